Background: an optimization exercise with open tools, aiming at small area, a short achievable clock period and few clock cycles per item. Do not read the settings as production practice.
In this exercise RTL edits were held to simulation tests only and were not proved equivalent to the original.
Order is by start time. A run may have started before the one above it ended, and the first run may already hold edits.
Not every run is shown, and edits may drop behaviour that the tests do not exercise.
Power is estimated from default activity; no workload was simulated.

### design/flow/config.mk
export PLATFORM = sky130hd
export DESIGN_NAME = signed_integer_to_radix_digits_unit
export DESIGN_NICKNAME = signed_integer_to_radix_digits_unit
export VERILOG_FILES = /design/flow/design.v
export SDC_FILE = /design/flow/constraint.sdc
export NUM_CORES = 4
export LEC_CHECK = 0
export CAP_MARGIN = 20
export CORE_MARGIN = 2
export CORE_UTILIZATION = 40
export SLEW_MARGIN = 20
### design/flow/constraint.sdc
create_clock -name core_clock -period 11.0 [get_ports {clock}]
set_input_delay 2.2000 -clock core_clock [delete_from_list [all_inputs] [get_ports {clock}]]
set_output_delay 2.2000 -clock core_clock [all_outputs]
set_load 0.01 [all_outputs]
### design/flow/design.v
`timescale 1ns / 1ps
`default_nettype none
package sitrd_pkg;
   localparam int NUM_W      = 32;
   localparam int SYM_W      = 8;
   localparam int RADIX_W    = 5;
   localparam int DIGIT_W    = 4;
   localparam int SYM_COUNT  = 16;
   localparam int COUNT_W    = 6;
   localparam int MAX_DIGITS = 32;
   localparam int MAX_BASE   = 16;
   localparam int CSR_DATA_W = 64;
   localparam int CSR_ADDR_W = 5;
   localparam logic [1:0] REG_RADIX        = 2'd0;
   localparam logic [1:0] REG_SYMBOLS_LOW  = 2'd1;
   localparam logic [1:0] REG_SYMBOLS_HIGH = 2'd2;
   localparam logic [RADIX_W-1:0]    RADIX_RESET        = 5'd10;
   localparam logic [CSR_DATA_W-1:0] SYMBOLS_LOW_RESET  = 64'h3736_3534_3332_3130;
   localparam logic [CSR_DATA_W-1:0] SYMBOLS_HIGH_RESET = 64'h0000_0000_0000_3938;
   localparam logic [SYM_W-1:0] SYM_PLUS  = 8'h2B;
   localparam logic [SYM_W-1:0] SYM_MINUS = 8'h2D;
   typedef struct packed {
      logic load;
      logic mul;
      logic div;
      logic out_sign;
      logic out_digit;
      logic out_error;
   } dp_cmd_type;
   typedef struct packed {
      logic err;
      logic neg;
      logic mag_zero;
      logic count_zero;
      logic count_full;
      logic last_digit;
   } dp_status_type;
endpackage
`default_nettype wire
`timescale 1ns / 1ps
`default_nettype none
module sitrd_ctrl (
   input  wire logic                     clock,
   input  wire logic                     reset,
   input  wire logic                     req_tvalid,
   output logic                          req_tready,
   output logic                          rsp_tvalid,
   input  wire logic                     rsp_tready,
   input  wire sitrd_pkg::dp_status_type status,
   output sitrd_pkg::dp_cmd_type         cmd
);
   localparam logic [2:0] ST_IDLE   = 3'd0;
   localparam logic [2:0] ST_MUL    = 3'd1;
   localparam logic [2:0] ST_DIV    = 3'd2;
   localparam logic [2:0] ST_SIGN   = 3'd3;
   localparam logic [2:0] ST_DIGITS = 3'd4;
   localparam logic [2:0] ST_ERROR  = 3'd5;
   logic [2:0] state_ff, state_in;
   logic       valid_ff, valid_in;
   logic       slot_free;
   logic       out_load;
   assign slot_free  = !valid_ff || rsp_tready;
   assign req_tready = (state_ff == ST_IDLE);
   assign rsp_tvalid = valid_ff;
   always_comb begin
      state_in = state_ff;
      cmd      = '0;
      case (state_ff)
         ST_IDLE: begin
            if (req_tvalid) begin
               cmd.load = 1'b1;
               state_in = ST_MUL;
            end
         end
         ST_MUL: begin
            if (status.err) begin
               state_in = ST_ERROR;
            end else if (!status.count_zero && (status.mag_zero || status.count_full)) begin
               state_in = status.neg ? ST_SIGN : ST_DIGITS;
            end else begin
               cmd.mul  = 1'b1;
               state_in = ST_DIV;
            end
         end
         ST_DIV: begin
            cmd.div  = 1'b1;
            state_in = ST_MUL;
         end
         ST_SIGN: begin
            if (slot_free) begin
               cmd.out_sign = 1'b1;
               state_in     = ST_DIGITS;
            end
         end
         ST_DIGITS: begin
            if (slot_free) begin
               cmd.out_digit = 1'b1;
               if (status.last_digit) begin
                  state_in = ST_IDLE;
               end
            end
         end
         ST_ERROR: begin
            if (slot_free) begin
               cmd.out_error = 1'b1;
               state_in      = ST_IDLE;
            end
         end
         default: begin
            state_in = ST_IDLE;
         end
      endcase
   end
   assign out_load = cmd.out_sign || cmd.out_digit || cmd.out_error;
   assign valid_in = out_load || (valid_ff && !rsp_tready);
   always_ff @(posedge clock) begin
      if (reset) begin
         state_ff <= ST_IDLE;
         valid_ff <= 1'b0;
      end else begin
         state_ff <= state_in;
         valid_ff <= valid_in;
      end
   end
endmodule
`default_nettype wire
`timescale 1ns / 1ps
`default_nettype none
module sitrd_datapath #(
   parameter int MAX_BASE = sitrd_pkg::MAX_BASE
) (
   input  wire logic                                   clock,
   input  wire logic                                   reset,
   input  wire sitrd_pkg::dp_cmd_type                  cmd,
   output sitrd_pkg::dp_status_type                    status,
   input  wire logic signed [sitrd_pkg::NUM_W-1:0]     number,
   input  wire logic [sitrd_pkg::RADIX_W-1:0]          radix,
   input  wire logic [sitrd_pkg::CSR_DATA_W-1:0]       symbols_low,
   input  wire logic [sitrd_pkg::CSR_DATA_W-1:0]       symbols_high,
   output logic [sitrd_pkg::SYM_W-1:0]                 symbol,
   output logic                                        last,
   output logic                                        base_error
);
   localparam int NW = sitrd_pkg::NUM_W;
   localparam int RW = sitrd_pkg::RADIX_W;
   localparam int DW = sitrd_pkg::DIGIT_W;
   localparam int SW = sitrd_pkg::SYM_W;
   localparam int CW = sitrd_pkg::COUNT_W;
   function automatic logic [NW-1:0] recip(input logic [RW-1:0] n);
      logic [NW-1:0] m;
      case (n)
         5'd2:    m = 32'h8000_0000;
         5'd3:    m = 32'h5555_5555;
         5'd4:    m = 32'h4000_0000;
         5'd5:    m = 32'h3333_3333;
         5'd6:    m = 32'h2AAA_AAAA;
         5'd7:    m = 32'h2492_4924;
         5'd8:    m = 32'h2000_0000;
         5'd9:    m = 32'h1C71_C71C;
         5'd10:   m = 32'h1999_9999;
         5'd11:   m = 32'h1745_D174;
         5'd12:   m = 32'h1555_5555;
         5'd13:   m = 32'h13B1_3B13;
         5'd14:   m = 32'h1249_2492;
         5'd15:   m = 32'h1111_1111;
         5'd16:   m = 32'h1000_0000;
         default: m = '0;
      endcase
      recip = m;
   endfunction
   logic [SW-1:0]   syms [0:sitrd_pkg::SYM_COUNT-1];
   logic [RW-1:0]   n;
   logic            alpha_ok;
   logic [NW-1:0]   mag_ff, mag_in;
   logic [NW-1:0]   qest_ff;
   logic            neg_ff;
   logic            err_ff;
   logic [CW-1:0]   count_ff, count_in;
   logic [DW-1:0]   digits_ff [0:sitrd_pkg::MAX_DIGITS-1];
   logic [NW-1:0]   raw;
   logic [2*NW-1:0] prod;
   logic [NW+RW-1:0] qn;
   logic [NW-1:0]   rem_full;
   logic            rem_ge;
   logic [NW-1:0]   rem_fix;
   logic [DW-1:0]   digit_new;
   logic [DW-1:0]   digit_top;
   logic [SW-1:0]   symbol_ff;
   logic            last_ff;
   logic            error_ff;
   always_comb begin
      for (int k = 0; k < sitrd_pkg::SYM_COUNT / 2; k++) begin
         syms[k]                             = symbols_low[k*SW +: SW];
         syms[k + sitrd_pkg::SYM_COUNT / 2] = symbols_high[k*SW +: SW];
      end
   end
   assign n = (radix > RW'(MAX_BASE)) ? RW'(MAX_BASE) : radix;
   always_comb begin
      alpha_ok = (n >= RW'(2));
      for (int i = 0; i < MAX_BASE; i++) begin
         if (RW'(i) < n) begin
            if (syms[i] == '0 || syms[i] == sitrd_pkg::SYM_PLUS ||
                syms[i] == sitrd_pkg::SYM_MINUS) begin
               alpha_ok = 1'b0;
            end
            for (int j = i + 1; j < MAX_BASE; j++) begin
               if (RW'(j) < n && syms[j] == syms[i]) begin
                  alpha_ok = 1'b0;
               end
            end
         end
      end
   end
   assign raw       = number;
   assign prod      = (2*NW)'(mag_ff) * (2*NW)'(recip(n));
   assign qn        = (NW+RW)'(qest_ff) * (NW+RW)'(n);
   assign rem_full  = mag_ff - qn[NW-1:0];
   assign rem_ge    = (rem_full >= NW'(n));
   assign rem_fix   = rem_ge ? (rem_full - NW'(n)) : rem_full;
   assign digit_new = rem_fix[DW-1:0];
   assign digit_top = digits_ff[count_ff[CW-2:0] - (CW-1)'(1)];
   always_comb begin
      mag_in   = mag_ff;
      count_in = count_ff;
      if (cmd.load) begin
         mag_in   = raw[NW-1] ? (NW'(0) - raw) : raw;
         count_in = '0;
      end else if (cmd.div) begin
         mag_in   = rem_ge ? (qest_ff + NW'(1)) : qest_ff;
         count_in = count_ff + CW'(1);
      end else if (cmd.out_digit) begin
         count_in = count_ff - CW'(1);
      end
   end
   always_ff @(posedge clock) begin
      if (reset) begin
         count_ff <= '0;
      end else begin
         count_ff <= count_in;
      end
   end
   always_ff @(posedge clock) begin
      mag_ff <= mag_in;
      if (cmd.load) begin
         neg_ff <= raw[NW-1];
         err_ff <= !alpha_ok;
      end
      if (cmd.mul) begin
         qest_ff <= prod[2*NW-1:NW];
      end
      if (cmd.div) begin
         digits_ff[count_ff[CW-2:0]] <= digit_new;
      end
      if (cmd.out_sign) begin
         symbol_ff <= sitrd_pkg::SYM_MINUS;
         last_ff   <= 1'b0;
         error_ff  <= 1'b0;
      end else if (cmd.out_digit) begin
         symbol_ff <= syms[digit_top];
         last_ff   <= (count_ff == CW'(1));
         error_ff  <= 1'b0;
      end else if (cmd.out_error) begin
         symbol_ff <= '0;
         last_ff   <= 1'b1;
         error_ff  <= 1'b1;
      end
   end
   assign status.err        = err_ff;
   assign status.neg        = neg_ff;
   assign status.mag_zero   = (mag_ff == '0);
   assign status.count_zero = (count_ff == '0);
   assign status.count_full = (count_ff == CW'(sitrd_pkg::MAX_DIGITS));
   assign status.last_digit = (count_ff == CW'(1));
   assign symbol     = symbol_ff;
   assign last       = last_ff;
   assign base_error = error_ff;
endmodule
`default_nettype wire
`timescale 1ns / 1ps
`default_nettype none
module signed_integer_to_radix_digits_unit #(
   parameter int MAX_BASE = sitrd_pkg::MAX_BASE
) (
   input  wire logic                                  clock,
   input  wire logic                                  reset,
   input  wire logic                                  req_tvalid,
   output logic                                       req_tready,
   input  wire logic signed [sitrd_pkg::NUM_W-1:0]    req_tdata,    
   output logic                                       rsp_tvalid,
   input  wire logic                                  rsp_tready,
   output logic [sitrd_pkg::SYM_W-1:0]                rsp_tdata,    
   output logic                                       rsp_tlast,
   output logic                                       rsp_tuser,    
   input  wire logic                                  csr_psel,
   input  wire logic                                  csr_penable,
   input  wire logic                                  csr_pwrite,
   input  wire logic [sitrd_pkg::CSR_ADDR_W-1:0]      csr_paddr,
   input  wire logic [sitrd_pkg::CSR_DATA_W-1:0]      csr_pwdata,
   output logic [sitrd_pkg::CSR_DATA_W-1:0]           csr_prdata,
   output logic                                       csr_pready
);
   logic [sitrd_pkg::RADIX_W-1:0]    radix_ff;
   logic [sitrd_pkg::CSR_DATA_W-1:0] symbols_low_ff;
   logic [sitrd_pkg::CSR_DATA_W-1:0] symbols_high_ff;
   logic                             csr_write;
   logic [1:0]                       csr_index;
   sitrd_pkg::dp_cmd_type    cmd;
   sitrd_pkg::dp_status_type status;
   assign csr_pready = 1'b1;
   assign csr_write  = csr_psel && csr_penable && csr_pwrite && csr_pready;
   assign csr_index  = csr_paddr[4:3];
   always_ff @(posedge clock) begin
      if (reset) begin
         radix_ff        <= sitrd_pkg::RADIX_RESET;
         symbols_low_ff  <= sitrd_pkg::SYMBOLS_LOW_RESET;
         symbols_high_ff <= sitrd_pkg::SYMBOLS_HIGH_RESET;
      end else if (csr_write) begin
         case (csr_index)
            sitrd_pkg::REG_RADIX:        radix_ff <= csr_pwdata[sitrd_pkg::RADIX_W-1:0];
            sitrd_pkg::REG_SYMBOLS_LOW:  symbols_low_ff  <= csr_pwdata;
            sitrd_pkg::REG_SYMBOLS_HIGH: symbols_high_ff <= csr_pwdata;
            default: begin
            end
         endcase
      end
   end
   always_comb begin
      case (csr_index)
         sitrd_pkg::REG_RADIX:        csr_prdata = sitrd_pkg::CSR_DATA_W'(radix_ff);
         sitrd_pkg::REG_SYMBOLS_LOW:  csr_prdata = symbols_low_ff;
         sitrd_pkg::REG_SYMBOLS_HIGH: csr_prdata = symbols_high_ff;
         default:                     csr_prdata = '0;
      endcase
   end
   sitrd_ctrl u_ctrl (
      .clock      (clock),
      .reset      (reset),
      .req_tvalid (req_tvalid),
      .req_tready (req_tready),
      .rsp_tvalid (rsp_tvalid),
      .rsp_tready (rsp_tready),
      .status     (status),
      .cmd        (cmd)
   );
   sitrd_datapath #(
      .MAX_BASE (MAX_BASE)
   ) u_datapath (
      .clock        (clock),
      .reset        (reset),
      .cmd          (cmd),
      .status       (status),
      .number       (req_tdata),
      .radix        (radix_ff),
      .symbols_low  (symbols_low_ff),
      .symbols_high (symbols_high_ff),
      .symbol       (rsp_tdata),
      .last         (rsp_tlast),
      .base_error   (rsp_tuser)
   );
endmodule
`default_nettype wire
### design/flow/run.sh
#!/bin/bash
# synth_recipe.tcl (not shown) runs the flow's synth.tcl, then flattens the netlist and writes it again
# the make line also repeats each setting of config.mk as NAME=value (left out here)
make -C /OpenROAD-flow-scripts/flow DESIGN_CONFIG=/design/flow/config.mk WORK_HOME=/design/flow/orfs CLKGATE_MAP_FILE= SYNTH_SCRIPT=/design/flow/synth_recipe.tcl finish
==> impl_metrics.tcl, run 1 <==
set metrics [dict create \
    yosys_warnings 4 \
    antenna_found_initial 23 \
    ff2ff_path_depth 31 \
    fin_crit_sh 0.951 \
    crit_start "radix_ff[1]" \
    grtUsageTotal 0.300 \
    dp_hpwl_um 189000 \
    synth.distinct_cells 81 \
    drt_iter0_drc 6089 \
    cp_max_fo 15 \
    grt-ovfl-total 0 \
    r2r_slack_ns 0.54 \
    timing_worst_setup_path_type "reg2reg" \
    synth_area_um2 65200 \
    slowest_stage "fa_1" \
    htreeDepth 2 \
    ys_seq_area_frac 0.136 \
    die_w_um 408 \
    rows 148 \
    nNetsFinal 8751 \
    gp_congestion 0.980 \
    synth_top_area_share 0.309 \
    syn_to_final_growth_pct 9.47 \
    cp_slowest_stage_delay_ns 0.63 \
    cp.arrival_ns 10.78 \
    grt_pass1_vias 56542 \
    rr_startpoint "radix_ff[1]" \
    critPathCaptureType "flop" \
    endpoint "u_datapath.qest_ff[31]" \
    cp_common_cell "fa_1" \
    slew_headroom 0.159 \
    fmaxAchievable_mhz 95.6 \
    maxSlewViolCount 0 \
    yosys-top-cells-area "fa_1, xnor2_1, edfxtp_1" \
    die-area_um2 166000 \
    status "no timing/DRC/antenna violations" \
    period_needed_ns 10.46 \
    skew_ns 0.0537 \
    routed_via_density 5.76 \
    worst_slew_pin_slew_ns 1.26 \
    finalHoldViolCount 0 \
    cts.sinks 347 \
    setup_violations 0 \
    core_area_um2 162000 \
    layout-drive-gt1-share 0.0606 \
    setup_tns_ns 0 \
    synth_edf_count 194 \
    initial_utilization 0.402 \
    post-place-ws_ns 0.507 \
    synth_cells 7397 \
    ant_nets 0 \
    syn_nets 8822 \
    clkTransAtPathRegs_ns 0.08 \
    synth_area_per_cell_um2 8.81 \
    rsz0062_at_grt "no" \
    clockBufferDepth 3 \
    cts_tree "done" \
    numCtsBuffers 39 \
    cp.required_ns 11.32 \
    wl_um 252000 \
    firstDrtPassIters 6 \
    synth-main-ff-cell "edfxtp_1" \
    ys_ff_latch 347 \
    drv_cap 0 \
    drcViolationCount 0 \
    r2r-end "u_datapath.qest_ff[31]" \
    ios 185 \
    final_common_cell "inv_1" \
    final_cell_mix "inv_1, fa_1, nand2_1" \
    synth_area_leader_cell "fa_1" \
    fp.dieH_um 408 \
    num_vias 54933 \
    grt_max_degree 84 \
    fillers 15851 \
    critPathLaunchType "flop" \
    grt_pass1_wl_um 373000 \
    io_buffers 180 \
    fin_ws_ns 0.543 \
    clk_latency_ns 0.61 \
    routedWlPerCell_um 26.4 \
    holdCritPathClass "reg2reg" \
    cts_root_buf "clkbuf_16" \
    synth_async_sr_flop_share 0 \
    cts_hold_buf 0 \
]
-- critical path, delay by kind of cell (launching register included) --
family	cells	cell delay [ns]
and+or+nand+nor	5	1.14
DFF	1	0.32
xor gates and xnor gates	1	0.08
adders and majority gates	10	5.01
AOI/OAI and AO/OA	9	2.51
buffers and inverters	6	1.05
-- repair_timing --
item | CTS | global route
resized for setup | 0 | 2
setup buffers | 0 | 7
endpoints found under the setup margin | 0 | 1
-- stage by stage --
stage               instances  hold WS, ns  area, um^2   util
floorplan                7397        0.480       65200      -
CTS                      9522        0.523       71300  0.439
finish                   9534        0.518       71400  0.440
global route             9533        0.539       71400  0.440
global placement         9451        0.488       69800  0.430
detailed placement       9452        0.503       69800  0.431
-- synth_stat cells (10+ instances only) --
library cell	number
fa_1	1007
a22oi_1	43
xor2_1	241
o21ai_1	13
or3_1	21
a31oi_1	78
and3_1	41
o21ai_0	82
nor3b_1	10
or2_2	10
o21a_1	21
mux2i_1	24
inv_1	1189
nand3b_1	43
a22o_1	67
mux4_2	38
o31ai_1	35
nor4_1	107
edfxtp_1	194
clkbuf_1	374
xnor2_1	826
o21bai_1	12
nand4_1	227
nand2b_1	16
a41oi_1	11
ha_1	310
or4_1	42
buf_2	13
dfxtp_1	153
nand2_1	981
nand3_1	66
o22ai_1	14
and2_1	188
buf_1	178
nor2b_1	57
nor3_1	114
a211oi_1	15
a21oi_1	216
a21o_1	30
nor2_1	169
-- layout make-up --
type / instances / area (um^2) / area share
clock inverters: 20 / 325 / 0.00456
clock buffers: 50 / 1100 / 0.0154
inverters: 1191 / 4470 / 0.0626
well taps: 2175 / 2720 / 0.0381
repair buffers: 459 / 3980 / 0.0557
diodes: 4 / 10.0 / 0.000140
multi-input cells: 5288 / 49900 / 0.699
flip-flops and latches: 347 / 8890 / 0.125
-- worst min path at each step --
stage | from | end | slack, ns | cells past startpoint
3_3_place_gp | u_datapath.symbol_ff[6] | u_datapath.symbol_ff[6] | 0.49 | 2
3_5_place_dp | u_datapath.symbol_ff[6] | u_datapath.symbol_ff[6] | 0.50 | 2
5_1_grt | u_datapath.symbol_ff[6] | u_datapath.symbol_ff[6] | 0.54 | 2
2_1_floorplan | u_datapath.symbol_ff[4] | u_datapath.symbol_ff[4] | 0.48 | 2
4_1_cts | u_datapath.symbol_ff[6] | u_datapath.symbol_ff[6] | 0.52 | 2
6_report | u_datapath.symbol_ff[6] | u_datapath.symbol_ff[6] | 0.52 | 2
-- registers in the layout, indices dropped and copies added, names as in the netlist --
signal	cells
u_datapath.digits_ff	128
symbols_high_ff	64
symbols_low_ff	64
u_datapath.mag_ff	32
u_datapath.qest_ff	32
u_datapath.symbol_ff	8
u_datapath.count_ff	6
radix_ff	5
u_ctrl.state_ff	3
u_ctrl.valid_ff	1
u_datapath.err_ff	1
u_datapath.error_ff	1
u_datapath.last_ff	1
u_datapath.neg_ff	1
-- routing by layer --
metal  vias to the layer above  routed length [um]  global-route usage
met5                         -                  79                   0
met4                        14               15900               0.154
met3                       843               25400              0.0598
met2                      3274              109000               0.457
met1                     27484              101000               0.404
li1                      23318                   -                   -
-- cells by family (layout without fill, tap and decap cells) --
family                     count (synthesis)  after routing  synth area share
adders and majority gates               1317           1317             0.369
other                                      1              5         0.0000575
muxes                                     66             66            0.0175
buffers and inverters                   1763           1720             0.103
and+or+nand+nor                         2108           2109             0.157
AOI/OAI and AO/OA                        726            726            0.0737
xor gates and xnor gates                1069           1069             0.144
DFF                                      347            347             0.136
Testbench counts, summed over its fixed seeds: cycles 111,773, items 4,800.
Power of run 1 is not shown: default switching activity piles up to over one toggle a cycle in this logic, so the estimate is an artifact.
==> inputs of run 2 (changes only) <==
==> design/flow/design.v (replaced) <==
`timescale 1ns / 1ps
`default_nettype none
package sitrd_pkg;
   localparam int NUM_W      = 32;
   localparam int SYM_W      = 8;
   localparam int RADIX_W    = 5;
   localparam int DIGIT_W    = 4;
   localparam int SYM_COUNT  = 16;
   localparam int COUNT_W    = 6;
   localparam int MAX_DIGITS = 32;
   localparam int MAX_BASE   = 16;
   localparam int CSR_DATA_W = 64;
   localparam int CSR_ADDR_W = 5;
   localparam logic [1:0] REG_RADIX        = 2'd0;
   localparam logic [1:0] REG_SYMBOLS_LOW  = 2'd1;
   localparam logic [1:0] REG_SYMBOLS_HIGH = 2'd2;
   localparam logic [RADIX_W-1:0]    RADIX_RESET        = 5'd10;
   localparam logic [CSR_DATA_W-1:0] SYMBOLS_LOW_RESET  = 64'h3736_3534_3332_3130;
   localparam logic [CSR_DATA_W-1:0] SYMBOLS_HIGH_RESET = 64'h0000_0000_0000_3938;
   localparam logic [SYM_W-1:0] SYM_PLUS  = 8'h2B;
   localparam logic [SYM_W-1:0] SYM_MINUS = 8'h2D;
   typedef struct packed {
      logic load;
      logic mul;
      logic div;
      logic out_sign;
      logic out_digit;
      logic out_error;
   } dp_cmd_type;
   typedef struct packed {
      logic err;
      logic neg;
      logic mag_zero;
      logic count_zero;
      logic count_full;
      logic last_digit;
   } dp_status_type;
endpackage
`default_nettype wire
`timescale 1ns / 1ps
`timescale 1ns / 1ps
`timescale 1ns / 1ps
`default_nettype none
module signed_integer_to_radix_digits_unit #(
   parameter int MAX_BASE = sitrd_pkg::MAX_BASE
) (
   input  wire logic                                  clock,
   input  wire logic                                  reset,
   input  wire logic                                  req_tvalid,
   output logic                                       req_tready,
   input  wire logic signed [sitrd_pkg::NUM_W-1:0]    req_tdata,
   output logic                                       rsp_tvalid,
   input  wire logic                                  rsp_tready,
   output logic [sitrd_pkg::SYM_W-1:0]                rsp_tdata,
   output logic                                       rsp_tlast,
   output logic                                       rsp_tuser,
   input  wire logic                                  csr_psel,
   input  wire logic                                  csr_penable,
   input  wire logic                                  csr_pwrite,
   input  wire logic [sitrd_pkg::CSR_ADDR_W-1:0]      csr_paddr,
   input  wire logic [sitrd_pkg::CSR_DATA_W-1:0]      csr_pwdata,
   output logic [sitrd_pkg::CSR_DATA_W-1:0]           csr_prdata,
   output logic                                       csr_pready
);
   localparam int QW = 42;    
   localparam int CH = 11;    
   logic [4:0]  radix_ff;
   logic [63:0] symbols_low_ff;
   logic [63:0] symbols_high_ff;
   logic        csr_write;
   logic [1:0]  csr_index;
   assign csr_pready = 1'b1;
   assign csr_write  = csr_psel && csr_penable && csr_pwrite;
   assign csr_index  = csr_paddr[4:3];
   always_ff @(posedge clock) begin
      if (reset) begin
         radix_ff        <= sitrd_pkg::RADIX_RESET;
         symbols_low_ff  <= sitrd_pkg::SYMBOLS_LOW_RESET;
         symbols_high_ff <= sitrd_pkg::SYMBOLS_HIGH_RESET;
      end else if (csr_write) begin
         case (csr_index)
            2'd0:    radix_ff        <= csr_pwdata[4:0];
            2'd1:    symbols_low_ff  <= csr_pwdata;
            2'd2:    symbols_high_ff <= csr_pwdata;
            default: ;
         endcase
      end
   end
   always_comb begin
      case (csr_index)
         2'd0:    csr_prdata = {59'd0, radix_ff};
         2'd1:    csr_prdata = symbols_low_ff;
         2'd2:    csr_prdata = symbols_high_ff;
         default: csr_prdata = '0;
      endcase
   end
   logic [7:0] syms [0:15];
   always_comb begin
      for (int k = 0; k < 8; k++) begin
         syms[k]     = symbols_low_ff[k*8 +: 8];
         syms[k + 8] = symbols_high_ff[k*8 +: 8];
      end
   end
   logic [4:0] n;         
   assign n = (radix_ff > 5'd16) ? 5'd16 : radix_ff;
   logic       cfg_pow2;        
   logic [1:0] cfg_wm1;         
   logic [3:0] cfg_k0, cfg_k1;  
   logic       cfg_n0;          
   logic [3:0] cfg_n;           
   always_ff @(posedge clock) begin
      cfg_pow2 <= (n == 5'd2) || (n == 5'd4) || (n == 5'd8) || (n == 5'd16) || (n < 5'd2);
      cfg_wm1  <= (n <= 5'd2) ? 2'd0 : (n <= 5'd4) ? 2'd1 : (n <= 5'd8) ? 2'd2 : 2'd3;
      cfg_k0   <= n[4:1] + {3'd0, n[0]};
      cfg_k1   <= n[4:1];
      cfg_n0   <= n[0];
      cfg_n    <= n[3:0];
   end
   logic       chk_busy;
   logic [3:0] chk_k;
   logic       chk_bad;
   logic       alpha_ok;
   logic [3:0] sym_idx;
   logic [7:0] sym_out;
   logic [15:0] chk_eq;
   logic       chk_hit;
   logic       chk_end;
   assign sym_out = syms[sym_idx];
   always_comb begin
      for (int j = 0; j < 16; j++)
         chk_eq[j] = (syms[j] == sym_out) && (4'(j) > chk_k) && (5'(j) < n);
      chk_hit = (5'(chk_k) < n) &&
                ((sym_out == 8'h00) || (sym_out == sitrd_pkg::SYM_PLUS) ||
                 (sym_out == sitrd_pkg::SYM_MINUS) || (|chk_eq));
      chk_end = (chk_k == 4'd15) || (5'(chk_k) + 5'd1 >= n);
   end
   always_ff @(posedge clock) begin
      if (reset) begin
         chk_busy <= 1'b0;
         chk_k    <= '0;
         chk_bad  <= 1'b0;
         alpha_ok <= 1'b1;
      end else if (csr_write) begin
         chk_busy <= 1'b1;
         chk_k    <= '0;
         chk_bad  <= 1'b0;
      end else if (chk_busy) begin
         chk_k   <= chk_k + 4'd1;
         chk_bad <= chk_bad || chk_hit;
         if (chk_end) begin
            chk_busy <= 1'b0;
            alpha_ok <= !(chk_bad || chk_hit) && (n >= 5'd2);
         end
      end
   end
   logic [31:0]   x_ff;
   logic          neg_c;
   logic [QW-1:0] q_ff, q_next;
   logic [5:0]    qcnt_ff, qcnt_next;
   logic          c_busy, c_done;      
   logic          dstart;              
   logic [1:0]    cpos_ff, cpos;
   logic [3:0]    r_ff, r_in;
   logic [CH-1:0] cbits, qbits;
   logic [3:0]    r_out;
   logic          digit_ok;            
   logic [3:0]    digit;
   logic          last_digit;
   logic [31:0]   x_next;
   logic          transfer;
   logic          o_free;
   logic nz2, nz1;
   assign nz2 = |x_ff[31:22];
   assign nz1 = |x_ff[21:11];
   assign cpos = dstart ? (nz2 ? 2'd2 : nz1 ? 2'd1 : 2'd0) : cpos_ff;
   assign r_in = dstart ? 4'd0 : r_ff;
   always_comb begin
      case (cpos)
         2'd2:    cbits = {1'b0, x_ff[31:22]};
         2'd1:    cbits = x_ff[21:11];
         default: cbits = x_ff[10:0];
      endcase
   end
   always_comb begin
      logic [3:0] rr, kk, dd;
      logic       bb, ge;
      rr = r_in;
      for (int i = CH - 1; i >= 0; i--) begin
         bb = cbits[i];
         kk = bb ? cfg_k1 : cfg_k0;
         ge = (rr >= kk);
         dd = rr - kk;
         qbits[i] = ge;
         rr = ge ? {dd[2:0], bb ^ cfg_n0} : {rr[2:0], bb};
      end
      r_out = rr;
   end
   logic [31:0] x_shr;
   logic [3:0]  pdigit;
   always_comb begin
      case (cfg_wm1)
         2'd0:    begin x_shr = {1'b0, x_ff[31:1]}; pdigit = {3'b0, x_ff[0]};   end
         2'd1:    begin x_shr = {2'b0, x_ff[31:2]}; pdigit = {2'b0, x_ff[1:0]}; end
         2'd2:    begin x_shr = {3'b0, x_ff[31:3]}; pdigit = {1'b0, x_ff[2:0]}; end
         default: begin x_shr = {4'b0, x_ff[31:4]}; pdigit = x_ff[3:0];         end
      endcase
   end
   always_comb begin
      x_next     = x_ff;
      digit_ok   = 1'b0;
      digit      = '0;
      last_digit = 1'b0;
      if (cfg_pow2) begin
         x_next     = x_shr;
         digit_ok   = 1'b1;
         digit      = pdigit;
         last_digit = (x_shr == '0);
      end else begin
         case (cpos)
            2'd2:    x_next[31:22] = qbits[9:0];
            2'd1:    x_next[21:11] = qbits;
            default: x_next[10:0]  = qbits;
         endcase
         digit_ok   = (cpos == 2'd0);
         digit      = r_out;
         last_digit = (x_ff[31:11] == '0) && (r_in == 4'd0) &&
                      (x_ff[10:4] == '0) && (x_ff[3:0] < cfg_n);
      end
   end
   always_comb begin
      q_next = q_ff;
      if (c_busy && digit_ok) begin
         case (cfg_wm1)
            2'd0:    q_next = {digit[0],   q_ff[QW-1:1]};
            2'd1:    q_next = {digit[1:0], q_ff[QW-1:2]};
            2'd2:    q_next = {digit[2:0], q_ff[QW-1:3]};
            default: q_next = {digit[3:0], q_ff[QW-1:4]};
         endcase
      end
      qcnt_next = qcnt_ff + ((c_busy && digit_ok) ? 6'd1 : 6'd0);
   end
   logic c_finish;    
   assign c_finish  = c_busy && digit_ok && last_digit;
   assign transfer  = (c_finish || c_done) && o_free && !chk_busy;
   assign req_tready = !c_busy && !c_done;
   always_ff @(posedge clock) begin
      if (reset) begin
         c_busy <= 1'b0;
         c_done <= 1'b0;
      end else begin
         if (req_tvalid && req_tready) begin
            c_busy <= 1'b1;
         end else if (c_finish) begin
            c_busy <= 1'b0;
            c_done <= !transfer;
         end else if (transfer) begin
            c_done <= 1'b0;
         end
      end
   end
   always_ff @(posedge clock) begin
      if (req_tvalid && req_tready) begin
         x_ff    <= req_tdata[31] ? (32'd0 - req_tdata) : req_tdata;
         neg_c   <= req_tdata[31];
         qcnt_ff <= '0;
         dstart  <= 1'b1;
         r_ff    <= '0;
         cpos_ff <= '0;
      end else if (c_busy) begin
         x_ff    <= x_next;
         q_ff    <= q_next;
         qcnt_ff <= qcnt_next;
         r_ff    <= r_out;
         dstart  <= digit_ok;
         cpos_ff <= cpos - 2'd1;
      end
   end
   logic [QW-1:0] s_ff;
   logic [5:0]    ocnt;
   logic          osign, oerr, o_valid;
   logic [3:0]    o_digit;
   always_comb begin
      case (cfg_wm1)
         2'd0:    o_digit = {3'b0, s_ff[QW-1]};
         2'd1:    o_digit = {2'b0, s_ff[QW-1:QW-2]};
         2'd2:    o_digit = {1'b0, s_ff[QW-1:QW-3]};
         default: o_digit = s_ff[QW-1:QW-4];
      endcase
   end
   assign sym_idx  = chk_busy ? chk_k : o_digit;
   assign o_free   = !o_valid || (rsp_tready && (oerr || (!osign && ocnt == 6'd1)));
   assign rsp_tvalid = o_valid;
   assign rsp_tdata  = oerr ? 8'h00 : osign ? sitrd_pkg::SYM_MINUS : sym_out;
   assign rsp_tlast  = oerr || (!osign && ocnt == 6'd1);
   assign rsp_tuser  = oerr;
   always_ff @(posedge clock) begin
      if (reset) begin
         o_valid <= 1'b0;
      end else if (transfer) begin
         o_valid <= 1'b1;
      end else if (o_valid && rsp_tready && rsp_tlast) begin
         o_valid <= 1'b0;
      end
   end
   always_ff @(posedge clock) begin
      if (transfer) begin
         s_ff  <= c_done ? q_ff : q_next;
         ocnt  <= c_done ? qcnt_ff : qcnt_next;
         osign <= neg_c && alpha_ok;
         oerr  <= !alpha_ok;
      end else if (o_valid && rsp_tready) begin
         if (osign) begin
            osign <= 1'b0;
         end else begin
            case (cfg_wm1)
               2'd0:    s_ff <= {s_ff[QW-2:0], 1'b0};
               2'd1:    s_ff <= {s_ff[QW-3:0], 2'b0};
               2'd2:    s_ff <= {s_ff[QW-4:0], 3'b0};
               default: s_ff <= {s_ff[QW-5:0], 4'b0};
            endcase
            ocnt <= ocnt - 6'd1;
         end
      end
   end
endmodule
`default_nettype wire
==> run 2 against run 1 <==
Against the previous run:
- the layout now fails its checks (negative setup slack)
- first-iteration DRC count decreased by 63%
- synthesized area down 65%
- core utilization rose by 5.5 points
- die area down 65%
- sequential share of layout area increased by 13 points
- highest routed layer unchanged
- synthesized cell count shrank 63%
- non-clock buffer count decreased by 82
- cell area down 61%
- sequential cell count fell by 54
- worst setup slack got worse by 5.7 ns
==> impl_metrics.tcl, run 2 <==
set metrics [dict create \
    status "finished with violations" \
    so_faults "negative setup slack" \
    drcViolationCount 0 \
    ant_nets 0 \
    critPathCaptureType "flop" \
    synth.distinct_cells 99 \
    io_buffers 180 \
    synth_cells 2762 \
    syn_to_final_growth_pct 22.7 \
    skew_ns 0.0152 \
    die_w_um 243 \
    yosys_warnings 2 \
    die-area_um2 58900 \
    routedWlPerCell_um 24.0 \
    cp_max_fo 5 \
    finalHoldViolCount 0 \
    htreeDepth 2 \
    gp_congestion 1.02 \
    fin_ws_ns -5.16 \
    num_vias 22846 \
    clk_latency_ns 0.57 \
    multiInputGateArea_um2 15000 \
    grt_pass1_vias 21876 \
    ys_seq_area_frac 0.313 \
    yosys-top-cells-area "edfxtp_1, dfxtp_1, nand2_1" \
    ios 185 \
    synth_top_area_share 0.165 \
    clockBufferDepth 3 \
    clkTransAtPathRegs_ns 0.06 \
    slew_headroom 0.186 \
    grt-ovfl-total 0 \
    final_cell_mix "nand2_1, a21oi_1, buf_4" \
    synth-xor-area-share 0.0450 \
    cts_hold_buf 0 \
    ys_ff_latch 293 \
    worst_slew_pin_slew_ns 1.19 \
    synth_comb_area_leader "compound AO/OA/AOI/OAI gates" \
    antenna_found_initial 2 \
    rsz0062_at_grt "yes" \
    fp.dieH_um 243 \
    wl_um 90000 \
    numCtsBuffers 36 \
    synth_compound_area_frac 0.208 \
    drv_cap 0 \
    setup_tns_ns -91.05 \
    grtUsageTotal 0.295 \
    synth_area_per_cell_um2 8.25 \
    synth_edf_count 125 \
    final_common_cell "nand2_1" \
    cp.arrival_ns 16.44 \
    core_area_um2 56400 \
    dp_hpwl_um 64600 \
    fmaxAchievable_mhz 61.9 \
    cts.sinks 293 \
    synth_area_leader_cell "edfxtp_1" \
    maxSlewViolCount 0 \
    syn_nets 2951 \
    drt_iter0_drc 2268 \
    synth_area_um2 22800 \
    grt_max_degree 96 \
    synthMuxAreaShare 0.132 \
    setup_violations 24 \
    fillers 5350 \
    nNetsFinal 3160 \
    synth_common_cells "nand2_1, a21oi_1, dfxtp_1" \
    cts_tree "done" \
    yosysMostFrequentCell "nand2_1" \
    layout-drive-gt1-share 0.156 \
    synth-simple-area-share 0.199 \
    cp_slowest_stage_delay_ns 0.54 \
    cts_root_buf "clkbuf_16" \
    fin_crit_sh 1.47 \
    initial_utilization 0.404 \
    timing_worst_setup_path_type "reg2reg" \
    cp.required_ns 11.28 \
    cp_common_cell "a21o_1" \
    synthAdderAreaFrac 0.0481 \
    grt_pass1_wl_um 135000 \
    synth_async_sr_flop_share 0 \
    timing.critical_path.buf_inv 5 \
    rows 87 \
    routed_via_density 6.09 \
    period_needed_ns 16.16 \
    firstDrtPassIters 12 \
    critPathLaunchType "flop" \
    slowest_stage "or4_4" \
    crit_family "adder cells" \
    holdCritPathClass "reg2reg" \
    synth-main-ff-cell "dfxtp_1" \
    seqCellArea_um2 7130 \
]
## run 2: changes by cell type after synthesis, sizes merged, moves of 124 or more
| cell | before | now |
|---|---|---|
| xnor2 | 827 | 59 |
| ha | 310 | 70 |
| xor2 | 241 | 58 |
| buf | 198 | 74 |
| nand2 | 981 | 616 |
| fa | 1007 | 11 |
| and2 | 188 | 5 |
| mux2i | 24 | 165 |
| clkbuf | 374 | 132 |
| inv | 1189 | 96 |
| nand4 | 227 | 21 |
## run 2: cell families (layout without fill, tap and decap cells)
logic type                 after synthesis  after routing
muxes                                  240            240
other                                    1              2
xor gates and xnor gates               117            117
buffers and inverters                  304            539
DFF                                    293            293
adders and majority gates               81             81
and+or+nand+nor                       1024           1024
AOI/OAI and AO/OA                      702            702
## run 2: layout make-up
cell class                 instances  share of cell area
clock inverter                     8             0.00443
antenna                            1           0.0000896
sequential                       293               0.255
clock buffer                      56              0.0367
tap                              756              0.0339
inverter                          98              0.0133
multi-input combinational       2165               0.538
timing repair buffer             377               0.118
## run 2: timing repair
item | 4_1_cts | 5_1_grt
setup buffers | 21 | 16
resized for setup | 46 | 27
setup endpoints to repair | 24 | 27
pin swaps | 26 | 33
## run 2: metal layers
| metal | up-vias | part of all wire | track usage |
|---|---|---|---|
| met5 | - | 0.00037 | 0 |
| met4 | 4 | 0.029 | 0.0877 |
| met3 | 176 | 0.091 | 0.0584 |
| met2 | 1030 | 0.43 | 0.442 |
| met1 | 11212 | 0.45 | 0.430 |
| li1 | 10424 | - | - |
## run 2: stage by stage
step / worst slack (ns) / area (um^2) / hold WS, ns / cells / util
global route: -5.93 / 27900 / 0.496 / 3753 / 0.495
finish: -5.16 / 27900 / 0.468 / 3754 / 0.495
floorplan: -5.08 / 23100 / 0.430 / 2762 / -
global placement: -4.76 / 26100 / 0.450 / 3652 / 0.464
detailed placement: -5.39 / 26100 / 0.459 / 3652 / 0.464
CTS: -4.95 / 27700 / 0.472 / 3737 / 0.491
## run 2: final timing paths
path | slack (ns) | end | cells after the start | startpoint
worst max-delay path | -5.16 | s_ff[40] | 95 | x_ff[23]
worst min-delay path | 0.47 | alpha_ok | 1 | chk_bad
worst max register to register | -5.16 | s_ff[40] | 95 | x_ff[23]
worst min register to register | 0.47 | alpha_ok | 1 | chk_bad
## run 2: worst reg2reg max path: cells and delay by family (launching register included)
kind	cells	cell delay, ns
compound gates	31	4.07
fa+ha+maj	23	5.88
flops	1	0.40
buf+inv	5	0.48
simple gates	24	3.25
mux	2	0.41
xor+xnor	10	1.39
Testbench counts for the RTL of run 2, summed over its fixed seeds: cycles 54,100, items 4,800.
Power of run 2 is left out for the same reason.
==> inputs of run 3 (changes only) <==
--- a/design/flow/design.v
+++ b/design/flow/design.v
@@ -64,5 +64,5 @@
 );
    localparam int QW = 42;    
-   localparam int CH = 11;    
+   localparam int CH = 4;     
    logic [4:0]  radix_ff;
    logic [63:0] symbols_low_ff;
@@ -154,124 +154,162 @@
       end
    end
+   localparam int NC = 32 / CH;
+   localparam int TW = 3;     
    logic [31:0]   x_ff;
    logic          neg_c;
-   logic [QW-1:0] q_ff, q_next;
-   logic [5:0]    qcnt_ff, qcnt_next;
-   logic          c_busy, c_done;      
-   logic          dstart;              
-   logic [1:0]    cpos_ff, cpos;
-   logic [3:0]    r_ff, r_in;
-   logic [CH-1:0] cbits, qbits;
-   logic [3:0]    r_out;
-   logic          digit_ok;            
-   logic [3:0]    digit;
-   logic          last_digit;
-   logic [31:0]   x_next;
-   logic          transfer;
-   logic          o_free;
-   logic nz2, nz1;
-   assign nz2 = |x_ff[31:22];
-   assign nz1 = |x_ff[21:11];
-   assign cpos = dstart ? (nz2 ? 2'd2 : nz1 ? 2'd1 : 2'd0) : cpos_ff;
-   assign r_in = dstart ? 4'd0 : r_ff;
-   always_comb begin
-      case (cpos)
-         2'd2:    cbits = {1'b0, x_ff[31:22]};
-         2'd1:    cbits = x_ff[21:11];
-         default: cbits = x_ff[10:0];
-      endcase
+   logic          c_busy;
+   logic [TW-1:0] top_ff;
+   logic [3:0]    rreg [1:NC-1];
+   logic          vreg [1:NC-1];
+   logic          zreg [1:NC-1];
+   logic [3:0]    rin  [0:NC-1];
+   logic          vin  [0:NC-1];
+   logic          zin  [0:NC-1];
+   logic [3:0]    rout [0:NC-1];
+   logic [CH-1:0] qb   [0:NC-1];
+   logic [QW-1:0] q_ff, q1_ff;
+   logic [5:0]    qcnt_ff, q1cnt;
+   logic          q_full, q1_full, q_neg, q1_neg;
+   logic          q_to_q1, q1_to_s, q_free, q1_free, o_free;
+   always_comb begin
+      for (int c = 0; c < NC; c++) begin
+         if (top_ff == TW'(c) || c == NC - 1) begin
+            rin[c] = '0;
+            vin[c] = (top_ff == TW'(c)) && c_busy && !cfg_pow2;
+            zin[c] = 1'b0;
+         end else begin
+            rin[c] = rreg[c+1];
+            vin[c] = vreg[c+1];
+            zin[c] = zreg[c+1];
+         end
+      end
    end
    always_comb begin
-      logic [3:0] rr, kk, dd;
-      logic       bb, ge;
-      rr = r_in;
-      for (int i = CH - 1; i >= 0; i--) begin
-         bb = cbits[i];
-         kk = bb ? cfg_k1 : cfg_k0;
-         ge = (rr >= kk);
-         dd = rr - kk;
-         qbits[i] = ge;
-         rr = ge ? {dd[2:0], bb ^ cfg_n0} : {rr[2:0], bb};
+      for (int c = 0; c < NC; c++) begin
+         logic [3:0] rr, kk, dd;
+         logic       bb, ge;
+         rr = rin[c];
+         for (int i = CH - 1; i >= 0; i--) begin
+            bb = x_ff[c * CH + i];
+            kk = bb ? cfg_k1 : cfg_k0;
+            ge = (rr >= kk);
+            dd = rr - kk;
+            qb[c][i] = ge;
+            rr = ge ? {dd[2:0], bb ^ cfg_n0} : {rr[2:0], bb};
+         end
+         rout[c] = rr;
       end
-      r_out = rr;
    end
-   logic [31:0] x_shr;
-   logic [3:0]  pdigit;
+   logic [31:0] x_shr1, x_shr2;
+   logic [7:0]  pbits;
    always_comb begin
       case (cfg_wm1)
-         2'd0:    begin x_shr = {1'b0, x_ff[31:1]}; pdigit = {3'b0, x_ff[0]};   end
-         2'd1:    begin x_shr = {2'b0, x_ff[31:2]}; pdigit = {2'b0, x_ff[1:0]}; end
-         2'd2:    begin x_shr = {3'b0, x_ff[31:3]}; pdigit = {1'b0, x_ff[2:0]}; end
-         default: begin x_shr = {4'b0, x_ff[31:4]}; pdigit = x_ff[3:0];         end
+         2'd0:    begin x_shr1 = x_ff >> 1; x_shr2 = x_ff >> 2; pbits = {6'd0, x_ff[1:0]}; end
+         2'd1:    begin x_shr1 = x_ff >> 2; x_shr2 = x_ff >> 4; pbits = {4'd0, x_ff[3:0]}; end
+         2'd2:    begin x_shr1 = x_ff >> 3; x_shr2 = x_ff >> 6; pbits = {2'd0, x_ff[5:0]}; end
+         default: begin x_shr1 = x_ff >> 4; x_shr2 = x_ff >> 8; pbits = x_ff[7:0];          end
       endcase
    end
+   logic dvalid;       
+   logic two;          
+   logic last_digit;
+   logic stall;
+   logic c_finish;
    always_comb begin
-      x_next     = x_ff;
-      digit_ok   = 1'b0;
-      digit      = '0;
-      last_digit = 1'b0;
       if (cfg_pow2) begin
-         x_next     = x_shr;
-         digit_ok   = 1'b1;
-         digit      = pdigit;
-         last_digit = (x_shr == '0);
+         dvalid     = c_busy;
+         two        = (x_shr1 != '0);
+         last_digit = (x_shr2 == '0);
       end else begin
-         case (cpos)
-            2'd2:    x_next[31:22] = qbits[9:0];
-            2'd1:    x_next[21:11] = qbits;
-            default: x_next[10:0]  = qbits;
-         endcase
-         digit_ok   = (cpos == 2'd0);
-         digit      = r_out;
-         last_digit = (x_ff[31:11] == '0) && (r_in == 4'd0) &&
-                      (x_ff[10:4] == '0) && (x_ff[3:0] < cfg_n);
+         dvalid     = vin[0];
+         two        = 1'b0;
+         last_digit = !zin[0] && (rin[0] == 4'd0) &&
+                      (x_ff[CH-1:0] < {{(CH > 4 ? CH - 4 : 0){1'b0}}, cfg_n});
       end
    end
+   assign stall    = dvalid && !q_free;
+   assign c_finish = dvalid && q_free && last_digit;
+   assign o_free   = !o_valid || (rsp_tready && rsp_tlast);
+   assign q1_to_s  = q1_full && o_free && !chk_busy;
+   assign q1_free  = !q1_full || q1_to_s;
+   assign q_to_q1  = q_full && q1_free;
+   assign q_free   = !q_full || q_to_q1;
+   assign req_tready = !c_busy || c_finish;
+   logic [31:0]   mag_in;
+   logic [TW-1:0] top_in;
    always_comb begin
-      q_next = q_ff;
-      if (c_busy && digit_ok) begin
-         case (cfg_wm1)
-            2'd0:    q_next = {digit[0],   q_ff[QW-1:1]};
-            2'd1:    q_next = {digit[1:0], q_ff[QW-1:2]};
-            2'd2:    q_next = {digit[2:0], q_ff[QW-1:3]};
-            default: q_next = {digit[3:0], q_ff[QW-1:4]};
-         endcase
-      end
-      qcnt_next = qcnt_ff + ((c_busy && digit_ok) ? 6'd1 : 6'd0);
+      mag_in = req_tdata[31] ? (32'd0 - req_tdata) : req_tdata;
+      top_in = '0;
+      for (int c = 1; c < NC; c++)
+         if (|mag_in[c * CH +: CH]) top_in = TW'(c);
    end
-   logic c_finish;    
-   assign c_finish  = c_busy && digit_ok && last_digit;
-   assign transfer  = (c_finish || c_done) && o_free && !chk_busy;
-   assign req_tready = !c_busy && !c_done;
    always_ff @(posedge clock) begin
       if (reset) begin
-         c_busy <= 1'b0;
-         c_done <= 1'b0;
+         c_busy  <= 1'b0;
+         q_full  <= 1'b0;
+         q1_full <= 1'b0;
       end else begin
-         if (req_tvalid && req_tready) begin
-            c_busy <= 1'b1;
-         end else if (c_finish) begin
-            c_busy <= 1'b0;
-            c_done <= !transfer;
-         end else if (transfer) begin
-            c_done <= 1'b0;
-         end
+         if (req_tvalid && req_tready) c_busy <= 1'b1;
+         else if (c_finish)            c_busy <= 1'b0;
+         if (c_finish)     q_full <= 1'b1;
+         else if (q_to_q1) q_full <= 1'b0;
+         if (q_to_q1)      q1_full <= 1'b1;
+         else if (q1_to_s) q1_full <= 1'b0;
       end
    end
    always_ff @(posedge clock) begin
       if (req_tvalid && req_tready) begin
-         x_ff    <= req_tdata[31] ? (32'd0 - req_tdata) : req_tdata;
-         neg_c   <= req_tdata[31];
+         x_ff   <= mag_in;
+         top_ff <= top_in;
+         neg_c  <= req_tdata[31];
+      end else if (c_busy && !stall) begin
+         if (cfg_pow2) begin
+            x_ff <= x_shr2;
+         end else begin
+            for (int c = 0; c < NC; c++)
+               if (vin[c]) x_ff[c * CH +: CH] <= qb[c];
+         end
+      end
+   end
+   always_ff @(posedge clock) begin
+      for (int c = 1; c < NC; c++) begin
+         if (reset || c_finish || (req_tvalid && req_tready)) begin
+            vreg[c] <= 1'b0;
+         end else if (!stall) begin
+            vreg[c] <= vin[c];
+            rreg[c] <= rout[c];
+            zreg[c] <= zin[c] || (|qb[c]);
+         end
+      end
+   end
+   always_ff @(posedge clock) begin
+      if (dvalid && q_free) begin
+         if (cfg_pow2 && two) begin
+            case (cfg_wm1)
+               2'd0:    q_ff <= {pbits[1:0], q_ff[QW-1:2]};
+               2'd1:    q_ff <= {pbits[3:0], q_ff[QW-1:4]};
+               2'd2:    q_ff <= {pbits[5:0], q_ff[QW-1:6]};
+               default: q_ff <= {pbits[7:0], q_ff[QW-1:8]};
+            endcase
+         end else begin
+            logic [3:0] d;
+            d = cfg_pow2 ? pbits[3:0] : rout[0];
+            case (cfg_wm1)
+               2'd0:    q_ff <= {d[0],   q_ff[QW-1:1]};
+               2'd1:    q_ff <= {d[1:0], q_ff[QW-1:2]};
+               2'd2:    q_ff <= {d[2:0], q_ff[QW-1:3]};
+               default: q_ff <= {d[3:0], q_ff[QW-1:4]};
+            endcase
+         end
+         qcnt_ff <= (q_full ? 6'd0 : qcnt_ff) + ((cfg_pow2 && two) ? 6'd2 : 6'd1);
+      end else if (q_to_q1) begin
          qcnt_ff <= '0;
-         dstart  <= 1'b1;
-         r_ff    <= '0;
-         cpos_ff <= '0;
-      end else if (c_busy) begin
-         x_ff    <= x_next;
-         q_ff    <= q_next;
-         qcnt_ff <= qcnt_next;
-         r_ff    <= r_out;
-         dstart  <= digit_ok;
-         cpos_ff <= cpos - 2'd1;
+      end
+      if (reset) qcnt_ff <= '0;
+      if (c_finish) q_neg <= neg_c;
+      if (q_to_q1) begin
+         q1_ff  <= q_ff;
+         q1cnt  <= qcnt_ff;
+         q1_neg <= q_neg;
       end
    end
@@ -289,5 +327,4 @@
    end
    assign sym_idx  = chk_busy ? chk_k : o_digit;
-   assign o_free   = !o_valid || (rsp_tready && (oerr || (!osign && ocnt == 6'd1)));
    assign rsp_tvalid = o_valid;
    assign rsp_tdata  = oerr ? 8'h00 : osign ? sitrd_pkg::SYM_MINUS : sym_out;
@@ -297,5 +334,5 @@
       if (reset) begin
          o_valid <= 1'b0;
-      end else if (transfer) begin
+      end else if (q1_to_s) begin
          o_valid <= 1'b1;
       end else if (o_valid && rsp_tready && rsp_tlast) begin
@@ -304,8 +341,8 @@
    end
    always_ff @(posedge clock) begin
-      if (transfer) begin
-         s_ff  <= c_done ? q_ff : q_next;
-         ocnt  <= c_done ? qcnt_ff : qcnt_next;
-         osign <= neg_c && alpha_ok;
+      if (q1_to_s) begin
+         s_ff  <= q1_ff;
+         ocnt  <= q1cnt;
+         osign <= q1_neg && alpha_ok;
          oerr  <= !alpha_ok;
       end else if (o_valid && rsp_tready) begin
==> run 3 against run 2 <==
Against the previous run:
- now clean on timing, DRC and antenna
- maximum frequency rose by 99%
- critical path depth shrank 59
- synthesized cell count rose by 30%
- synthesized area increased by 34%
- worst setup slack better by 8.0 ns
- routed wire length is 21% higher
- register-to-register slack better by 8.0 ns
- critical endpoint is now q_ff[41]
==> impl_metrics.tcl, run 3 <==
set metrics [dict create \
    routedWlPerCell_um 23.5 \
    finalHoldViolCount 0 \
    ant_nets 0 \
    holdCritPathClass "reg2reg" \
    cp.required_ns 11.37 \
    grt_pass1_wl_um 165000 \
    yosys-top-cells-area "edfxtp_1, dfxtp_1, nand2_1" \
    yosysMostFrequentCell "nand2_1" \
    drv_cap 0 \
    gp_congestion 1.04 \
    fp.dieH_um 281 \
    io_buffers 180 \
    syn_nets 3892 \
    rows 101 \
    cts_hold_buf 0 \
    synth_area_um2 30600 \
    ys_ff_latch 382 \
    period_needed_ns 8.11 \
    critPathCaptureType "flop" \
    synth_edf_count 213 \
    ios 185 \
    critPathLaunchType "flop" \
    clockBufferDepth 3 \
    clkTransAtPathRegs_ns 0.06 \
    placed_area_um2 33000 \
    antenna_found_initial 0 \
    cts_root_buf "clkbuf_16" \
    fin_ws_ns 2.89 \
    synth.distinct_cells 96 \
    ys_seq_area_frac 0.320 \
    synth_area_per_cell_um2 8.50 \
    cp_slowest_stage_delay_ns 0.56 \
    dp_hpwl_um 75500 \
    crit_family "compound AO/OA/AOI/OAI gates" \
    slowest_stage "edfxtp_1" \
    timing.critical_path.buf_inv 4 \
    power.density_nw_per_um2 216 \
    nNetsFinal 3898 \
    layout-drive-gt1-share 0.0900 \
    finalInstanceArea_um2 34600 \
    fmaxAchievable_mhz 123 \
    leakagePower_uw 0.0133 \
    synth_top_area_share 0.209 \
    synth_async_sr_flop_share 0 \
    post_cts_buffers 0 \
    status "no timing/DRC/antenna violations" \
    synth-main-ff-cell "edfxtp_1" \
    r2r_slack_ns 2.89 \
    rsz0062_at_grt "no" \
    maxSlewViolCount 0 \
    timing_worst_setup_path_type "reg2reg" \
    final_cell_mix "nand2_1, nor2_1, a21oi_1" \
    synth_area_leader_cell "edfxtp_1" \
    numCtsBuffers 46 \
    yosys_warnings 10 \
    drcViolationCount 0 \
    clk_latency_ns 0.62 \
    final_common_cell "nand2_1" \
    post-place-ws_ns 2.98 \
    num_vias 28433 \
    htreeDepth 2 \
    fin_crit_sh 0.738 \
    worst_slew_pin_slew_ns 1.20 \
    firstDrtPassIters 9 \
    synth_cells 3603 \
    cts_tree "done" \
    grtUsageTotal 0.269 \
    antennaDiodeCount 0 \
    peakVddDrop_uv 179 \
    grt-ovfl-total 0 \
    cts_resized 0 \
    grt_max_degree 183 \
    dp.cells 4539 \
    syn_to_final_growth_pct 13.1 \
    die_w_um 281 \
    routed_via_density 6.15 \
    grt_pass1_vias 26499 \
    setup_tns_ns 0 \
    cp_max_fo 9 \
    fin_cells 4623 \
    slew_headroom 0.189 \
    synth_common_cells "nand2_1, nor2_1, a21oi_1" \
    core_area_um2 75800 \
    power_uw 7480 \
    wl_um 108000 \
    cp.arrival_ns 8.48 \
    initial_utilization 0.404 \
    die-area_um2 78700 \
    skew_ns 0.0218 \
    cp_common_cell "nand2_1" \
    setup_violations 0 \
    cts.sinks 382 \
    drt_iter0_drc 3050 \
]
[run 3: logic make-up (layout without fill, tap and decap cells)]
kind of cell             Yosys count  after routing  synth area share
AO/OA/AOI/OAI                    938            938             0.207
XOR/XNOR                         122            122            0.0349
adder cells (fa/ha/maj)          181            181            0.0818
buffers and inverters            403            445            0.0531
flip-flops                       382            382             0.320
multiplexers                     286            286             0.111
other                              2              2          0.000245
AND/OR/NAND/NOR                 1289           1289             0.193
[run 3: routing by layer]
layer | routed length, um | share of wire | GRT usage | vias to the layer above
li1 | - | - | - | 13176
met1 | 46400 | 0.43 | 0.362 | 13726
met2 | 48900 | 0.45 | 0.425 | 1257
met3 | 8850 | 0.082 | 0.0506 | 274
met4 | 4350 | 0.040 | 0.106 | 0
met5 | 0 | 0 | 0 | -
[run 3: worst paths after layout]
check | startpoint | end | cells past startpoint
worst max-delay path | top_ff[0] | q_ff[41] | 36
worst min-delay path | q_ff[0] | q1_ff[0] | 0
worst max register to register | top_ff[0] | q_ff[41] | 36
worst min register to register | q_ff[0] | q1_ff[0] | 0
[run 3: power breakdown]
part	total (uW)	internal [uW]	switching (uW)
logic	3880	1660	2220
clock network	1610	943	671
registers	1990	1770	215
total	7480	4370	3110
[run 3: stage by stage]
stage	util	hold slack, ns
final	0.456	0.427
after global routing	0.456	0.442
after CTS	0.456	0.433
after detailed placement	0.435	0.415
after global placement	0.435	0.405
after floorplan	-	0.400
[run 3: worst register-to-register path: cells and delay by family (launching register included)]
kind,cells,cell delay [ns]
compound gates,13,3.45
simple gates,12,1.36
mux,3,1.17
fa+ha+maj,4,1.04
flops,1,0.56
buf+inv,4,0.30
[run 3: final cells by class]
cell class,count,area (um^2)
Multi-Input combinational cell,2818,19300
Clock inverter,23,287
Fill cell,7480,41200
Clock buffer,61,1310
Tap cell,978,1220
Sequential cell,382,9790
Timing Repair Buffer,239,2250
Inverter,122,458
Testbench counts for the RTL of run 3, summed over its fixed seeds: cycles 42,637, items 4,800.
==> inputs of run 4 (changes only) <==
--- a/design/flow/design.v
+++ b/design/flow/design.v
@@ -154,10 +154,10 @@
       end
    end
-   localparam int NC = 32 / CH;
-   localparam int TW = 3;     
-   logic [31:0]   x_ff;
+   localparam int NC = (32 + CH - 1) / CH;    
+   localparam int XW = NC * CH;               
+   logic [XW-1:0] x_ff;
    logic          neg_c;
    logic          c_busy;
-   logic [TW-1:0] top_ff;
+   logic [NC-1:0] top_ff;      
    logic [3:0]    rreg [1:NC-1];
    logic          vreg [1:NC-1];
@@ -174,7 +174,7 @@
    always_comb begin
       for (int c = 0; c < NC; c++) begin
-         if (top_ff == TW'(c) || c == NC - 1) begin
+         if (top_ff[c] || c == NC - 1) begin
             rin[c] = '0;
-            vin[c] = (top_ff == TW'(c)) && c_busy && !cfg_pow2;
+            vin[c] = top_ff[c] && c_busy && !cfg_pow2;
             zin[c] = 1'b0;
          end else begin
@@ -201,5 +201,5 @@
       end
    end
-   logic [31:0] x_shr1, x_shr2;
+   logic [XW-1:0] x_shr1, x_shr2;
    logic [7:0]  pbits;
    always_comb begin
@@ -224,6 +224,5 @@
          dvalid     = vin[0];
          two        = 1'b0;
-         last_digit = !zin[0] && (rin[0] == 4'd0) &&
-                      (x_ff[CH-1:0] < {{(CH > 4 ? CH - 4 : 0){1'b0}}, cfg_n});
+         last_digit = !zin[0] && ({rin[0], x_ff[CH-1:0]} < (CH+4)'(cfg_n));
       end
    end
@@ -236,11 +235,13 @@
    assign q_free   = !q_full || q_to_q1;
    assign req_tready = !c_busy || c_finish;
-   logic [31:0]   mag_in;
-   logic [TW-1:0] top_in;
+   logic [31:0]   mag32;
+   logic [XW-1:0] mag_in;
+   logic [NC-1:0] top_in;
    always_comb begin
-      mag_in = req_tdata[31] ? (32'd0 - req_tdata) : req_tdata;
+      mag32  = req_tdata[31] ? (32'd0 - req_tdata) : req_tdata;
+      mag_in = XW'(mag32);
       top_in = '0;
-      for (int c = 1; c < NC; c++)
-         if (|mag_in[c * CH +: CH]) top_in = TW'(c);
+      for (int c = NC - 1; c >= 0; c--)
+         if (top_in == '0 && (c == 0 || |mag_in[c * CH +: CH])) top_in[c] = 1'b1;
    end
    always_ff @(posedge clock) begin
--- a/design/flow/config.mk
+++ b/design/flow/config.mk
@@ -9,3 +9,4 @@
 export CORE_MARGIN = 2
 export CORE_UTILIZATION = 40
+export SETUP_SLACK_MARGIN = 5
 export SLEW_MARGIN = 20
==> run 4 against run 3 <==
Against the previous run:
- still clean on timing, DRC and antenna
- register-to-register slack better by 1.8 ns
- non-clock buffer count up 216
- maximum frequency up 28%
- first-iteration DRC count up 15%
- via count up 4.8%
- combinational power up 31%
- clock power about the same
- sequential share of layout area down 2.3 points
- critical path type unchanged
- largest cell class unchanged
==> impl_metrics.tcl, run 4 <==
set metrics [dict create \
    period_needed_ns 6.33 \
    die-area_um2 78900 \
    drv_cap 0 \
    status "no timing/DRC/antenna violations" \
    final_cell_mix "nand2_1, nor2_1, a21oi_1" \
    drcViolationCount 0 \
    initial_utilization 0.404 \
    fp.dieH_um 281 \
    skew_ns 0.0198 \
    synth_async_sr_flop_share 0 \
    critPathCaptureType "flop" \
    clockBufferDepth 3 \
    routed_via_density 6.13 \
    power.density_nw_per_um2 228 \
    timing_worst_setup_path_type "reg2reg" \
    cts.sinks 387 \
    fin_ws_ns 4.67 \
    leakagePower_uw 0.0149 \
    clkTransAtPathRegs_ns 0.07 \
    grtUsageTotal 0.293 \
    rr_startpoint "x_ff[3]" \
    synth_cells 3578 \
    antennaDiodeCount 0 \
    r2r_slack_ns 4.67 \
    power_uw 8750 \
    rows 101 \
    grt_pass1_wl_um 177000 \
    clk_latency_ns 0.60 \
    synth-main-ff-cell "edfxtp_1" \
    ios 185 \
    numCtsBuffers 47 \
    grt_pass1_vias 28029 \
    cts_root_buf "clkbuf_16" \
    critPathLaunchType "flop" \
    slew_headroom 0.208 \
    ant_nets 0 \
    r2r-end "q_ff[40]" \
    maxSlewViolCount 0 \
    dp_hpwl_um 76600 \
    yosys-top-cells-area "edfxtp_1, dfxtp_1, ha_1" \
    routedWlPerCell_um 24.7 \
    nNetsFinal 4084 \
    gp_congestion 1.05 \
    post-place-ws_ns 3.72 \
    holdCritPathClass "reg2reg" \
    firstDrtPassIters 9 \
    synth_area_per_cell_um2 8.57 \
    yosysMostFrequentCell "nand2_1" \
    fmaxAchievable_mhz 158 \
    finalHoldViolCount 0 \
    synth_top_area_share 0.214 \
    final_common_cell "nand2_1" \
    synth.distinct_cells 98 \
    ff2ff_path_depth 33 \
    synth_edf_count 218 \
    syn_to_final_growth_pct 25.2 \
    ys_ff_latch 387 \
    setup_violations 0 \
    num_vias 29796 \
    hold-path-cell-count 0 \
    die_w_um 281 \
    fillers 7074 \
    fin_crit_sh 0.576 \
    crit_start "x_ff[3]" \
    cts_tree "done" \
    drt_iter0_drc 3505 \
    layout-drive-gt1-share 0.199 \
    core_area_um2 75900 \
    setup_tns_ns 0 \
    cts_hold_buf 0 \
    ys_seq_area_frac 0.324 \
    synth_area_leader_cell "edfxtp_1" \
    slowest_stage "mux4_2" \
    yosys_warnings 10 \
    peakVddDrop_uv 194 \
    synth_area_um2 30700 \
    worst_slew_pin_slew_ns 1.18 \
    grt-ovfl-total 0 \
    cp.arrival_ns 6.67 \
    antenna_found_initial 3 \
    io_buffers 180 \
    htreeDepth 2 \
    cp_slowest_stage_delay_ns 0.52 \
    cp.required_ns 11.34 \
    rsz0062_at_grt "yes" \
    wl_um 120000 \
    grt_max_degree 87 \
    min_to "q1_ff[0]" \
    min_from "q_ff[0]" \
    syn_nets 3867 \
    synth_common_cells "nand2_1, nor2_1, a21oi_1" \
    cp_max_fo 5 \
    cp_common_cell "nand2_1" \
]
==> run 4: changes by cell type after synthesis, sizes merged, moves of 15 or more <==
cell | previous run | this run
a21oi | 251 | 296
nand2 | 515 | 474
nor2b | 15 | 38
o21ai | 166 | 145
a22oi | 48 | 29
and2 | 28 | 10
mux2i | 166 | 182
xnor2 | 66 | 81
==> run 4: power breakdown <==
| group | internal (uW) | total (uW) | leakage (uW) | switching (uW) |
|---|---|---|---|---|
| Clock | 927 | 1610 | 0.000749 | 684 |
| Sequential | 1810 | 2050 | 0.00338 | 241 |
| Combinational | 2430 | 5090 | 0.0108 | 2660 |
==> run 4: cells by family after synthesis <==
group                    synth area share
flip-flops                          0.324
buffers and inverters              0.0543
XOR/XNOR                           0.0406
AO/OA/AOI/OAI                       0.199
adder cells (fa/ha/maj)            0.0817
multiplexers                        0.114
other                            0.000245
AND/OR/NAND/NOR                     0.186
==> run 4: timing repair <==
item / 4_1_cts / 5_1_grt
setup endpoints to repair: 147 / 82
pin swaps: 58 / 78
gates resized for setup: 207 / 186
gates cloned: 9 / 4
setup buffers: 127 / 75
==> run 4: area by class of cell <==
cell class | instances | area [um^2] | share of cell area
clock inverter | 28 | 305 | 0.00796
timing repair buffer | 455 | 4480 | 0.117
sequential | 387 | 9960 | 0.260
clock buffer | 58 | 1250 | 0.0325
inverter | 130 | 502 | 0.0131
multi-input combinational | 2774 | 20600 | 0.536
tap | 1030 | 1290 | 0.0336
==> run 4: stage by stage <==
step / std cells / utilization / hold slack [ns] / cell area [um^2]
5_1_grt: 4862 / 0.505 / 0.436 / 38400
2_1_floorplan: 3578 / - / 0.400 / 30800
3_3_place_gp: 4561 / 0.438 / 0.401 / 33200
3_5_place_dp: 4561 / 0.438 / 0.413 / 33200
6_report: 4862 / 0.505 / 0.422 / 38400
4_1_cts: 4783 / 0.486 / 0.426 / 36900
==> run 4: how the worst max path moves through the flow <==
stage          slack (ns)           end
6_report             4.67      q_ff[40]
5_1_grt              4.43      q_ff[40]
4_1_cts              4.63  rsp_tdata[6]
3_5_place_dp         3.72      x_ff[20]
3_3_place_gp         3.75    req_tready
2_1_floorplan        4.78    req_tready
==> run 4: critical path: cells and delay by family (launching register included) <==
| kind | cells | cell delay [ns] |
|---|---|---|
| compound gates | 11 | 1.76 |
| mux | 4 | 1.58 |
| fa+ha+maj | 6 | 1.31 |
| simple gates | 9 | 0.58 |
| flops | 1 | 0.48 |
| xor+xnor | 1 | 0.18 |
| buf+inv | 2 | 0.15 |
==> run 4: per-layer routing <==
layer,global-route usage,up-vias,wire (um),share of wire
li1,-,13451,-,-
met1,0.363,14313,46300,0.38
met2,0.476,1564,55400,0.46
met3,0.0593,464,10700,0.089
met4,0.163,4,7880,0.065
met5,0,-,62,0.00052
Testbench counts for the RTL of run 4, summed over its fixed seeds: cycles 42,637, items 4,800.
==> inputs of run 5 (changes only) <==
--- a/design/flow/design.v
+++ b/design/flow/design.v
@@ -229,5 +229,5 @@
    assign stall    = dvalid && !q_free;
    assign c_finish = dvalid && q_free && last_digit;
-   assign o_free   = !o_valid || (rsp_tready && rsp_tlast);
+   assign o_free   = !s_valid || (out_load && s_last);
    assign q1_to_s  = q1_full && o_free && !chk_busy;
    assign q1_free  = !q1_full || q1_to_s;
@@ -317,6 +317,12 @@
    logic [QW-1:0] s_ff;
    logic [5:0]    ocnt;
-   logic          osign, oerr, o_valid;
+   logic          osign, oerr, s_valid;
    logic [3:0]    o_digit;
+   logic [7:0]    s_byte;
+   logic          s_last;
+   logic          out_load;
+   logic          o_valid;
+   logic [7:0]    out_data;
+   logic          out_last, out_user;
    always_comb begin
       case (cfg_wm1)
@@ -328,18 +334,28 @@
    end
    assign sym_idx  = chk_busy ? chk_k : o_digit;
+   assign s_byte   = oerr ? 8'h00 : osign ? sitrd_pkg::SYM_MINUS : sym_out;
+   assign s_last   = oerr || (!osign && ocnt == 6'd1);
+   assign out_load = s_valid && (!o_valid || rsp_tready);
    assign rsp_tvalid = o_valid;
-   assign rsp_tdata  = oerr ? 8'h00 : osign ? sitrd_pkg::SYM_MINUS : sym_out;
-   assign rsp_tlast  = oerr || (!osign && ocnt == 6'd1);
-   assign rsp_tuser  = oerr;
+   assign rsp_tdata  = out_data;
+   assign rsp_tlast  = out_last;
+   assign rsp_tuser  = out_user;
    always_ff @(posedge clock) begin
       if (reset) begin
          o_valid <= 1'b0;
-      end else if (q1_to_s) begin
-         o_valid <= 1'b1;
-      end else if (o_valid && rsp_tready && rsp_tlast) begin
-         o_valid <= 1'b0;
+         s_valid <= 1'b0;
+      end else begin
+         if (out_load)        o_valid <= 1'b1;
+         else if (rsp_tready) o_valid <= 1'b0;
+         if (q1_to_s)                 s_valid <= 1'b1;
+         else if (out_load && s_last) s_valid <= 1'b0;
       end
    end
    always_ff @(posedge clock) begin
+      if (out_load) begin
+         out_data <= s_byte;
+         out_last <= s_last;
+         out_user <= oerr;
+      end
       if (q1_to_s) begin
          s_ff  <= q1_ff;
@@ -347,5 +363,5 @@
          osign <= q1_neg && alpha_ok;
          oerr  <= !alpha_ok;
-      end else if (o_valid && rsp_tready) begin
+      end else if (out_load) begin
          if (osign) begin
             osign <= 1'b0;
==> run 5 against run 4 <==
Against the previous run:
- still clean
- register-to-register slack worse by 0.20 ns
- cell count grew 0.25%
- combinational power is essentially flat
- synthesized area rose by 1.6%
- critical path depth down 1
- via count fell by 0.75%
==> impl_metrics.tcl, run 5 <==
set metrics [dict create \
    wl_um 115000 \
    grtUsageTotal 0.275 \
    skew_ns 0.0162 \
    ant_nets 0 \
    placed_area_um2 33700 \
    postLayoutCoreUtil 0.489 \
    rows 102 \
    setup_tns_ns 0 \
    htreeDepth 2 \
    finalHoldViolCount 0 \
    cp.arrival_ns 6.87 \
    clk_latency_ns 0.62 \
    cts_root_buf "clkbuf_16" \
    finalInstanceArea_um2 37800 \
    initial_utilization 0.403 \
    critPathLaunchType "flop" \
    worst_slew_pin_slew_ns 1.17 \
    layout-drive-gt1-share 0.165 \
    hold-path-cell-count 0 \
    final_common_cell "nand2_1" \
    fmaxAchievable_mhz 153 \
    gp_congestion 1.00 \
    ys_seq_area_frac 0.329 \
    rsz0062_at_grt "yes" \
    cp.required_ns 11.34 \
    io_buffers 180 \
    synth_area_um2 31100 \
    r2r_slack_ns 4.47 \
    drv_cap 0 \
    timing_worst_setup_path_type "reg2reg" \
    antenna_found_initial 0 \
    synth_area_leader_cell "edfxtp_1" \
    maxSlewViolCount 0 \
    holdCritPathClass "reg2reg" \
    antennaDiodeCount 0 \
    fp.dieH_um 283 \
    firstDrtPassIters 8 \
    min_from "q_ff[0]" \
    leakagePower_uw 0.0146 \
    slew_headroom 0.215 \
    yosysMostFrequentCell "nand2_1" \
    synth_area_per_cell_um2 8.60 \
    ff2ff_path_depth 32 \
    ys_ff_latch 398 \
    final_cell_mix "nand2_1, nor2_1, a21oi_1" \
    cts_hold_buf 0 \
    power.density_nw_per_um2 234 \
    rr_startpoint "x_ff[3]" \
    routed_via_density 6.07 \
    grt_pass1_vias 27936 \
    grt_pass1_wl_um 173000 \
    numCtsBuffers 49 \
    synth_common_cells "nand2_1, nor2_1, a21oi_1" \
    cp_slowest_stage_delay_ns 0.51 \
    clkTransAtPathRegs_ns 0.06 \
    ios 185 \
    min_to "q1_ff[0]" \
    peakVddDrop_uv 242 \
    synth_top_area_share 0.220 \
    synth_cells 3618 \
    routedWlPerCell_um 23.6 \
    syn_nets 3907 \
    grt-ovfl-total 0 \
    nNetsFinal 4084 \
    grt_max_degree 98 \
    setup_violations 0 \
    synth_async_sr_flop_share 0 \
    die_w_um 283 \
    yosys_warnings 10 \
    die-area_um2 80100 \
    drcViolationCount 0 \
    cts.sinks 398 \
    fin_crit_sh 0.594 \
    synth_edf_count 228 \
    fin_cells 4874 \
    slowest_stage "edfxtp_1" \
    cts_tree "done" \
    num_vias 29574 \
    clockBufferDepth 3 \
    cp_max_fo 6 \
    synth.distinct_cells 102 \
    dp_hpwl_um 75300 \
    status "no timing/DRC/antenna violations" \
    core_area_um2 77200 \
    synth-main-ff-cell "edfxtp_1" \
    period_needed_ns 6.53 \
    r2r-end "q_ff[41]" \
    dp.cells 4602 \
    critPathCaptureType "flop" \
    syn_to_final_growth_pct 21.3 \
    yosys-top-cells-area "edfxtp_1, dfxtp_1, nand2_1" \
    drt_iter0_drc 2810 \
]
[run 5: logic make-up after synthesis]
kind of cell | synth area share
compound gates | 0.204
xor+xnor | 0.0326
other cells | 0.000241
fa+ha+maj | 0.0805
mux | 0.118
flops | 0.329
simple gates | 0.183
buf+inv | 0.0521
[run 5: area by class of cell]
class / count / area, um^2
Fill cell: 7271 / 39500
Multi-Input combinational cell: 2818 / 20200
Sequential cell: 398 / 10300
Timing Repair Buffer: 410 / 3900
Clock buffer: 64 / 1350
Tap cell: 1040 / 1300
Inverter: 118 / 447
Clock inverter: 26 / 273
[run 5: worst max-delay path, delay by kind of cell, from the launching register on]
family | cells | cell delay [ns]
compound gates | 9 | 1.67
fa+ha+maj | 7 | 1.57
mux | 4 | 1.33
simple gates | 8 | 0.57
flops | 1 | 0.51
xor+xnor | 2 | 0.35
buf+inv | 2 | 0.24
[run 5: how the worst max path moves through the flow]
stage	startpoint	endpoint	slack [ns]	depth (start not counted)
floorplan	rsp_tready	req_tready	4.57	8
global placement	rsp_tready	req_tready	3.01	10
detailed placement	rsp_tready	req_tready	3.04	10
CTS	rsp_tready	req_tready	4.56	10
global route	x_ff[3]	q_ff[41]	4.21	33
finish	x_ff[3]	q_ff[41]	4.47	32
[run 5: per-layer routing]
layer,share of wire,global-route usage,routed length [um],vias up
met3,0.080,0.0448,9180,371
met1,0.39,0.345,45300,14212
li1,-,-,-,13554
met2,0.48,0.463,54800,1437
met5,0,0,0,-
met4,0.051,0.125,5900,0
[run 5: timing repair]
action,in CTS,in global routing
setup endpoints to repair,144,68
setup buffers,126,49
cloned,6,1
gates resized for setup,147,73
pin swaps,66,63
[run 5: per-stage QoR]
step / power, uW / setup WS (ns) / hold WS, ns
final: 8820 / 4.47 / 0.424
after global routing: 9330 / 4.21 / 0.431
after CTS: 8270 / 4.56 / 0.426
after detailed placement: 5810 / 3.04 / 0.412
after global placement: 5760 / 3.01 / 0.404
after floorplan: 4910 / 4.57 / 0.400
[run 5: power by group]
part           total [uW]  switching [uW]  leakage, uW  internal [uW]
combinational        5080            2640       0.0104           2440
clock                1660             691     0.000802            966
sequential           2090             229      0.00347           1860
Testbench counts for the RTL of run 5, summed over its fixed seeds: cycles 42,685, items 4,800.
==> inputs of run 6 (changes only) <==
--- a/design/flow/design.v
+++ b/design/flow/design.v
@@ -201,16 +201,15 @@
       end
    end
-   logic [XW-1:0] x_shr1, x_shr2;
-   logic [7:0]  pbits;
+   logic [XW-1:0] x_shr;
+   logic [3:0]    pdigit;
    always_comb begin
       case (cfg_wm1)
-         2'd0:    begin x_shr1 = x_ff >> 1; x_shr2 = x_ff >> 2; pbits = {6'd0, x_ff[1:0]}; end
-         2'd1:    begin x_shr1 = x_ff >> 2; x_shr2 = x_ff >> 4; pbits = {4'd0, x_ff[3:0]}; end
-         2'd2:    begin x_shr1 = x_ff >> 3; x_shr2 = x_ff >> 6; pbits = {2'd0, x_ff[5:0]}; end
-         default: begin x_shr1 = x_ff >> 4; x_shr2 = x_ff >> 8; pbits = x_ff[7:0];          end
+         2'd0:    begin x_shr = x_ff >> 1; pdigit = {3'd0, x_ff[0]};   end
+         2'd1:    begin x_shr = x_ff >> 2; pdigit = {2'd0, x_ff[1:0]}; end
+         2'd2:    begin x_shr = x_ff >> 3; pdigit = {1'd0, x_ff[2:0]}; end
+         default: begin x_shr = x_ff >> 4; pdigit = x_ff[3:0];         end
       endcase
    end
    logic dvalid;       
-   logic two;          
    logic last_digit;
    logic stall;
@@ -219,9 +218,7 @@
       if (cfg_pow2) begin
          dvalid     = c_busy;
-         two        = (x_shr1 != '0);
-         last_digit = (x_shr2 == '0);
+         last_digit = (x_shr == '0);
       end else begin
          dvalid     = vin[0];
-         two        = 1'b0;
          last_digit = !zin[0] && ({rin[0], x_ff[CH-1:0]} < (CH+4)'(cfg_n));
       end
@@ -266,5 +263,5 @@
       end else if (c_busy && !stall) begin
          if (cfg_pow2) begin
-            x_ff <= x_shr2;
+            x_ff <= x_shr;
          end else begin
             for (int c = 0; c < NC; c++)
@@ -286,22 +283,13 @@
    always_ff @(posedge clock) begin
       if (dvalid && q_free) begin
-         if (cfg_pow2 && two) begin
-            case (cfg_wm1)
-               2'd0:    q_ff <= {pbits[1:0], q_ff[QW-1:2]};
-               2'd1:    q_ff <= {pbits[3:0], q_ff[QW-1:4]};
-               2'd2:    q_ff <= {pbits[5:0], q_ff[QW-1:6]};
-               default: q_ff <= {pbits[7:0], q_ff[QW-1:8]};
-            endcase
-         end else begin
-            logic [3:0] d;
-            d = cfg_pow2 ? pbits[3:0] : rout[0];
-            case (cfg_wm1)
-               2'd0:    q_ff <= {d[0],   q_ff[QW-1:1]};
-               2'd1:    q_ff <= {d[1:0], q_ff[QW-1:2]};
-               2'd2:    q_ff <= {d[2:0], q_ff[QW-1:3]};
-               default: q_ff <= {d[3:0], q_ff[QW-1:4]};
-            endcase
-         end
-         qcnt_ff <= (q_full ? 6'd0 : qcnt_ff) + ((cfg_pow2 && two) ? 6'd2 : 6'd1);
+         logic [3:0] d;
+         d = cfg_pow2 ? pdigit : rout[0];
+         case (cfg_wm1)
+            2'd0:    q_ff <= {d[0],   q_ff[QW-1:1]};
+            2'd1:    q_ff <= {d[1:0], q_ff[QW-1:2]};
+            2'd2:    q_ff <= {d[2:0], q_ff[QW-1:3]};
+            default: q_ff <= {d[3:0], q_ff[QW-1:4]};
+         endcase
+         qcnt_ff <= (q_full ? 6'd0 : qcnt_ff) + 6'd1;
       end else if (q_to_q1) begin
          qcnt_ff <= '0;
==> run 6 against run 5 <==
Against the previous run:
- still clean
- core utilization rose by 0.99 points
- clock power fell by 5%
- sequential power is essentially flat
- die area is 5.9% lower
- clock-buffer cell count rose by 1
- largest cell class unchanged
- highest routed layer is now met5
==> impl_metrics.tcl, run 6 <==
set metrics [dict create \
    status "no timing/DRC/antenna violations" \
    yosys_warnings 10 \
    maxSlewViolCount 0 \
    holdCritPathClass "reg2reg" \
    setup_tns_ns 0 \
    syn_to_final_growth_pct 23.9 \
    cp_max_fo 5 \
    drcViolationCount 0 \
    routedWlPerCell_um 23.3 \
    syn_nets 3443 \
    fmaxAchievable_mhz 158 \
    cts_root_buf "clkbuf_16" \
    fp.dieH_um 275 \
    routed_via_density 5.99 \
    crit_start "x_ff[23]" \
    io_buffers 180 \
    power.density_nw_per_um2 241 \
    r2r-end "x_ff[20]" \
    synth_area_um2 29300 \
    rows 99 \
    initial_utilization 0.403 \
    drv_cap 0 \
    pwr-share-clk 0.180 \
    layout-drive-gt1-share 0.207 \
    cts_hold_buf 0 \
    cp_slowest_stage_delay_ns 0.48 \
    synth_area_leader_cell "edfxtp_1" \
    power_uw 8740 \
    leakagePower_uw 0.0141 \
    ff2ff_path_depth 32 \
    fin_crit_sh 0.576 \
    synth-simple-area-share 0.154 \
    slew_headroom 0.229 \
    cts.sinks 398 \
    peakVddDrop_uv 384 \
    cts_tree "done" \
    p_comb_frac 0.583 \
    finalHoldViolCount 0 \
    num_vias 26297 \
    antenna_found_initial 7 \
    synth_cells 3156 \
    synthAdderAreaFrac 0.0845 \
    final_cell_mix "nand2_1, nor2_1, edfxtp_1" \
    swShare 0.394 \
    synth-xor-area-share 0.0428 \
    synthMuxAreaShare 0.147 \
    cp.arrival_ns 6.67 \
    cp_common_cell "a21o_1" \
    dp_hpwl_um 66400 \
    yosysMostFrequentCell "nand2_1" \
    skew_ns 0.0246 \
    final_common_cell "nand2_1" \
    ys_ff_latch 398 \
    ios 185 \
    endpoint "x_ff[20]" \
    seqCellArea_um2 10300 \
    grt-ovfl-total 0 \
    nNetsFinal 3680 \
    ys_seq_area_frac 0.350 \
    fillers 6718 \
    synth_common_cells "nand2_1, nor2_1, a21oi_1" \
    yosys-top-cells-area "edfxtp_1, dfxtp_1, ha_1" \
    worst_slew_pin_slew_ns 1.15 \
    period_needed_ns 6.34 \
    setup_violations 0 \
    synth.distinct_cells 94 \
    hold-path-cell-count 0 \
    die_w_um 275 \
    slowest_stage "edfxtp_1" \
    p_int_uw 5290 \
    r2r_slack_ns 4.66 \
    synth_comb_area_leader "compound AO/OA/AOI/OAI gates" \
    drt_iter0_drc 2817 \
    critPathLaunchType "flop" \
    clkTransAtPathRegs_ns 0.06 \
    wl_um 102000 \
    ant_nets 0 \
    synth_async_sr_flop_share 0 \
    synth_area_per_cell_um2 9.28 \
    gp_congestion 1.03 \
    grt_pass1_vias 24699 \
    critPathCaptureType "flop" \
    p_seq_frac 0.237 \
    die-area_um2 75400 \
    grt_pass1_wl_um 153000 \
    htreeDepth 2 \
    timing_worst_setup_path_type "reg2reg" \
    grtUsageTotal 0.262 \
    synth_edf_count 228 \
    power_switching_uw 3440 \
    rsz0062_at_grt "yes" \
    clk_latency_ns 0.61 \
    synth_compound_area_frac 0.174 \
    synth_top_area_share 0.234 \
    numCtsBuffers 47 \
    clockBufferDepth 3 \
    grt_max_degree 87 \
    core_area_um2 72700 \
    multiInputGateArea_um2 18700 \
    rr_startpoint "x_ff[23]" \
    synth-main-ff-cell "edfxtp_1" \
    cp.required_ns 11.33 \
    firstDrtPassIters 6 \
]
[run 6: cell count changes after synthesis, sizes merged, moves of 13 or more]
cell | previous run | this run
o211ai | 32 | 19
xnor2 | 60 | 83
inv | 116 | 101
o21ai | 147 | 105
mux4 | 36 | 76
a21oi | 329 | 255
nand2 | 508 | 456
clkbuf | 222 | 172
nor3 | 92 | 33
nor2 | 382 | 276
a211oi | 48 | 28
mux2 | 95 | 80
[run 6: kinds of logic (layout without fill, tap and decap cells)]
family / Yosys count / after routing
muxes: 324 / 324
other: 2 / 4
xor gates and xnor gates: 143 / 143
AOI/OAI and AO/OA: 755 / 755
buffers and inverters: 348 / 624
DFF: 398 / 398
and+or+nand+nor: 1007 / 1007
adders and majority gates: 179 / 179
[run 6: repair_timing]
| action | 4_1_cts | 5_1_grt |
|---|---|---|
| gates cloned | 9 | 0 |
| pin swaps | 73 | 138 |
| resized for setup | 122 | 121 |
| setup endpoints to repair | 136 | 87 |
| setup buffers | 125 | 71 |
| hold endpoints to repair | 0 | 0 |
[run 6: how the worst min path moves through the flow]
stage             from        to
2_1_floorplan  q_ff[0]  q1_ff[0]
3_3_place_gp   q_ff[0]  q1_ff[0]
3_5_place_dp   q_ff[0]  q1_ff[0]
4_1_cts        q_ff[0]  q1_ff[0]
5_1_grt        q_ff[0]  q1_ff[0]
6_report       q_ff[0]  q1_ff[0]
[run 6: critical path, delay by kind of cell, from the launching register on]
kind	cells	cell delay [ns]
multiplexers	2	0.40
XOR/XNOR	3	0.68
buffers and inverters	4	0.38
flip-flops	1	0.48
adder cells (fa/ha/maj)	7	1.92
AND/OR/NAND/NOR	5	0.31
AO/OA/AOI/OAI	11	1.90
[run 6: power by group through the flow]
stage          logic [uW]  registers [uW]  clock network [uW]
2_1_floorplan        3040            1930                   0
3_3_place_gp         3630            2110                   0
3_5_place_dp         3670            2110                   0
4_1_cts              4420            2060                1600
5_1_grt              5540            2090                1660
6_report             5090            2070                1570
[run 6: layout make-up]
type                       count  share of cell area
inverter                     104              0.0108
tap                          959              0.0331
sequential                   398               0.283
antenna                        2            0.000138
multi-input combinational   2410               0.516
clock inverter                23             0.00552
timing repair buffer         432               0.114
clock buffer                  65              0.0371
[run 6: per-layer routing]
layer  up-vias  track usage  wire (um)
met2      1156        0.401      45600
met3       285       0.0549       8440
met5         -            0         61
li1      12030            -          -
met1     12816        0.368      44100
met4        10       0.0885       3970
[run 6: per-stage QoR]
| step | util | hold slack, ns | instances | instance area, um^2 | worst slack (ns) |
|---|---|---|---|---|---|
| 2_1_floorplan | - | 0.400 | 3156 | 29700 | 4.61 |
| 3_3_place_gp | 0.442 | 0.401 | 4098 | 32100 | 3.21 |
| 3_5_place_dp | 0.442 | 0.410 | 4098 | 32100 | 3.18 |
| 4_1_cts | 0.484 | 0.422 | 4320 | 35200 | 4.71 |
| 5_1_grt | 0.499 | 0.439 | 4393 | 36300 | 4.36 |
| 6_report | 0.499 | 0.428 | 4393 | 36300 | 4.66 |
Testbench counts for the RTL of run 6, summed over its fixed seeds: cycles 44,716, items 4,800.
==> inputs of run 7 (changes only) <==
--- a/design/flow/design.v
+++ b/design/flow/design.v
@@ -64,5 +64,4 @@
 );
    localparam int QW = 42;    
-   localparam int CH = 4;     
    logic [4:0]  radix_ff;
    logic [63:0] symbols_low_ff;
@@ -154,6 +153,6 @@
       end
    end
-   localparam int NC = (32 + CH - 1) / CH;    
-   localparam int XW = NC * CH;               
+   localparam int NC = 8;     
+   localparam int XW = 32;
    logic [XW-1:0] x_ff;
    logic          neg_c;
@@ -167,5 +166,5 @@
    logic          zin  [0:NC-1];
    logic [3:0]    rout [0:NC-1];
-   logic [CH-1:0] qb   [0:NC-1];
+   logic [4:0]    qb   [0:NC-1];
    logic [QW-1:0] q_ff, q1_ff;
    logic [5:0]    qcnt_ff, q1cnt;
@@ -190,6 +189,7 @@
          logic       bb, ge;
          rr = rin[c];
-         for (int i = CH - 1; i >= 0; i--) begin
-            bb = x_ff[c * CH + i];
+         qb[c] = '0;
+         for (int i = 4; i >= 0; i--) if (i < ((c == 0) ? 3 : (c == NC - 1) ? 5 : 4)) begin
+            bb = x_ff[((c == 0) ? 0 : 4 * c - 1) + i];
             kk = bb ? cfg_k1 : cfg_k0;
             ge = (rr >= kk);
@@ -221,5 +221,5 @@
       end else begin
          dvalid     = vin[0];
-         last_digit = !zin[0] && ({rin[0], x_ff[CH-1:0]} < (CH+4)'(cfg_n));
+         last_digit = !zin[0] && ({rin[0], x_ff[2:0]} < 7'(cfg_n));
       end
    end
@@ -240,5 +240,5 @@
       top_in = '0;
       for (int c = NC - 1; c >= 0; c--)
-         if (top_in == '0 && (c == 0 || |mag_in[c * CH +: CH])) top_in[c] = 1'b1;
+         if (top_in == '0 && (c == 0 || |(mag_in >> ((c == 0) ? 0 : 4 * c - 1)))) top_in[c] = 1'b1;
    end
    always_ff @(posedge clock) begin
@@ -266,5 +266,6 @@
          end else begin
             for (int c = 0; c < NC; c++)
-               if (vin[c]) x_ff[c * CH +: CH] <= qb[c];
+               for (int i = 0; i < 5; i++)
+                  if (i < ((c == 0) ? 3 : (c == NC - 1) ? 5 : 4) && vin[c]) x_ff[((c == 0) ? 0 : 4 * c - 1) + i] <= qb[c][i];
          end
       end
==> run 7 against run 6 <==
Against the previous run:
- combinational power is 3% lower
- worst hold slack worse by 0.0019 ns
- total power is 2.4% lower
- synthesized area decreased by 0.55%
- non-clock buffer count shrank 3
- clock power is 3% lower
- maximum frequency fell by 3.4%
- clock skew is 0.0090 ns higher
- synthesized cell count decreased by 2.5%
- via count shrank 3.3%
- largest power group unchanged
==> impl_metrics.tcl, run 7 <==
set metrics [dict create \
    slowest_stage "edfxtp_1" \
    synth_cells 3077 \
    clkTransAtPathRegs_ns 0.06 \
    synth_edf_count 228 \
    dp.cells 4010 \
    grt_pass1_wl_um 148000 \
    fmaxAchievable_mhz 152 \
    grt-ovfl-total 0 \
    final_common_cell "nand2_1" \
    critPathLaunchType "flop" \
    grtUsageTotal 0.251 \
    holdCritPathClass "reg2reg" \
    maxSlewViolCount 0 \
    grt_use_met3 0.0330 \
    drcViolationCount 0 \
    die_w_um 274 \
    peakVddDrop_uv 502 \
    worst_slew_pin_slew_ns 1.20 \
    slew_headroom 0.197 \
    grt_pass1_vias 25013 \
    setup_violations 0 \
    htreeDepth 2 \
    yosys_warnings 10 \
    cp.arrival_ns 6.84 \
    synth_async_sr_flop_share 0 \
    ys_seq_area_frac 0.352 \
    gp_congestion 0.975 \
    period_needed_ns 6.56 \
    yosysMostFrequentCell "nand2_1" \
    syn_to_final_growth_pct 23.2 \
    ys_ff_latch 398 \
    clockBufferDepth 3 \
    drv_cap 0 \
    cp_max_fo 7 \
    multiInputGateArea_um2 18500 \
    synth_top_area_share 0.235 \
    rows 98 \
    fillers 6515 \
    synth_area_um2 29100 \
    routedWlPerCell_um 22.7 \
    grt_max_degree 86 \
    cts_root_buf "clkbuf_16" \
    final_cell_mix "nand2_1, edfxtp_1, nor2_1" \
    synth_area_per_cell_um2 9.46 \
    cts_tree "done" \
    initial_utilization 0.406 \
    dp_hpwl_um 63600 \
    rsz0062_at_grt "yes" \
    leakagePower_uw 0.0140 \
    nNetsFinal 3605 \
    wl_um 97500 \
    numCtsBuffers 46 \
    fin_cells 4303 \
    layout-drive-gt1-share 0.204 \
    core_area_um2 71700 \
    fp.dieH_um 274 \
    syn_nets 3364 \
    synth-main-ff-cell "edfxtp_1" \
    synth_common_cells "nand2_1, edfxtp_1, nor2_1" \
    fin_crit_sh 0.596 \
    finalHoldViolCount 0 \
    yosys-top-cells-area "edfxtp_1, dfxtp_1, mux2i_1" \
    die-area_um2 75000 \
    use_met1 0.338 \
    busiest_layer "met2" \
    firstDrtPassIters 5 \
    r2r_slack_ns 4.44 \
    synth.distinct_cells 95 \
    setup_tns_ns 0 \
    cp_common_cell "a21o_1" \
    seqCellArea_um2 10300 \
    synth_area_leader_cell "edfxtp_1" \
    cts.sinks 398 \
    drt_iter0_drc 2378 \
    clk_latency_ns 0.60 \
    power.density_nw_per_um2 238 \
    status "no timing/DRC/antenna violations" \
    ios 185 \
    timing_worst_setup_path_type "reg2reg" \
    critPathCaptureType "flop" \
    skew_ns 0.0335 \
    cp_slowest_stage_delay_ns 0.47 \
    ant_nets 0 \
    io_buffers 180 \
    power_uw 8530 \
    routed_via_density 5.91 \
    cts_hold_buf 0 \
    cp.required_ns 11.28 \
    antenna_found_initial 1 \
    antennaDiodeCount 0 \
    use_met2 0.412 \
    num_vias 25429 \
]
[run 7: final cells by class]
class	instances	area share
multi-input cells	2349	0.516
repair buffers	429	0.114
well taps	950	0.0331
clock buffers	63	0.0375
flip-flops and latches	398	0.286
inverters	94	0.00997
clock inverters	20	0.00370
[run 7: critical path: cells and delay by family (launching register included)]
kind,cells,cell delay [ns]
AO/OA/AOI/OAI,10,1.72
AND/OR/NAND/NOR,9,0.89
flip-flops,1,0.47
adder cells (fa/ha/maj),8,1.84
multiplexers,2,0.65
XOR/XNOR,3,0.53
buffers and inverters,2,0.11
[run 7: worst paths after layout]
check                 from       to  depth (start not counted)
setup reg to reg  x_ff[31]  zreg[7]                         34
hold / removal       neg_c    q_neg                          0
hold reg to reg      neg_c    q_neg                          0
setup / recovery  x_ff[31]  zreg[7]                         34
[run 7: power by group]
part | total (uW) | internal, uW | switching [uW]
clock network | 1520 | 860 | 655
registers | 2060 | 1860 | 206
logic | 4950 | 2480 | 2470
[run 7: cell families (layout without fill, tap and decap cells)]
kind of cell / after synthesis / in the layout / share of synthesized area
flops: 398 / 398 / 0.352
buf+inv: 330 / 606 / 0.0474
mux: 333 / 333 / 0.150
xor+xnor: 208 / 208 / 0.0626
compound gates: 633 / 633 / 0.144
simple gates: 994 / 994 / 0.158
fa+ha+maj: 179 / 179 / 0.0849
other cells: 2 / 2 / 0.000258
[run 7: repair_timing]
| action | CTS | global route |
|---|---|---|
| pin swaps | 127 | 112 |
| setup buffers | 156 | 46 |
| resized for setup | 157 | 85 |
| setup endpoints to repair | 114 | 81 |
| gates cloned | 6 | 2 |
[run 7: stage by stage]
step	hold slack, ns	cell area (um^2)	setup slack, ns	util
floorplan	0.400	29500	4.91	-
global placement	0.403	31800	3.71	0.443
detailed placement	0.407	31800	3.61	0.443
CTS	0.421	35200	4.48	0.490
global route	0.425	35900	4.22	0.500
finish	0.426	35900	4.44	0.500
[run 7: per-layer routing]
layer | wire [um] | part of all wire
met1 | 41300 | 0.42
met2 | 46100 | 0.47
met3 | 6480 | 0.066
met4 | 3580 | 0.037
met5 | 17 | 0.00017
Testbench counts for the RTL of run 7, summed over its fixed seeds: cycles 45,109, items 4,800.
==> inputs of run 8 (changes only) <==
--- a/design/flow/design.v
+++ b/design/flow/design.v
@@ -153,5 +153,5 @@
       end
    end
-   localparam int NC = 8;     
+   localparam int NC = 9;     
    localparam int XW = 32;
    logic [XW-1:0] x_ff;
@@ -190,5 +190,5 @@
          rr = rin[c];
          qb[c] = '0;
-         for (int i = 4; i >= 0; i--) if (i < ((c == 0) ? 3 : (c == NC - 1) ? 5 : 4)) begin
+         for (int i = 4; i >= 0; i--) if (i < ((c == 0) ? 3 : (c == NC - 1) ? 1 : 4)) begin
             bb = x_ff[((c == 0) ? 0 : 4 * c - 1) + i];
             kk = bb ? cfg_k1 : cfg_k0;
@@ -231,5 +231,5 @@
    assign q_to_q1  = q_full && q1_free;
    assign q_free   = !q_full || q_to_q1;
-   assign req_tready = !c_busy || c_finish;
+   assign req_tready = !c_busy || (dvalid && last_digit && !q_full);
    logic [31:0]   mag32;
    logic [XW-1:0] mag_in;
@@ -267,5 +267,5 @@
             for (int c = 0; c < NC; c++)
                for (int i = 0; i < 5; i++)
-                  if (i < ((c == 0) ? 3 : (c == NC - 1) ? 5 : 4) && vin[c]) x_ff[((c == 0) ? 0 : 4 * c - 1) + i] <= qb[c][i];
+                  if (i < ((c == 0) ? 3 : (c == NC - 1) ? 1 : 4) && vin[c]) x_ff[((c == 0) ? 0 : 4 * c - 1) + i] <= qb[c][i];
          end
       end
==> run 8 against run 7 <==
Against the previous run:
- cell count rose by 3.7%
- global-route usage is 1.5 points higher
- register-to-register slack better by 0.39 ns
- worst setup slack better by 0.39 ns
==> impl_metrics.tcl, run 8 <==
set metrics [dict create \
    status "no timing/DRC/antenna violations" \
    initial_utilization 0.404 \
    min_to "q1_ff[0]" \
    fin_cells 4461 \
    drcViolationCount 0 \
    io_buffers 180 \
    cp.required_ns 11.32 \
    routedWlPerCell_um 24.3 \
    rows 100 \
    leakagePower_uw 0.0147 \
    ant_nets 0 \
    maxSlewViolCount 0 \
    ys_ff_latch 405 \
    cp_slowest_stage_delay_ns 0.37 \
    yosys_warnings 18 \
    timing_worst_setup_path_type "reg2reg" \
    grt-ovfl-total 0 \
    holdCritPathClass "reg2reg" \
    num_vias 27627 \
    worst_slew_pin_slew_ns 1.19 \
    cp_common_cell "a21o_1" \
    met1_length_um 43600 \
    setup_tns_ns 0 \
    ios 185 \
    clockBufferDepth 3 \
    setup_violations 0 \
    cts_root_buf "clkbuf_16" \
    drt_iter0_drc 3081 \
    die-area_um2 77400 \
    r2r_slack_ns 4.83 \
    routed_via_density 6.19 \
    synth_area_um2 30100 \
    fp.dieH_um 278 \
    nNetsFinal 3741 \
    synth_top_area_share 0.234 \
    rsz0062_at_grt "yes" \
    yosysMostFrequentCell "nand2_1" \
    grt_max_degree 79 \
    slew_headroom 0.205 \
    grtUsageTotal 0.266 \
    skew_ns 0.0475 \
    synth_area_leader_cell "edfxtp_1" \
    yosys-top-cells-area "edfxtp_1, dfxtp_1, mux4_2" \
    wl_met2_um 49500 \
    drv_cap 0 \
    period_needed_ns 6.17 \
    dp_hpwl_um 67100 \
    r2r-end "rreg[5][0]" \
    fin_ws_ns 4.83 \
    synth_async_sr_flop_share 0 \
    min_from "q_ff[0]" \
    synth.distinct_cells 94 \
    die_w_um 278 \
    clkTransAtPathRegs_ns 0.06 \
    grt_pass1_wl_um 161000 \
    synth_common_cells "nand2_1, nor2_1, edfxtp_1" \
    wl_um 109000 \
    cts_tree "done" \
    dp.cells 4138 \
    cts.sinks 405 \
    numCtsBuffers 47 \
    core_area_um2 74400 \
    synth_area_per_cell_um2 9.42 \
    grt_pass1_vias 26351 \
    hold-path-cell-count 0 \
    power.density_nw_per_um2 237 \
    fmaxAchievable_mhz 162 \
    synth-main-ff-cell "edfxtp_1" \
    cts_hold_buf 0 \
    syn_to_final_growth_pct 25.5 \
    finalHoldViolCount 0 \
    layout-drive-gt1-share 0.226 \
    firstDrtPassIters 6 \
    clk_latency_ns 0.61 \
    synth_cells 3191 \
    cp_max_fo 5 \
    post-place-ws_ns 3.90 \
    peakVddDrop_uv 358 \
    final_common_cell "nand2_1" \
    gp_congestion 1.03 \
    ff2ff_path_depth 34 \
    syn_nets 3478 \
    slowest_stage "dfxtp_4" \
    fin_crit_sh 0.561 \
    critPathLaunchType "flop" \
    wl_met3_um 9870 \
    cp.arrival_ns 6.49 \
    rr_startpoint "cfg_n[1]" \
    synth_edf_count 234 \
    whs_ns 0.427 \
    ys_seq_area_frac 0.348 \
    critPathCaptureType "flop" \
    highest_layer "met5" \
    antenna_found_initial 3 \
    final_cell_mix "nand2_1, edfxtp_1, nor2_1" \
    htreeDepth 2 \
]
==> run 8: changes by cell type after synthesis, sizes merged, moves of 16 or more <==
| cell | before | now |
|---|---|---|
| mux2 | 69 | 93 |
| o221ai | 2 | 18 |
| a22o | 59 | 77 |
| xnor2 | 136 | 53 |
| inv | 91 | 114 |
| a22oi | 7 | 53 |
| nand2 | 449 | 428 |
| clkbuf | 166 | 190 |
| xor2 | 72 | 50 |
| o22ai | 11 | 29 |
| nor2 | 222 | 245 |
==> run 8: cell type report <==
class	instances	area (um^2)
clock inverter	20	158
tap	969	1210
clock buffer	66	1340
fill	6728	36700
multi-input combinational	2421	19500
antenna	1	2.50
inverter	114	440
sequential	405	10500
timing repair buffer	465	4580
==> run 8: report_power, final <==
group	total, uW	switching (uW)	leakage [uW]	internal (uW)
clock	1550	659	0.000728	893
combinational	5320	2610	0.0104	2710
sequential	2080	207	0.00354	1870
total	8950	3470	0.0147	5480
==> run 8: metrics by stage <==
step,area [um^2],utilization,total power (uW)
final,37700,0.507,8950
after global routing,37700,0.507,9430
after CTS,36600,0.492,8150
after detailed placement,32800,0.440,5650
after global placement,32800,0.440,5600
after floorplan,30400,-,4850
==> run 8: how the worst max path moves through the flow <==
stage,start,to,slack (ns),cells past startpoint
2_1_floorplan,x_ff[10],rreg[2][0],5.00,30
3_3_place_gp,csr_paddr[4],csr_prdata[1],3.90,6
3_5_place_dp,csr_paddr[4],csr_prdata[1],3.90,6
4_1_cts,cfg_wm1[1],req_tready,4.84,8
5_1_grt,cfg_n[1],rreg[5][0],4.59,33
6_report,cfg_n[1],rreg[5][0],4.83,34
==> run 8: worst max-delay path: cells and delay by family (launching register included) <==
kind	cells	cell delay (ns)
simple gates	7	0.49
flops	1	0.37
xor+xnor	3	0.49
mux	1	0.16
compound gates	11	2.10
buf+inv	5	0.42
fa+ha+maj	7	1.87
==> run 8: routing by layer <==
| layer | track usage | vias to the layer above |
|---|---|---|
| met5 | 0 | - |
| met4 | 0.114 | 4 |
| met3 | 0.0576 | 390 |
| met2 | 0.429 | 1436 |
| met1 | 0.345 | 13462 |
| li1 | - | 12335 |
==> run 8: cells by family (layout without fill, tap and decap cells) <==
group                    count (synthesis)  count (layout)  share of synthesized area
AND/OR/NAND/NOR                       1003            1003                      0.154
AO/OA/AOI/OAI                          785             785                      0.181
flip-flops                             405             405                      0.348
buffers and inverters                  365             665                     0.0494
multiplexers                           349             349                      0.155
adder cells (fa/ha/maj)                179             179                     0.0822
XOR/XNOR                               103             103                     0.0300
other                                    2               3                   0.000250
==> run 8: what timing repair did <==
action                                  in CTS  in global routing
setup buffers                              164                 60
resized for setup                          201                129
endpoints found under the setup margin     137                 76
pin swaps                                  127                105
gates cloned                                 9                  3
Testbench counts for the RTL of run 8, summed over its fixed seeds: cycles 45,341, items 4,800.
==> inputs of run 9 (changes only) <==
--- a/design/flow/design.v
+++ b/design/flow/design.v
@@ -201,4 +201,14 @@
       end
    end
+   logic [NC-1:0] qnz;
+   always_comb begin
+      for (int c = 0; c < NC; c++) begin
+         logic [8:0] v;
+         v = 9'(rin[c]);
+         for (int i = 4; i >= 0; i--)
+            if (i < ((c == 0) ? 3 : (c == NC - 1) ? 1 : 4)) v = {v[7:0], x_ff[((c == 0) ? 0 : 4 * c - 1) + i]};
+         qnz[c] = (v >= 9'(cfg_n));
+      end
+   end
    logic [XW-1:0] x_shr;
    logic [3:0]    pdigit;
@@ -278,5 +288,5 @@
             vreg[c] <= vin[c];
             rreg[c] <= rout[c];
-            zreg[c] <= zin[c] || (|qb[c]);
+            zreg[c] <= zin[c] || qnz[c];
          end
       end
==> design/flow/flow/run.sh (new file) <==
#!/bin/bash
# The standard layout, with timing repair aiming further below the clock period.
set -euo pipefail
bash standard.sh SETUP_SLACK_MARGIN=7 finish > standard_flow.log 2>&1
==> design/flow/standard.sh (new file) <==
#!/bin/bash
# synth_recipe.tcl (not shown) runs the flow's synth.tcl, then flattens the netlist and writes it again
# the make line also repeats each setting of config.mk as NAME=value (left out here)
make -C /OpenROAD-flow-scripts/flow DESIGN_CONFIG=/design/flow/config.mk WORK_HOME=/design/flow/orfs CLKGATE_MAP_FILE= SYNTH_SCRIPT=/design/flow/synth_recipe.tcl "${@:-finish}"
removed: design/flow/run.sh
==> run 9 against run 8 <==
Against the previous run:
- non-clock buffer count grew 118
- worst setup slack lost 0.072 ns
- still clean on timing, DRC and antenna
- global-route usage grew 0.24 points
- maximum frequency shrank 1.1%
- clock skew shrank 0.022 ns
- critical endpoint is now rreg[7][2]
- sequential share of layout area shrank 1.5 points
- synthesized cell count shrank 0.13%
- cell area grew 5.7%
==> impl_metrics.tcl, run 9 <==
set metrics [dict create \
    ff2ff_path_depth 30 \
    endpoint "rreg[7][2]" \
    timing.critical_path.buf_inv 2 \
    critPathCaptureType "flop" \
    cp.required_ns 11.35 \
    synth_top_area_share 0.232 \
    final_cell_mix "nand2_1, buf_4, edfxtp_1" \
    cts_root_buf "clkbuf_16" \
    initial_utilization 0.405 \
    grt_pass1_vias 26009 \
    grtUsageTotal 0.269 \
    synth_common_cells "nand2_1, edfxtp_1, mux2i_1" \
    fin_crit_sh 0.568 \
    wl_um 111000 \
    ant_nets 0 \
    numCtsBuffers 48 \
    yosysMostFrequentCell "nand2_1" \
    drcViolationCount 0 \
    synth-main-ff-cell "edfxtp_1" \
    peakVddDrop_uv 333 \
    antennaDiodeCount 0 \
    skew_ns 0.0257 \
    cp_slowest_stage_delay_ns 0.49 \
    grt_pass1_wl_um 162000 \
    cp_common_cell "a21o_1" \
    yosys-top-cells-area "edfxtp_1, dfxtp_1, mux2i_1" \
    rows 100 \
    crit_family "adder cells" \
    r2r_slack_ns 4.76 \
    num_vias 27501 \
    r2r-end "rreg[7][2]" \
    synth_async_sr_flop_share 0 \
    slowest_stage "edfxtp_1" \
    synth_area_um2 30300 \
    drt_iter0_drc 3060 \
    routedWlPerCell_um 24.1 \
    rr_startpoint "x_ff[30]" \
    layout-drive-gt1-share 0.293 \
    io_buffers 180 \
    synth_edf_count 234 \
    status "no timing/DRC/antenna violations" \
    firstDrtPassIters 7 \
    cp.arrival_ns 6.59 \
    ios 185 \
    seqCellArea_um2 10500 \
    maxSlewViolCount 0 \
    setup_tns_ns 0 \
    synth_area_leader_cell "edfxtp_1" \
    timing_worst_setup_path_type "reg2reg" \
    syn_to_final_growth_pct 31.8 \
    htreeDepth 2 \
    synth.distinct_cells 95 \
    final_common_cell "nand2_1" \
    rsz0062_at_grt "yes" \
    crit_cells 30 \
    setup_violations 0 \
    postLayoutCoreUtil 0.534 \
    grt-ovfl-total 0 \
    ys_seq_area_frac 0.345 \
    finalInstanceArea_um2 39900 \
    fp.dieH_um 279 \
    cp_max_fo 4 \
    multiInputGateArea_um2 20300 \
    whs_ns 0.418 \
    synth_area_per_cell_um2 9.49 \
    die_w_um 279 \
    slew_headroom 0.308 \
    fmaxAchievable_mhz 160 \
    routed_via_density 5.99 \
    clkTransAtPathRegs_ns 0.06 \
    yosys_warnings 18 \
    worst_slew_pin_slew_ns 1.04 \
    synth_cells 3187 \
    core_area_um2 74700 \
    cts_hold_buf 0 \
    dp_hpwl_um 65900 \
    cts.sinks 405 \
    cts_tree "done" \
    clockBufferDepth 3 \
    power.density_nw_per_um2 239 \
    leakagePower_uw 0.0163 \
    ys_ff_latch 405 \
    antenna_found_initial 0 \
    clk_latency_ns 0.62 \
    fillers 6472 \
    period_needed_ns 6.24 \
    placed_area_um2 33300 \
    syn_nets 3503 \
    holdCritPathClass "reg2reg" \
    nNetsFinal 3898 \
    critPathLaunchType "flop" \
    drv_cap 0 \
    crit_start "x_ff[30]" \
    die-area_um2 77900 \
    grt_max_degree 87 \
    gp_congestion 1.03 \
    finalHoldViolCount 0 \
]
==> run 9: cell count changes after synthesis, sizes merged, moves of 13 or more <==
cell    before  now
a211o       31   11
a22oi       53   29
ha         148  177
nand2b      14   33
mux2i      173  223
o221ai      18    5
nor2       245  212
xnor2       53   80
nand4       48   23
o22ai       29   12
==> run 9: worst register-to-register path: cells and delay by family, from the launching register on <==
family / cells / cell delay [ns]
flops: 1 / 0.49
mux: 2 / 0.67
buf+inv: 2 / 0.08
xor+xnor: 3 / 0.53
simple gates: 5 / 0.41
compound gates: 10 / 1.74
fa+ha+maj: 8 / 2.08
==> run 9: kinds of logic after synthesis <==
family                     Yosys count  synth area share
AOI/OAI and AO/OA                  702             0.156
xor gates and xnor gates           139            0.0402
adders and majority gates          208            0.0937
buffers and inverters              350            0.0455
DFF                                405             0.345
muxes                              389             0.165
other                                2          0.000248
and+or+nand+nor                    992             0.153
==> run 9: per-layer routing <==
layer,GRT usage,wire length [um]
met1,0.363,46200
met5,0,0
met4,0.106,4960
met2,0.426,50100
met3,0.0495,9380
==> run 9: final cells by class <==
class	count	share of cell area
multi-input cells	2432	0.508
flip-flops and latches	405	0.263
repair buffers	583	0.147
clock buffers	62	0.0334
well taps	969	0.0304
inverters	112	0.0108
clock inverters	28	0.00791
==> run 9: stage by stage <==
stage	setup WS (ns)	power [uW]	std cells
3_3_place_gp	4.00	6070	4139
5_1_grt	4.51	10100	4591
6_report	4.76	9520	4591
2_1_floorplan	4.99	5330	3187
4_1_cts	4.83	8810	4475
3_5_place_dp	4.00	6130	4139
==> run 9: worst min-delay path by stage <==
| stage | from | end | slack [ns] | cells past startpoint |
|---|---|---|---|---|
| 6_report | q_ff[0] | q1_ff[0] | 0.42 | 0 |
| 2_1_floorplan | q_ff[0] | q1_ff[0] | 0.40 | 0 |
| 3_5_place_dp | q_ff[0] | q1_ff[0] | 0.41 | 0 |
| 4_1_cts | q_ff[0] | q1_ff[0] | 0.42 | 0 |
| 5_1_grt | q_ff[0] | q1_ff[0] | 0.43 | 0 |
| 3_3_place_gp | q_ff[0] | q1_ff[0] | 0.40 | 0 |
==> run 9: what timing repair did <==
action	in CTS	in global routing
pin swaps	152	144
endpoints found under the setup margin	474	290
setup buffers	227	106
gates cloned	19	10
resized for setup	556	213
==> run 9: report_power, final <==
part           internal (uW)  switching, uW  total, uW
sequential              1920            239       2160
clock                    982            682       1660
combinational           3050           2640       5700
Testbench counts for the RTL of run 9, summed over its fixed seeds: cycles 45,341, items 4,800.
==> inputs of run 10 (changes only) <==
==> design/flow/run.sh (new file) <==
#!/bin/bash
# synth_recipe.tcl (not shown) runs the flow's synth.tcl, then flattens the netlist and writes it again
# the make line also repeats each setting of config.mk as NAME=value (left out here)
make -C /OpenROAD-flow-scripts/flow DESIGN_CONFIG=/design/flow/config.mk WORK_HOME=/design/flow/orfs CLKGATE_MAP_FILE= SYNTH_SCRIPT=/design/flow/synth_recipe.tcl finish
removed: design/flow/flow/run.sh
removed: design/flow/standard.sh
==> run 10 against run 9 <==
Against the previous run:
- critical endpoint is now rreg[2][2]
- critical path depth is 1 higher
- die area stayed put
- total power is 1.1% lower
- core utilization is 3.3 points lower
- still clean
- non-clock buffer count is 149 lower
- cell area is 6.2% lower
==> impl_metrics.tcl, run 10 <==
set metrics [dict create \
    status "no timing/DRC/antenna violations" \
    drt_iter0_drc 2802 \
    synth_area_per_cell_um2 9.49 \
    period_needed_ns 6.33 \
    antennaDiodeCount 0 \
    clk_latency_ns 0.61 \
    power_switching_uw 3510 \
    use_met2 0.402 \
    timing_worst_setup_path_type "reg2reg" \
    crit_family "adder cells" \
    setup_violations 0 \
    routedWlPerCell_um 23.2 \
    p_seq_frac 0.229 \
    final_cell_mix "nand2_1, edfxtp_1, nor2_1" \
    finalHoldViolCount 0 \
    busiest_layer "met2" \
    ant_nets 0 \
    p_comb_frac 0.587 \
    cts_hold_buf 0 \
    routed_via_density 5.98 \
    firstDrtPassIters 9 \
    drv_cap 0 \
    io_buffers 180 \
    grt_pass1_vias 25103 \
    maxSlewViolCount 0 \
    postLayoutCoreUtil 0.501 \
    power.density_nw_per_um2 252 \
    drcViolationCount 0 \
    cts_root_buf "clkbuf_16" \
    skew_ns 0.0299 \
    ios 185 \
    pwr-share-clk 0.185 \
    cp.arrival_ns 6.66 \
    p_int_uw 5900 \
    cts.sinks 405 \
    cp.required_ns 11.34 \
    fmaxAchievable_mhz 158 \
    grt_max_degree 79 \
    leakagePower_uw 0.0149 \
    wl_um 103000 \
    final_common_cell "nand2_1" \
    critPathLaunchType "flop" \
    numCtsBuffers 48 \
    peakVddDrop_uv 517 \
    nNetsFinal 3750 \
    holdCritPathClass "reg2reg" \
    ys_ff_latch 405 \
    synth_area_leader_cell "edfxtp_1" \
    ys_seq_area_frac 0.345 \
    synth_async_sr_flop_share 0 \
    synth_common_cells "nand2_1, edfxtp_1, mux2i_1" \
    grt-ovfl-total 0 \
    rsz0062_at_grt "yes" \
    initial_utilization 0.405 \
    yosys-top-cells-area "edfxtp_1, dfxtp_1, mux2i_1" \
    htreeDepth 2 \
    core_area_um2 74700 \
    grt_use_met3 0.0490 \
    layout-drive-gt1-share 0.207 \
    fillers 6841 \
    critPathCaptureType "flop" \
    antenna_found_initial 2 \
    grtUsageTotal 0.257 \
    synth_top_area_share 0.232 \
    timing.critical_path.buf_inv 3 \
    synth_cells 3187 \
    synth.distinct_cells 95 \
    slew_headroom 0.244 \
    slowest_stage "edfxtp_1" \
    cp_common_cell "a21o_1" \
    clkTransAtPathRegs_ns 0.06 \
    use_met1 0.356 \
    syn_to_final_growth_pct 23.7 \
    synth_area_um2 30300 \
    cp_slowest_stage_delay_ns 0.47 \
    die-area_um2 77900 \
    dp_hpwl_um 66500 \
    yosysMostFrequentCell "nand2_1" \
    worst_slew_pin_slew_ns 1.13 \
    fp.dieH_um 279 \
    gp_congestion 1.01 \
    syn_nets 3503 \
    rows 100 \
    synth-main-ff-cell "edfxtp_1" \
    clockBufferDepth 3 \
    cp_max_fo 5 \
    setup_tns_ns 0 \
    cts_tree "done" \
    swShare 0.373 \
    die_w_um 279 \
    num_vias 26569 \
    synth_edf_count 234 \
    grt_pass1_wl_um 156000 \
    yosys_warnings 18 \
    fin_crit_sh 0.575 \
]
run 10: area by class of cell:
class	instances	area, um^2	area share
well taps	969	1210	0.0324
inverters	112	427	0.0114
clock inverters	23	338	0.00903
clock buffers	65	1400	0.0374
repair buffers	434	4120	0.110
flip-flops and latches	405	10500	0.280
multi-input cells	2433	19500	0.520
run 10: metal layers:
metal,vias to the layer above,routed length (um)
met5,-,10
met4,2,4050
li1,12137,-
met2,1209,46100
met1,12965,43900
met3,256,9000
run 10: power by group through the flow:
stage	clock network, uW	registers, uW	logic [uW]
after CTS	1770	2140	4750
after global routing	1830	2170	5990
final	1740	2150	5520
after detailed placement	0	2190	3900
after global placement	0	2190	3840
after floorplan	0	2010	3250
run 10: what timing repair did:
item,in CTS,in global routing
setup buffers,127,78
gates cloned,5,1
resized for setup,127,105
endpoints found under the setup margin,105,71
pin swaps,100,104
run 10: per-stage QoR:
stage | hold slack [ns] | instance area (um^2) | setup slack [ns] | instances | total power (uW)
after global routing | 0.442 | 37400 | 4.43 | 4441 | 9990
after detailed placement | 0.405 | 33100 | 3.51 | 4142 | 6090
final | 0.416 | 37400 | 4.67 | 4441 | 9420
after CTS | 0.418 | 36400 | 4.73 | 4362 | 8660
after floorplan | 0.400 | 30700 | 4.88 | 3187 | 5260
after global placement | 0.403 | 33100 | 3.49 | 4142 | 6040
run 10: kinds of logic (layout without fill, tap and decap cells):
group           after synthesis  count (layout)  synth area share
flops                       405             405             0.345
other cells                   2               2          0.000248
simple gates                992             993             0.153
fa+ha+maj                   208             208            0.0937
mux                         389             389             0.165
buf+inv                     350             634            0.0455
xor+xnor                    139             139            0.0402
compound gates              702             702             0.156
run 10: path summary, 6_finish.rpt:
| check | from | to | slack [ns] | cells past startpoint |
|---|---|---|---|---|
| min | q_neg | q1_neg | 0.42 | 0 |
| min reg2reg | q_neg | q1_neg | 0.42 | 0 |
| max reg2reg | x_ff[10] | rreg[2][2] | 4.67 | 31 |
| max | x_ff[10] | rreg[2][2] | 4.67 | 31 |
==> inputs of run 11 (changes only) <==
==> design/flow/design.v: back to that of run 6 <==
--- a/design/flow/config.mk
+++ b/design/flow/config.mk
@@ -6,7 +6,7 @@
 export NUM_CORES = 4
 export LEC_CHECK = 0
-export CAP_MARGIN = 20
+export CAP_MARGIN = 5
 export CORE_MARGIN = 2
 export CORE_UTILIZATION = 40
 export SETUP_SLACK_MARGIN = 5
-export SLEW_MARGIN = 20
+export SLEW_MARGIN = 5
==> run 11 against run 10 <==
Against the previous run:
- still clean on timing, DRC and antenna
- synthesized cell count is 0.97% lower
- clock power fell by 9.8%
- combinational power fell by 7.8%
- die area decreased by 3.2%
- routed wire length decreased by 0.88%
- core utilization is 0.21 points lower
- clock skew is 0.0050 ns lower
- register-to-register slack got worse by 0.02 ns
- sequential power shrank 4%
- first-iteration DRC count is 0.79% higher
==> impl_metrics.tcl, run 11 <==
set metrics [dict create \
    status "no timing/DRC/antenna violations" \
    cp_max_fo 5 \
    io_buffers 180 \
    cp.arrival_ns 6.67 \
    pwr-share-clk 0.180 \
    postLayoutCoreUtil 0.499 \
    cp_common_cell "a21o_1" \
    yosys-top-cells-area "edfxtp_1, dfxtp_1, ha_1" \
    ys_seq_area_frac 0.350 \
    finalInstanceArea_um2 36300 \
    synth.distinct_cells 94 \
    rows 99 \
    antenna_found_initial 7 \
    synth_top_area_share 0.234 \
    p_comb_frac 0.583 \
    clkTransAtPathRegs_ns 0.06 \
    grt_max_degree 87 \
    synth_async_sr_flop_share 0 \
    rsz0062_at_grt "yes" \
    fp.dieH_um 275 \
    timing_worst_setup_path_type "reg2reg" \
    final_cell_mix "nand2_1, nor2_1, edfxtp_1" \
    layout-drive-gt1-share 0.206 \
    critPathCaptureType "flop" \
    min_from "q_ff[0]" \
    fin_crit_sh 0.577 \
    syn_to_final_growth_pct 23.9 \
    power.density_nw_per_um2 241 \
    synth_edf_count 228 \
    cts_root_buf "clkbuf_16" \
    synth_area_per_cell_um2 9.28 \
    grt-ovfl-total 0 \
    slowest_stage "edfxtp_1" \
    yosys_warnings 10 \
    ys_ff_latch 398 \
    peakVddDrop_uv 384 \
    fillers 6718 \
    p_int_uw 5290 \
    synth_common_cells "nand2_1, nor2_1, a21oi_1" \
    ios 185 \
    drt_iter0_drc 2824 \
    drcViolationCount 0 \
    fin_cells 4393 \
    clk_latency_ns 0.62 \
    maxSlewViolCount 0 \
    firstDrtPassIters 7 \
    num_vias 26266 \
    drv_cap 0 \
    dp.cells 4098 \
    power_uw 8730 \
    setup_tns_ns 0 \
    cp_slowest_stage_delay_ns 0.48 \
    grt_pass1_wl_um 153000 \
    holdCritPathClass "reg2reg" \
    clockBufferDepth 3 \
    fmaxAchievable_mhz 158 \
    finalHoldViolCount 0 \
    swShare 0.394 \
    final_common_cell "nand2_1" \
    yosysMostFrequentCell "nand2_1" \
    die_w_um 275 \
    ant_nets 0 \
    critPathLaunchType "flop" \
    cts_tree "done" \
    leakagePower_uw 0.0141 \
    dp_hpwl_um 66400 \
    numCtsBuffers 47 \
    r2r_slack_ns 4.66 \
    core_area_um2 72700 \
    grt_pass1_vias 24699 \
    p_seq_frac 0.237 \
    routed_via_density 5.98 \
    rr_startpoint "x_ff[23]" \
    slew_headroom 0.138 \
    synth_cells 3156 \
    wl_um 102000 \
    worst_slew_pin_slew_ns 1.29 \
    htreeDepth 2 \
    setup_violations 0 \
    synth_area_um2 29300 \
    multiInputGateArea_um2 18700 \
    gp_congestion 1.03 \
    cp.required_ns 11.33 \
    crit_start "x_ff[23]" \
    nNetsFinal 3680 \
    placed_area_um2 32100 \
    synth_area_leader_cell "edfxtp_1" \
    syn_nets 3443 \
    grtUsageTotal 0.262 \
    period_needed_ns 6.34 \
    cts.sinks 398 \
    synth-main-ff-cell "edfxtp_1" \
    initial_utilization 0.403 \
    skew_ns 0.0249 \
    power_switching_uw 3440 \
    seqCellArea_um2 10300 \
    routedWlPerCell_um 23.3 \
    cts_hold_buf 0 \
    die-area_um2 75400 \
]
## run 11: changes by cell type in the layout (fill, tap and decap cells not counted), sizes merged, moves of 11 or more
cell,change
a21oi,+34
ha,-29
mux2i,-55
nand2,+20
nand2b,-13
nor2,+64
nor2b,-24
nor4,-11
o21ai,-16
o22ai,+11
## run 11: final timing paths
kind	endpoint	cells after the start
max	x_ff[20]	32
min	q1_ff[0]	0
max reg2reg	x_ff[20]	32
min reg2reg	q1_ff[0]	0
## run 11: final cells by class
| class | instances | share of cell area |
|---|---|---|
| Tap cell | 959 | 0.0331 |
| Antenna cell | 2 | 0.000138 |
| Clock inverter | 23 | 0.00552 |
| Multi-Input combinational cell | 2410 | 0.516 |
| Clock buffer | 65 | 0.0371 |
| Sequential cell | 398 | 0.283 |
| Timing Repair Buffer | 432 | 0.114 |
| Inverter | 104 | 0.0108 |
## run 11: through the flow
step / setup WS, ns / hold WS, ns
6_report: 4.66 / 0.428
5_1_grt: 4.36 / 0.439
4_1_cts: 4.71 / 0.422
3_5_place_dp: 3.18 / 0.410
3_3_place_gp: 3.21 / 0.401
2_1_floorplan: 4.61 / 0.400
## run 11: cells by family (layout without fill, tap and decap cells)
family,Yosys count,in the layout,share of synthesized area
compound gates,755,755,0.174
xor+xnor,143,143,0.0428
fa+ha+maj,179,179,0.0845
buf+inv,348,624,0.0481
flops,398,398,0.350
mux,324,324,0.147
other cells,2,4,0.000257
simple gates,1007,1007,0.154
## run 11: what timing repair did
item	CTS	global route
gates cloned	9	0
pin swaps	73	138
resized for setup	122	121
setup endpoints to repair	136	87
setup buffers	125	71
## run 11: routing by layer
layer / wire, um / GRT usage / up-vias
li1: - / - / 12028
met1: 43900 / 0.368 / 12803
met2: 45400 / 0.401 / 1130
met3: 8780 / 0.0549 / 295
met4: 4080 / 0.0885 / 10
met5: 61 / 0 / -
## run 11: critical path: cells and delay by family, from the launching register on
family | cells | cell delay (ns)
simple gates | 5 | 0.31
flops | 1 | 0.48
fa+ha+maj | 7 | 1.92
xor+xnor | 3 | 0.68
mux | 2 | 0.40
buf+inv | 4 | 0.38
compound gates | 11 | 1.90
## run 11: power groups by stage
stage / sequential (uW) / combinational, uW / clock (uW)
after floorplan: 1930 / 3040 / 0
after global placement: 2110 / 3630 / 0
after detailed placement: 2110 / 3670 / 0
after CTS: 2060 / 4420 / 1600
after global routing: 2090 / 5540 / 1660
final: 2070 / 5090 / 1570
Testbench counts for the RTL of run 11, summed over its fixed seeds: cycles 44,716, items 4,800.
==> inputs of run 12 (changes only) <==
--- a/design/flow/config.mk
+++ b/design/flow/config.mk
@@ -6,7 +6,8 @@
 export NUM_CORES = 4
 export LEC_CHECK = 0
-export CAP_MARGIN = 5
+export CAP_MARGIN = 20
 export CORE_MARGIN = 2
 export CORE_UTILIZATION = 40
+export CTS_BUF_LIST = sky130_fd_sc_hd__clkbuf_4 sky130_fd_sc_hd__clkbuf_8
 export SETUP_SLACK_MARGIN = 5
-export SLEW_MARGIN = 5
+export SLEW_MARGIN = 20
==> run 12 against run 11 <==
Against the previous run:
- via count up 0.78%
- register-to-register slack better by 0.09 ns
- worst setup slack better by 0.088 ns
- synthesized cell count is the same
- cell count increased by 1.1%
- sequential power hardly changed
- routed wire length is 0.93% higher
- sequential share of layout area down 0.22 points
- worst hold slack got worse by 0.0082 ns
- combinational power decreased by 2%
- total power down 0.22%
==> impl_metrics.tcl, run 12 <==
set metrics [dict create \
    status "no timing/DRC/antenna violations" \
    clockBufferDepth 3 \
    synth_common_cells "nand2_1, nor2_1, a21oi_1" \
    timing_worst_setup_path_type "reg2reg" \
    drcViolationCount 0 \
    holdCritPathClass "reg2reg" \
    synth.distinct_cells 94 \
    grt_pass1_wl_um 155000 \
    rows 99 \
    cp.arrival_ns 6.64 \
    synth_area_um2 29300 \
    p_seq_frac 0.238 \
    finalHoldViolCount 0 \
    placed_area_um2 32100 \
    yosys-top-cells-area "edfxtp_1, dfxtp_1, ha_1" \
    clkTransAtPathRegs_ns 0.05 \
    cts.sinks 398 \
    ff2ff_path_depth 32 \
    synth-main-ff-cell "edfxtp_1" \
    nNetsFinal 3709 \
    rsz0062_at_grt "yes" \
    initial_utilization 0.403 \
    synth_area_leader_cell "edfxtp_1" \
    wl_um 103000 \
    syn_to_final_growth_pct 24.9 \
    dp_hpwl_um 66400 \
    cp.required_ns 11.38 \
    routedWlPerCell_um 23.2 \
    grt-ovfl-total 0 \
    core_area_um2 72700 \
    slew_headroom 0.207 \
    cts_tree "done" \
    fin_ws_ns 4.75 \
    critPathCaptureType "flop" \
    die-area_um2 75400 \
    final_cell_mix "nand2_1, nor2_1, edfxtp_1" \
    gp_congestion 1.03 \
    finalInstanceArea_um2 36600 \
    power.density_nw_per_um2 238 \
    htreeDepth 3 \
    leakagePower_uw 0.0143 \
    fillers 6688 \
    ios 185 \
    numCtsBuffers 74 \
    layout-drive-gt1-share 0.220 \
    cp_max_fo 5 \
    io_buffers 180 \
    setup_violations 0 \
    swShare 0.390 \
    period_needed_ns 6.25 \
    min_from "q_ff[0]" \
    grtUsageTotal 0.267 \
    cts_root_buf "clkbuf_8" \
    power_switching_uw 3400 \
    ys_seq_area_frac 0.350 \
    seqCellArea_um2 10300 \
    critPathLaunchType "flop" \
    slowest_stage "edfxtp_1" \
    final_common_cell "nand2_1" \
    grt_pass1_vias 25256 \
    syn_nets 3443 \
    num_vias 26472 \
    synth_async_sr_flop_share 0 \
    clk_latency_ns 0.70 \
    die_w_um 275 \
    worst_slew_pin_slew_ns 1.18 \
    fmaxAchievable_mhz 160 \
    ys_ff_latch 398 \
    ant_nets 0 \
    rr_startpoint "x_ff[19]" \
    dp.cells 4098 \
    yosysMostFrequentCell "nand2_1" \
    post-place-ws_ns 3.18 \
    synth_edf_count 228 \
    multiInputGateArea_um2 18800 \
    hold-path-cell-count 0 \
    p_int_uw 5320 \
    synth_top_area_share 0.234 \
    min_to "q1_ff[0]" \
    drt_iter0_drc 2724 \
    p_comb_frac 0.573 \
    postLayoutCoreUtil 0.503 \
    r2r_slack_ns 4.75 \
    grt_max_degree 87 \
    synth_cells 3156 \
    firstDrtPassIters 8 \
    pwr-share-clk 0.189 \
    fin_crit_sh 0.569 \
    synth_area_per_cell_um2 9.28 \
    antenna_found_initial 7 \
    setup_tns_ns 0 \
    cp_slowest_stage_delay_ns 0.50 \
    cp_common_cell "a21o_1" \
    cts_hold_buf 0 \
    fin_cells 4443 \
    peakVddDrop_uv 374 \
    yosys_warnings 10 \
    routed_via_density 5.96 \
    maxSlewViolCount 0 \
    skew_ns 0.0535 \
    drv_cap 0 \
    fp.dieH_um 275 \
    r2r-end "x_ff[16]" \
]
[run 12: cell types whose count changed in the layout (fill, tap and decap cells not counted), sizes merged]
cell	before	now
diode	2	1
clkbuf	65	105
bufinv	1	8
inv	107	104
clkinv	16	22
bufbuf	6	7
[run 12: area by class of cell]
cell class / count / area share
inverter: 104 / 0.0107
sequential: 398 / 0.281
clock buffer: 104 / 0.0357
tap: 959 / 0.0328
multi-input combinational: 2410 / 0.515
clock inverter: 33 / 0.0101
timing repair buffer: 434 / 0.115
antenna: 1 / 0.0000684
[run 12: metal layers]
| metal | track usage | up-vias | part of all wire |
|---|---|---|---|
| li1 | - | 12096 | - |
| met1 | 0.369 | 12834 | 0.43 |
| met2 | 0.407 | 1226 | 0.44 |
| met3 | 0.0613 | 306 | 0.089 |
| met4 | 0.102 | 10 | 0.039 |
| met5 | 0 | - | 0.00059 |
[run 12: logic make-up (layout without fill, tap and decap cells)]
logic type,after synthesis,in the layout,share of synthesized area
xor+xnor,143,143,0.0428
fa+ha+maj,179,179,0.0845
compound gates,755,755,0.174
other cells,2,3,0.000257
mux,324,324,0.147
simple gates,1007,1007,0.154
buf+inv,348,675,0.0481
flops,398,398,0.350
[run 12: worst max-delay path: cells and delay by family (launching register included)]
kind,cells,cell delay [ns]
mux,2,0.63
fa+ha+maj,8,1.98
simple gates,6,0.47
compound gates,11,1.77
buf+inv,2,0.08
flops,1,0.50
xor+xnor,3,0.55
[run 12: timing repair]
| action | 4_1_cts | 5_1_grt |
|---|---|---|
| gates resized for setup | 158 | 97 |
| pin swaps | 118 | 116 |
| endpoints found under the setup margin | 134 | 85 |
| cloned | 10 | 0 |
| setup buffers | 151 | 46 |
[run 12: power groups by stage]
stage               Clock, uW  Combinational, uW  Sequential, uW
floorplan                   0               3040            1930
global placement            0               3630            2110
detailed placement          0               3670            2110
CTS                      1670               4520            2060
global route             1740               5450            2090
finish                   1650               5000            2070
[run 12: worst max path at each step]
stage               startpoint          to  slack, ns  cells after the start
floorplan           rsp_tready  req_tready       4.61                      8
global placement    rsp_tready  req_tready       3.21                     12
detailed placement  rsp_tready  req_tready       3.18                     12
CTS                   x_ff[19]    x_ff[16]       4.76                     33
global route          x_ff[19]    x_ff[16]       4.49                     32
finish                x_ff[19]    x_ff[16]       4.75                     32
[run 12: stage by stage]
stage | hold slack [ns] | total power [uW]
after floorplan | 0.400 | 4970
after global placement | 0.401 | 5730
after detailed placement | 0.410 | 5770
after CTS | 0.422 | 8260
after global routing | 0.439 | 9280
final | 0.420 | 8720
==> inputs of run 13 (changes only) <==
--- a/design/flow/design.v
+++ b/design/flow/design.v
@@ -109,4 +109,5 @@
    logic       cfg_n0;          
    logic [3:0] cfg_n;           
+   logic [4:0] cfg_negn;        
    always_ff @(posedge clock) begin
       cfg_pow2 <= (n == 5'd2) || (n == 5'd4) || (n == 5'd8) || (n == 5'd16) || (n < 5'd2);
@@ -116,4 +117,5 @@
       cfg_n0   <= n[0];
       cfg_n    <= n[3:0];
+      cfg_negn <= 5'd0 - n;
    end
    logic       chk_busy;
@@ -187,14 +189,11 @@
    always_comb begin
       for (int c = 0; c < NC; c++) begin
-         logic [3:0] rr, kk, dd;
-         logic       bb, ge;
+         logic [3:0] rr;
+         logic [5:0] sm;
          rr = rin[c];
          for (int i = CH - 1; i >= 0; i--) begin
-            bb = x_ff[c * CH + i];
-            kk = bb ? cfg_k1 : cfg_k0;
-            ge = (rr >= kk);
-            dd = rr - kk;
-            qb[c][i] = ge;
-            rr = ge ? {dd[2:0], bb ^ cfg_n0} : {rr[2:0], bb};
+            sm = {1'b0, rr, x_ff[c * CH + i]} + {1'b0, cfg_negn};
+            qb[c][i] = sm[5];
+            rr = sm[5] ? sm[3:0] : {rr[2:0], x_ff[c * CH + i]};
          end
          rout[c] = rr;
==> run 13 against run 12 <==
Against the previous run:
- critical path depth rose by 4
- largest cell class unchanged
- total power rose by 20%
- sequential cell count fell by 1
- routed wire length rose by 1.4%
- largest power group unchanged
- worst setup slack got worse by 0.36 ns
==> impl_metrics.tcl, run 13 <==
set metrics [dict create \
    dp_hpwl_um 66500 \
    core_area_um2 69900 \
    p_int_uw 6310 \
    firstDrtPassIters 5 \
    die_w_um 270 \
    period_needed_ns 6.61 \
    ys_seq_area_frac 0.363 \
    crit_family "compound AO/OA/AOI/OAI gates" \
    skew_ns 0.0401 \
    timing.critical_path.buf_inv 4 \
    synth.distinct_cells 96 \
    synth_common_cells "nand2_1, a21oi_1, nor2_1" \
    io_buffers 180 \
    cp.arrival_ns 7.03 \
    antenna_found_initial 1 \
    critPathCaptureType "flop" \
    fmaxAchievable_mhz 151 \
    grtUsageTotal 0.273 \
    synth_async_sr_flop_share 0 \
    power_switching_uw 4150 \
    rows 97 \
    leakagePower_uw 0.0143 \
    maxSlewViolCount 0 \
    setup_tns_ns 0 \
    p_comb_frac 0.658 \
    grt-ovfl-total 0 \
    routedWlPerCell_um 24.0 \
    synth_area_um2 28200 \
    post-place-ws_ns 3.24 \
    synth_edf_count 228 \
    cts_hold_buf 0 \
    cp.required_ns 11.42 \
    synth_cells 3017 \
    slowest_stage "edfxtp_1" \
    routed_via_density 5.91 \
    clkTransAtPathRegs_ns 0.06 \
    r2r_slack_ns 4.39 \
    synth_area_leader_cell "edfxtp_1" \
    ios 185 \
    syn_nets 3332 \
    yosys-top-cells-area "edfxtp_1, dfxtp_1, ha_1" \
    final_cell_mix "nand2_1, nor2_1, edfxtp_1" \
    slew_headroom 0.270 \
    pwr-share-clk 0.144 \
    p_seq_frac 0.197 \
    grt_max_degree 89 \
    finalInstanceArea_um2 36000 \
    drt_iter0_drc 2751 \
    status "no timing/DRC/antenna violations" \
    nNetsFinal 3686 \
    setup_violations 0 \
    cp_common_cell "a21oi_2" \
    synth-main-ff-cell "edfxtp_1" \
    ant_nets 0 \
    grt_pass1_vias 24999 \
    finalHoldViolCount 0 \
    peakVddDrop_uv 662 \
    cts_root_buf "clkbuf_8" \
    clk_latency_ns 0.68 \
    initial_utilization 0.403 \
    rsz0062_at_grt "yes" \
    layout-drive-gt1-share 0.219 \
    whs_ns 0.424 \
    syn_to_final_growth_pct 27.6 \
    cts_tree "done" \
    synth_top_area_share 0.243 \
    yosys_warnings 10 \
    cts.sinks 397 \
    yosysMostFrequentCell "nand2_1" \
    htreeDepth 3 \
    timing_worst_setup_path_type "reg2reg" \
    numCtsBuffers 72 \
    cp_max_fo 5 \
    placed_area_um2 31100 \
    gp_congestion 0.975 \
    synth_area_per_cell_um2 9.35 \
    fin_ws_ns 4.39 \
    num_vias 25796 \
    power.density_nw_per_um2 291 \
    critPathLaunchType "flop" \
    cp_slowest_stage_delay_ns 0.45 \
    holdCritPathClass "reg2reg" \
    clockBufferDepth 3 \
    power_uw 10500 \
    wl_um 105000 \
    drv_cap 0 \
    drcViolationCount 0 \
    die-area_um2 72600 \
    ys_ff_latch 397 \
    fin_crit_sh 0.601 \
    grt_pass1_wl_um 154000 \
    swShare 0.396 \
    worst_slew_pin_slew_ns 1.09 \
    final_common_cell "nand2_1" \
    fp.dieH_um 270 \
]
run 13: final timing paths:
| check | from | to | depth (start not counted) |
|---|---|---|---|
| max | x_ff[3] | q_ff[40] | 36 |
| min | q_ff[0] | q1_ff[0] | 0 |
| max reg2reg | x_ff[3] | q_ff[40] | 36 |
| min reg2reg | q_ff[0] | q1_ff[0] | 0 |
run 13: repair_timing:
item | in CTS | in global routing
resized for setup | 165 | 130
endpoints found under the hold margin | 0 | 0
pin swaps | 79 | 150
endpoints found under the setup margin | 115 | 86
setup buffers | 148 | 72
cloned | 9 | 2
run 13: power groups by stage:
stage | combinational (uW) | sequential, uW | clock [uW]
4_1_cts | 5690 | 2050 | 1540
3_5_place_dp | 4410 | 2080 | 0
2_1_floorplan | 3490 | 2030 | 0
5_1_grt | 7430 | 2070 | 1600
3_3_place_gp | 4220 | 2080 | 0
6_report | 6890 | 2060 | 1510
run 13: logic make-up (layout without fill, tap and decap cells):
family | after synthesis | in the layout | synth area share
XOR/XNOR | 192 | 192 | 0.0596
AO/OA/AOI/OAI | 716 | 716 | 0.163
flip-flops | 397 | 397 | 0.363
adder cells (fa/ha/maj) | 208 | 208 | 0.100
buffers and inverters | 295 | 701 | 0.0421
other | 2 | 4 | 0.000266
multiplexers | 230 | 230 | 0.113
AND/OR/NAND/NOR | 977 | 977 | 0.159
run 13: final cells by class:
type	instances	area, um^2
antenna	2	5.00
clock buffer	101	1290
clock inverter	25	224
fill	6412	33900
inverter	121	464
multi-input combinational	2325	18200
sequential	397	10300
tap	940	1180
timing repair buffer	454	4420
run 13: per-layer routing:
| layer | track usage | share of wire |
|---|---|---|
| met5 | 0 | 0 |
| met4 | 0.114 | 0.045 |
| met3 | 0.0452 | 0.062 |
| met2 | 0.451 | 0.47 |
| met1 | 0.354 | 0.42 |
run 13: metrics by stage:
step | utilization | cells
6_report | 0.515 | 4365
4_1_cts | 0.497 | 4288
3_3_place_gp | 0.445 | 4005
2_1_floorplan | - | 3017
5_1_grt | 0.515 | 4365
3_5_place_dp | 0.445 | 4005
Testbench counts for the RTL of run 13, summed over its fixed seeds: cycles 44,716, items 4,800.
==> inputs of run 14 (changes only) <==
--- a/design/flow/design.v
+++ b/design/flow/design.v
@@ -189,11 +189,17 @@
    always_comb begin
       for (int c = 0; c < NC; c++) begin
-         logic [3:0] rr;
-         logic [5:0] sm;
+         logic [3:0] rr, kk;
+         logic [2:0] dm;
+         logic       bb, ge, bw0, bw1;
          rr = rin[c];
          for (int i = CH - 1; i >= 0; i--) begin
-            sm = {1'b0, rr, x_ff[c * CH + i]} + {1'b0, cfg_negn};
-            qb[c][i] = sm[5];
-            rr = sm[5] ? sm[3:0] : {rr[2:0], x_ff[c * CH + i]};
+            bb  = x_ff[c * CH + i];
+            kk  = bb ? cfg_k1 : cfg_k0;
+            ge  = (rr[3] & ~kk[3]) | (~(rr[3] ^ kk[3]) & ((rr[2] & ~kk[2]) | (~(rr[2] ^ kk[2]) & ((rr[1] & ~kk[1]) | (~(rr[1] ^ kk[1]) & (rr[0] | ~kk[0]))))));
+            bw0 = ~rr[0] & kk[0];
+            bw1 = (~rr[1] & kk[1]) | (~(rr[1] ^ kk[1]) & bw0);
+            dm  = {rr[2] ^ kk[2] ^ bw1, rr[1] ^ kk[1] ^ bw0, rr[0] ^ kk[0]};
+            qb[c][i] = ge;
+            rr = ge ? {dm, bb ^ cfg_n0} : {rr[2:0], bb};
          end
          rout[c] = rr;
==> run 14 against run 13 <==
Against the previous run:
- sequential share of layout area grew 1.0 points
- worst hold slack barely moved
- first-iteration DRC count up 7.9%
- cell count is 2.5% lower
- routed wire length increased by 8.0%
- largest power group unchanged
- clock power grew 5%
- clock-buffer cell count up 22
- sequential cell count up 1
- maximum frequency rose by 6.0%
- total power fell by 28%
- critical path type unchanged
- sequential power barely moved
==> impl_metrics.tcl, run 14 <==
set metrics [dict create \
    clockBufferDepth 3 \
    initial_utilization 0.402 \
    rows 98 \
    synth_cells 3056 \
    crit_family "adder cells" \
    clkTransAtPathRegs_ns 0.07 \
    finalHoldViolCount 0 \
    synth_top_area_share 0.239 \
    grt-ovfl-total 0 \
    p_comb_frac 0.522 \
    gp_congestion 1.00 \
    drt_iter0_drc 2967 \
    ios 185 \
    power_switching_uw 2880 \
    maxSlewViolCount 0 \
    drv_cap 0 \
    ant_nets 0 \
    cts.sinks 398 \
    fp.dieH_um 271 \
    peakVddDrop_uv 280 \
    syn_nets 3313 \
    critPathCaptureType "flop" \
    routed_via_density 6.18 \
    grt_pass1_wl_um 166000 \
    synth.distinct_cells 82 \
    synth_common_cells "nand2_1, nor2_1, edfxtp_1" \
    synth_area_leader_cell "edfxtp_1" \
    syn_to_final_growth_pct 21.6 \
    routedWlPerCell_um 26.6 \
    cp_max_fo 5 \
    skew_ns 0.0545 \
    antenna_found_initial 3 \
    postLayoutCoreUtil 0.490 \
    synth_edf_count 228 \
    io_buffers 180 \
    nNetsFinal 3497 \
    rr_startpoint "x_ff[3]" \
    synth-main-ff-cell "edfxtp_1" \
    worst_slew_pin_slew_ns 1.12 \
    whs_ns 0.425 \
    status "no timing/DRC/antenna violations" \
    final_common_cell "nand2_1" \
    period_needed_ns 6.23 \
    wl_um 113000 \
    grtUsageTotal 0.296 \
    final_cell_mix "nand2_1, nor2_1, edfxtp_1" \
    holdCritPathClass "reg2reg" \
    core_area_um2 71100 \
    grt_pass1_vias 25675 \
    cts_tree "done" \
    critPathLaunchType "flop" \
    crit_start "x_ff[3]" \
    ys_ff_latch 398 \
    synth_area_per_cell_um2 9.36 \
    die-area_um2 73700 \
    fin_crit_sh 0.567 \
    ys_seq_area_frac 0.358 \
    fin_cells 4254 \
    yosysMostFrequentCell "nand2_1" \
    timing_worst_setup_path_type "reg2reg" \
    rsz0062_at_grt "yes" \
    cp.required_ns 11.41 \
    slew_headroom 0.253 \
    min_from "q_ff[0]" \
    cp_slowest_stage_delay_ns 0.47 \
    leakagePower_uw 0.0134 \
    pwr-share-clk 0.210 \
    numCtsBuffers 76 \
    synth_async_sr_flop_share 0 \
    timing.critical_path.buf_inv 3 \
    yosys-top-cells-area "edfxtp_1, dfxtp_1, mux2i_1" \
    setup_violations 0 \
    firstDrtPassIters 7 \
    dp.cells 3983 \
    dp_hpwl_um 75200 \
    slowest_stage "mux4_2" \
    drcViolationCount 0 \
    p_int_uw 4700 \
    setup_tns_ns 0 \
    fmaxAchievable_mhz 160 \
    htreeDepth 3 \
    p_seq_frac 0.268 \
    die_w_um 271 \
    swShare 0.380 \
    yosys_warnings 10 \
    power.density_nw_per_um2 217 \
    synth_area_um2 28600 \
    num_vias 26298 \
    cp.arrival_ns 6.65 \
    clk_latency_ns 0.72 \
    fillers 6650 \
    grt_max_degree 86 \
    cp_common_cell "fa_2" \
    cts_root_buf "clkbuf_8" \
    layout-drive-gt1-share 0.192 \
]
[run 14: kinds of logic after synthesis]
kind of cell	count (synthesis)	share of synthesized area
multiplexers	357	0.159
flip-flops	398	0.358
AND/OR/NAND/NOR	987	0.158
other	1	0.000131
XOR/XNOR	130	0.0398
AO/OA/AOI/OAI	704	0.167
buffers and inverters	330	0.0445
adder cells (fa/ha/maj)	149	0.0733
[run 14: worst reg2reg max path, delay by kind of cell, from the launching register on]
kind	cells	cell delay [ns]
compound gates	7	1.02
xor+xnor	3	0.50
fa+ha+maj	8	2.10
buf+inv	3	0.22
flops	1	0.45
mux	2	0.72
simple gates	9	0.95
[run 14: area by class of cell]
class                      instances  area (um^2)  share of cell area
antenna                            4         10.0            0.000288
clock buffer                     123         1490              0.0429
clock inverter                    15          135             0.00388
inverter                          70          268             0.00769
multi-input combinational       2330        17800               0.513
sequential                       398        10300               0.295
tap                              950         1190              0.0341
timing repair buffer             364         3600               0.103
[run 14: layer usage]
layer  track usage  vias to the layer above  wire length, um
met1         0.409                    13119            48900
met2         0.453                     1276            49900
met4         0.101                        2             4220
li1              -                    11611                -
met3        0.0711                      290            10000
met5             0                        -               11
[run 14: final timing paths]
check / end / slack (ns) / cells past startpoint
max reg2reg: q_ff[40] / 4.77 / 32
min reg2reg: q1_ff[0] / 0.42 / 0
max: q_ff[40] / 4.77 / 32
min: q1_ff[0] / 0.42 / 0
[run 14: what timing repair did]
item                       4_1_cts  5_1_grt
gates cloned                    10        0
setup endpoints to repair      165      102
pin swaps                       29       41
gates resized for setup         85       92
hold buffers                     0        0
setup buffers                   88       31
[run 14: power by group through the flow]
stage | Sequential [uW] | Combinational [uW] | Clock [uW]
2_1_floorplan | 1900 | 2580 | 0
6_report | 2030 | 3950 | 1590
4_1_cts | 2020 | 3530 | 1620
3_3_place_gp | 2060 | 2970 | 0
3_5_place_dp | 2060 | 3080 | 0
5_1_grt | 2040 | 4270 | 1680
[run 14: metrics by stage]
stage	power (uW)	instance area (um^2)	worst slack, ns
2_1_floorplan	4480	28900	4.47
3_3_place_gp	5030	31300	2.76
3_5_place_dp	5140	31300	2.66
4_1_cts	7160	34200	4.76
5_1_grt	8000	34800	4.51
6_report	7570	34800	4.77
Testbench counts for the RTL of run 14, summed over its fixed seeds: cycles 44,716, items 4,800.
==> inputs of run 15 (changes only) <==
--- a/design/flow/design.v
+++ b/design/flow/design.v
@@ -170,8 +170,8 @@
    logic [3:0]    rout [0:NC-1];
    logic [CH-1:0] qb   [0:NC-1];
-   logic [QW-1:0] q_ff, q1_ff;
-   logic [5:0]    qcnt_ff, q1cnt;
-   logic          q_full, q1_full, q_neg, q1_neg;
-   logic          q_to_q1, q1_to_s, q_free, q1_free, o_free;
+   logic [QW-1:0] q_ff, q1_ff, q2_ff;
+   logic [5:0]    qcnt_ff, q1cnt, q2cnt;
+   logic          q_full, q1_full, q2_full, q_neg, q1_neg, q2_neg;
+   logic          q_to_q1, q1_to_q2, q2_to_s, q_free, q1_free, q2_free, o_free;
    always_comb begin
       for (int c = 0; c < NC; c++) begin
@@ -232,6 +232,8 @@
    assign c_finish = dvalid && q_free && last_digit;
    assign o_free   = !s_valid || (out_load && s_last);
-   assign q1_to_s  = q1_full && o_free && !chk_busy;
-   assign q1_free  = !q1_full || q1_to_s;
+   assign q2_to_s  = q2_full && o_free && !chk_busy;
+   assign q2_free  = !q2_full || q2_to_s;
+   assign q1_to_q2 = q1_full && q2_free;
+   assign q1_free  = !q1_full || q1_to_q2;
    assign q_to_q1  = q_full && q1_free;
    assign q_free   = !q_full || q_to_q1;
@@ -252,4 +254,5 @@
          q_full  <= 1'b0;
          q1_full <= 1'b0;
+         q2_full <= 1'b0;
       end else begin
          if (req_tvalid && req_tready) c_busy <= 1'b1;
@@ -257,6 +260,8 @@
          if (c_finish)     q_full <= 1'b1;
          else if (q_to_q1) q_full <= 1'b0;
-         if (q_to_q1)      q1_full <= 1'b1;
-         else if (q1_to_s) q1_full <= 1'b0;
+         if (q_to_q1)       q1_full <= 1'b1;
+         else if (q1_to_q2) q1_full <= 1'b0;
+         if (q1_to_q2)      q2_full <= 1'b1;
+         else if (q2_to_s)  q2_full <= 1'b0;
       end
    end
@@ -307,4 +312,9 @@
          q1_neg <= q_neg;
       end
+      if (q1_to_q2) begin
+         q2_ff  <= q1_ff;
+         q2cnt  <= q1cnt;
+         q2_neg <= q1_neg;
+      end
    end
    logic [QW-1:0] s_ff;
@@ -341,5 +351,5 @@
          if (out_load)        o_valid <= 1'b1;
          else if (rsp_tready) o_valid <= 1'b0;
-         if (q1_to_s)                 s_valid <= 1'b1;
+         if (q2_to_s)                 s_valid <= 1'b1;
          else if (out_load && s_last) s_valid <= 1'b0;
       end
@@ -351,8 +361,8 @@
          out_user <= oerr;
       end
-      if (q1_to_s) begin
-         s_ff  <= q1_ff;
-         ocnt  <= q1cnt;
-         osign <= q1_neg && alpha_ok;
+      if (q2_to_s) begin
+         s_ff  <= q2_ff;
+         ocnt  <= q2cnt;
+         osign <= q2_neg && alpha_ok;
          oerr  <= !alpha_ok;
       end else if (out_load) begin
==> run 15 against run 14 <==
Against the previous run:
- highest routed layer is now met4
- worst setup slack better by 0.18 ns
- still clean on timing, DRC and antenna
- non-clock buffer count up 12
- via count down 0.65%
- cell count up 2.8%
- largest power group unchanged
- critical path type unchanged
==> impl_metrics.tcl, run 15 <==
set metrics [dict create \
    io_buffers 180 \
    status "no timing/DRC/antenna violations" \
    p_seq_frac 0.284 \
    cts_root_buf "clkbuf_8" \
    timing_worst_setup_path_type "reg2reg" \
    grt_pass1_wl_um 153000 \
    worst_slew_pin_slew_ns 1.17 \
    syn_nets 3386 \
    critPathCaptureType "flop" \
    leakagePower_uw 0.0140 \
    syn_to_final_growth_pct 20.6 \
    maxSlewViolCount 0 \
    drcViolationCount 0 \
    p_int_uw 5040 \
    initial_utilization 0.402 \
    skew_ns 0.0406 \
    cts.sinks 448 \
    clkTransAtPathRegs_ns 0.06 \
    fmaxAchievable_mhz 165 \
    setup_tns_ns 0 \
    dp_hpwl_um 65300 \
    p_comb_frac 0.502 \
    synth_top_area_share 0.274 \
    grt_max_degree 83 \
    slew_headroom 0.208 \
    period_needed_ns 6.05 \
    yosys-top-cells-area "edfxtp_1, dfxtp_1, mux2i_1" \
    synth.distinct_cells 98 \
    synth_area_per_cell_um2 9.72 \
    power_switching_uw 2820 \
    dp.cells 4074 \
    synth_common_cells "nand2_1, edfxtp_1, nor2_1" \
    fin_crit_sh 0.550 \
    ios 185 \
    grt-ovfl-total 0 \
    synth_area_um2 30400 \
    cp.required_ns 11.51 \
    synth_cells 3129 \
    cp_max_fo 5 \
    yosys_warnings 10 \
    ys_ff_latch 448 \
    grt_pass1_vias 24527 \
    synth_edf_count 277 \
    gp_congestion 1.07 \
    die_w_um 280 \
    clockBufferDepth 3 \
    routed_via_density 5.97 \
    drt_iter0_drc 2600 \
    rr_startpoint "x_ff[3]" \
    r2r-end "q_ff[41]" \
    critPathLaunchType "flop" \
    wl_um 101000 \
    cts_tree "done" \
    antenna_found_initial 4 \
    power.density_nw_per_um2 214 \
    synth_async_sr_flop_share 0 \
    rows 101 \
    num_vias 26128 \
    finalHoldViolCount 0 \
    ant_nets 0 \
    min_from "q1_ff[19]" \
    rsz0062_at_grt "yes" \
    r2r_slack_ns 4.95 \
    fin_cells 4373 \
    cp.arrival_ns 6.56 \
    numCtsBuffers 83 \
    cts_hold_buf 0 \
    layout-drive-gt1-share 0.196 \
    setup_violations 0 \
    yosysMostFrequentCell "nand2_1" \
    synth-main-ff-cell "edfxtp_1" \
    nNetsFinal 3586 \
    core_area_um2 75600 \
    final_common_cell "nand2_1" \
    ys_seq_area_frac 0.386 \
    swShare 0.359 \
    routedWlPerCell_um 23.2 \
    drv_cap 0 \
    pwr-share-clk 0.214 \
    peakVddDrop_uv 209 \
    cp_common_cell "fa_2" \
    synth_area_leader_cell "edfxtp_1" \
    grtUsageTotal 0.252 \
    min_to "q2_ff[19]" \
    cp_slowest_stage_delay_ns 0.43 \
    holdCritPathClass "reg2reg" \
    hold-path-cell-count 0 \
    ff2ff_path_depth 34 \
    firstDrtPassIters 6 \
    slowest_stage "edfxtp_1" \
    clk_latency_ns 0.70 \
    final_cell_mix "nand2_1, edfxtp_1, nor2_1" \
    fp.dieH_um 280 \
    htreeDepth 3 \
    die-area_um2 78200 \
]
-- run 15: cell count changes after synthesis, sizes merged, moves of 13 or more --
| cell | previous run | this run |
|---|---|---|
| edfxtp | 228 | 277 |
| buf | 48 | 63 |
| clkbuf | 212 | 198 |
| nor2b | 63 | 77 |
| xor2 | 85 | 71 |
| mux2i | 191 | 178 |
| nand3b | 33 | 20 |
-- run 15: power by group through the flow --
stage	clock network, uW	logic [uW]	registers, uW
after CTS	1720	3520	2220
after floorplan	0	2540	2110
final	1690	3950	2230
after global routing	1800	4310	2240
after detailed placement	0	2970	2270
after global placement	0	2910	2270
-- run 15: layer usage --
| layer | track usage | wire (um) | vias up |
|---|---|---|---|
| met2 | 0.387 | 45300 | 1211 |
| met5 | 0 | 0 | - |
| li1 | - | - | 11890 |
| met4 | 0.101 | 4520 | 0 |
| met1 | 0.344 | 43300 | 12730 |
| met3 | 0.0550 | 8380 | 297 |
-- run 15: what timing repair did --
action / CTS / global route
resized for setup: 91 / 82
setup buffers: 99 / 38
gates cloned: 9 / 2
pin swaps: 28 / 22
endpoints found under the setup margin: 147 / 104
-- run 15: worst max-delay path by stage --
| stage | from | to | slack [ns] | cells after the start |
|---|---|---|---|---|
| final | x_ff[3] | q_ff[41] | 4.95 | 34 |
| after global placement | rsp_tready | req_tready | 2.94 | 11 |
| after global routing | x_ff[3] | q_ff[41] | 4.59 | 34 |
| after CTS | cfg_n[1] | rreg[5][2] | 4.92 | 29 |
| after detailed placement | rsp_tready | req_tready | 2.94 | 11 |
| after floorplan | rsp_tready | req_tready | 4.57 | 7 |
-- run 15: final cells by class --
type,count,area [um^2]
multi-input cells,2342,17900
diodes,4,10.0
repair buffers,376,3750
inverters,78,293
flip-flops and latches,448,11800
fillers,6966,38900
well taps,978,1220
clock inverters,24,225
clock buffers,123,1500
-- run 15: critical path, delay by kind of cell (launching register included) --
kind	cells	cell delay [ns]
buf+inv	2	0.07
flops	1	0.43
fa+ha+maj	8	2.08
mux	1	0.24
xor+xnor	3	0.51
simple gates	11	1.11
compound gates	9	1.43
-- run 15: cells by family after synthesis --
kind of cell	after synthesis	synth area share
flip-flops	448	0.386
buffers and inverters	339	0.0468
AO/OA/AOI/OAI	706	0.157
multiplexers	355	0.151
AND/OR/NAND/NOR	1003	0.153
XOR/XNOR	128	0.0369
other	1	0.000123
adder cells (fa/ha/maj)	149	0.0690
-- run 15: stage by stage --
stage | setup WS, ns | total power, uW | hold slack [ns] | instance area [um^2] | util
after floorplan | 4.57 | 4650 | 0.400 | 30600 | -
after global placement | 2.94 | 5180 | 0.401 | 32900 | 0.436
after detailed placement | 2.94 | 5240 | 0.405 | 32900 | 0.436
after CTS | 4.92 | 7460 | 0.414 | 36000 | 0.476
after global routing | 4.59 | 8360 | 0.414 | 36700 | 0.485
final | 4.95 | 7860 | 0.412 | 36700 | 0.485
Testbench counts for the RTL of run 15, summed over its fixed seeds: cycles 43,021, items 4,800.
==> inputs of run 16 (changes only) <==
--- a/design/flow/design.v
+++ b/design/flow/design.v
@@ -64,5 +64,4 @@
 );
    localparam int QW = 42;    
-   localparam int CH = 4;     
    logic [4:0]  radix_ff;
    logic [63:0] symbols_low_ff;
@@ -109,5 +108,4 @@
    logic       cfg_n0;          
    logic [3:0] cfg_n;           
-   logic [4:0] cfg_negn;        
    always_ff @(posedge clock) begin
       cfg_pow2 <= (n == 5'd2) || (n == 5'd4) || (n == 5'd8) || (n == 5'd16) || (n < 5'd2);
@@ -117,5 +115,4 @@
       cfg_n0   <= n[0];
       cfg_n    <= n[3:0];
-      cfg_negn <= 5'd0 - n;
    end
    logic       chk_busy;
@@ -156,6 +153,6 @@
       end
    end
-   localparam int NC = (32 + CH - 1) / CH;    
-   localparam int XW = NC * CH;               
+   localparam int NC = 9;     
+   localparam int XW = 32;
    logic [XW-1:0] x_ff;
    logic          neg_c;
@@ -169,9 +166,9 @@
    logic          zin  [0:NC-1];
    logic [3:0]    rout [0:NC-1];
-   logic [CH-1:0] qb   [0:NC-1];
-   logic [QW-1:0] q_ff, q1_ff, q2_ff;
-   logic [5:0]    qcnt_ff, q1cnt, q2cnt;
-   logic          q_full, q1_full, q2_full, q_neg, q1_neg, q2_neg;
-   logic          q_to_q1, q1_to_q2, q2_to_s, q_free, q1_free, q2_free, o_free;
+   logic [4:0]    qb   [0:NC-1];
+   logic [QW-1:0] q_ff, q1_ff;
+   logic [5:0]    qcnt_ff, q1cnt;
+   logic          q_full, q1_full, q_neg, q1_neg;
+   logic          q_to_q1, q1_to_s, q_free, q1_free, o_free;
    always_comb begin
       for (int c = 0; c < NC; c++) begin
@@ -193,6 +190,7 @@
          logic       bb, ge, bw0, bw1;
          rr = rin[c];
-         for (int i = CH - 1; i >= 0; i--) begin
-            bb  = x_ff[c * CH + i];
+         qb[c] = '0;
+         for (int i = 4; i >= 0; i--) if (i < ((c == 0) ? 3 : (c == NC - 1) ? 1 : 4)) begin
+            bb  = x_ff[((c == 0) ? 0 : 4 * c - 1) + i];
             kk  = bb ? cfg_k1 : cfg_k0;
             ge  = (rr[3] & ~kk[3]) | (~(rr[3] ^ kk[3]) & ((rr[2] & ~kk[2]) | (~(rr[2] ^ kk[2]) & ((rr[1] & ~kk[1]) | (~(rr[1] ^ kk[1]) & (rr[0] | ~kk[0]))))));
@@ -206,4 +204,14 @@
       end
    end
+   logic [NC-1:0] qnz;
+   always_comb begin
+      for (int c = 0; c < NC; c++) begin
+         logic [8:0] v;
+         v = 9'(rin[c]);
+         for (int i = 4; i >= 0; i--)
+            if (i < ((c == 0) ? 3 : (c == NC - 1) ? 1 : 4)) v = {v[7:0], x_ff[((c == 0) ? 0 : 4 * c - 1) + i]};
+         qnz[c] = (v >= 9'(cfg_n));
+      end
+   end
    logic [XW-1:0] x_shr;
    logic [3:0]    pdigit;
@@ -226,5 +234,5 @@
       end else begin
          dvalid     = vin[0];
-         last_digit = !zin[0] && ({rin[0], x_ff[CH-1:0]} < (CH+4)'(cfg_n));
+         last_digit = !zin[0] && ({rin[0], x_ff[2:0]} < 7'(cfg_n));
       end
    end
@@ -232,11 +240,9 @@
    assign c_finish = dvalid && q_free && last_digit;
    assign o_free   = !s_valid || (out_load && s_last);
-   assign q2_to_s  = q2_full && o_free && !chk_busy;
-   assign q2_free  = !q2_full || q2_to_s;
-   assign q1_to_q2 = q1_full && q2_free;
-   assign q1_free  = !q1_full || q1_to_q2;
+   assign q1_to_s  = q1_full && o_free && !chk_busy;
+   assign q1_free  = !q1_full || q1_to_s;
    assign q_to_q1  = q_full && q1_free;
    assign q_free   = !q_full || q_to_q1;
-   assign req_tready = !c_busy || c_finish;
+   assign req_tready = !c_busy || (dvalid && last_digit && !q_full);
    logic [31:0]   mag32;
    logic [XW-1:0] mag_in;
@@ -247,5 +253,5 @@
       top_in = '0;
       for (int c = NC - 1; c >= 0; c--)
-         if (top_in == '0 && (c == 0 || |mag_in[c * CH +: CH])) top_in[c] = 1'b1;
+         if (top_in == '0 && (c == 0 || |(mag_in >> ((c == 0) ? 0 : 4 * c - 1)))) top_in[c] = 1'b1;
    end
    always_ff @(posedge clock) begin
@@ -254,5 +260,4 @@
          q_full  <= 1'b0;
          q1_full <= 1'b0;
-         q2_full <= 1'b0;
       end else begin
          if (req_tvalid && req_tready) c_busy <= 1'b1;
@@ -260,8 +265,6 @@
          if (c_finish)     q_full <= 1'b1;
          else if (q_to_q1) q_full <= 1'b0;
-         if (q_to_q1)       q1_full <= 1'b1;
-         else if (q1_to_q2) q1_full <= 1'b0;
-         if (q1_to_q2)      q2_full <= 1'b1;
-         else if (q2_to_s)  q2_full <= 1'b0;
+         if (q_to_q1)      q1_full <= 1'b1;
+         else if (q1_to_s) q1_full <= 1'b0;
       end
    end
@@ -276,5 +279,6 @@
          end else begin
             for (int c = 0; c < NC; c++)
-               if (vin[c]) x_ff[c * CH +: CH] <= qb[c];
+               for (int i = 0; i < 5; i++)
+                  if (i < ((c == 0) ? 3 : (c == NC - 1) ? 1 : 4) && vin[c]) x_ff[((c == 0) ? 0 : 4 * c - 1) + i] <= qb[c][i];
          end
       end
@@ -287,5 +291,5 @@
             vreg[c] <= vin[c];
             rreg[c] <= rout[c];
-            zreg[c] <= zin[c] || (|qb[c]);
+            zreg[c] <= zin[c] || qnz[c];
          end
       end
@@ -312,9 +316,4 @@
          q1_neg <= q_neg;
       end
-      if (q1_to_q2) begin
-         q2_ff  <= q1_ff;
-         q2cnt  <= q1cnt;
-         q2_neg <= q1_neg;
-      end
    end
    logic [QW-1:0] s_ff;
@@ -351,5 +350,5 @@
          if (out_load)        o_valid <= 1'b1;
          else if (rsp_tready) o_valid <= 1'b0;
-         if (q2_to_s)                 s_valid <= 1'b1;
+         if (q1_to_s)                 s_valid <= 1'b1;
          else if (out_load && s_last) s_valid <= 1'b0;
       end
@@ -361,8 +360,8 @@
          out_user <= oerr;
       end
-      if (q2_to_s) begin
-         s_ff  <= q2_ff;
-         ocnt  <= q2cnt;
-         osign <= q2_neg && alpha_ok;
+      if (q1_to_s) begin
+         s_ff  <= q1_ff;
+         ocnt  <= q1cnt;
+         osign <= q1_neg && alpha_ok;
          oerr  <= !alpha_ok;
       end else if (out_load) begin
==> run 16 against run 15 <==
Against the previous run:
- still clean
- global-route usage rose by 1.3 points
- worst setup slack gained 0.036 ns
- cell area down 0.84%
- non-clock buffer count grew 31
- register-to-register slack improved by 0.04 ns
==> impl_metrics.tcl, run 16 <==
set metrics [dict create \
    antenna_found_initial 3 \
    grtUsageTotal 0.265 \
    nNetsFinal 3753 \
    cp.required_ns 11.37 \
    synth_area_um2 30000 \
    initial_utilization 0.404 \
    synth.distinct_cells 92 \
    critPathLaunchType "flop" \
    cts_hold_buf 0 \
    cts.sinks 405 \
    holdCritPathClass "reg2reg" \
    min_from "q_ff[0]" \
    firstDrtPassIters 8 \
    yosysMostFrequentCell "nand2_1" \
    final_common_cell "nand2_1" \
    cp.arrival_ns 6.38 \
    finalHoldViolCount 0 \
    clockBufferDepth 3 \
    r2r_slack_ns 4.99 \
    grt-ovfl-total 0 \
    dp_hpwl_um 68700 \
    die-area_um2 77200 \
    critPathCaptureType "flop" \
    min_to "q1_ff[0]" \
    cp_slowest_stage_delay_ns 0.37 \
    skew_ns 0.0310 \
    power_uw 7950 \
    synth-main-ff-cell "edfxtp_1" \
    numCtsBuffers 78 \
    ys_ff_latch 405 \
    synth-xor-area-share 0.0447 \
    drcViolationCount 0 \
    peakVddDrop_uv 163 \
    cts_root_buf "clkbuf_8" \
    synth_cells 3241 \
    yosys-top-cells-area "edfxtp_1, dfxtp_1, mux2i_1" \
    synth_area_leader_cell "edfxtp_1" \
    io_buffers 180 \
    synth_edf_count 234 \
    ios 185 \
    rr_startpoint "cfg_n[1]" \
    power.density_nw_per_um2 219 \
    wl_um 106000 \
    period_needed_ns 6.01 \
    synth_comb_area_leader "simple AND/OR/NAND/NOR gates" \
    syn_to_final_growth_pct 21.2 \
    htreeDepth 3 \
    hold-path-cell-count 0 \
    leakagePower_uw 0.0142 \
    setup_violations 0 \
    layout-drive-gt1-share 0.189 \
    synth_top_area_share 0.234 \
    ff2ff_path_depth 33 \
    cp_max_fo 8 \
    fmaxAchievable_mhz 166 \
    grt_pass1_vias 25575 \
    synth-simple-area-share 0.170 \
    syn_nets 3527 \
    fp.dieH_um 278 \
    worst_slew_pin_slew_ns 1.05 \
    clkTransAtPathRegs_ns 0.06 \
    rows 100 \
    synth_area_per_cell_um2 9.26 \
    core_area_um2 74300 \
    ant_nets 0 \
    cp_common_cell "fa_2" \
    setup_tns_ns 0 \
    synth_common_cells "nand2_1, nor2_1, a21oi_1" \
    drv_cap 0 \
    slew_headroom 0.289 \
    grt_pass1_wl_um 159000 \
    ys_seq_area_frac 0.348 \
    clk_latency_ns 0.68 \
    num_vias 27036 \
    synthMuxAreaShare 0.148 \
    synth_compound_area_frac 0.160 \
    synthAdderAreaFrac 0.0820 \
    cts_tree "done" \
    die_w_um 278 \
    timing_worst_setup_path_type "reg2reg" \
    rsz0062_at_grt "yes" \
    synth_async_sr_flop_share 0 \
    routedWlPerCell_um 23.5 \
    fillers 6961 \
    routed_via_density 6.01 \
    fin_crit_sh 0.547 \
    grt_max_degree 85 \
    final_cell_mix "nand2_1, nor2_1, edfxtp_1" \
    maxSlewViolCount 0 \
    drt_iter0_drc 2996 \
    gp_congestion 1.01 \
    yosys_warnings 18 \
    r2r-end "x_ff[19]" \
    status "no timing/DRC/antenna violations" \
    slowest_stage "fa_2" \
]
-- run 16: cell types whose count changed in the layout (fill, tap and decap cells not counted), moves of 15 or more --
cell | before | now
a21oi_1 | 204 | 224
buf_4 | 158 | 193
edfxtp_1 | 277 | 234
ha_1 | 106 | 131
mux2_2 | 97 | 78
mux2i_1 | 171 | 186
nand3b_1 | 20 | 49
nor2b_1 | 71 | 88
nor3_1 | 26 | 42
o21ai_0 | 99 | 119
xnor2_1 | 56 | 80
-- run 16: layout make-up --
type / instances / area [um^2] / share of cell area
timing repair buffer: 407 / 3920 / 0.108
antenna: 2 / 5.00 / 0.000138
clock buffer: 113 / 1360 / 0.0374
tap: 969 / 1210 / 0.0333
clock inverter: 27 / 204 / 0.00561
sequential: 405 / 10500 / 0.288
inverter: 90 / 344 / 0.00946
multi-input combinational: 2485 / 18900 / 0.518
-- run 16: report_power, final --
group / switching (uW) / leakage, uW / internal [uW]
clock: 701 / 0.000847 / 848
combinational: 2150 / 0.00982 / 2150
sequential: 208 / 0.00355 / 1890
total: 3060 / 0.0142 / 4890
-- run 16: worst max-delay path by stage --
stage | start | endpoint | depth (start not counted)
floorplan | x_ff[6] | rreg[1][2] | 30
global placement | csr_paddr[3] | csr_prdata[44] | 5
detailed placement | csr_paddr[3] | csr_prdata[27] | 5
CTS | cfg_wm1[0] | req_tready | 9
global route | cfg_n[1] | x_ff[19] | 33
finish | cfg_n[1] | x_ff[19] | 33
-- run 16: logic make-up after synthesis --
kind of cell / count (synthesis)
flops: 405
fa+ha+maj: 178
simple gates: 1079
xor+xnor: 153
buf+inv: 351
mux: 344
other cells: 1
compound gates: 730
-- run 16: worst max-delay path, delay by kind of cell, from the launching register on --
| family | cells | cell delay (ns) |
|---|---|---|
| flops | 1 | 0.36 |
| xor+xnor | 3 | 0.49 |
| simple gates | 7 | 0.68 |
| fa+ha+maj | 8 | 2.16 |
| buf+inv | 5 | 0.37 |
| compound gates | 9 | 1.50 |
| mux | 1 | 0.14 |
-- run 16: metrics by stage --
stage,setup slack (ns),area (um^2),util,hold slack (ns),std cells
floorplan,5.00,30200,-,0.400,3241
global placement,4.09,32600,0.439,0.405,4177
detailed placement,4.08,32600,0.439,0.417,4177
CTS,4.89,35500,0.478,0.431,4442
global route,4.66,36400,0.489,0.435,4498
finish,4.99,36400,0.489,0.424,4498
-- run 16: timing repair --
item	in CTS	in global routing
setup buffers	119	52
setup endpoints to repair	140	84
resized for setup	64	102
gates cloned	6	2
pin swaps	27	60
-- run 16: per-layer routing --
metal,global-route usage,share of wire,up-vias
met5,0,0.00048,-
met4,0.0973,0.035,2
met3,0.0522,0.084,233
met2,0.401,0.44,1210
met1,0.374,0.44,13290
li1,-,-,12301
Testbench counts for the RTL of run 16, summed over its fixed seeds: cycles 45,341, items 4,800.
==> inputs of run 17 (changes only) <==
--- a/design/flow/design.v
+++ b/design/flow/design.v
@@ -167,8 +167,8 @@
    logic [3:0]    rout [0:NC-1];
    logic [4:0]    qb   [0:NC-1];
-   logic [QW-1:0] q_ff, q1_ff;
-   logic [5:0]    qcnt_ff, q1cnt;
-   logic          q_full, q1_full, q_neg, q1_neg;
-   logic          q_to_q1, q1_to_s, q_free, q1_free, o_free;
+   logic [QW-1:0] q_ff, q1_ff, q2_ff;
+   logic [5:0]    qcnt_ff, q1cnt, q2cnt;
+   logic          q_full, q1_full, q2_full, q_neg, q1_neg, q2_neg;
+   logic          q_to_q1, q1_to_q2, q2_to_s, q_free, q1_free, q2_free, o_free;
    always_comb begin
       for (int c = 0; c < NC; c++) begin
@@ -240,6 +240,8 @@
    assign c_finish = dvalid && q_free && last_digit;
    assign o_free   = !s_valid || (out_load && s_last);
-   assign q1_to_s  = q1_full && o_free && !chk_busy;
-   assign q1_free  = !q1_full || q1_to_s;
+   assign q2_to_s  = q2_full && o_free && !chk_busy;
+   assign q2_free  = !q2_full || q2_to_s;
+   assign q1_to_q2 = q1_full && q2_free;
+   assign q1_free  = !q1_full || q1_to_q2;
    assign q_to_q1  = q_full && q1_free;
    assign q_free   = !q_full || q_to_q1;
@@ -260,4 +262,5 @@
          q_full  <= 1'b0;
          q1_full <= 1'b0;
+         q2_full <= 1'b0;
       end else begin
          if (req_tvalid && req_tready) c_busy <= 1'b1;
@@ -265,6 +268,8 @@
          if (c_finish)     q_full <= 1'b1;
          else if (q_to_q1) q_full <= 1'b0;
-         if (q_to_q1)      q1_full <= 1'b1;
-         else if (q1_to_s) q1_full <= 1'b0;
+         if (q_to_q1)       q1_full <= 1'b1;
+         else if (q1_to_q2) q1_full <= 1'b0;
+         if (q1_to_q2)      q2_full <= 1'b1;
+         else if (q2_to_s)  q2_full <= 1'b0;
       end
    end
@@ -316,4 +321,9 @@
          q1_neg <= q_neg;
       end
+      if (q1_to_q2) begin
+         q2_ff  <= q1_ff;
+         q2cnt  <= q1cnt;
+         q2_neg <= q1_neg;
+      end
    end
    logic [QW-1:0] s_ff;
@@ -350,5 +360,5 @@
          if (out_load)        o_valid <= 1'b1;
          else if (rsp_tready) o_valid <= 1'b0;
-         if (q1_to_s)                 s_valid <= 1'b1;
+         if (q2_to_s)                 s_valid <= 1'b1;
          else if (out_load && s_last) s_valid <= 1'b0;
       end
@@ -360,8 +370,8 @@
          out_user <= oerr;
       end
-      if (q1_to_s) begin
-         s_ff  <= q1_ff;
-         ocnt  <= q1cnt;
-         osign <= q1_neg && alpha_ok;
+      if (q2_to_s) begin
+         s_ff  <= q2_ff;
+         ocnt  <= q2cnt;
+         osign <= q2_neg && alpha_ok;
          oerr  <= !alpha_ok;
       end else if (out_load) begin
==> run 17 against run 16 <==
Against the previous run:
- clock skew up 0.018 ns
- core utilization is 0.48 points lower
- die area up 5.6%
- maximum frequency rose by 1.3%
- global-route usage grew 0.94 points
- largest cell class unchanged
- register-to-register slack improved by 0.09 ns
- largest power group unchanged
- clock-buffer cell count rose by 1
==> impl_metrics.tcl, run 17 <==
set metrics [dict create \
    die_w_um 285 \
    cp_max_fo 10 \
    gp_congestion 1.03 \
    synth_common_cells "nand2_1, edfxtp_1, nor2_1" \
    setup_tns_ns 0 \
    synth_comb_area_leader "compound AO/OA/AOI/OAI gates" \
    drt_iter0_drc 3137 \
    wl_met2_um 52000 \
    wl_met3_um 9750 \
    synth.distinct_cells 92 \
    cts.sinks 455 \
    synth_async_sr_flop_share 0 \
    final_cell_mix "nand2_1, edfxtp_1, nor2_1" \
    setup_violations 0 \
    die-area_um2 81500 \
    wl_um 115000 \
    rsz0062_at_grt "yes" \
    synth_compound_area_frac 0.174 \
    synthAdderAreaFrac 0.0776 \
    synth_edf_count 283 \
    min_from "q1cnt[5]" \
    swShare 0.370 \
    synth_cells 3291 \
    cp.required_ns 8.80 \
    ios 185 \
    dp.cells 4326 \
    synth-main-ff-cell "edfxtp_1" \
    peakVddDrop_uv 180 \
    routed_via_density 6.14 \
    ant_nets 0 \
    finalHoldViolCount 0 \
    skew_ns 0.0485 \
    core_area_um2 78700 \
    final_common_cell "nand2_1" \
    holdCritPathClass "reg2reg" \
    layout-drive-gt1-share 0.182 \
    grt_max_degree 83 \
    io_buffers 180 \
    status "no timing/DRC/antenna violations" \
    synth_top_area_share 0.268 \
    p_comb_frac 0.519 \
    ys_ff_latch 455 \
    firstDrtPassIters 7 \
    htreeDepth 3 \
    synth-simple-area-share 0.152 \
    fmaxAchievable_mhz 168 \
    clkTransAtPathRegs_ns 0.06 \
    yosysMostFrequentCell "nand2_1" \
    antenna_found_initial 3 \
    grt_pass1_wl_um 172000 \
    p_int_uw 5290 \
    cp.arrival_ns 3.74 \
    ys_seq_area_frac 0.377 \
    power_switching_uw 3110 \
    grt_pass1_vias 26655 \
    fin_crit_sh 0.540 \
    cts_root_buf "clkbuf_8" \
    clockBufferDepth 3 \
    synth_area_um2 31700 \
    nNetsFinal 3775 \
    leakagePower_uw 0.0147 \
    met1_length_um 48600 \
    syn_nets 3577 \
    synth_area_per_cell_um2 9.63 \
    routedWlPerCell_um 25.0 \
    power.density_nw_per_um2 220 \
    maxSlewViolCount 0 \
    syn_to_final_growth_pct 20.4 \
    cts_tree "done" \
    clk_latency_ns 0.70 \
    yosys-top-cells-area "edfxtp_1, dfxtp_1, mux2i_1" \
    drcViolationCount 0 \
    crit_start "csr_paddr[4]" \
    num_vias 28272 \
    initial_utilization 0.402 \
    critPathLaunchType "primary input" \
    rr_startpoint "cfg_k0[0]" \
    numCtsBuffers 82 \
    period_needed_ns 5.94 \
    whs_ns 0.406 \
    yosys_warnings 18 \
    p_seq_frac 0.276 \
    drv_cap 0 \
    fp.dieH_um 285 \
    grtUsageTotal 0.274 \
    critPathCaptureType "output port" \
    timing_worst_setup_path_type "in2out" \
    rows 103 \
    dp_hpwl_um 76000 \
    pwr-share-clk 0.206 \
    slew_headroom 0.219 \
    synth-xor-area-share 0.0279 \
    synth_area_leader_cell "edfxtp_1" \
    highest_layer "met5" \
    synthMuxAreaShare 0.145 \
    worst_slew_pin_slew_ns 1.16 \
    grt-ovfl-total 0 \
    fin_cells 4606 \
]
run 17: changes by cell type in the layout (fill, tap and decap cells not counted), moves of 17 or more:
| cell | before | now |
|---|---|---|
| a211o_1 | 8 | 30 |
| a222oi_1 | 4 | 21 |
| buf_4 | 193 | 166 |
| edfxtp_1 | 234 | 283 |
| inv_1 | 78 | 102 |
| nand3b_1 | 49 | 32 |
| nor2_1 | 277 | 256 |
| xnor2_1 | 80 | 39 |
run 17: area by class of cell:
| cell class | instances | area [um^2] |
|---|---|---|
| fill | 7338 | 40600 |
| timing repair buffer | 376 | 3700 |
| antenna | 4 | 10.0 |
| inverter | 107 | 410 |
| multi-input combinational | 2467 | 19000 |
| clock buffer | 114 | 1450 |
| tap | 1050 | 1310 |
| sequential | 455 | 12000 |
| clock inverter | 33 | 315 |
run 17: kinds of logic after synthesis:
logic type / Yosys count
other: 1
buffers and inverters: 370
muxes: 356
adders and majority gates: 178
xor gates and xnor gates: 101
DFF: 455
and+or+nand+nor: 1028
AOI/OAI and AO/OA: 802
run 17: critical path: stages:
cell             delay, ns
buf_2                 0.20
nor2b_4               0.27
buf_4                 0.16
nand2_1               0.05
o21ai_0               0.21
clkdlybuf4s50_1       0.64
run 17: routing by layer:
metal,vias up,track usage
met5,-,0
met4,2,0.116
met3,309,0.0533
met2,1414,0.425
met1,13913,0.375
li1,12634,-
run 17: worst paths after layout:
check                   to  slack (ns)  cells after the start
max          csr_prdata[1]        5.06                      6
min               q2cnt[5]        0.41                      0
max reg2reg     rreg[6][2]        5.08                     28
min reg2reg       q2cnt[5]        0.41                      0
run 17: metrics by stage:
| stage | power (uW) | instance area [um^2] | worst slack (ns) | util |
|---|---|---|---|---|
| after floorplan | 5050 | 31900 | 5.00 | - |
| after global placement | 5740 | 34600 | 3.98 | 0.439 |
| after detailed placement | 5790 | 34600 | 3.83 | 0.439 |
| after CTS | 7940 | 37400 | 4.90 | 0.475 |
| after global routing | 8900 | 38100 | 4.82 | 0.484 |
| final | 8400 | 38100 | 5.06 | 0.484 |
run 17: power by group through the flow:
stage | Combinational, uW | Clock, uW | Sequential (uW)
final | 4350 | 1730 | 2310
after global routing | 4730 | 1840 | 2330
after CTS | 3870 | 1770 | 2300
after detailed placement | 3430 | 0 | 2360
after global placement | 3390 | 0 | 2350
after floorplan | 2870 | 0 | 2180
run 17: repair_timing:
action                                  CTS  global route
resized for setup                        58            94
gates cloned                              8             3
endpoints found under the hold margin     0             0
endpoints found under the setup margin  186            64
pin swaps                                24            39
setup buffers                            75            42
hold buffers                              0             0
Testbench counts for the RTL of run 17, summed over its fixed seeds: cycles 43,710, items 4,800.
==> inputs of run 18 (changes only) <==
==> design/flow/design.v: back to that of run 15 <==
--- a/design/flow/config.mk
+++ b/design/flow/config.mk
@@ -6,4 +6,5 @@
 export NUM_CORES = 4
 export LEC_CHECK = 0
+export ABC_AREA = 1
 export CAP_MARGIN = 20
 export CORE_MARGIN = 2
==> run 18 against run 17 <==
Against the previous run:
- first-iteration DRC count is 0.86% higher
- combinational power rose by 17%
- clock-buffer cell count increased by 12
- maximum frequency decreased by 1.2%
- cell count rose by 14%
- total power is 8.9% higher
- synthesized cell count increased by 22%
- worst setup slack got worse by 0.073 ns
- sequential cell count down 7
- cell area is 5.0% lower
- clock skew grew 0.021 ns
- register-to-register slack got worse by 0.09 ns
==> impl_metrics.tcl, run 18 <==
set metrics [dict create \
    power.density_nw_per_um2 252 \
    clockBufferDepth 3 \
    die-area_um2 77300 \
    syn_to_final_growth_pct 20.6 \
    holdCritPathClass "reg2reg" \
    layout-drive-gt1-share 0.138 \
    cts.sinks 448 \
    ff2ff_path_depth 32 \
    clk_latency_ns 0.72 \
    cp_max_fo 7 \
    cp_slowest_stage_delay_ns 0.26 \
    grtUsageTotal 0.256 \
    routed_via_density 5.59 \
    die_w_um 278 \
    rsz0062_at_grt "yes" \
    cp.arrival_ns 3.81 \
    finalInstanceArea_um2 36200 \
    crit_cells 8 \
    critPathLaunchType "primary input" \
    fmaxAchievable_mhz 166 \
    crit_start "csr_paddr[4]" \
    numCtsBuffers 82 \
    synth_async_sr_flop_share 0 \
    synth-main-ff-cell "edfxtp_1" \
    synth_common_cells "nand2_1, inv_1, o21ai_0" \
    grt_pass1_vias 27416 \
    setup_tns_ns 0 \
    htreeDepth 3 \
    initial_utilization 0.404 \
    swShare 0.418 \
    cts_tree "done" \
    pwr-share-clk 0.188 \
    firstDrtPassIters 8 \
    peakVddDrop_uv 182 \
    crit_family "buffers and inverters" \
    yosys-top-cells-area "edfxtp_1, nand2_1, dfxtp_1" \
    io_buffers 180 \
    skew_ns 0.0691 \
    critPathCaptureType "output port" \
    r2r-end "x_ff[20]" \
    rr_startpoint "cfg_k0[0]" \
    ys_seq_area_frac 0.391 \
    ios 185 \
    drt_iter0_drc 3164 \
    syn_nets 4279 \
    slowest_stage "dlygate4sd2_1" \
    maxSlewViolCount 0 \
    timing_worst_setup_path_type "in2out" \
    synth_cells 4022 \
    cts_root_buf "clkbuf_8" \
    cp.required_ns 8.80 \
    timing.critical_path.buf_inv 6 \
    r2r_slack_ns 4.99 \
    dp_hpwl_um 65900 \
    setup_violations 0 \
    yosysMostFrequentCell "nand2_1" \
    leakagePower_uw 0.0156 \
    nNetsFinal 4473 \
    drv_cap 0 \
    synth_area_leader_cell "edfxtp_1" \
    fin_crit_sh 0.546 \
    cp_common_cell "buf_6" \
    slew_headroom 0.301 \
    antenna_found_initial 3 \
    gp_congestion 0.918 \
    finalHoldViolCount 0 \
    final_cell_mix "nand2_1, inv_1, o21ai_0" \
    ys_ff_latch 448 \
    drcViolationCount 0 \
    synth_area_per_cell_um2 7.47 \
    rows 100 \
    dp.cells 4972 \
    worst_slew_pin_slew_ns 1.05 \
    wl_um 103000 \
    yosys_warnings 10 \
    final_common_cell "nand2_1" \
    status "no timing/DRC/antenna violations" \
    p_comb_frac 0.554 \
    fp.dieH_um 278 \
    period_needed_ns 6.01 \
    synth_edf_count 277 \
    synth_top_area_share 0.277 \
    placed_area_um2 32400 \
    fin_cells 5253 \
    path_cells "dlygate4sd2_1, nor2_2, buf_6, clkinvlp_4, clkbuf_16, buf_6, o22ai_4, buf_2" \
    p_int_uw 5330 \
    grt_pass1_wl_um 157000 \
    postLayoutCoreUtil 0.487 \
    endpoint "csr_prdata[7]" \
    core_area_um2 74400 \
    p_seq_frac 0.258 \
    synth.distinct_cells 56 \
    grt_max_degree 91 \
    synth_area_um2 30000 \
    power_switching_uw 3820 \
    clkTransAtPathRegs_ns 0.06 \
    ant_nets 0 \
    num_vias 29374 \
    grt-ovfl-total 0 \
    routedWlPerCell_um 19.5 \
]
==> run 18: metal layers <==
layer	global-route usage	vias up	wire, um
li1	-	13984	-
met1	0.346	13818	44200
met2	0.403	1317	45400
met3	0.0473	251	8750
met4	0.108	4	4270
met5	0	-	28
==> run 18: cell families after synthesis <==
logic type / count (synthesis) / share of synthesized area
mux: 23 / 0.00766
simple gates: 1738 / 0.240
other cells: 1 / 0.000125
flops: 448 / 0.391
buf+inv: 662 / 0.0880
compound gates: 887 / 0.170
fa+ha+maj: 149 / 0.0698
xor+xnor: 114 / 0.0332
==> run 18: worst register-to-register path, delay by kind of cell (launching register included) <==
family	cells	cell delay (ns)
AO/OA/AOI/OAI	9	1.45
XOR/XNOR	3	0.51
adder cells (fa/ha/maj)	8	2.29
buffers and inverters	6	0.58
flip-flops	1	0.36
AND/OR/NAND/NOR	6	0.55
==> run 18: worst min path at each step <==
stage	start	endpoint	slack [ns]	cells past startpoint
after global routing	q1_ff[21]	q2_ff[21]	0.42	0
after floorplan	q_ff[0]	q1_ff[0]	0.40	0
after detailed placement	q1_ff[19]	q2_ff[19]	0.40	0
after CTS	q1_ff[39]	q2_ff[39]	0.41	0
after global placement	q1_ff[17]	q2_ff[17]	0.40	0
final	q1_ff[39]	q2_ff[39]	0.41	0
==> run 18: repair_timing <==
action | CTS | global route
endpoints found under the setup margin | 186 | 123
pin swaps | 31 | 103
hold buffers | 0 | 0
gates cloned | 7 | 3
endpoints found under the hold margin | 0 | 0
resized for setup | 230 | 191
setup buffers | 57 | 62
==> run 18: layout make-up <==
cell class,count,area (um^2)
Multi-Input combinational cell,2913,16600
Fill cell,7287,38200
Tap cell,969,1210
Timing Repair inverter,2,15.0
Sequential cell,448,11800
Clock buffer,126,1530
Timing Repair Buffer,348,3270
Antenna cell,3,7.51
Inverter,421,1610
Clock inverter,23,223
==> run 18: stage by stage <==
| stage | total power (uW) | setup slack (ns) | hold slack (ns) |
|---|---|---|---|
| after global placement | 5940 | 2.58 | 0.400 |
| after detailed placement | 6020 | 2.53 | 0.405 |
| after floorplan | 5120 | 4.75 | 0.400 |
| final | 9150 | 4.99 | 0.412 |
| after global routing | 9810 | 4.69 | 0.418 |
| after CTS | 8430 | 4.75 | 0.413 |
==> run 18: power by group through the flow <==
stage	Clock, uW	Sequential [uW]	Combinational (uW)
floorplan	0	2220	2900
global placement	0	2380	3570
detailed placement	0	2380	3640
CTS	1750	2340	4340
global route	1820	2380	5610
finish	1720	2360	5070
Testbench counts for the RTL of run 18, summed over its fixed seeds: cycles 43,021, items 4,800.
==> inputs of run 19 (changes only) <==
--- a/design/flow/config.mk
+++ b/design/flow/config.mk
@@ -9,5 +9,5 @@
 export CAP_MARGIN = 20
 export CORE_MARGIN = 2
-export CORE_UTILIZATION = 40
+export CORE_UTILIZATION = 50
 export CTS_BUF_LIST = sky130_fd_sc_hd__clkbuf_4 sky130_fd_sc_hd__clkbuf_8
 export SETUP_SLACK_MARGIN = 5
==> run 19 against run 18 <==
Against the previous run:
- largest cell class unchanged
- first-iteration DRC count is 7.3% higher
- clock skew is 0.026 ns lower
- synthesized area unchanged
- combinational power rose by 3.9%
- routed wire length grew 6.0%
- register-to-register slack lost 0.04 ns
- critical path type is now reg2reg
- non-clock buffer count rose by 26
- global-route usage rose by 7.7 points
==> impl_metrics.tcl, run 19 <==
set metrics [dict create \
    cts_root_buf "clkbuf_8" \
    routed_via_density 5.96 \
    grt_pass1_vias 28519 \
    synthMuxAreaShare 0.00766 \
    clockBufferDepth 3 \
    drt_iter0_drc 3394 \
    holdCritPathClass "reg2reg" \
    finalHoldViolCount 0 \
    clk_latency_ns 0.71 \
    cp_slowest_stage_delay_ns 0.39 \
    clkTransAtPathRegs_ns 0.07 \
    whs_ns 0.409 \
    leakagePower_uw 0.0156 \
    yosysMostFrequentCell "nand2_1" \
    initial_utilization 0.507 \
    synth_async_sr_flop_share 0 \
    synthAdderAreaFrac 0.0698 \
    cts_tree "done" \
    cts.sinks 448 \
    min_to "q2_ff[9]" \
    critPathLaunchType "flop" \
    finalInstanceArea_um2 36100 \
    rsz0062_at_grt "yes" \
    worst_slew_pin_slew_ns 0.977 \
    synth-xor-area-share 0.0332 \
    yosys-top-cells-area "edfxtp_1, nand2_1, dfxtp_1" \
    power.density_nw_per_um2 255 \
    fin_crit_sh 0.550 \
    routedWlPerCell_um 21.4 \
    rr_startpoint "cfg_k0[0]" \
    final_common_cell "nand2_1" \
    htreeDepth 3 \
    rows 89 \
    synth_cells 4022 \
    min_from "q1_ff[9]" \
    r2r_slack_ns 4.95 \
    nNetsFinal 4496 \
    fmaxAchievable_mhz 165 \
    grtUsageTotal 0.334 \
    gp_congestion 1.01 \
    timing_worst_setup_path_type "reg2reg" \
    setup_tns_ns 0 \
    layout-drive-gt1-share 0.140 \
    period_needed_ns 6.05 \
    placed_area_um2 32100 \
    drv_cap 0 \
    cts_hold_buf 0 \
    synth.distinct_cells 56 \
    synth_compound_area_frac 0.170 \
    grt_max_degree 99 \
    ff2ff_path_depth 37 \
    synth_common_cells "nand2_1, inv_1, o21ai_0" \
    synth-simple-area-share 0.240 \
    dp_hpwl_um 70500 \
    setup_violations 0 \
    maxSlewViolCount 0 \
    drcViolationCount 0 \
    die-area_um2 62100 \
    cp.arrival_ns 6.51 \
    fp.dieH_um 249 \
    synth_area_leader_cell "edfxtp_1" \
    grt-ovfl-total 0 \
    ys_seq_area_frac 0.391 \
    syn_nets 4279 \
    synth-main-ff-cell "edfxtp_1" \
    r2r-end "q_ff[40]" \
    ios 185 \
    num_vias 30250 \
    critPathCaptureType "flop" \
    fin_cells 5076 \
    antenna_found_initial 2 \
    slew_headroom 0.349 \
    hold-path-cell-count 0 \
    cp_common_cell "inv_2" \
    io_buffers 180 \
    synth_edf_count 277 \
    die_w_um 249 \
    cp.required_ns 11.46 \
    status "no timing/DRC/antenna violations" \
    dp.cells 4776 \
    fin_ws_ns 4.95 \
    fillers 5423 \
    cp_max_fo 5 \
    synth_area_um2 30000 \
    numCtsBuffers 79 \
    ys_ff_latch 448 \
    core_area_um2 59200 \
    slowest_stage "dfxtp_4" \
    firstDrtPassIters 7 \
    synth_area_per_cell_um2 7.47 \
    wl_um 109000 \
    skew_ns 0.0429 \
    synth_top_area_share 0.277 \
    syn_to_final_growth_pct 20.2 \
    grt_pass1_wl_um 163000 \
    post-place-ws_ns 3.23 \
    synth_comb_area_leader "simple AND/OR/NAND/NOR gates" \
    ant_nets 0 \
    final_cell_mix "nand2_1, inv_1, o21ai_0" \
    yosys_warnings 10 \
    peakVddDrop_uv 371 \
]
==> run 19: cell counts after synthesis <==
No cell type changed its count.
==> run 19: per-layer routing <==
layer / up-vias / global-route usage / part of all wire
li1: 14045 / - / -
met5: - / 0 / 0.000064
met4: 2 / 0.143 / 0.041
met2: 1709 / 0.510 / 0.44
met3: 296 / 0.0649 / 0.11
met1: 14198 / 0.461 / 0.42
==> run 19: what timing repair did <==
item | in CTS | in global routing
pin swaps | 37 | 94
gates cloned | 4 | 5
endpoints found under the hold margin | 0 | 0
setup buffers | 63 | 82
setup endpoints to repair | 149 | 60
gates resized for setup | 247 | 146
==> run 19: power breakdown <==
part | switching [uW] | total, uW | leakage (uW) | internal, uW
combinational | 3020 | 5270 | 0.0108 | 2250
clock | 747 | 1580 | 0.000855 | 838
sequential | 231 | 2360 | 0.00394 | 2130
==> run 19: kinds of logic after synthesis <==
| logic type | Yosys count |
|---|---|
| buffers and inverters | 662 |
| AO/OA/AOI/OAI | 887 |
| adder cells (fa/ha/maj) | 149 |
| flip-flops | 448 |
| AND/OR/NAND/NOR | 1738 |
| other | 1 |
| multiplexers | 23 |
| XOR/XNOR | 114 |
==> run 19: final cells by class <==
type | instances | area (um^2) | share of cell area
repair inverters | 1 | 7.51 | 0.000208
flip-flops and latches | 448 | 11800 | 0.325
well taps | 773 | 967 | 0.0268
clock buffers | 117 | 1420 | 0.0392
clock inverters | 26 | 181 | 0.00502
inverters | 421 | 1630 | 0.0450
repair buffers | 374 | 3490 | 0.0966
diodes | 2 | 5.00 | 0.000139
multi-input cells | 2914 | 16700 | 0.462
==> run 19: worst max path at each step <==
stage,from,slack [ns],endpoint,depth (start not counted)
final,cfg_k0[0],4.95,q_ff[40],37
after global routing,cfg_k0[0],4.69,q_ff[40],37
after CTS,rsp_tready,4.74,req_tready,16
after detailed placement,rsp_tready,3.23,req_tready,16
after global placement,rsp_tready,3.21,req_tready,16
after floorplan,rsp_tready,4.75,req_tready,14
==> run 19: metrics by stage <==
stage,total power [uW],utilization
finish,9210,0.610
global route,9850,0.610
CTS,8380,0.589
detailed placement,6090,0.542
global placement,5940,0.542
floorplan,5120,-
==> run 19: critical path, delay by kind of cell, from the launching register on <==
| kind | cells | cell delay (ns) |
|---|---|---|
| buffers and inverters | 10 | 0.85 |
| AOI/OAI and AO/OA | 12 | 1.72 |
| DFF | 1 | 0.39 |
| xor gates and xnor gates | 2 | 0.43 |
| adders and majority gates | 7 | 1.87 |
| and+or+nand+nor | 6 | 0.53 |
==> inputs of run 20 (changes only) <==
--- a/design/flow/config.mk
+++ b/design/flow/config.mk
@@ -7,8 +7,8 @@
 export LEC_CHECK = 0
 export ABC_AREA = 1
-export CAP_MARGIN = 20
+export CAP_MARGIN = 10
 export CORE_MARGIN = 2
-export CORE_UTILIZATION = 50
+export CORE_UTILIZATION = 40
 export CTS_BUF_LIST = sky130_fd_sc_hd__clkbuf_4 sky130_fd_sc_hd__clkbuf_8
 export SETUP_SLACK_MARGIN = 5
-export SLEW_MARGIN = 20
+export SLEW_MARGIN = 10
==> run 20 against run 19 <==
Against the previous run:
- clock-buffer cell count up 9
- synthesized cell count stayed put
- highest routed layer unchanged
- critical path type is now in2out
- still clean on timing, DRC and antenna
- sequential cell count stayed put
- register-to-register slack better by 0.04 ns
==> impl_metrics.tcl, run 20 <==
set metrics [dict create \
    ys_ff_latch 448 \
    worst_slew_pin_slew_ns 1.07 \
    initial_utilization 0.404 \
    cp.required_ns 8.80 \
    clockBufferDepth 3 \
    rr_startpoint "cfg_k0[0]" \
    rows 100 \
    p_seq_frac 0.258 \
    setup_violations 0 \
    p_int_uw 5330 \
    yosys-top-cells-area "edfxtp_1, nand2_1, dfxtp_1" \
    period_needed_ns 6.01 \
    num_vias 29409 \
    synth_area_um2 30000 \
    nNetsFinal 4473 \
    dp_hpwl_um 65900 \
    ys_seq_area_frac 0.391 \
    synth_area_per_cell_um2 7.47 \
    die-area_um2 77300 \
    grtUsageTotal 0.256 \
    grt-ovfl-total 0 \
    cp.arrival_ns 3.81 \
    grt_max_degree 91 \
    cts_root_buf "clkbuf_8" \
    power_switching_uw 3820 \
    holdCritPathClass "reg2reg" \
    critPathLaunchType "primary input" \
    swShare 0.418 \
    grt_pass1_wl_um 157000 \
    final_cell_mix "nand2_1, inv_1, o21ai_0" \
    rsz0062_at_grt "yes" \
    final_common_cell "nand2_1" \
    min_to "q2_ff[39]" \
    cts.sinks 448 \
    cp_slowest_stage_delay_ns 0.26 \
    ios 185 \
    antenna_found_initial 3 \
    clk_latency_ns 0.72 \
    maxSlewViolCount 0 \
    synth_common_cells "nand2_1, inv_1, o21ai_0" \
    crit_cells 8 \
    leakagePower_uw 0.0156 \
    firstDrtPassIters 8 \
    synth.distinct_cells 56 \
    synth_top_area_share 0.277 \
    cts_tree "done" \
    min_from "q1_ff[39]" \
    skew_ns 0.0690 \
    fmaxAchievable_mhz 166 \
    layout-drive-gt1-share 0.138 \
    ff2ff_path_depth 32 \
    drcViolationCount 0 \
    setup_tns_ns 0 \
    fin_crit_sh 0.546 \
    synth-main-ff-cell "edfxtp_1" \
    p_comb_frac 0.554 \
    slowest_stage "dlygate4sd2_1" \
    syn_to_final_growth_pct 20.6 \
    path_cells "dlygate4sd2_1, nor2_2, buf_6, clkinvlp_4, clkbuf_16, buf_6, o22ai_4, buf_2" \
    slew_headroom 0.285 \
    r2r-end "x_ff[20]" \
    peakVddDrop_uv 183 \
    clkTransAtPathRegs_ns 0.06 \
    hold-path-cell-count 0 \
    pwr-share-clk 0.188 \
    ant_nets 0 \
    fp.dieH_um 278 \
    core_area_um2 74400 \
    power.density_nw_per_um2 252 \
    die_w_um 278 \
    drt_iter0_drc 3164 \
    gp_congestion 0.918 \
    fillers 7286 \
    synth_async_sr_flop_share 0 \
    yosys_warnings 10 \
    synth_area_leader_cell "edfxtp_1" \
    whs_ns 0.412 \
    routedWlPerCell_um 19.5 \
    routed_via_density 5.60 \
    status "no timing/DRC/antenna violations" \
    r2r_slack_ns 4.99 \
    timing_worst_setup_path_type "in2out" \
    io_buffers 180 \
    yosysMostFrequentCell "nand2_1" \
    post-place-ws_ns 2.53 \
    finalHoldViolCount 0 \
    critPathCaptureType "output port" \
    cp_common_cell "buf_6" \
    numCtsBuffers 82 \
    fin_ws_ns 4.99 \
    synth_edf_count 277 \
    crit_family "buffers and inverters" \
    grt_pass1_vias 27416 \
    timing.critical_path.buf_inv 6 \
    synth_cells 4022 \
    syn_nets 4279 \
    cp_max_fo 7 \
    htreeDepth 3 \
    drv_cap 0 \
    wl_um 103000 \
]
run 20: cell counts after synthesis:
Identical to the previous run, type by type.
run 20: worst max-delay path by stage:
stage / from / slack [ns] / end
2_1_floorplan: rsp_tready / 4.75 / req_tready
3_3_place_gp: rsp_tready / 2.58 / req_tready
3_5_place_dp: rsp_tready / 2.53 / req_tready
4_1_cts: rsp_tready / 4.75 / req_tready
5_1_grt: cfg_k0[0] / 4.69 / x_ff[20]
6_report: csr_paddr[4] / 4.99 / csr_prdata[7]
run 20: repair_timing:
| item | in CTS | in global routing |
|---|---|---|
| resized for setup | 230 | 191 |
| gates cloned | 7 | 3 |
| hold buffers | 0 | 0 |
| setup buffers | 57 | 62 |
| pin swaps | 31 | 103 |
| endpoints found under the setup margin | 186 | 123 |
| endpoints found under the hold margin | 0 | 0 |
run 20: metal layers:
| layer | part of all wire | vias to the layer above | wire (um) | track usage |
|---|---|---|---|---|
| li1 | - | 13983 | - | - |
| met1 | 0.43 | 13857 | 44200 | 0.346 |
| met2 | 0.44 | 1318 | 45400 | 0.403 |
| met3 | 0.085 | 247 | 8740 | 0.0473 |
| met4 | 0.041 | 4 | 4250 | 0.108 |
| met5 | 0.00027 | - | 28 | 0 |
run 20: power groups by stage:
| stage | Combinational, uW | Sequential (uW) | Clock, uW |
|---|---|---|---|
| 2_1_floorplan | 2900 | 2220 | 0 |
| 3_3_place_gp | 3570 | 2380 | 0 |
| 3_5_place_dp | 3640 | 2380 | 0 |
| 4_1_cts | 4340 | 2340 | 1750 |
| 5_1_grt | 5610 | 2380 | 1820 |
| 6_report | 5070 | 2360 | 1720 |
run 20: cells by family (layout without fill, tap and decap cells):
family	after synthesis	after routing	synth area share
simple gates	1738	1739	0.240
flops	448	448	0.391
buf+inv	662	920	0.0880
compound gates	887	887	0.170
other cells	1	4	0.000125
mux	23	23	0.00766
xor+xnor	114	114	0.0332
fa+ha+maj	149	149	0.0698
run 20: final cells by class:
cell class	instances	area [um^2]	share of cell area
antenna	3	7.51	0.000207
inverter	421	1610	0.0445
sequential	448	11800	0.324
clock buffer	126	1530	0.0421
timing repair inverter	2	15.0	0.000414
multi-input combinational	2913	16600	0.459
timing repair buffer	348	3270	0.0903
tap	969	1210	0.0334
clock inverter	23	223	0.00614
run 20: metrics by stage:
| step | utilization | total power [uW] | instances | instance area (um^2) |
|---|---|---|---|---|
| 6_report | 0.487 | 9150 | 5253 | 36200 |
| 5_1_grt | 0.487 | 9810 | 5251 | 36200 |
| 4_1_cts | 0.474 | 8430 | 5185 | 35300 |
| 3_5_place_dp | 0.435 | 6020 | 4972 | 32400 |
| 3_3_place_gp | 0.435 | 5940 | 4972 | 32400 |
| 2_1_floorplan | - | 5120 | 4022 | 30100 |
==> inputs of run 21 (changes only) <==
==> design/flow/design.v: back to that of run 17 <==
--- a/design/flow/config.mk
+++ b/design/flow/config.mk
@@ -7,8 +7,8 @@
 export LEC_CHECK = 0
 export ABC_AREA = 1
-export CAP_MARGIN = 10
+export CAP_MARGIN = 20
 export CORE_MARGIN = 2
 export CORE_UTILIZATION = 40
 export CTS_BUF_LIST = sky130_fd_sc_hd__clkbuf_4 sky130_fd_sc_hd__clkbuf_8
 export SETUP_SLACK_MARGIN = 5
-export SLEW_MARGIN = 10
+export SLEW_MARGIN = 20
==> run 21 against run 20 <==
Against the previous run:
- cell area is 3.2% higher
- first-iteration DRC count decreased by 9.5%
- clock skew shrank 0.0079 ns
- worst setup slack lost 0.11 ns
- die area increased by 3.3%
- sequential power up 4%
- clock power decreased by 4%
- total power grew 5.3%
- via count rose by 2.3%
- routed wire length up 6.5%
- sequential share of layout area fell by 0.47 points
- largest cell class unchanged
==> impl_metrics.tcl, run 21 <==
set metrics [dict create \
    syn_to_final_growth_pct 20.5 \
    firstDrtPassIters 6 \
    finalInstanceArea_um2 37400 \
    placed_area_um2 33500 \
    final_cell_mix "nand2_1, inv_1, o21ai_0" \
    cts.sinks 455 \
    fin_cells 5438 \
    die-area_um2 79900 \
    cp_common_cell "inv_2" \
    ant_nets 0 \
    slew_headroom 0.280 \
    io_buffers 180 \
    antenna_found_initial 3 \
    fp.dieH_um 283 \
    grt_pass1_vias 28242 \
    cts_tree "done" \
    critPathCaptureType "flop" \
    synth_area_um2 31100 \
    cts_root_buf "clkbuf_8" \
    power_uw 9630 \
    drt_iter0_drc 2862 \
    clockBufferDepth 3 \
    peakVddDrop_uv 191 \
    power.density_nw_per_um2 257 \
    dp_hpwl_um 70500 \
    nNetsFinal 4613 \
    wl_um 109000 \
    core_area_um2 77200 \
    dp.cells 5151 \
    rsz0062_at_grt "yes" \
    period_needed_ns 6.12 \
    drcViolationCount 0 \
    synth_edf_count 283 \
    setup_violations 0 \
    leakagePower_uw 0.0160 \
    synth_async_sr_flop_share 0 \
    cts_hold_buf 0 \
    cp_slowest_stage_delay_ns 0.40 \
    grtUsageTotal 0.266 \
    fmaxAchievable_mhz 163 \
    gp_congestion 0.966 \
    slowest_stage "fa_2" \
    synth.distinct_cells 60 \
    cp.arrival_ns 6.50 \
    critPathLaunchType "flop" \
    routedWlPerCell_um 20.1 \
    clk_latency_ns 0.71 \
    numCtsBuffers 82 \
    timing_worst_setup_path_type "reg2reg" \
    yosys-top-cells-area "edfxtp_1, nand2_1, dfxtp_1" \
    cp_max_fo 4 \
    ys_seq_area_frac 0.384 \
    ios 185 \
    cp.required_ns 11.38 \
    post-place-ws_ns 3.76 \
    fin_ws_ns 4.88 \
    grt_pass1_wl_um 165000 \
    synth_cells 4125 \
    yosysMostFrequentCell "nand2_1" \
    die_w_um 283 \
    drv_cap 0 \
    synth_area_per_cell_um2 7.53 \
    grt-ovfl-total 0 \
    setup_tns_ns 0 \
    finalHoldViolCount 0 \
    yosys_warnings 18 \
    rows 102 \
    layout-drive-gt1-share 0.141 \
    final_common_cell "nand2_1" \
    initial_utilization 0.402 \
    synth_top_area_share 0.274 \
    clkTransAtPathRegs_ns 0.06 \
    synth-main-ff-cell "edfxtp_1" \
    syn_nets 4411 \
    ys_ff_latch 455 \
    routed_via_density 5.53 \
    skew_ns 0.0611 \
    synth_area_leader_cell "edfxtp_1" \
    worst_slew_pin_slew_ns 1.08 \
    synth_common_cells "nand2_1, o21ai_0, inv_1" \
    status "no timing/DRC/antenna violations" \
    grt_max_degree 108 \
    maxSlewViolCount 0 \
    num_vias 30079 \
    holdCritPathClass "reg2reg" \
    htreeDepth 3 \
    fin_crit_sh 0.557 \
]
-- run 21: stage by stage --
stage | utilization | hold slack [ns]
after floorplan | - | 0.400
after global placement | 0.434 | 0.400
after detailed placement | 0.434 | 0.405
after CTS | 0.473 | 0.405
after global routing | 0.485 | 0.409
final | 0.485 | 0.410
-- run 21: power breakdown --
part	leakage [uW]	switching, uW	internal, uW
sequential	0.00401	246	2210
combinational	0.0111	3080	2450
clock	0.000893	776	872
-- run 21: kinds of logic after synthesis --
family | share of synthesized area
buffers and inverters | 0.0904
flip-flops | 0.384
other | 0.000121
XOR/XNOR | 0.0302
AND/OR/NAND/NOR | 0.228
multiplexers | 0.00713
adder cells (fa/ha/maj) | 0.0792
AO/OA/AOI/OAI | 0.181
-- run 21: per-layer routing --
layer,GRT usage,wire (um)
met1,0.339,44300
met2,0.442,51000
met3,0.0369,8350
met4,0.131,5690
met5,0,0
-- run 21: worst max-delay path, delay by kind of cell, from the launching register on --
kind / cells / cell delay (ns)
DFF: 1 / 0.35
and+or+nand+nor: 4 / 0.27
buffers and inverters: 10 / 0.80
adders and majority gates: 8 / 2.24
xor gates and xnor gates: 3 / 0.46
AOI/OAI and AO/OA: 11 / 1.70
-- run 21: final timing paths --
path	start	slack (ns)	to	depth (start not counted)
max reg2reg	cfg_k0[0]	4.88	x_ff[19]	36
max	cfg_k0[0]	4.88	x_ff[19]	36
min reg2reg	q1_ff[4]	0.41	q2_ff[4]	0
min	q1_ff[4]	0.41	q2_ff[4]	0
-- run 21: cell type report --
type                       instances  area (um^2)
sequential                       455        12000
tap                             1040         1300
clock inverter                    35          246
multi-input combinational       2968        17300
fill                            7590        39800
clock buffer                     117         1420
antenna                            3         7.51
timing repair buffer             351         3410
inverter                         469         1820
-- run 21: repair_timing --
| item | 4_1_cts | 5_1_grt |
|---|---|---|
| resized for setup | 291 | 164 |
| setup buffers | 81 | 40 |
| gates cloned | 3 | 8 |
| setup endpoints to repair | 104 | 107 |
| pin swaps | 48 | 82 |
Testbench counts for the RTL of run 21, summed over its fixed seeds: cycles 43,710, items 4,800.
==> inputs of run 22 (changes only) <==
==> design/flow/design.v: back to that of run 15 <==
--- a/design/flow/config.mk
+++ b/design/flow/config.mk
@@ -11,4 +11,4 @@
 export CORE_UTILIZATION = 40
 export CTS_BUF_LIST = sky130_fd_sc_hd__clkbuf_4 sky130_fd_sc_hd__clkbuf_8
-export SETUP_SLACK_MARGIN = 5
+export SETUP_SLACK_MARGIN = 4.5
 export SLEW_MARGIN = 20
==> run 22 against run 21 <==
Against the previous run:
- core utilization fell by 1.3 points
- cell count down 5.0%
- routed wire length decreased by 8.7%
- register-to-register slack got worse by 0.05 ns
- synthesized cell count shrank 2.5%
- sequential power down 4%
- non-clock buffer count shrank 91
- critical path depth shrank 28
- clock-buffer cell count down 1
- critical path type is now in2out
- critical endpoint is now csr_prdata[33]
- largest power group unchanged
- highest routed layer is now met5
==> impl_metrics.tcl, run 22 <==
set metrics [dict create \
    slew_headroom 0.257 \
    setup_tns_ns 0 \
    antenna_found_initial 2 \
    r2r_slack_ns 4.83 \
    cts_hold_buf 0 \
    timing_worst_setup_path_type "in2out" \
    synth-main-ff-cell "edfxtp_1" \
    cp_common_cell "clkdlybuf4s50_1" \
    critPathCaptureType "output port" \
    final_cell_mix "nand2_1, inv_1, o21ai_0" \
    synth_top_area_share 0.277 \
    grt_pass1_vias 27095 \
    crit_family "buffers and inverters" \
    rsz0062_at_grt "yes" \
    routed_via_density 5.58 \
    synth_area_leader_cell "edfxtp_1" \
    grt-ovfl-total 0 \
    ant_nets 0 \
    layout-drive-gt1-share 0.0882 \
    final_common_cell "nand2_1" \
    holdCritPathClass "reg2reg" \
    synth_async_sr_flop_share 0 \
    core_area_um2 74400 \
    worst_slew_pin_slew_ns 1.11 \
    cp.required_ns 8.80 \
    yosys-top-cells-area "edfxtp_1, nand2_1, dfxtp_1" \
    fp.dieH_um 278 \
    maxSlewViolCount 0 \
    r2r-end "rreg[4][0]" \
    timing.critical_path.buf_inv 6 \
    ff2ff_path_depth 31 \
    numCtsBuffers 83 \
    cp_max_fo 23 \
    setup_violations 0 \
    synth.distinct_cells 56 \
    fin_crit_sh 0.585 \
    cts_tree "done" \
    io_buffers 180 \
    syn_to_final_growth_pct 16.9 \
    synth_area_per_cell_um2 7.47 \
    path_cells "clkdlybuf4s50_1, inv_1, nor2_1, buf_6, clkinv_4, buf_16, o21ai_1, clkdlybuf4s50_1" \
    htreeDepth 3 \
    cts.sinks 448 \
    yosys_warnings 10 \
    ys_seq_area_frac 0.391 \
    status "no timing/DRC/antenna violations" \
    syn_nets 4279 \
    dp_hpwl_um 65900 \
    die_w_um 278 \
    grt_max_degree 84 \
    leakagePower_uw 0.0153 \
    endpoint "csr_prdata[33]" \
    num_vias 28818 \
    ys_ff_latch 448 \
    crit_start "csr_paddr[3]" \
    nNetsFinal 4385 \
    firstDrtPassIters 9 \
    grtUsageTotal 0.252 \
    synth_edf_count 277 \
    fmaxAchievable_mhz 155 \
    rows 100 \
    grt_pass1_wl_um 155000 \
    cts_root_buf "clkbuf_8" \
    finalHoldViolCount 0 \
    power.density_nw_per_um2 238 \
    synth_area_um2 30000 \
    drt_iter0_drc 2886 \
    postLayoutCoreUtil 0.472 \
    initial_utilization 0.404 \
    yosysMostFrequentCell "nand2_1" \
    synth_cells 4022 \
    period_needed_ns 6.43 \
    power_uw 8350 \
    cp.arrival_ns 4.23 \
    clkTransAtPathRegs_ns 0.06 \
    die-area_um2 77300 \
    peakVddDrop_uv 152 \
    clk_latency_ns 0.73 \
    slowest_stage "clkdlybuf4s50_1" \
    clockBufferDepth 3 \
    gp_congestion 0.958 \
    drv_cap 0 \
    rr_startpoint "cfg_k0[0]" \
    cp_slowest_stage_delay_ns 0.61 \
    skew_ns 0.0536 \
    crit_cells 8 \
    critPathLaunchType "primary input" \
    synth_common_cells "nand2_1, inv_1, o21ai_0" \
    drcViolationCount 0 \
    routedWlPerCell_um 19.3 \
    wl_um 99700 \
    ios 185 \
]
## run 22: power by group
| group | switching, uW | internal, uW |
|---|---|---|
| sequential | 223 | 2130 |
| combinational | 2570 | 1730 |
| clock | 769 | 938 |
| total | 3560 | 4790 |
## run 22: worst min-delay path by stage
stage	from	end	slack, ns	cells after the start
floorplan	q_ff[0]	q1_ff[0]	0.40	0
detailed placement	q1_ff[11]	q2_ff[11]	0.40	0
finish	q1cnt[3]	q2cnt[3]	0.41	0
global placement	q1_ff[33]	q2_ff[33]	0.40	0
global route	q1_ff[22]	q2_ff[22]	0.42	0
CTS	q1cnt[3]	q2cnt[3]	0.41	0
## run 22: routing by layer
layer  share of wire  up-vias  global-route usage
li1                -    13805                   -
met1            0.44    13465               0.347
met2            0.45     1316               0.399
met3           0.084      230              0.0441
met4           0.034        2              0.0861
met5         0.00013        -                   0
## run 22: stage by stage
stage	setup slack [ns]	hold slack [ns]	instances	area (um^2)
after floorplan	4.43	0.400	4022	30000
final	4.57	0.409	5164	35100
after global routing	4.47	0.420	5164	35100
after CTS	4.48	0.412	5137	34600
after global placement	3.14	0.400	4973	32400
after detailed placement	3.14	0.405	4973	32400
## run 22: kinds of logic after synthesis
family                   synth area share
buffers and inverters              0.0880
AND/OR/NAND/NOR                     0.240
XOR/XNOR                           0.0332
AO/OA/AOI/OAI                       0.170
multiplexers                      0.00766
other                            0.000125
adder cells (fa/ha/maj)            0.0698
flip-flops                          0.391
## run 22: final cells by class
type / instances / area (um^2)
Timing Repair Buffer: 260 / 2570
Fill cell: 7357 / 39300
Antenna cell: 1 / 2.50
Sequential cell: 448 / 11800
Inverter: 421 / 1600
Clock buffer: 116 / 1470
Tap cell: 969 / 1210
Clock inverter: 35 / 278
Multi-Input combinational cell: 2914 / 16200
## run 22: timing repair
action,in CTS,in global routing
pin swaps,8,16
gates resized for setup,87,87
cloned,3,1
setup endpoints to repair,132,75
setup buffers,10,25
Testbench counts for the RTL of run 22, summed over its fixed seeds: cycles 43,021, items 4,800.

[re-timing with driven ports]
The flow's constraints put no driver on any port. The routed layouts listed below were extracted and timed again, unchanged, in two steps. Step 1 assumes that a clkbuf_16 drives the clock port and a buf_2 every other input. Step 2 moves the port delays by t, midway between the first and last clock arrival at a register: inputs arrive t later, outputs are due t later. That takes back most of the time a late clock gives input paths. a / b / c = ideal / step 1 / step 2; a / b = the first two.
run | shift t [ns] | setup WS [ns] | latest minus earliest clock arrival (ns) | slew at the worst register clock pin (ns)
run 1 | 0.663 | 0.543 / 0.543 / 0.543 | 0.059 / 0.058 | 0.08 / 0.08
run 2 | 0.619 | -5.161 / -5.161 / -5.161 | 0.022 / 0.023 | 0.06 / 0.06
run 3 | 0.685 | 2.886 / 2.886 / 2.886 | 0.024 / 0.023 | 0.06 / 0.06
run 4 | 0.665 | 4.665 / 4.665 / 4.665 | 0.024 / 0.023 | 0.07 / 0.07
run 5 | 0.676 | 4.468 / 4.468 / 4.468 | 0.020 / 0.020 | 0.07 / 0.07
run 6 | 0.669 | 4.660 / 4.660 / 4.548 | 0.026 / 0.027 | 0.07 / 0.07
run 7 | 0.652 | 4.439 / 4.439 / 4.439 | 0.034 / 0.034 | 0.06 / 0.06
run 8 | 0.649 | 4.827 / 4.827 / 4.827 | 0.049 / 0.049 | 0.07 / 0.07
run 9 | 0.670 | 4.755 / 4.755 / 4.755 | 0.036 / 0.035 | 0.07 / 0.07
run 10 | 0.657 | 4.675 / 4.675 / 4.597 | 0.030 / 0.031 | 0.06 / 0.06
run 11 | 0.670 | 4.657 / 4.657 / 4.543 | 0.028 / 0.028 | 0.07 / 0.07
run 12 | 0.734 | 4.745 / 4.745 / 4.562 | 0.060 / 0.059 | 0.07 / 0.07
run 13 | 0.723 | 4.390 / 4.390 / 4.390 | 0.043 / 0.042 | 0.07 / 0.07
run 14 | 0.756 | 4.767 / 4.767 / 4.521 | 0.054 / 0.055 | 0.07 / 0.07
run 15 | 0.738 | 4.951 / 4.949 / 4.567 | 0.041 / 0.041 | 0.07 / 0.07
run 16 | 0.724 | 4.987 / 4.987 / 4.509 | 0.031 / 0.031 | 0.07 / 0.07
run 17 | 0.735 | 5.062 / 5.001 / 4.455 | 0.049 / 0.048 | 0.07 / 0.07
run 18 | 0.748 | 4.989 / 4.971 / 4.882 | 0.070 / 0.069 | 0.07 / 0.07
run 19 | 0.748 | 4.946 / 4.946 / 4.806 | 0.043 / 0.043 | 0.07 / 0.07
run 20 | 0.748 | 4.989 / 4.971 / 4.882 | 0.069 / 0.069 | 0.07 / 0.07
run 21 | 0.746 | 4.876 / 4.876 / 4.876 | 0.066 / 0.066 | 0.08 / 0.08
run 22 | 0.760 | 4.568 / 4.542 / 4.386 | 0.061 / 0.061 | 0.07 / 0.07
For run 17, which loses most, drivers alone change the setup slack by -0.061 ns; drivers and shift together by -0.607 ns.
